Source: an optimization exercise on an open RTL-to-GDS flow (aim: small area and a short achievable clock period). Production flows keep margins and buffers that such runs may drop. RTL that was checked went through simulation tests only; none was proved equivalent to the original. The runs stand in the order in which they began. Some may have run side by side, so a run need not build on the results above it, and the first need not be the original design. Not every run is shown, and edits may drop behaviour that the tests do not exercise. No functional check of the RTL was part of runs 2 to 4, 8 and 10.

[design/flow/design.v]
`default_nettype none
package fir_pkg;
  localparam int NUM_TAPS  = 15;
  localparam int NUM_COEF  = 8;    
  localparam int NUM_PAIRS = 7;    
  localparam int SAMPLE_W    = 20;
  localparam int COEF_W      = 16;
  localparam int PAIR_W      = 21;   
  localparam int PROD_W      = 37;   
  localparam int ACC_W       = 40;   
  localparam int COEF_ADDR_W = 3;
  localparam int LATENCY = 3;
  typedef logic [SAMPLE_W-1:0]    sample_t;
  typedef logic [COEF_W-1:0]      coef_t;
  typedef logic [COEF_ADDR_W-1:0] coef_addr_t;
  typedef logic [PAIR_W-1:0]      pair_t;
  typedef logic [PROD_W-1:0]      prod_t;
  typedef logic [ACC_W-1:0]       acc_t;
endpackage
`default_nettype wire
`timescale 1ns/100ps
`default_nettype none
module fold_delay_line (
  input  logic              clk,
  input  logic              rst_n,
  input  logic              in_valid,
  input  fir_pkg::sample_t  in_data,
  output logic              pair_valid,
  output fir_pkg::pair_t [fir_pkg::NUM_COEF-1:0] pair_sums
);
  fir_pkg::sample_t taps [fir_pkg::NUM_TAPS];
  logic shifted;
  always_ff @(posedge clk) begin
    if (!rst_n) begin
      for (int k = 0; k < fir_pkg::NUM_TAPS; k++) begin
        taps[k] <= '0;
      end
    end else if (in_valid) begin
      taps[0] <= in_data;
      for (int k = 1; k < fir_pkg::NUM_TAPS; k++) begin
        taps[k] <= taps[k-1];
      end
    end
  end
  always_ff @(posedge clk) begin
    if (!rst_n) begin
      shifted    <= 1'b0;
      pair_valid <= 1'b0;
    end else begin
      shifted    <= in_valid;
      pair_valid <= shifted;   
    end
  end
  always_ff @(posedge clk) begin
    if (!rst_n) begin
      for (int k = 0; k < fir_pkg::NUM_COEF; k++) begin
        pair_sums[k] <= '0;
      end
    end else if (shifted) begin
      for (int k = 0; k < fir_pkg::NUM_PAIRS; k++) begin
        pair_sums[k] <= fir_pkg::pair_t'(taps[k])
                      + fir_pkg::pair_t'(taps[fir_pkg::NUM_TAPS-1-k]);
      end
      pair_sums[fir_pkg::NUM_PAIRS] <= fir_pkg::pair_t'(taps[fir_pkg::NUM_PAIRS]);
    end
  end
endmodule
`default_nettype wire
`timescale 1ns/100ps
`default_nettype none
module coef_bank (
  input  logic                 clk,
  input  logic                 rst_n,
  input  logic                 coef_wr,
  input  fir_pkg::coef_addr_t  coef_addr,
  input  fir_pkg::coef_t       coef_data,
  output fir_pkg::coef_t [fir_pkg::NUM_COEF-1:0] coefs
);
  logic [fir_pkg::NUM_COEF-1:0] wr_sel;
  for (genvar k = 0; k < fir_pkg::NUM_COEF; k++) begin : g_coef
    assign wr_sel[k] = coef_wr && (coef_addr == fir_pkg::coef_addr_t'(k));
    always_ff @(posedge clk) begin
      if (!rst_n) begin
        coefs[k] <= '0;   
      end else if (wr_sel[k]) begin
        coefs[k] <= coef_data;
      end
    end
  end
endmodule
`default_nettype wire
`timescale 1ns/100ps
`default_nettype none
module symmetric_mac (
  input  logic            clk,
  input  logic            rst_n,
  input  logic            pair_valid,
  input  fir_pkg::pair_t [fir_pkg::NUM_COEF-1:0] pair_sums,
  input  fir_pkg::coef_t [fir_pkg::NUM_COEF-1:0] coefs,
  output logic            out_valid,
  output fir_pkg::acc_t   out_data
);
  fir_pkg::prod_t prods [fir_pkg::NUM_COEF];
  logic           prod_valid;
  fir_pkg::acc_t  prod_sum;
  always_ff @(posedge clk) begin
    if (!rst_n) begin
      prod_valid <= 1'b0;
      out_valid  <= 1'b0;
    end else begin
      prod_valid <= pair_valid;
      out_valid  <= prod_valid;
    end
  end
  always_ff @(posedge clk) begin
    if (!rst_n) begin
      for (int k = 0; k < fir_pkg::NUM_COEF; k++) begin
        prods[k] <= '0;
      end
    end else if (pair_valid) begin
      for (int k = 0; k < fir_pkg::NUM_COEF; k++) begin
        prods[k] <= fir_pkg::prod_t'(pair_sums[k]) * fir_pkg::prod_t'(coefs[k]);
      end
    end
  end
  always_comb begin
    prod_sum = '0;
    for (int k = 0; k < fir_pkg::NUM_COEF; k++) begin
      prod_sum = prod_sum + fir_pkg::acc_t'(prods[k]);
    end
  end
  always_ff @(posedge clk) begin
    if (!rst_n) begin
      out_data <= '0;
    end else if (prod_valid) begin
      out_data <= prod_sum;   
    end
  end
endmodule
`default_nettype wire
`timescale 1ns/100ps
`default_nettype none
module fir_sym_top (
  input  logic                 clk,
  input  logic                 rst_n,
  input  logic                 in_valid,
  input  fir_pkg::sample_t     in_data,
  input  logic                 coef_wr,
  input  fir_pkg::coef_addr_t  coef_addr,
  input  fir_pkg::coef_t       coef_data,
  output logic                 out_valid,
  output fir_pkg::acc_t        out_data
);
  logic           pair_valid;
  fir_pkg::pair_t [fir_pkg::NUM_COEF-1:0] pair_sums;
  fir_pkg::coef_t [fir_pkg::NUM_COEF-1:0] coefs;
  fold_delay_line i_fold_delay_line (
    .clk        (clk),
    .rst_n      (rst_n),
    .in_valid   (in_valid),
    .in_data    (in_data),
    .pair_valid (pair_valid),
    .pair_sums  (pair_sums)
  );
  coef_bank i_coef_bank (
    .clk       (clk),
    .rst_n     (rst_n),
    .coef_wr   (coef_wr),
    .coef_addr (coef_addr),
    .coef_data (coef_data),
    .coefs     (coefs)
  );
  symmetric_mac i_symmetric_mac (
    .clk        (clk),
    .rst_n      (rst_n),
    .pair_valid (pair_valid),
    .pair_sums  (pair_sums),
    .coefs      (coefs),
    .out_valid  (out_valid),
    .out_data   (out_data)
  );
endmodule
`default_nettype wire
[design/flow/run.sh]
#!/bin/bash
# synth_recipe.tcl (not shown) runs the flow's synth.tcl, then flattens the netlist and writes it again
# the make line also repeats each setting of config.mk as NAME=value (left out here)
make -C /OpenROAD-flow-scripts/flow DESIGN_CONFIG=/design/flow/config.mk WORK_HOME=/design/flow/orfs CLKGATE_MAP_FILE= SYNTH_SCRIPT=/design/flow/synth_recipe.tcl finish
[design/flow/config.mk]
export PLATFORM = sky130hd
export DESIGN_NAME = fir_sym_top
export DESIGN_NICKNAME = fir_sym_top
export VERILOG_FILES = /design/flow/design.v
export SDC_FILE = /design/flow/constraint.sdc
export NUM_CORES = 4
export LEC_CHECK = 0
export CAP_MARGIN = 20
export CORE_MARGIN = 2
export CORE_UTILIZATION = 40
export SLEW_MARGIN = 20
[design/flow/constraint.sdc]
create_clock -name core_clock -period 9.0 [get_ports {clk}]
set_input_delay 1.8000 -clock core_clock [delete_from_list [all_inputs] [get_ports {clk}]]
set_output_delay 1.8000 -clock core_clock [all_outputs]
set_load 0.01 [all_outputs]
==> results of run 1 <==
[cells in the mapped netlist, drive strengths merged (8+ instances only)]
cell	number
ha	1093
xor2	144
and2	956
o211ai	28
nor3	71
and4	8
o31ai	24
clkbuf	701
a211oi	34
a31o	13
o41ai	9
a21oi	413
nand2b	57
o21bai	64
nor4	9
nand3	105
nor2b	644
nor2	253
inv	2572
a41oi	10
o21ai	360
a21boi	148
o21a	38
dfxtp	934
buf	44
o31a	10
a211o	13
mux2i	543
nand4	54
o211a	30
nand2	2341
a221oi	10
or3	31
and3	44
a31oi	56
a2111oi	16
or2	16
fa	2288
a21o	217
a32o	15
xnor2	257
[area by class of cell]
| class | count | area, um^2 |
|---|---|---|
| Fill cell | 32500 | 187000 |
| Multi-Input combinational cell | 10500 | 101000 |
| Sequential cell | 934 | 18700 |
| Inverter | 2575 | 9670 |
| Tap cell | 4346 | 5440 |
| Clock buffer | 154 | 3160 |
| Timing Repair Buffer | 278 | 2330 |
| Clock inverter | 52 | 815 |
| Antenna cell | 13 | 32.5 |
[layer usage]
layer / vias up / part of all wire / GRT usage
li1: 44800 / - / -
met1: 50500 / 0.44 / 0.344
met2: 2863 / 0.46 / 0.402
met3: 527 / 0.062 / 0.0319
met4: 16 / 0.041 / 0.0924
met5: - / 0.00027 / 0
[through the flow]
step	hold slack, ns	instances	setup WS, ns
2_1_floorplan	0.425	14800	2.28
3_3_place_gp	0.439	18600	1.16
3_5_place_dp	0.448	18600	1.19
4_1_cts	0.463	18800	1.14
5_1_grt	0.492	18900	0.550
6_report	0.462	18900	0.999
[final timing paths]
kind,startpoint,end,cells after the start
setup / recovery,i_symmetric_mac.prods[1][0]$_SDFFE_PN0P_,i_symmetric_mac.out_data[35]$_SDFFE_PN0P_,29
hold / removal,i_fold_delay_line.pair_sums[79]$_SDFFE_PN0P_,i_fold_delay_line.pair_sums[79]$_SDFFE_PN0P_,2
setup reg to reg,i_symmetric_mac.prods[1][0]$_SDFFE_PN0P_,i_symmetric_mac.out_data[35]$_SDFFE_PN0P_,29
hold reg to reg,i_fold_delay_line.pair_sums[79]$_SDFFE_PN0P_,i_fold_delay_line.pair_sums[79]$_SDFFE_PN0P_,2
[logic make-up after synthesis]
kind of cell | share of synthesized area
AO/OA/AOI/OAI | 0.0768
XOR/XNOR | 0.0266
adder cells (fa/ha/maj) | 0.451
buffers and inverters | 0.0946
flip-flops | 0.142
multiplexers | 0.0413
AND/OR/NAND/NOR | 0.168
[critical path, delay by kind of cell, from the launching register on]
family	cells	cell delay, ns
buffers and inverters	2	0.13
adder cells (fa/ha/maj)	7	2.94
AO/OA/AOI/OAI	16	3.59
XOR/XNOR	2	0.49
flip-flops	1	0.32
AND/OR/NAND/NOR	2	0.38
[state kept, by name (all words and copies together) (netlist names)]
signal                        cells
i_fold_delay_line.pair_valid      1
i_symmetric_mac.prod_valid        1
i_symmetric_mac.out_data         40
i_fold_delay_line.shifted         1
i_symmetric_mac.prods           295
i_coef_bank.coefs               128
i_fold_delay_line.pair_sums     167
i_symmetric_mac.out_valid         1
i_fold_delay_line.taps          300
==> run summary, run 1 <==
- timing/DRC/antenna clean — outcome
- 578 um — overall die height
- 0.430 — final core area utilization
- 6 — CP Max Fanout
- 934 — Num Clock Sinks
- 210 — row count
- 99,600 — number of global-route vias before repair
- 0.250 — total global-route track usage
- 125 MHz — maximum achievable frequency
- 0.55 ns — delay of the slowest critical-path stage
- 83 — Port Buffer Count
- 0 — Hold Violations, Final
- 3 — Max H-tree Level
- 0 — antenna-violating nets left
- reg2reg — type of the worst setup path
- 0 — buffer count from post-CTS setup fixing
- 84 — library cells used by synthesis
- 7,852 — Starting DRT DRC Count
- 331 mm — total half-perimeter wirelength after legalization and detailed placement
- reg2reg — path category of the worst min-delay check
- 18,200 — Synthesized Nets
- 132,000 um^2 — Cell Area, Synth
- built — clock tree from TritonCTS
- 109 — number of buffers created by CTS
- 0 — Resized cells post-CTS
- 1.0 ns — Reg2Reg Setup Slack
- 84 — number of primary I/O pins
- 335,000 um^2 — overall die area
- 578 um — width of the chip
- 8.00 ns — Min Clock Period, post-route
- 9.61 ns — CP Data Required Time
- 0 — CTS hold repair buffers
- 0.0545 ns — worst clock skew
- 0.0310 — fraction of final layout cells with drive strength greater than 1
- 237 — maximum number of pins on one net before global-route repair
- 14,800 — post-synthesis cell count
- no — RSZ-0062 raised after global routing
- 0.06 ns — clock-pin slew of the registers on the worst-case setup and hold paths
- register — Worst Setup Start Kind
- 17,800 — nets
- 5.23 — Via density
- 0.78 ns — worst-skew pair later-pin latency
- 0 ns — setup tns final
- 0.229 — worst slew margin relative to its limit
- 38 — initial antenna violation count
- register — Crit. End Element
- 414 mm — WL final
- 5 — Yosys warning total
- sky130_fd_sc_hd__fa_1 — area leader, netlist
- 0 — fraction of registers with async set or reset after synthesis
- sky130_fd_sc_hd__clkbuf_16 — CTS root buffer
- 6 — drt first pass iters
- 0.949 — placer's final routability congestion estimate
- sky130_fd_sc_hd__dfxtp_1 — most common flop cell mapped by yosys
- sky130_fd_sc_hd__inv_1 — most frequent standard cell in the layout excluding fill and tap cells
- 0.889 — ratio of final minimum period to clock period
- 98,600 — via count of the routed design
- 6.83% — area added between synthesis and finish
- 0.403 — initial core utilization
- 137,000 um^2 — Post-DP Area
- 141,000 um^2 — post-route design area
- 8.61 ns — data arrival time at the worst-slack endpoint
- sky130_fd_sc_hd__fa_1 (35%), sky130_fd_sc_hd__dfxtp_1 (14%), sky130_fd_sc_hd__ha_1 (10%) — leading post-synthesis cells by cell area
- 0 — max-slew violation count
- 22.0 um — routed length per instance
- sky130_fd_sc_hd__fa_1 — crit path max-delay cell type
- 934 — number of storage elements in the synthesis netlist
- 0 — remaining design rule violation count
- 0 — Final setup violation count
- 0 — Overflow after GRT
- 0 — number of enable-type register cells in the synthesized netlist
- 0.347 — area fraction of the dominant cell type after synthesis
- 8.94 um^2 — mean instance size in the synthesized netlist
- 328,000 um^2 — core outline area
- sky130_fd_sc_hd__inv_1 (2,570), sky130_fd_sc_hd__nand2_1 (2,339), sky130_fd_sc_hd__fa_1 (2,288) — highest-count cells in the layout ignoring fill and taps
- 1.16 ns — transition time at the pin with the least slew margin
- 0 — Maximum Capacitance Violations
- 0.142 — post-synthesis sequential area ratio
- 3 — Max clock buf depth
- 630 mm — wire length of the first global-routing pass
Power of run 1 is not shown: the default activity estimate is doubtful for this run.
--- run 2: outline of the changes from run 1 ---
design/flow/design.v: 183 -> 6037 lines; modules unchanged: 2
  fold_delay_line: edited, 45 -> 39 lines
  symmetric_mac: edited, 46 -> 5906 lines, shown in part
==> module fold_delay_line, changes in run 2 <==
@@ -31,15 +31,9 @@
   end
   always_ff @(posedge clk) begin
-    if (!rst_n) begin
-      for (int k = 0; k < fir_pkg::NUM_COEF; k++) begin
-        pair_sums[k] <= '0;
-      end
-    end else if (shifted) begin
-      for (int k = 0; k < fir_pkg::NUM_PAIRS; k++) begin
-        pair_sums[k] <= fir_pkg::pair_t'(taps[k])
-                      + fir_pkg::pair_t'(taps[fir_pkg::NUM_TAPS-1-k]);
-      end
-      pair_sums[fir_pkg::NUM_PAIRS] <= fir_pkg::pair_t'(taps[fir_pkg::NUM_PAIRS]);
+    for (int k = 0; k < fir_pkg::NUM_PAIRS; k++) begin
+      pair_sums[k] <= fir_pkg::pair_t'(taps[k])
+                    + fir_pkg::pair_t'(taps[fir_pkg::NUM_TAPS-1-k]);
     end
+    pair_sums[fir_pkg::NUM_PAIRS] <= fir_pkg::pair_t'(taps[fir_pkg::NUM_PAIRS]);
   end
 endmodule
==> module symmetric_mac, changes in run 2, first 49 of 5928 lines <==
@@ -8,39 +8,5899 @@
   output fir_pkg::acc_t   out_data
 );
-  fir_pkg::prod_t prods [fir_pkg::NUM_COEF];
-  logic           prod_valid;
-  fir_pkg::acc_t  prod_sum;
-  always_ff @(posedge clk) begin
-    if (!rst_n) begin
-      prod_valid <= 1'b0;
-      out_valid  <= 1'b0;
-    end else begin
-      prod_valid <= pair_valid;
-      out_valid  <= prod_valid;
-    end
+  logic [15:0] pp0 [21];
+  logic [15:0] pp1 [21];
+  logic [15:0] pp2 [21];
+  logic [15:0] pp3 [21];
+  logic [15:0] pp4 [21];
+  logic [15:0] pp5 [21];
+  logic [15:0] pp6 [21];
+  logic [15:0] pp7 [20];
+  for (genvar i = 0; i < 21; i++) begin : g_pp0
+    assign pp0[i] = {16{pair_sums[0][i]}} & coefs[0];
+  end
+  for (genvar i = 0; i < 21; i++) begin : g_pp1
+    assign pp1[i] = {16{pair_sums[1][i]}} & coefs[1];
+  end
+  for (genvar i = 0; i < 21; i++) begin : g_pp2
+    assign pp2[i] = {16{pair_sums[2][i]}} & coefs[2];
+  end
+  for (genvar i = 0; i < 21; i++) begin : g_pp3
+    assign pp3[i] = {16{pair_sums[3][i]}} & coefs[3];
+  end
+  for (genvar i = 0; i < 21; i++) begin : g_pp4
+    assign pp4[i] = {16{pair_sums[4][i]}} & coefs[4];
   end
+  for (genvar i = 0; i < 21; i++) begin : g_pp5
+    assign pp5[i] = {16{pair_sums[5][i]}} & coefs[5];
+  end
+  for (genvar i = 0; i < 21; i++) begin : g_pp6
+    assign pp6[i] = {16{pair_sums[6][i]}} & coefs[6];
+  end
+  for (genvar i = 0; i < 20; i++) begin : g_pp7
+    assign pp7[i] = {16{pair_sums[7][i]}} & coefs[7];
+  end
+  logic s1, c2, s3, c4, s5, c6, s7, c8, s9, c10, s11, c12, s13, c14, s15, c16;
+  logic s17, c18, s19, c20, s21, c22, s23, c24, s25, c26, s27, c28, s29, c30, s31, c32;
+  logic s33, c34, s35, c36, s37, c38, s39, c40, s41, c42, s43, c44, s45, c46, s47, c48;
==> run 2 against run 1 <==
Effect of this change: still clean on timing, DRC and antenna; routed wire length grew 16%; first-iteration DRC count up 22%; fmax down 4.2%; critical path depth is 2 lower; count of clock-buffer cells in the layout fell by 8; final area down 13%; synthesized cell count down 22%; clock skew increased by 0.069 ns; critical path type unchanged.
==> run summary, run 2 <==
- 0 — fraction of registers with async set or reset after synthesis
- sky130_fd_sc_hd__inv_1 (2,827), sky130_fd_sc_hd__fa_1 (2,623), sky130_fd_sc_hd__and2_1 (2,262) — highest-count cells in the layout ignoring fill and taps
- 8.35 ns — Min Clock Period, post-route
- i_fold_delay_line.taps (300), i_fold_delay_line.pair_sums (167), i_coef_bank.coefs (128) — registers with the highest flip-flop counts
- sky130_fd_sc_hd__or4b_4 — crit path max-delay cell type
- 83,300 — via count of the routed design
- 9,559 — Starting DRT DRC Count
- sky130_fd_sc_hd__inv_1 (2,827), sky130_fd_sc_hd__fa_1 (2,623), sky130_fd_sc_hd__and2_1 (2,262), sky130_fd_sc_hd__dfxtp_1 (910), sky130_fd_sc_hd__nand2_1 (742) — Commonest cells post-synth
- 366 mm — total half-perimeter wirelength after legalization and detailed placement
- 3 — CP Max Fanout
- sky130_fd_sc_hd__inv_1 — cell with the most instances after synthesis
- 0.82 ns — worst-skew pair later-pin latency
- 102 — number of buffers created by CTS
- 0.07 ns — clock-pin slew of the registers on the worst-case setup and hold paths
- timing/DRC/antenna clean — outcome
- 0 — remaining design rule violation count
- 300 — flip-flop count of the largest register after layout
- 0 — Resized cells post-CTS
- 5.45 — Via density
- sky130_fd_sc_hd__fa_1 — library cell appearing most often on the critical path
- 0.123 ns — worst clock skew
- 287,000 um^2 — overall die area
- 122,000 um^2 — post-route design area
- i_symmetric_mac.r1_6_2$_DFF_P_ — Critical R2R Launch
- 910 — number of storage elements in the synthesis netlist
- 88,000 — number of global-route vias before repair
- i_symmetric_mac.out_data[37]$_DFF_P_ — R2R Path End
- no — RSZ-0062 raised after global routing
- 8 — drt first pass iters
- 0.0454 — fraction of final layout cells with drive strength greater than 1
- 3 — Max H-tree Level
- 0 — max-slew violation count
- 31.3 um — routed length per instance
- 0 — Maximum Capacitance Violations
- 0.928 — ratio of final minimum period to clock period
- 14,400 — Synthesized Nets
- 910 — Num Clock Sinks
- 536 um — overall die height
- 282,000 um^2 — core outline area
- 0.465 — area fraction of the dominant cell type after synthesis
- sky130_fd_sc_hd__clkbuf_16 — CTS root buffer
- 0 — Final setup violation count
- built — clock tree from TritonCTS
- 536 um — width of the chip
- 27 — worst reg-to-reg path cell count
- 0 — CTS hold repair buffers
- i_fold_delay_line.taps — Reg with most FFs
- 12 — Yosys warning total
- 0 — Overflow after GRT
- 0.337 — total global-route track usage
- 15,000 — number of placed instances, taps included
- sky130_fd_sc_hd__dfxtp_1 — most common flop cell mapped by yosys
- 0 — buffer count from post-CTS setup fixing
- 195 — row count
- 0 — antenna-violating nets left
- 27,100 — number of fill cells
- sky130_fd_sc_hd__fa_1 (46%), sky130_fd_sc_hd__dfxtp_1 (16%), sky130_fd_sc_hd__and2_1 (13%) — leading post-synthesis cells by cell area
- 120 MHz — maximum achievable frequency
- sky130_fd_sc_hd__fa_1 — area leader, netlist
- 67 — library cells used by synthesis
- 0.59 ns — delay of the slowest critical-path stage
- i_fold_delay_line.pair_sums[152]$_DFF_P_ — hold endpoint
- 9.72 ns — CP Data Required Time
- register — Worst Setup Start Kind
- 1.02 — placer's final routability congestion estimate
- 70 — initial antenna violation count
- 118,000 um^2 — Post-DP Area
- 0 — Hold Violations, Final
- 9.07 ns — data arrival time at the worst-slack endpoint
- 83 — Port Buffer Count
- 84 — number of primary I/O pins
- i_fold_delay_line.taps[7][5]$_SDFFE_PN0P_ — worst min-delay path startpoint
- 14,200 — nets
- 478 mm — WL final
- 193 — maximum number of pins on one net before global-route repair
- 113,000 um^2 — Cell Area, Synth
- 8.03% — area added between synthesis and finish
- register — Crit. End Element
- 0.65 ns — Reg2Reg Setup Slack
- 1.35 ns — transition time at the pin with the least slew margin
- 11,500 — post-synthesis cell count
- 15,300 — non-filler cells in the finished layout
- 0 — number of enable-type register cells in the synthesized netlist
- 0 — worst hold path stage count
- 9.80 um^2 — mean instance size in the synthesized netlist
- 0 ns — setup tns final
- 0.102 — worst slew margin relative to its limit
- reg2reg — path category of the worst min-delay check
- reg2reg — type of the worst setup path
- 0.401 — initial core utilization
- 669 mm — wire length of the first global-routing pass
- sky130_fd_sc_hd__inv_1 — most frequent standard cell in the layout excluding fill and tap cells
- 0.161 — post-synthesis sequential area ratio
- 0.349 ns — Hold Slack
- 3 — Max clock buf depth
[run 2: per-stage QoR]
step                      worst slack, ns   util
after detailed placement            0.774  0.420
after global placement              0.789  0.420
after floorplan                      1.87      -
after global routing                0.393  0.433
after CTS                           0.652  0.433
final                               0.651  0.434
[run 2: cell families after synthesis]
kind of cell,Yosys count,share of synthesized area
AO/OA/AOI/OAI,515,0.0304
XOR/XNOR,146,0.0113
adder cells (fa/ha/maj),2781,0.482
buffers and inverters,3372,0.112
flip-flops,910,0.161
multiplexers,302,0.0267
AND/OR/NAND/NOR,3507,0.176
[run 2: routing by layer]
layer / part of all wire / GRT usage / wire (um) / up-vias
li1: - / - / - / 32500
met1: 0.37 / 0.420 / 179000 / 43200
met2: 0.42 / 0.487 / 199000 / 5950
met3: 0.14 / 0.149 / 68800 / 1599
met4: 0.065 / 0.187 / 31000 / 36
met5: 0.0013 / 0 / 619 / -
[run 2: worst max-delay path by stage]
stage / start / to / slack, ns / cells past startpoint
4_1_cts: i_symmetric_mac.r1_6_2$_DFF_P_ / i_symmetric_mac.out_data[37]$_DFF_P_ / 0.65 / 27
3_5_place_dp: i_symmetric_mac.r1_6_2$_DFF_P_ / i_symmetric_mac.out_data[37]$_DFF_P_ / 0.77 / 27
3_3_place_gp: i_symmetric_mac.r1_6_2$_DFF_P_ / i_symmetric_mac.out_data[37]$_DFF_P_ / 0.79 / 27
6_report: i_symmetric_mac.r1_6_2$_DFF_P_ / i_symmetric_mac.out_data[37]$_DFF_P_ / 0.65 / 27
5_1_grt: i_symmetric_mac.r1_6_2$_DFF_P_ / i_symmetric_mac.out_data[37]$_DFF_P_ / 0.39 / 27
2_1_floorplan: i_symmetric_mac.r1_6_2$_DFF_P_ / i_symmetric_mac.out_data[37]$_DFF_P_ / 1.87 / 26
[run 2: cell type report]
cell class	instances	area, um^2	share of cell area
Multi-Input combinational cell	7251	82200	0.673
Sequential cell	910	18400	0.150
Inverter	2827	10600	0.0869
Tap cell	3743	4680	0.0384
Clock buffer	146	2920	0.0239
Timing Repair Buffer	299	2490	0.0204
Clock inverter	40	649	0.00532
Antenna cell	77	193	0.00158
[run 2: worst max-delay path, delay by kind of cell, from the launching register on]
kind            cells  cell delay (ns)
fa+ha+maj          13             4.87
compound gates      4             1.32
simple gates        4             1.13
flops               1             0.32
buf+inv             6             0.61
Power of run 2 is not shown: the default activity estimate is doubtful for this run.
--- run 3: outline of the changes from run 2 ---
design/flow/design.v: 6037 -> 5430 lines; modules unchanged: 0
  fold_preadd: new, 9 lines
  coef_wr_sel: new, 9 lines
  fir_and: new, 7 lines
  fir_fa: new, 10 lines
  fir_fa1: new, 9 lines
  fir_booth_enc: new, 16 lines
  fir_bsel: new, 9 lines
  fir_nor: new, 7 lines
  fir_xor: new, 7 lines
  fir_ha: new, 9 lines
  mac_stage1: new, 5065 lines, shown in part
  mac_stage2: new, 139 lines
  mac_stage3: new, 21 lines
  fir_sym_top: edited, 40 -> 81 lines
  removed: fold_delay_line, coef_bank, symmetric_mac
==> module fold_preadd as of run 3 <==
module fold_preadd (
  input  fir_pkg::sample_t [fir_pkg::NUM_TAPS-1:0]  taps,
  output fir_pkg::pair_t   [fir_pkg::NUM_PAIRS-1:0] pair_n
);
  for (genvar k = 0; k < fir_pkg::NUM_PAIRS; k++) begin : g_pair
    assign pair_n[k] = ~(fir_pkg::pair_t'(taps[k])
                       + fir_pkg::pair_t'(taps[fir_pkg::NUM_TAPS-1-k]));
  end
endmodule
==> module coef_wr_sel as of run 3 <==
module coef_wr_sel (
  input  logic                         coef_wr,
  input  fir_pkg::coef_addr_t          coef_addr,
  output logic [fir_pkg::NUM_COEF-1:0] wr_sel
);
  for (genvar k = 0; k < fir_pkg::NUM_COEF; k++) begin : g_sel
    assign wr_sel[k] = coef_wr && (coef_addr == fir_pkg::coef_addr_t'(k));
  end
endmodule
==> module fir_and as of run 3 <==
module fir_and (
  input  logic a,
  input  logic b,
  output logic y
);
  assign y = a & b;
endmodule
==> module fir_fa as of run 3 <==
module fir_fa (
  input  logic a,
  input  logic b,
  input  logic c,
  output logic s,
  output logic co
);
  assign s  = a ^ b ^ c;
  assign co = (a & (b | c)) | (b & c);
endmodule
==> module fir_fa1 as of run 3 <==
module fir_fa1 (
  input  logic a,
  input  logic b,
  output logic s,
  output logic co
);
  assign s  = ~(a ^ b);
  assign co = a | b;
endmodule
==> module fir_booth_enc as of run 3 <==
module fir_booth_enc (
  input  fir_pkg::coef_t c,
  output logic [7:0]     onen,
  output logic [7:0]     twon,
  output logic [7:0]     neg,
  output logic           topn
);
  logic [fir_pkg::COEF_W:0] b;
  assign b = {c, 1'b0};
  for (genvar r = 0; r < 8; r++) begin : g_digit
    assign onen[r] = ~(b[2*r+1] ^ b[2*r]);
    assign twon[r] = ~((b[2*r+2] & ~b[2*r+1] & ~b[2*r]) | (~b[2*r+2] & b[2*r+1] & b[2*r]));
    assign neg[r]  = b[2*r+2];
  end
  assign topn = ~c[fir_pkg::COEF_W-1];
endmodule
==> module fir_bsel as of run 3 <==
module fir_bsel (
  input  logic xn,
  input  logic xmn,
  input  logic onen,
  input  logic twon,
  output logic t
);
  assign t = ~((xn | onen) & (xmn | twon));
endmodule
==> module fir_nor as of run 3 <==
module fir_nor (
  input  logic a,
  input  logic b,
  output logic y
);
  assign y = ~(a | b);
endmodule
==> module fir_xor as of run 3 <==
module fir_xor (
  input  logic a,
  input  logic b,
  output logic y
);
  assign y = a ^ b;
endmodule
==> module fir_ha as of run 3 <==
module fir_ha (
  input  logic a,
  input  logic b,
  output logic s,
  output logic co
);
  assign s  = a ^ b;
  assign co = a & b;
endmodule
==> module mac_stage1 as of run 3, first 19 of 5065 lines <==
module mac_stage1 (
  input  fir_pkg::pair_t [fir_pkg::NUM_COEF-1:0] pair_n,
  input  fir_pkg::coef_t [fir_pkg::NUM_COEF-1:0] coefs,
  output logic [186:0] q
);
  logic p0_0_0, t0_0_0, p0_0_1, t0_0_1, p0_0_2, t0_0_2, p0_0_3, t0_0_3, p0_0_4, t0_0_4, p0_0_5, t0_0_5;
  logic p0_0_6, t0_0_6, p0_0_7, t0_0_7, p0_0_8, t0_0_8, p0_0_9, t0_0_9, p0_0_10, t0_0_10, p0_0_11, t0_0_11;
  logic p0_0_12, t0_0_12, p0_0_13, t0_0_13, p0_0_14, t0_0_14, p0_0_15, t0_0_15, p0_0_16, t0_0_16, p0_0_17, t0_0_17;
  logic p0_0_18, t0_0_18, p0_0_19, t0_0_19, p0_0_20, t0_0_20, p0_0_21, t0_0_21, e0_0, p0_1_0, t0_1_0, p0_1_1;
  logic t0_1_1, p0_1_2, t0_1_2, p0_1_3, t0_1_3, p0_1_4, t0_1_4, p0_1_5, t0_1_5, p0_1_6, t0_1_6, p0_1_7;
  logic t0_1_7, p0_1_8, t0_1_8, p0_1_9, t0_1_9, p0_1_10, t0_1_10, p0_1_11, t0_1_11, p0_1_12, t0_1_12, p0_1_13;
  logic t0_1_13, p0_1_14, t0_1_14, p0_1_15, t0_1_15, p0_1_16, t0_1_16, p0_1_17, t0_1_17, p0_1_18, t0_1_18, p0_1_19;
  logic t0_1_19, p0_1_20, t0_1_20, p0_1_21, t0_1_21, e0_1, p0_2_0, t0_2_0, p0_2_1, t0_2_1, p0_2_2, t0_2_2;
  logic p0_2_3, t0_2_3, p0_2_4, t0_2_4, p0_2_5, t0_2_5, p0_2_6, t0_2_6, p0_2_7, t0_2_7, p0_2_8, t0_2_8;
  logic p0_2_9, t0_2_9, p0_2_10, t0_2_10, p0_2_11, t0_2_11, p0_2_12, t0_2_12, p0_2_13, t0_2_13, p0_2_14, t0_2_14;
  logic p0_2_15, t0_2_15, p0_2_16, t0_2_16, p0_2_17, t0_2_17, p0_2_18, t0_2_18, p0_2_19, t0_2_19, p0_2_20, t0_2_20;
  logic p0_2_21, t0_2_21, e0_2, p0_3_0, t0_3_0, p0_3_1, t0_3_1, p0_3_2, t0_3_2, p0_3_3, t0_3_3, p0_3_4;
  logic t0_3_4, p0_3_5, t0_3_5, p0_3_6, t0_3_6, p0_3_7, t0_3_7, p0_3_8, t0_3_8, p0_3_9, t0_3_9, p0_3_10;
  logic t0_3_10, p0_3_11, t0_3_11, p0_3_12, t0_3_12, p0_3_13, t0_3_13, p0_3_14, t0_3_14, p0_3_15, t0_3_15, p0_3_16;
==> module mac_stage2 as of run 3 <==
module mac_stage2 (
  input  logic [186:0] d,
  output logic [59:0] q
);
  logic c2, s3, c4, s5, c6, s7, c8, s9, c10, s11, c12, s13;
  logic c14, s15, c16, s17, c18, s19, c20, s21, c22, s23, c24, s25;
  logic c26, s27, c28, s29, c30, s31, c32, s33, c34, s35, c36, s37;
  logic c38, s39, c40, s41, c42, s43, c44, s45, c46, s47, c48, s49;
  logic c50, s51, c52, s53, c54, s55, c56, s57, c58, s59, c60, s61;
  logic c62, s63, c64, s65, c66, s67, c68, s69, c70, s71, c72, s73;
  logic c74, s75, c76, s77, c78, s79, c80, s81, c82, s83, c84, s85;
  logic c86, s87, c88, s89, c90, s91, c92, s93, c94, s95, c96, s97;
  logic c98, s99, c100, c102, c110, s111, c112, s113, c114, s115, c116, s117;
  logic c118, s119, c120, s121, c122, s123, c124, s125, c126, s127, c128, s129;
  logic c130, s131, c132, s133, c134, s135, c136, s137, c138, s139, c140, s141;
  logic c142, s143, c144, s145, c146, s147, c148, s149, c150, s151, c152, s153;
  logic c154, s155, c156, s157, c158, c160, c162, c164, c176, s177, c178, s179;
  logic c180, s181, c182, s183, c184, s185, c186, s187, c188, s189, c190, s191;
  logic c192, s193, c194, s195, c196, c208, c210, c214, c216, c230;
  fir_fa u_s1 (.a(d[5]), .b(d[6]), .c(d[7]), .s(q[0]), .co(c2));
  fir_fa u_s3 (.a(d[10]), .b(d[11]), .c(d[12]), .s(s3), .co(c4));
  fir_fa u_s5 (.a(d[14]), .b(d[15]), .c(d[16]), .s(s5), .co(c6));
  fir_fa u_s7 (.a(d[17]), .b(d[18]), .c(d[19]), .s(s7), .co(c8));
  fir_fa u_s9 (.a(d[20]), .b(d[21]), .c(d[22]), .s(s9), .co(c10));
  fir_fa u_s11 (.a(d[25]), .b(d[26]), .c(d[27]), .s(s11), .co(c12));
  fir_fa u_s13 (.a(d[29]), .b(d[30]), .c(d[31]), .s(s13), .co(c14));
  fir_fa u_s15 (.a(d[33]), .b(d[34]), .c(d[35]), .s(s15), .co(c16));
  fir_fa u_s17 (.a(d[36]), .b(d[37]), .c(d[38]), .s(s17), .co(c18));
  fir_fa u_s19 (.a(d[39]), .b(d[40]), .c(d[41]), .s(s19), .co(c20));
  fir_fa u_s21 (.a(d[44]), .b(d[45]), .c(d[46]), .s(s21), .co(c22));
  fir_fa u_s23 (.a(d[49]), .b(d[50]), .c(d[51]), .s(s23), .co(c24));
  fir_fa u_s25 (.a(d[52]), .b(d[53]), .c(d[54]), .s(s25), .co(c26));
  fir_fa u_s27 (.a(d[56]), .b(d[57]), .c(d[58]), .s(s27), .co(c28));
  fir_fa u_s29 (.a(d[59]), .b(d[60]), .c(d[61]), .s(s29), .co(c30));
  fir_fa u_s31 (.a(d[62]), .b(d[63]), .c(d[64]), .s(s31), .co(c32));
  fir_fa u_s33 (.a(d[65]), .b(d[66]), .c(d[67]), .s(s33), .co(c34));
  fir_fa u_s35 (.a(d[68]), .b(d[69]), .c(d[70]), .s(s35), .co(c36));
  fir_fa u_s37 (.a(d[71]), .b(d[72]), .c(d[73]), .s(s37), .co(c38));
  fir_fa u_s39 (.a(d[74]), .b(d[75]), .c(d[76]), .s(s39), .co(c40));
  fir_fa u_s41 (.a(d[77]), .b(d[78]), .c(d[79]), .s(s41), .co(c42));
  fir_fa u_s43 (.a(d[81]), .b(d[82]), .c(d[83]), .s(s43), .co(c44));
  fir_fa u_s45 (.a(d[84]), .b(d[85]), .c(d[86]), .s(s45), .co(c46));
  fir_fa u_s47 (.a(d[88]), .b(d[89]), .c(d[90]), .s(s47), .co(c48));
  fir_fa u_s49 (.a(d[91]), .b(d[92]), .c(d[93]), .s(s49), .co(c50));
  fir_fa u_s51 (.a(d[96]), .b(d[97]), .c(d[98]), .s(s51), .co(c52));
  fir_fa u_s53 (.a(d[99]), .b(d[100]), .c(d[101]), .s(s53), .co(c54));
  fir_fa u_s55 (.a(d[102]), .b(d[103]), .c(d[104]), .s(s55), .co(c56));
  fir_fa u_s57 (.a(d[105]), .b(d[106]), .c(d[107]), .s(s57), .co(c58));
  fir_fa u_s59 (.a(d[110]), .b(d[111]), .c(d[112]), .s(s59), .co(c60));
  fir_fa u_s61 (.a(d[113]), .b(d[114]), .c(d[115]), .s(s61), .co(c62));
  fir_fa u_s63 (.a(d[118]), .b(d[119]), .c(d[120]), .s(s63), .co(c64));
  fir_fa u_s65 (.a(d[121]), .b(d[122]), .c(d[123]), .s(s65), .co(c66));
  fir_fa u_s67 (.a(d[124]), .b(d[125]), .c(d[126]), .s(s67), .co(c68));
  fir_fa u_s69 (.a(d[127]), .b(d[128]), .c(d[129]), .s(s69), .co(c70));
  fir_fa u_s71 (.a(d[131]), .b(d[132]), .c(d[133]), .s(s71), .co(c72));
  fir_fa u_s73 (.a(d[134]), .b(d[135]), .c(d[136]), .s(s73), .co(c74));
  fir_fa u_s75 (.a(d[138]), .b(d[139]), .c(d[140]), .s(s75), .co(c76));
  fir_fa u_s77 (.a(d[143]), .b(d[144]), .c(d[145]), .s(s77), .co(c78));
  fir_fa u_s79 (.a(d[146]), .b(d[147]), .c(d[148]), .s(s79), .co(c80));
  fir_fa u_s81 (.a(d[149]), .b(d[150]), .c(d[151]), .s(s81), .co(c82));
  fir_fa u_s83 (.a(d[152]), .b(d[153]), .c(d[154]), .s(s83), .co(c84));
  fir_fa u_s85 (.a(d[155]), .b(d[156]), .c(d[157]), .s(s85), .co(c86));
  fir_fa u_s87 (.a(d[159]), .b(d[160]), .c(d[161]), .s(s87), .co(c88));
  fir_fa u_s89 (.a(d[164]), .b(d[165]), .c(d[166]), .s(s89), .co(c90));
  fir_fa u_s91 (.a(d[169]), .b(d[170]), .c(d[171]), .s(s91), .co(c92));
  fir_fa u_s93 (.a(d[172]), .b(d[173]), .c(d[174]), .s(s93), .co(c94));
  fir_fa u_s95 (.a(d[176]), .b(d[177]), .c(d[178]), .s(s95), .co(c96));
  fir_fa u_s97 (.a(d[179]), .b(d[180]), .c(d[181]), .s(s97), .co(c98));
  fir_fa u_s99 (.a(d[182]), .b(d[183]), .c(d[184]), .s(s99), .co(c100));
  fir_fa u_s101 (.a(c2), .b(d[8]), .c(d[9]), .s(q[1]), .co(c102));
  fir_fa u_s103 (.a(c8), .b(s9), .c(d[23]), .s(q[6]), .co(q[7]));
  fir_fa u_s105 (.a(c10), .b(s11), .c(d[28]), .s(q[8]), .co(q[9]));
  fir_fa u_s107 (.a(c12), .b(s13), .c(d[32]), .s(q[10]), .co(q[11]));
  fir_fa u_s109 (.a(c14), .b(s15), .c(s17), .s(q[12]), .co(c110));
  fir_fa u_s111 (.a(c16), .b(c18), .c(s19), .s(s111), .co(c112));
  fir_fa u_s113 (.a(c20), .b(s21), .c(d[47]), .s(s113), .co(c114));
  fir_fa u_s115 (.a(c22), .b(s23), .c(s25), .s(s115), .co(c116));
  fir_fa u_s117 (.a(c24), .b(c26), .c(s27), .s(s117), .co(c118));
  fir_fa u_s119 (.a(c28), .b(c30), .c(s31), .s(s119), .co(c120));
  fir_fa u_s121 (.a(c32), .b(c34), .c(s35), .s(s121), .co(c122));
  fir_fa u_s123 (.a(c36), .b(c38), .c(s39), .s(s123), .co(c124));
  fir_fa u_s125 (.a(c40), .b(c42), .c(s43), .s(s125), .co(c126));
  fir_fa u_s127 (.a(c44), .b(c46), .c(s47), .s(s127), .co(c128));
  fir_fa u_s129 (.a(s49), .b(d[94]), .c(d[95]), .s(s129), .co(c130));
  fir_fa u_s131 (.a(c48), .b(c50), .c(s51), .s(s131), .co(c132));
  fir_fa u_s133 (.a(c52), .b(c54), .c(s55), .s(s133), .co(c134));
  fir_fa u_s135 (.a(s57), .b(d[108]), .c(d[109]), .s(s135), .co(c136));
  fir_fa u_s137 (.a(c56), .b(c58), .c(s59), .s(s137), .co(c138));
  fir_fa u_s139 (.a(s61), .b(d[116]), .c(d[117]), .s(s139), .co(c140));
  fir_fa u_s141 (.a(c60), .b(c62), .c(s63), .s(s141), .co(c142));
  fir_fa u_s143 (.a(c64), .b(c66), .c(s67), .s(s143), .co(c144));
  fir_fa u_s145 (.a(c68), .b(c70), .c(s71), .s(s145), .co(c146));
  fir_fa u_s147 (.a(c72), .b(c74), .c(s75), .s(s147), .co(c148));
  fir_fa u_s149 (.a(c76), .b(s77), .c(s79), .s(s149), .co(c150));
  fir_fa u_s151 (.a(c78), .b(c80), .c(s81), .s(s151), .co(c152));
  fir_fa u_s153 (.a(c82), .b(c84), .c(s85), .s(s153), .co(c154));
  fir_fa u_s155 (.a(c86), .b(s87), .c(d[162]), .s(s155), .co(c156));
  fir_fa u_s157 (.a(c88), .b(s89), .c(d[167]), .s(s157), .co(c158));
  fir_fa u_s159 (.a(c92), .b(s93), .c(d[175]), .s(q[54]), .co(c160));
  fir_fa u_s161 (.a(c100), .b(d[185]), .c(d[186]), .s(q[59]), .co(c162));
  fir_fa u_s163 (.a(c102), .b(s3), .c(d[13]), .s(q[2]), .co(c164));
  fir_fa u_s165 (.a(c110), .b(s111), .c(d[42]), .s(q[13]), .co(q[14]));
  fir_fa u_s167 (.a(c112), .b(s113), .c(d[48]), .s(q[15]), .co(q[16]));
  fir_fa u_s169 (.a(c114), .b(s115), .c(d[55]), .s(q[17]), .co(q[18]));
  fir_fa u_s171 (.a(c116), .b(s117), .c(s29), .s(q[19]), .co(q[20]));
  fir_fa u_s173 (.a(c118), .b(s119), .c(s33), .s(q[21]), .co(q[22]));
  fir_fa u_s175 (.a(c120), .b(s121), .c(s37), .s(q[23]), .co(c176));
  fir_fa u_s177 (.a(c122), .b(s123), .c(s41), .s(s177), .co(c178));
  fir_fa u_s179 (.a(c124), .b(s125), .c(s45), .s(s179), .co(c180));
  fir_fa u_s181 (.a(c126), .b(s127), .c(s129), .s(s181), .co(c182));
  fir_fa u_s183 (.a(c128), .b(c130), .c(s131), .s(s183), .co(c184));
  fir_fa u_s185 (.a(c132), .b(s133), .c(s135), .s(s185), .co(c186));
  fir_fa u_s187 (.a(c134), .b(c136), .c(s137), .s(s187), .co(c188));
  fir_fa u_s189 (.a(c138), .b(c140), .c(s141), .s(s189), .co(c190));
  fir_fa u_s191 (.a(c142), .b(s143), .c(s69), .s(s191), .co(c192));
  fir_fa u_s193 (.a(c144), .b(s145), .c(s73), .s(s193), .co(c194));
  fir_fa u_s195 (.a(c146), .b(s147), .c(d[141]), .s(s195), .co(c196));
  fir_fa u_s197 (.a(c150), .b(s151), .c(s83), .s(q[44]), .co(q[45]));
  fir_fa u_s199 (.a(c152), .b(s153), .c(d[158]), .s(q[46]), .co(q[47]));
  fir_fa u_s201 (.a(c154), .b(s155), .c(d[163]), .s(q[48]), .co(q[49]));
  fir_fa u_s203 (.a(c156), .b(s157), .c(d[168]), .s(q[50]), .co(q[51]));
  fir_fa u_s205 (.a(c158), .b(c90), .c(s91), .s(q[52]), .co(q[53]));
  fir_fa u_s207 (.a(c160), .b(c94), .c(s95), .s(q[55]), .co(c208));
  fir_fa u_s209 (.a(c164), .b(c4), .c(s5), .s(q[3]), .co(c210));
  fir_fa u_s211 (.a(c176), .b(s177), .c(d[80]), .s(q[24]), .co(q[25]));
  fir_fa u_s213 (.a(c178), .b(s179), .c(d[87]), .s(q[26]), .co(c214));
  fir_fa u_s215 (.a(c182), .b(s183), .c(s53), .s(q[29]), .co(c216));
  fir_fa u_s217 (.a(c186), .b(s187), .c(s139), .s(q[32]), .co(q[33]));
  fir_fa u_s219 (.a(c188), .b(s189), .c(s65), .s(q[34]), .co(q[35]));
  fir_fa u_s221 (.a(c190), .b(s191), .c(d[130]), .s(q[36]), .co(q[37]));
  fir_fa u_s223 (.a(c192), .b(s193), .c(d[137]), .s(q[38]), .co(q[39]));
  fir_fa u_s225 (.a(c194), .b(s195), .c(d[142]), .s(q[40]), .co(q[41]));
  fir_fa u_s227 (.a(c196), .b(c148), .c(s149), .s(q[42]), .co(q[43]));
  fir_fa u_s229 (.a(c208), .b(c96), .c(s97), .s(q[56]), .co(c230));
  fir_fa u_s231 (.a(c210), .b(c6), .c(s7), .s(q[4]), .co(q[5]));
  fir_fa u_s233 (.a(c214), .b(c180), .c(s181), .s(q[27]), .co(q[28]));
  fir_fa u_s235 (.a(c216), .b(c184), .c(s185), .s(q[30]), .co(q[31]));
  fir_fa u_s237 (.a(c230), .b(c98), .c(s99), .s(q[57]), .co(q[58]));
endmodule
==> module mac_stage3 as of run 3 <==
module mac_stage3 (
  input  logic [66:0] d,
  output fir_pkg::acc_t sum
);
  logic s1, c2, s3, c4, s5, c6, s7, c8, s9, c10, s11, c12;
  logic s13, c14, s15, c16, s17, c18, s19, c20;
  fir_ha u_s1 (.a(d[10]), .b(d[11]), .s(s1), .co(c2));
  fir_ha u_s3 (.a(d[13]), .b(d[14]), .s(s3), .co(c4));
  fir_ha u_s5 (.a(d[15]), .b(d[16]), .s(s5), .co(c6));
  fir_ha u_s7 (.a(d[17]), .b(d[18]), .s(s7), .co(c8));
  fir_ha u_s9 (.a(d[19]), .b(d[20]), .s(s9), .co(c10));
  fir_ha u_s11 (.a(d[21]), .b(d[22]), .s(s11), .co(c12));
  fir_ha u_s13 (.a(d[23]), .b(d[24]), .s(s13), .co(c14));
  fir_ha u_s15 (.a(d[25]), .b(d[26]), .s(s15), .co(c16));
  fir_ha u_s17 (.a(d[27]), .b(d[28]), .s(s17), .co(c18));
  fir_ha u_s19 (.a(d[29]), .b(d[30]), .s(s19), .co(c20));
  logic [39:0] row_a, row_b;
  assign row_a = {d[65], d[64], d[63], d[62], d[60], d[58], d[56], d[54], d[52], d[50], d[48], d[46], d[44], d[42], d[40], d[38], d[37], d[35], d[34], d[32], c20, c18, c16, c14, c12, c10, c8, c6, c4, c2, s1, d[9], d[8], d[7], d[6], d[5], d[4], d[3], d[2], d[0]};
  assign row_b = {d[66], 1'b0, 1'b0, 1'b0, d[61], d[59], d[57], d[55], d[53], d[51], d[49], d[47], d[45], d[43], d[41], d[39], 1'b0, d[36], 1'b0, d[33], d[31], s19, s17, s15, s13, s11, s9, s7, s5, s3, d[12], 1'b0, 1'b0, 1'b0, 1'b0, 1'b0, 1'b0, 1'b0, 1'b0, d[1]};
  assign sum = row_a + row_b;
endmodule
==> module fir_sym_top as of run 3 <==
module fir_sym_top (
  input  logic                 clk,
  input  logic                 rst_n,
  input  logic                 in_valid,
  input  fir_pkg::sample_t     in_data,
  input  logic                 coef_wr,
  input  fir_pkg::coef_addr_t  coef_addr,
  input  fir_pkg::coef_t       coef_data,
  output logic                 out_valid,
  output fir_pkg::acc_t        out_data
);
  fir_pkg::sample_t [fir_pkg::NUM_TAPS-1:0] taps;
  always_ff @(posedge clk) begin
    if (!rst_n) begin
      taps <= '0;
    end else if (in_valid) begin
      taps <= {taps[fir_pkg::NUM_TAPS-2:0], in_data};
    end
  end
  fir_pkg::coef_t [fir_pkg::NUM_COEF-1:0] coefs;
  logic [fir_pkg::NUM_COEF-1:0] wr_sel;
  coef_wr_sel i_coef_wr_sel (
    .coef_wr   (coef_wr),
    .coef_addr (coef_addr),
    .wr_sel    (wr_sel)
  );
  for (genvar k = 0; k < fir_pkg::NUM_COEF; k++) begin : g_coef
    always_ff @(posedge clk) begin
      if (!rst_n) begin
        coefs[k] <= '0;
      end else if (wr_sel[k]) begin
        coefs[k] <= coef_data;
      end
    end
  end
  logic [4:0] vld;
  always_ff @(posedge clk) begin
    if (!rst_n) begin
      vld <= '0;
    end else begin
      vld <= {vld[3:0], in_valid};
    end
  end
  assign out_valid = vld[4];
  fir_pkg::pair_t [fir_pkg::NUM_PAIRS-1:0] pair_d;
  fir_pkg::pair_t [fir_pkg::NUM_COEF-1:0]  pair_n;     
  fold_preadd i_fold_preadd (
    .taps      (taps),
    .pair_n    (pair_d)
  );
  always_ff @(posedge clk) begin
    pair_n <= {~fir_pkg::pair_t'(taps[fir_pkg::NUM_PAIRS]), pair_d};
  end
  logic [186:0] st1_q;
  logic [186:0] st1;
  mac_stage1 i_mac_stage1 (
    .pair_n    (pair_n),
    .coefs     (coefs),
    .q         (st1_q)
  );
  always_ff @(posedge clk) begin
    st1 <= {st1_q[186], st1_q[185], st1_q[184], st1_q[183], st1_q[182], st1_q[181], st1_q[180], st1_q[179], st1_q[178], st1_q[177], st1_q[176], st1_q[175], st1_q[174], st1_q[173], st1_q[172], st1_q[171], st1_q[170], st1_q[169], st1_q[168], st1_q[167], st1_q[166], st1_q[165], st1_q[164], st1_q[163], st1_q[162], st1_q[161], st1_q[160], st1_q[159], st1_q[158], st1_q[157], st1_q[156], st1_q[155], st1_q[154], st1_q[153], st1_q[152], st1_q[151], st1_q[150], st1_q[149], st1_q[148], st1_q[147], st1_q[146], st1_q[145], st1_q[144], st1_q[143], st1_q[142], st1_q[141], st1_q[140], st1_q[139], st1_q[138], st1_q[137], st1_q[136], st1_q[135], st1_q[134], st1_q[133], st1_q[132], st1_q[131], st1_q[130], st1_q[129], st1_q[128], st1_q[127], st1_q[126], st1_q[125], st1_q[124], st1_q[123], st1_q[122], st1_q[121], st1_q[120], st1_q[119], st1_q[118], st1_q[117], st1_q[116], st1_q[115], st1_q[114], st1_q[113], st1_q[112], st1_q[111], st1_q[110], st1_q[109], st1_q[108], st1_q[107], st1_q[106], st1_q[105], st1_q[104], st1_q[103], st1_q[102], st1_q[101], st1_q[100], st1_q[99], st1_q[98], st1_q[97], st1_q[96], st1_q[95], st1_q[94], st1_q[93], st1_q[92], st1_q[91], st1_q[90], st1_q[89], st1_q[88], st1_q[87], st1_q[86], st1_q[85], st1_q[84], st1_q[83], st1_q[82], st1_q[81], st1_q[80], st1_q[79], st1_q[78], st1_q[77], st1_q[76], st1_q[75], st1_q[74], st1_q[73], st1_q[72], st1_q[71], st1_q[70], st1_q[69], st1_q[68], st1_q[67], st1_q[66], st1_q[65], st1_q[64], st1_q[63], st1_q[62], st1_q[61], st1_q[60], st1_q[59], st1_q[58], st1_q[57], st1_q[56], st1_q[55], st1_q[54], st1_q[53], st1_q[52], st1_q[51], st1_q[50], st1_q[49], st1_q[48], st1_q[47], st1_q[46], st1_q[45], st1_q[44], st1_q[43], st1_q[42], st1_q[41], st1_q[40], st1_q[39], st1_q[38], st1_q[37], st1_q[36], st1_q[35], st1_q[34], st1_q[33], st1_q[32], st1_q[31], st1_q[30], st1_q[29], st1_q[28], st1_q[27], st1_q[26], st1_q[25], st1_q[24], st1_q[23], st1_q[22], st1_q[21], st1_q[20], st1_q[19], st1_q[18], st1_q[17], st1_q[16], st1_q[15], st1_q[14], st1_q[13], st1_q[12], st1_q[11], st1_q[10], st1_q[9], st1_q[8], st1_q[7], st1_q[6], st1_q[5], st1_q[4], st1_q[3], st1_q[2], st1_q[1], st1_q[0]};
  end
  logic [59:0] st2_q;
  logic [66:0] st2;
  mac_stage2 i_mac_stage2 (
    .d         (st1),
    .q         (st2_q)
  );
  always_ff @(posedge clk) begin
    st2 <= {st2_q[59], st2_q[58], st2_q[57], st2_q[56], st2_q[55], st2_q[54], st2_q[53], st2_q[52], st2_q[51], st2_q[50], st2_q[49], st2_q[48], st2_q[47], st2_q[46], st2_q[45], st2_q[44], st2_q[43], st2_q[42], st2_q[41], st2_q[40], st2_q[39], st2_q[38], st2_q[37], st2_q[36], st2_q[35], st2_q[34], st2_q[33], st2_q[32], st2_q[31], st2_q[30], st2_q[29], st2_q[28], st2_q[27], st2_q[26], st2_q[25], st2_q[24], st2_q[23], st2_q[22], st2_q[21], st2_q[20], st2_q[19], st2_q[18], st2_q[17], st2_q[16], st2_q[15], st2_q[14], st1[43], st2_q[13], st2_q[12], st2_q[11], st2_q[10], st2_q[9], st2_q[8], st2_q[7], st1[24], st2_q[6], st2_q[5], st2_q[4], st2_q[3], st2_q[2], st2_q[1], st2_q[0], st1[4], st1[3], st1[2], st1[1], st1[0]};
  end
  fir_pkg::acc_t sum;
  mac_stage3 i_mac_stage3 (
    .d         (st2),
    .sum       (sum)
  );
  always_ff @(posedge clk) begin
    out_data <= sum;
  end
endmodule
--- a/design/flow/config.mk
+++ b/design/flow/config.mk
@@ -10,2 +10,3 @@
 export CORE_UTILIZATION = 40
 export SLEW_MARGIN = 20
+export SYNTH_HIERARCHICAL = 1
==> run 3 against run 2 <==
Effect of this change: core utilization up 1.1 points; global-route usage up 2.2 points; still clean; count of clock-buffer cells in the layout down 9; cell count down 25%; routed wire length down 12%; critical path depth down 17; fmax up 37%; worst hold slack worse by 0.021 ns; area after synthesis down 20%; non-clock buffer count up 39; via count down 12%.
==> run summary, run 3 <==
- reg2reg — path category of the worst min-delay check
- 0.0891 — worst slew margin relative to its limit
- 0.403 — initial core utilization
- no — RSZ-0062 raised after global routing
- 481 um — overall die height
- 894 — Num Clock Sinks
- 10,200 — nets
- 8,040 — post-synthesis cell count
- 70,900 um^2 — area occupied by multi-input gates
- 0 — CTS hold repair buffers
- 586 mm — wire length of the first global-routing pass
- 0 — Resized cells post-CTS
- taps — Reg with most FFs
- 8 — drt first pass iters
- 0.84 ns — worst-skew pair later-pin latency
- register — Crit. End Element
- 7 — Yosys warning total
- 481 um — width of the chip
- sky130_fd_sc_hd__fa_1 — most frequent standard cell in the layout excluding fill and tap cells
- 90,900 um^2 — Cell Area, Synth
- 1.36 ns — transition time at the pin with the least slew margin
- 22 — CP Max Fanout
- register — Worst Setup Start Kind
- 0.0541 ns — worst clock skew
- 100,000 um^2 — post-route design area
- 96,100 um^2 — Post-DP Area
- 1.04 — placer's final routability congestion estimate
- 157 mm — routed length on met1
- 0 — max-slew violation count
- 0 — antenna-violating nets left
- 3.06 ns — DP Worst Slack
- 3 — Max clock buf depth
- 0 — buffer count from post-CTS setup fixing
- 325 mm — total half-perimeter wirelength after legalization and detailed placement
- met5 — Top Layer Used
- 11.3 um^2 — mean instance size in the synthesized netlist
- 83 — Port Buffer Count
- 0 — Hold Violations, Final
- 73,800 — number of global-route vias before repair
- 0.06 ns — clock-pin slew of the registers on the worst-case setup and hold paths
- 43 — initial antenna violation count
- 113 — number of buffers created by CTS
- 169 mm — detailed route wirelength on metal2
- timing/DRC/antenna clean — outcome
- 0.679 — ratio of final minimum period to clock period
- reg2reg — type of the worst setup path
- 10.4% — area added between synthesis and finish
- 21,100 — number of fill cells
- 231,000 um^2 — overall die area
- 0 — Maximum Capacitance Violations
- 36.9 um — routed length per instance
- 209 — maximum number of pins on one net before global-route repair
- 0 — Final setup violation count
- taps (300), st1 (187), pair_n (167) — registers with the highest flip-flop counts
- 9.71 ns — CP Data Required Time
- 6.11 ns — Min Clock Period, post-route
- 174 — row count
- 6.41 — Via density
- 2.89 ns — final setup slack of the worst path
- 0.328 ns — Hold Slack
- 9,227 — Starting DRT DRC Count
- 6.82 ns — data arrival time at the worst-slack endpoint
- 0.359 — total global-route track usage
- 18,000 um^2 — footprint of the flip-flops and latches
- 9,898 — Synthesized Nets
- 0.0687 — fraction of final layout cells with drive strength greater than 1
- 0 — Overflow after GRT
- 3 — Max H-tree Level
- 0 ns — setup tns final
- 73,300 — via count of the routed design
- 225,000 um^2 — core outline area
- 300 — flip-flop count of the largest register after layout
- 164 MHz — maximum achievable frequency
- sky130_fd_sc_hd__clkbuf_16 — CTS root buffer
- 84 — number of primary I/O pins
- 0 — remaining design rule violation count
- sky130_fd_sc_hd__fa_1 (1,634), sky130_fd_sc_hd__xor2_1 (1,487), sky130_fd_sc_hd__o22ai_1 (1,273) — highest-count cells in the layout ignoring fill and taps
- built — clock tree from TritonCTS
- 422 mm — WL final
- 74.1 mm — DR WL met3
[run 3: cell type report]
class,instances,share of cell area
multi-input cells,6774,0.707
flip-flops and latches,894,0.179
well taps,2992,0.0373
inverters,177,0.00663
diodes,39,0.000973
clock inverters,76,0.0102
clock buffers,137,0.0301
repair buffers,338,0.0281
[run 3: metrics by stage]
step / cells / util
floorplan: 8040 / -
global placement: 11200 / 0.426
detailed placement: 11200 / 0.426
CTS: 11400 / 0.444
global route: 11400 / 0.445
finish: 11400 / 0.445
[run 3: worst paths after layout]
kind / to / cells past startpoint / slack, ns / start
worst max-delay path: st1[6]$_DFF_P_ / 10 / 2.89 / coefs[64]$_SDFFE_PN0P_
worst min-delay path: st2[2]$_DFF_P_ / 0 / 0.33 / st1[2]$_DFF_P_
worst max register to register: st1[6]$_DFF_P_ / 10 / 2.89 / coefs[64]$_SDFFE_PN0P_
worst min register to register: st2[2]$_DFF_P_ / 0 / 0.33 / st1[2]$_DFF_P_
[run 3: layer usage]
layer  track usage  up-vias
met5        0.0296        -
met2         0.502     5801
met4         0.123       69
met1         0.444    37200
met3         0.227     1471
li1              -    28700
[run 3: worst max-delay path, cell delays in order, from the launching register on]
cell,delay (ns)
sky130_fd_sc_hd__dfxtp_1,0.31
sky130_fd_sc_hd__inv_1,0.71
sky130_fd_sc_hd__nand2_1,0.93
sky130_fd_sc_hd__o22ai_1,0.41
sky130_fd_sc_hd__xor2_1,0.24
sky130_fd_sc_hd__fa_1,0.49
sky130_fd_sc_hd__fa_1,0.64
sky130_fd_sc_hd__fa_1,0.61
sky130_fd_sc_hd__fa_1,0.52
sky130_fd_sc_hd__fa_1,0.68
sky130_fd_sc_hd__fa_1,0.46
Power of run 3 is not shown: the default activity estimate is doubtful for this run.
==> run 4, diff against run 3 <==
--- a/design/flow/design.v
+++ b/design/flow/design.v
@@ -33,4 +33,22 @@
 `timescale 1ns/100ps
 `default_nettype none
+module ld_or_keep (
+  input  logic load,
+  input  logic d,
+  input  logic keep,
+  input  logic q,
+  output logic y
+);
+  assign y = (load & d) | (keep & q);
+endmodule
+module ld_or_keep_set (
+  input  logic loadn,
+  input  logic d,
+  input  logic keepn,
+  input  logic q,
+  output logic y
+);
+  assign y = (loadn | d) & (keepn | q);
+endmodule
 module coef_wr_sel (
   input  logic                         coef_wr,
@@ -121,5 +139,5 @@
 module mac_stage1 (
   input  fir_pkg::pair_t [fir_pkg::NUM_COEF-1:0] pair_n,
-  input  fir_pkg::coef_t [fir_pkg::NUM_COEF-1:0] coefs,
+  input  logic [fir_pkg::NUM_COEF-1:0][24:0] digits,
   output logic [186:0] q
 );
@@ -616,5 +634,5 @@
   logic [7:0] onen0, twon0, neg0;
   logic       topn0;
-  fir_booth_enc u_enc0 (.c(coefs[0]), .onen(onen0), .twon(twon0), .neg(neg0), .topn(topn0));
+  assign {topn0, neg0, twon0, onen0} = digits[0];
   fir_nor u_t0_0_0 (.a(pair_n[0][0]), .b(onen0[0]), .y(t0_0_0));
   fir_xor u_p0_0_0 (.a(t0_0_0), .b(neg0[0]), .y(p0_0_0));
@@ -1000,5 +1018,5 @@
   logic [7:0] onen1, twon1, neg1;
   logic       topn1;
-  fir_booth_enc u_enc1 (.c(coefs[1]), .onen(onen1), .twon(twon1), .neg(neg1), .topn(topn1));
+  assign {topn1, neg1, twon1, onen1} = digits[1];
   fir_nor u_t1_0_0 (.a(pair_n[1][0]), .b(onen1[0]), .y(t1_0_0));
   fir_xor u_p1_0_0 (.a(t1_0_0), .b(neg1[0]), .y(p1_0_0));
@@ -1384,5 +1402,5 @@
   logic [7:0] onen2, twon2, neg2;
   logic       topn2;
-  fir_booth_enc u_enc2 (.c(coefs[2]), .onen(onen2), .twon(twon2), .neg(neg2), .topn(topn2));
+  assign {topn2, neg2, twon2, onen2} = digits[2];
   fir_nor u_t2_0_0 (.a(pair_n[2][0]), .b(onen2[0]), .y(t2_0_0));
   fir_xor u_p2_0_0 (.a(t2_0_0), .b(neg2[0]), .y(p2_0_0));
@@ -1768,5 +1786,5 @@
   logic [7:0] onen3, twon3, neg3;
   logic       topn3;
-  fir_booth_enc u_enc3 (.c(coefs[3]), .onen(onen3), .twon(twon3), .neg(neg3), .topn(topn3));
+  assign {topn3, neg3, twon3, onen3} = digits[3];
   fir_nor u_t3_0_0 (.a(pair_n[3][0]), .b(onen3[0]), .y(t3_0_0));
   fir_xor u_p3_0_0 (.a(t3_0_0), .b(neg3[0]), .y(p3_0_0));
@@ -2152,5 +2170,5 @@
   logic [7:0] onen4, twon4, neg4;
   logic       topn4;
-  fir_booth_enc u_enc4 (.c(coefs[4]), .onen(onen4), .twon(twon4), .neg(neg4), .topn(topn4));
+  assign {topn4, neg4, twon4, onen4} = digits[4];
   fir_nor u_t4_0_0 (.a(pair_n[4][0]), .b(onen4[0]), .y(t4_0_0));
   fir_xor u_p4_0_0 (.a(t4_0_0), .b(neg4[0]), .y(p4_0_0));
@@ -2536,5 +2554,5 @@
   logic [7:0] onen5, twon5, neg5;
   logic       topn5;
-  fir_booth_enc u_enc5 (.c(coefs[5]), .onen(onen5), .twon(twon5), .neg(neg5), .topn(topn5));
+  assign {topn5, neg5, twon5, onen5} = digits[5];
   fir_nor u_t5_0_0 (.a(pair_n[5][0]), .b(onen5[0]), .y(t5_0_0));
   fir_xor u_p5_0_0 (.a(t5_0_0), .b(neg5[0]), .y(p5_0_0));
@@ -2920,5 +2938,5 @@
   logic [7:0] onen6, twon6, neg6;
   logic       topn6;
-  fir_booth_enc u_enc6 (.c(coefs[6]), .onen(onen6), .twon(twon6), .neg(neg6), .topn(topn6));
+  assign {topn6, neg6, twon6, onen6} = digits[6];
   fir_nor u_t6_0_0 (.a(pair_n[6][0]), .b(onen6[0]), .y(t6_0_0));
   fir_xor u_p6_0_0 (.a(t6_0_0), .b(neg6[0]), .y(p6_0_0));
@@ -3304,5 +3322,5 @@
   logic [7:0] onen7, twon7, neg7;
   logic       topn7;
-  fir_booth_enc u_enc7 (.c(coefs[7]), .onen(onen7), .twon(twon7), .neg(neg7), .topn(topn7));
+  assign {topn7, neg7, twon7, onen7} = digits[7];
   fir_nor u_t7_0_0 (.a(pair_n[7][0]), .b(onen7[0]), .y(t7_0_0));
   fir_xor u_p7_0_0 (.a(t7_0_0), .b(neg7[0]), .y(p7_0_0));
@@ -5186,25 +5204,24 @@
 module mac_stage2 (
   input  logic [186:0] d,
-  output logic [59:0] q
+  output logic [63:0] q
 );
-  logic c2, s3, c4, s5, c6, s7, c8, s9, c10, s11, c12, s13;
-  logic c14, s15, c16, s17, c18, s19, c20, s21, c22, s23, c24, s25;
-  logic c26, s27, c28, s29, c30, s31, c32, s33, c34, s35, c36, s37;
-  logic c38, s39, c40, s41, c42, s43, c44, s45, c46, s47, c48, s49;
-  logic c50, s51, c52, s53, c54, s55, c56, s57, c58, s59, c60, s61;
-  logic c62, s63, c64, s65, c66, s67, c68, s69, c70, s71, c72, s73;
-  logic c74, s75, c76, s77, c78, s79, c80, s81, c82, s83, c84, s85;
-  logic c86, s87, c88, s89, c90, s91, c92, s93, c94, s95, c96, s97;
-  logic c98, s99, c100, c102, c110, s111, c112, s113, c114, s115, c116, s117;
-  logic c118, s119, c120, s121, c122, s123, c124, s125, c126, s127, c128, s129;
-  logic c130, s131, c132, s133, c134, s135, c136, s137, c138, s139, c140, s141;
-  logic c142, s143, c144, s145, c146, s147, c148, s149, c150, s151, c152, s153;
-  logic c154, s155, c156, s157, c158, c160, c162, c164, c176, s177, c178, s179;
-  logic c180, s181, c182, s183, c184, s185, c186, s187, c188, s189, c190, s191;
-  logic c192, s193, c194, s195, c196, c208, c210, c214, c216, c230;
+  logic c2, s3, c4, s5, c8, s9, c10, s11, c12, s13, c14, s15;
+  logic c16, s17, c18, s19, c20, s21, c22, s23, c24, s25, c26, s27;
+  logic c28, s29, c30, s31, c32, s33, c34, s35, c36, s37, c38, s39;
+  logic c40, s41, c42, s43, c44, s45, c46, s47, c48, s49, c50, s51;
+  logic c52, s53, c54, s55, c56, s57, c58, s59, c60, s61, c62, s63;
+  logic c64, s65, c66, s67, c68, s69, c70, s71, c72, s73, c74, s75;
+  logic c76, s77, c78, s79, c80, s81, c82, s83, c84, s85, c86, s87;
+  logic c88, s89, c90, s91, c92, s93, c94, s95, c96, s97, c100, c102;
+  logic c110, s111, c112, s113, c114, s115, c116, s117, c118, s119, c120, s121;
+  logic c122, s123, c124, s125, c126, s127, c128, s129, c130, s131, c132, s133;
+  logic c134, s135, c136, s137, c138, s139, c140, s141, c142, s143, c144, s145;
+  logic c146, s147, c148, s149, c150, s151, c152, s153, c154, s155, c156, s157;
+  logic c158, c160, c162, c164, c176, s177, c178, s179, c182, s183, c186, s187;
+  logic c188, s189, c190, s191, c192, s193, c194, s195, c196, c208;
   fir_fa u_s1 (.a(d[5]), .b(d[6]), .c(d[7]), .s(q[0]), .co(c2));
   fir_fa u_s3 (.a(d[10]), .b(d[11]), .c(d[12]), .s(s3), .co(c4));
-  fir_fa u_s5 (.a(d[14]), .b(d[15]), .c(d[16]), .s(s5), .co(c6));
-  fir_fa u_s7 (.a(d[17]), .b(d[18]), .c(d[19]), .s(s7), .co(c8));
+  fir_fa u_s5 (.a(d[14]), .b(d[15]), .c(d[16]), .s(s5), .co(q[5]));
+  fir_fa u_s7 (.a(d[17]), .b(d[18]), .c(d[19]), .s(q[6]), .co(c8));
   fir_fa u_s9 (.a(d[20]), .b(d[21]), .c(d[22]), .s(s9), .co(c10));
   fir_fa u_s11 (.a(d[25]), .b(d[26]), .c(d[27]), .s(s11), .co(c12));
@@ -5251,11 +5268,11 @@
   fir_fa u_s93 (.a(d[172]), .b(d[173]), .c(d[174]), .s(s93), .co(c94));
   fir_fa u_s95 (.a(d[176]), .b(d[177]), .c(d[178]), .s(s95), .co(c96));
-  fir_fa u_s97 (.a(d[179]), .b(d[180]), .c(d[181]), .s(s97), .co(c98));
-  fir_fa u_s99 (.a(d[182]), .b(d[183]), .c(d[184]), .s(s99), .co(c100));
+  fir_fa u_s97 (.a(d[179]), .b(d[180]), .c(d[181]), .s(s97), .co(q[61]));
+  fir_fa u_s99 (.a(d[182]), .b(d[183]), .c(d[184]), .s(q[62]), .co(c100));
   fir_fa u_s101 (.a(c2), .b(d[8]), .c(d[9]), .s(q[1]), .co(c102));
-  fir_fa u_s103 (.a(c8), .b(s9), .c(d[23]), .s(q[6]), .co(q[7]));
-  fir_fa u_s105 (.a(c10), .b(s11), .c(d[28]), .s(q[8]), .co(q[9]));
-  fir_fa u_s107 (.a(c12), .b(s13), .c(d[32]), .s(q[10]), .co(q[11]));
-  fir_fa u_s109 (.a(c14), .b(s15), .c(s17), .s(q[12]), .co(c110));
+  fir_fa u_s103 (.a(c8), .b(s9), .c(d[23]), .s(q[7]), .co(q[8]));
+  fir_fa u_s105 (.a(c10), .b(s11), .c(d[28]), .s(q[9]), .co(q[10]));
+  fir_fa u_s107 (.a(c12), .b(s13), .c(d[32]), .s(q[11]), .co(q[12]));
+  fir_fa u_s109 (.a(c14), .b(s15), .c(s17), .s(q[13]), .co(c110));
   fir_fa u_s111 (.a(c16), .b(c18), .c(s19), .s(s111), .co(c112));
   fir_fa u_s113 (.a(c20), .b(s21), .c(d[47]), .s(s113), .co(c114));
@@ -5282,18 +5299,18 @@
   fir_fa u_s155 (.a(c86), .b(s87), .c(d[162]), .s(s155), .co(c156));
   fir_fa u_s157 (.a(c88), .b(s89), .c(d[167]), .s(s157), .co(c158));
-  fir_fa u_s159 (.a(c92), .b(s93), .c(d[175]), .s(q[54]), .co(c160));
-  fir_fa u_s161 (.a(c100), .b(d[185]), .c(d[186]), .s(q[59]), .co(c162));
+  fir_fa u_s159 (.a(c92), .b(s93), .c(d[175]), .s(q[57]), .co(c160));
+  fir_fa u_s161 (.a(c100), .b(d[185]), .c(d[186]), .s(q[63]), .co(c162));
   fir_fa u_s163 (.a(c102), .b(s3), .c(d[13]), .s(q[2]), .co(c164));
-  fir_fa u_s165 (.a(c110), .b(s111), .c(d[42]), .s(q[13]), .co(q[14]));
-  fir_fa u_s167 (.a(c112), .b(s113), .c(d[48]), .s(q[15]), .co(q[16]));
-  fir_fa u_s169 (.a(c114), .b(s115), .c(d[55]), .s(q[17]), .co(q[18]));
-  fir_fa u_s171 (.a(c116), .b(s117), .c(s29), .s(q[19]), .co(q[20]));
-  fir_fa u_s173 (.a(c118), .b(s119), .c(s33), .s(q[21]), .co(q[22]));
-  fir_fa u_s175 (.a(c120), .b(s121), .c(s37), .s(q[23]), .co(c176));
+  fir_fa u_s165 (.a(c110), .b(s111), .c(d[42]), .s(q[14]), .co(q[15]));
+  fir_fa u_s167 (.a(c112), .b(s113), .c(d[48]), .s(q[16]), .co(q[17]));
+  fir_fa u_s169 (.a(c114), .b(s115), .c(d[55]), .s(q[18]), .co(q[19]));
+  fir_fa u_s171 (.a(c116), .b(s117), .c(s29), .s(q[20]), .co(q[21]));
+  fir_fa u_s173 (.a(c118), .b(s119), .c(s33), .s(q[22]), .co(q[23]));
+  fir_fa u_s175 (.a(c120), .b(s121), .c(s37), .s(q[24]), .co(c176));
   fir_fa u_s177 (.a(c122), .b(s123), .c(s41), .s(s177), .co(c178));
-  fir_fa u_s179 (.a(c124), .b(s125), .c(s45), .s(s179), .co(c180));
-  fir_fa u_s181 (.a(c126), .b(s127), .c(s129), .s(s181), .co(c182));
-  fir_fa u_s183 (.a(c128), .b(c130), .c(s131), .s(s183), .co(c184));
-  fir_fa u_s185 (.a(c132), .b(s133), .c(s135), .s(s185), .co(c186));
+  fir_fa u_s179 (.a(c124), .b(s125), .c(s45), .s(s179), .co(q[29]));
+  fir_fa u_s181 (.a(c126), .b(s127), .c(s129), .s(q[30]), .co(c182));
+  fir_fa u_s183 (.a(c128), .b(c130), .c(s131), .s(s183), .co(q[33]));
+  fir_fa u_s185 (.a(c132), .b(s133), .c(s135), .s(q[34]), .co(c186));
   fir_fa u_s187 (.a(c134), .b(c136), .c(s137), .s(s187), .co(c188));
   fir_fa u_s189 (.a(c138), .b(c140), .c(s141), .s(s189), .co(c190));
@@ -5301,45 +5318,46 @@
   fir_fa u_s193 (.a(c144), .b(s145), .c(s73), .s(s193), .co(c194));
   fir_fa u_s195 (.a(c146), .b(s147), .c(d[141]), .s(s195), .co(c196));
-  fir_fa u_s197 (.a(c150), .b(s151), .c(s83), .s(q[44]), .co(q[45]));
-  fir_fa u_s199 (.a(c152), .b(s153), .c(d[158]), .s(q[46]), .co(q[47]));
-  fir_fa u_s201 (.a(c154), .b(s155), .c(d[163]), .s(q[48]), .co(q[49]));
-  fir_fa u_s203 (.a(c156), .b(s157), .c(d[168]), .s(q[50]), .co(q[51]));
-  fir_fa u_s205 (.a(c158), .b(c90), .c(s91), .s(q[52]), .co(q[53]));
-  fir_fa u_s207 (.a(c160), .b(c94), .c(s95), .s(q[55]), .co(c208));
-  fir_fa u_s209 (.a(c164), .b(c4), .c(s5), .s(q[3]), .co(c210));
-  fir_fa u_s211 (.a(c176), .b(s177), .c(d[80]), .s(q[24]), .co(q[25]));
-  fir_fa u_s213 (.a(c178), .b(s179), .c(d[87]), .s(q[26]), .co(c214));
-  fir_fa u_s215 (.a(c182), .b(s183), .c(s53), .s(q[29]), .co(c216));
-  fir_fa u_s217 (.a(c186), .b(s187), .c(s139), .s(q[32]), .co(q[33]));
-  fir_fa u_s219 (.a(c188), .b(s189), .c(s65), .s(q[34]), .co(q[35]));
-  fir_fa u_s221 (.a(c190), .b(s191), .c(d[130]), .s(q[36]), .co(q[37]));
-  fir_fa u_s223 (.a(c192), .b(s193), .c(d[137]), .s(q[38]), .co(q[39]));
-  fir_fa u_s225 (.a(c194), .b(s195), .c(d[142]), .s(q[40]), .co(q[41]));
-  fir_fa u_s227 (.a(c196), .b(c148), .c(s149), .s(q[42]), .co(q[43]));
-  fir_fa u_s229 (.a(c208), .b(c96), .c(s97), .s(q[56]), .co(c230));
-  fir_fa u_s231 (.a(c210), .b(c6), .c(s7), .s(q[4]), .co(q[5]));
-  fir_fa u_s233 (.a(c214), .b(c180), .c(s181), .s(q[27]), .co(q[28]));
-  fir_fa u_s235 (.a(c216), .b(c184), .c(s185), .s(q[30]), .co(q[31]));
-  fir_fa u_s237 (.a(c230), .b(c98), .c(s99), .s(q[57]), .co(q[58]));
+  fir_fa u_s197 (.a(c150), .b(s151), .c(s83), .s(q[47]), .co(q[48]));
+  fir_fa u_s199 (.a(c152), .b(s153), .c(d[158]), .s(q[49]), .co(q[50]));
+  fir_fa u_s201 (.a(c154), .b(s155), .c(d[163]), .s(q[51]), .co(q[52]));
+  fir_fa u_s203 (.a(c156), .b(s157), .c(d[168]), .s(q[53]), .co(q[54]));
+  fir_fa u_s205 (.a(c158), .b(c90), .c(s91), .s(q[55]), .co(q[56]));
+  fir_fa u_s207 (.a(c160), .b(c94), .c(s95), .s(q[58]), .co(c208));
+  fir_fa u_s209 (.a(c164), .b(c4), .c(s5), .s(q[3]), .co(q[4]));
+  fir_fa u_s211 (.a(c176), .b(s177), .c(d[80]), .s(q[25]), .co(q[26]));
+  fir_fa u_s213 (.a(c178), .b(s179), .c(d[87]), .s(q[27]), .co(q[28]));
+  fir_fa u_s215 (.a(c182), .b(s183), .c(s53), .s(q[31]), .co(q[32]));
+  fir_fa u_s217 (.a(c186), .b(s187), .c(s139), .s(q[35]), .co(q[36]));
+  fir_fa u_s219 (.a(c188), .b(s189), .c(s65), .s(q[37]), .co(q[38]));
+  fir_fa u_s221 (.a(c190), .b(s191), .c(d[130]), .s(q[39]), .co(q[40]));
+  fir_fa u_s223 (.a(c192), .b(s193), .c(d[137]), .s(q[41]), .co(q[42]));
+  fir_fa u_s225 (.a(c194), .b(s195), .c(d[142]), .s(q[43]), .co(q[44]));
+  fir_fa u_s227 (.a(c196), .b(c148), .c(s149), .s(q[45]), .co(q[46]));
+  fir_fa u_s229 (.a(c208), .b(c96), .c(s97), .s(q[59]), .co(q[60]));
 endmodule
 module mac_stage3 (
-  input  logic [66:0] d,
+  input  logic [70:0] d,
   output fir_pkg::acc_t sum
 );
   logic s1, c2, s3, c4, s5, c6, s7, c8, s9, c10, s11, c12;
-  logic s13, c14, s15, c16, s17, c18, s19, c20;
-  fir_ha u_s1 (.a(d[10]), .b(d[11]), .s(s1), .co(c2));
-  fir_ha u_s3 (.a(d[13]), .b(d[14]), .s(s3), .co(c4));
-  fir_ha u_s5 (.a(d[15]), .b(d[16]), .s(s5), .co(c6));
-  fir_ha u_s7 (.a(d[17]), .b(d[18]), .s(s7), .co(c8));
-  fir_ha u_s9 (.a(d[19]), .b(d[20]), .s(s9), .co(c10));
-  fir_ha u_s11 (.a(d[21]), .b(d[22]), .s(s11), .co(c12));
-  fir_ha u_s13 (.a(d[23]), .b(d[24]), .s(s13), .co(c14));
-  fir_ha u_s15 (.a(d[25]), .b(d[26]), .s(s15), .co(c16));
-  fir_ha u_s17 (.a(d[27]), .b(d[28]), .s(s17), .co(c18));
-  fir_ha u_s19 (.a(d[29]), .b(d[30]), .s(s19), .co(c20));
+  logic s13, c14, s15, c16, s17, c18, s19, c20, s21, c22, s23, c24;
+  logic s25, c26, s27, c28;
+  fir_ha u_s1 (.a(d[9]), .b(d[10]), .s(s1), .co(c2));
+  fir_ha u_s3 (.a(d[12]), .b(d[13]), .s(s3), .co(c4));
+  fir_ha u_s5 (.a(d[14]), .b(d[15]), .s(s5), .co(c6));
+  fir_ha u_s7 (.a(d[16]), .b(d[17]), .s(s7), .co(c8));
+  fir_ha u_s9 (.a(d[18]), .b(d[19]), .s(s9), .co(c10));
+  fir_ha u_s11 (.a(d[20]), .b(d[21]), .s(s11), .co(c12));
+  fir_ha u_s13 (.a(d[22]), .b(d[23]), .s(s13), .co(c14));
+  fir_ha u_s15 (.a(d[24]), .b(d[25]), .s(s15), .co(c16));
+  fir_ha u_s17 (.a(d[26]), .b(d[27]), .s(s17), .co(c18));
+  fir_ha u_s19 (.a(d[28]), .b(d[29]), .s(s19), .co(c20));
+  fir_ha u_s21 (.a(d[30]), .b(d[31]), .s(s21), .co(c22));
+  fir_ha u_s23 (.a(d[35]), .b(d[36]), .s(s23), .co(c24));
+  fir_ha u_s25 (.a(d[39]), .b(d[40]), .s(s25), .co(c26));
+  fir_ha u_s27 (.a(d[67]), .b(d[68]), .s(s27), .co(c28));
   logic [39:0] row_a, row_b;
-  assign row_a = {d[65], d[64], d[63], d[62], d[60], d[58], d[56], d[54], d[52], d[50], d[48], d[46], d[44], d[42], d[40], d[38], d[37], d[35], d[34], d[32], c20, c18, c16, c14, c12, c10, c8, c6, c4, c2, s1, d[9], d[8], d[7], d[6], d[5], d[4], d[3], d[2], d[0]};
-  assign row_b = {d[66], 1'b0, 1'b0, 1'b0, d[61], d[59], d[57], d[55], d[53], d[51], d[49], d[47], d[45], d[43], d[41], d[39], 1'b0, d[36], 1'b0, d[33], d[31], s19, s17, s15, s13, s11, s9, s7, s5, s3, d[12], 1'b0, 1'b0, 1'b0, 1'b0, 1'b0, 1'b0, 1'b0, 1'b0, d[1]};
+  assign row_a = {c28, s27, d[66], d[65], d[63], d[61], d[59], d[57], d[55], d[53], d[51], d[49], d[47], d[45], d[43], c26, s25, c24, s23, d[33], c22, c20, c18, c16, c14, c12, c10, c8, c6, c4, c2, s1, d[8], d[7], d[6], d[5], d[4], d[3], d[2], d[0]};
+  assign row_b = {d[70], d[69], 1'b0, 1'b0, d[64], d[62], d[60], d[58], d[56], d[54], d[52], d[50], d[48], d[46], d[44], d[42], d[41], d[38], d[37], d[34], d[32], s21, s19, s17, s15, s13, s11, s9, s7, s5, s3, d[11], 1'b0, 1'b0, 1'b0, 1'b0, 1'b0, 1'b0, 1'b0, d[1]};
   assign sum = row_a + row_b;
 endmodule
@@ -5359,13 +5377,24 @@
 );
   fir_pkg::sample_t [fir_pkg::NUM_TAPS-1:0] taps;
+  logic tap_load, tap_keep;
+  fir_pkg::sample_t [fir_pkg::NUM_TAPS-1:0] taps_d;
+  assign tap_load = rst_n & in_valid;
+  assign tap_keep = rst_n & ~in_valid;
+  for (genvar i = 0; i < fir_pkg::NUM_TAPS * fir_pkg::SAMPLE_W; i++) begin : g_tap
+    ld_or_keep u_next (
+      .load (tap_load),
+      .d    (i < fir_pkg::SAMPLE_W ? in_data[i % fir_pkg::SAMPLE_W]
+                                   : taps[(i / fir_pkg::SAMPLE_W) - 1][i % fir_pkg::SAMPLE_W]),
+      .keep (tap_keep),
+      .q    (taps[i / fir_pkg::SAMPLE_W][i % fir_pkg::SAMPLE_W]),
+      .y    (taps_d[i / fir_pkg::SAMPLE_W][i % fir_pkg::SAMPLE_W])
+    );
+  end
   always_ff @(posedge clk) begin
-    if (!rst_n) begin
-      taps <= '0;
-    end else if (in_valid) begin
-      taps <= {taps[fir_pkg::NUM_TAPS-2:0], in_data};
-    end
+    taps <= taps_d;
   end
-  fir_pkg::coef_t [fir_pkg::NUM_COEF-1:0] coefs;
-  logic [fir_pkg::NUM_COEF-1:0] wr_sel;
+  logic [fir_pkg::NUM_COEF-1:0][24:0] digits, digits_d;
+  logic [24:0] wr_digits;
+  logic [fir_pkg::NUM_COEF-1:0] wr_sel, coef_load, coef_keep, coef_loadn, coef_keepn;
   coef_wr_sel i_coef_wr_sel (
     .coef_wr   (coef_wr),
@@ -5373,13 +5402,39 @@
     .wr_sel    (wr_sel)
   );
+  fir_booth_enc i_wr_enc (
+    .c    (coef_data),
+    .onen (wr_digits[7:0]),
+    .twon (wr_digits[15:8]),
+    .neg  (wr_digits[23:16]),
+    .topn (wr_digits[24])
+  );
+  assign coef_load  = {fir_pkg::NUM_COEF{rst_n}} & wr_sel;
+  assign coef_keep  = {fir_pkg::NUM_COEF{rst_n}} & ~wr_sel;
+  assign coef_loadn = ~coef_load;
+  assign coef_keepn = ~coef_keep;
   for (genvar k = 0; k < fir_pkg::NUM_COEF; k++) begin : g_coef
-    always_ff @(posedge clk) begin
-      if (!rst_n) begin
-        coefs[k] <= '0;
-      end else if (wr_sel[k]) begin
-        coefs[k] <= coef_data;
+    for (genvar j = 0; j < 25; j++) begin : g_bit
+      if (j >= 16 && j < 24) begin : g_clr
+        ld_or_keep u_next (
+          .load (coef_load[k]),
+          .d    (wr_digits[j]),
+          .keep (coef_keep[k]),
+          .q    (digits[k][j]),
+          .y    (digits_d[k][j])
+        );
+      end else begin : g_set
+        ld_or_keep_set u_next (
+          .loadn (coef_loadn[k]),
+          .d     (wr_digits[j]),
+          .keepn (coef_keepn[k]),
+          .q     (digits[k][j]),
+          .y     (digits_d[k][j])
+        );
       end
     end
   end
+  always_ff @(posedge clk) begin
+    digits <= digits_d;
+  end
   logic [4:0] vld;
   always_ff @(posedge clk) begin
@@ -5404,5 +5459,5 @@
   mac_stage1 i_mac_stage1 (
     .pair_n    (pair_n),
-    .coefs     (coefs),
+    .digits    (digits),
     .q         (st1_q)
   );
@@ -5410,6 +5465,6 @@
     st1 <= {st1_q[186], st1_q[185], st1_q[184], st1_q[183], st1_q[182], st1_q[181], st1_q[180], st1_q[179], st1_q[178], st1_q[177], st1_q[176], st1_q[175], st1_q[174], st1_q[173], st1_q[172], st1_q[171], st1_q[170], st1_q[169], st1_q[168], st1_q[167], st1_q[166], st1_q[165], st1_q[164], st1_q[163], st1_q[162], st1_q[161], st1_q[160], st1_q[159], st1_q[158], st1_q[157], st1_q[156], st1_q[155], st1_q[154], st1_q[153], st1_q[152], st1_q[151], st1_q[150], st1_q[149], st1_q[148], st1_q[147], st1_q[146], st1_q[145], st1_q[144], st1_q[143], st1_q[142], st1_q[141], st1_q[140], st1_q[139], st1_q[138], st1_q[137], st1_q[136], st1_q[135], st1_q[134], st1_q[133], st1_q[132], st1_q[131], st1_q[130], st1_q[129], st1_q[128], st1_q[127], st1_q[126], st1_q[125], st1_q[124], st1_q[123], st1_q[122], st1_q[121], st1_q[120], st1_q[119], st1_q[118], st1_q[117], st1_q[116], st1_q[115], st1_q[114], st1_q[113], st1_q[112], st1_q[111], st1_q[110], st1_q[109], st1_q[108], st1_q[107], st1_q[106], st1_q[105], st1_q[104], st1_q[103], st1_q[102], st1_q[101], st1_q[100], st1_q[99], st1_q[98], st1_q[97], st1_q[96], st1_q[95], st1_q[94], st1_q[93], st1_q[92], st1_q[91], st1_q[90], st1_q[89], st1_q[88], st1_q[87], st1_q[86], st1_q[85], st1_q[84], st1_q[83], st1_q[82], st1_q[81], st1_q[80], st1_q[79], st1_q[78], st1_q[77], st1_q[76], st1_q[75], st1_q[74], st1_q[73], st1_q[72], st1_q[71], st1_q[70], st1_q[69], st1_q[68], st1_q[67], st1_q[66], st1_q[65], st1_q[64], st1_q[63], st1_q[62], st1_q[61], st1_q[60], st1_q[59], st1_q[58], st1_q[57], st1_q[56], st1_q[55], st1_q[54], st1_q[53], st1_q[52], st1_q[51], st1_q[50], st1_q[49], st1_q[48], st1_q[47], st1_q[46], st1_q[45], st1_q[44], st1_q[43], st1_q[42], st1_q[41], st1_q[40], st1_q[39], st1_q[38], st1_q[37], st1_q[36], st1_q[35], st1_q[34], st1_q[33], st1_q[32], st1_q[31], st1_q[30], st1_q[29], st1_q[28], st1_q[27], st1_q[26], st1_q[25], st1_q[24], st1_q[23], st1_q[22], st1_q[21], st1_q[20], st1_q[19], st1_q[18], st1_q[17], st1_q[16], st1_q[15], st1_q[14], st1_q[13], st1_q[12], st1_q[11], st1_q[10], st1_q[9], st1_q[8], st1_q[7], st1_q[6], st1_q[5], st1_q[4], st1_q[3], st1_q[2], st1_q[1], st1_q[0]};
   end
-  logic [59:0] st2_q;
-  logic [66:0] st2;
+  logic [63:0] st2_q;
+  logic [70:0] st2;
   mac_stage2 i_mac_stage2 (
     .d         (st1),
@@ -5417,5 +5472,5 @@
   );
   always_ff @(posedge clk) begin
-    st2 <= {st2_q[59], st2_q[58], st2_q[57], st2_q[56], st2_q[55], st2_q[54], st2_q[53], st2_q[52], st2_q[51], st2_q[50], st2_q[49], st2_q[48], st2_q[47], st2_q[46], st2_q[45], st2_q[44], st2_q[43], st2_q[42], st2_q[41], st2_q[40], st2_q[39], st2_q[38], st2_q[37], st2_q[36], st2_q[35], st2_q[34], st2_q[33], st2_q[32], st2_q[31], st2_q[30], st2_q[29], st2_q[28], st2_q[27], st2_q[26], st2_q[25], st2_q[24], st2_q[23], st2_q[22], st2_q[21], st2_q[20], st2_q[19], st2_q[18], st2_q[17], st2_q[16], st2_q[15], st2_q[14], st1[43], st2_q[13], st2_q[12], st2_q[11], st2_q[10], st2_q[9], st2_q[8], st2_q[7], st1[24], st2_q[6], st2_q[5], st2_q[4], st2_q[3], st2_q[2], st2_q[1], st2_q[0], st1[4], st1[3], st1[2], st1[1], st1[0]};
+    st2 <= {st2_q[63], st2_q[62], st2_q[61], st2_q[60], st2_q[59], st2_q[58], st2_q[57], st2_q[56], st2_q[55], st2_q[54], st2_q[53], st2_q[52], st2_q[51], st2_q[50], st2_q[49], st2_q[48], st2_q[47], st2_q[46], st2_q[45], st2_q[44], st2_q[43], st2_q[42], st2_q[41], st2_q[40], st2_q[39], st2_q[38], st2_q[37], st2_q[36], st2_q[35], st2_q[34], st2_q[33], st2_q[32], st2_q[31], st2_q[30], st2_q[29], st2_q[28], st2_q[27], st2_q[26], st2_q[25], st2_q[24], st2_q[23], st2_q[22], st2_q[21], st2_q[20], st2_q[19], st2_q[18], st2_q[17], st2_q[16], st2_q[15], st1[43], st2_q[14], st2_q[13], st2_q[12], st2_q[11], st2_q[10], st2_q[9], st2_q[8], st1[24], st2_q[7], st2_q[6], st2_q[5], st2_q[4], st2_q[3], st2_q[2], st2_q[1], st2_q[0], st1[4], st1[3], st1[2], st1[1], st1[0]};
   end
   fir_pkg::acc_t sum;
--- a/design/flow/config.mk
+++ b/design/flow/config.mk
@@ -6,7 +6,7 @@
 export NUM_CORES = 4
 export LEC_CHECK = 0
-export CAP_MARGIN = 20
+export CAP_MARGIN = 50
 export CORE_MARGIN = 2
 export CORE_UTILIZATION = 40
-export SLEW_MARGIN = 20
+export SLEW_MARGIN = 70
 export SYNTH_HIERARCHICAL = 1
==> run 4 against run 3 <==
Effect of this change: still clean; count of clock-buffer cells in the layout increased by 23; fmax increased by 26%; critical path depth decreased by 1; final area decreased by 0.82%; setup slack improved by 1.3 ns; sequential share of layout area increased by 2.2 points.
==> run summary, run 4 <==
- sky130_fd_sc_hd__clkbuf_16 — CTS root buffer
- taps (300), digits (200), st1 (187) — registers with the highest flip-flop counts
- 7,430 — post-synthesis cell count
- 7 — Yosys warning total
- 19,900 — number of fill cells
- 0 — max-slew violation count
- sky130_fd_sc_hd__fa_1 (1,605), sky130_fd_sc_hd__xor2_1 (1,463), sky130_fd_sc_hd__o22ai_1 (1,273) — highest-count cells in the layout ignoring fill and taps
- 6.56 — Via density
- 35.8 um — routed length per instance
- 118 — number of buffers created by CTS
- 83 — Port Buffer Count
- 0.102 — fraction of final layout cells with drive strength greater than 1
- 71,100 — via count of the routed design
- 0.06 ns — clock-pin slew of the registers on the worst-case setup and hold paths
- 0 — Maximum Capacitance Violations
- 84 — number of primary I/O pins
- 471 um — width of the chip
- 970 — Num Clock Sinks
- 0.343 — total global-route track usage
- 13.9% — area added between synthesis and finish
- built — clock tree from TritonCTS
- 3 — Max clock buf depth
- 306 mm — total half-perimeter wirelength after legalization and detailed placement
- sky130_fd_sc_hd__fa_1 — library cell appearing most often on the critical path
- 9,716 — nets
- 10,300 — Starting DRT DRC Count
- 15 — CP Max Fanout
- 9 — drt first pass iters
- 300 — flip-flop count of the largest register after layout
- 0 — Hold Violations, Final
- 0.538 — ratio of final minimum period to clock period
- 471 um — overall die height
- 0 — antenna-violating nets left
- 9,292 — Synthesized Nets
- 0 — Resized cells post-CTS
- 0.655 — worst slew margin relative to its limit
- register — Crit. End Element
- 0.88 ns — worst-skew pair later-pin latency
- reg2reg — type of the worst setup path
- 67,900 um^2 — area occupied by multi-input gates
- 0 ns — setup tns final
- 87,300 um^2 — Cell Area, Synth
- 11.8 um^2 — mean instance size in the synthesized netlist
- timing/DRC/antenna clean — outcome
- 549 mm — wire length of the first global-routing pass
- 0.402 — initial core utilization
- 171 — row count
- 222,000 um^2 — overall die area
- 5.55 ns — data arrival time at the worst-slack endpoint
- 217,000 um^2 — core outline area
- 0 — Overflow after GRT
- 0.71 ns — delay of the slowest critical-path stage
- 3 — Max H-tree Level
- 0 — CTS hold repair buffers
- sky130_fd_sc_hd__fa_1 — most frequent standard cell in the layout excluding fill and tap cells
- 207 MHz — maximum achievable frequency
- sky130_fd_sc_hd__fa_1 — crit path max-delay cell type
- 71,600 — number of global-route vias before repair
- 0.0833 ns — worst clock skew
- 9.71 ns — CP Data Required Time
- 4.84 ns — Min Clock Period, post-route
- no — RSZ-0062 raised after global routing
- 72 — maximum number of pins on one net before global-route repair
- 1.01 — placer's final routability congestion estimate
- 0 — buffer count from post-CTS setup fixing
- register — Worst Setup Start Kind
- taps — Reg with most FFs
- 0 — Final setup violation count
- 0.516 ns — transition time at the pin with the least slew margin
- 0 — remaining design rule violation count
- 388 mm — WL final
- 20,000 um^2 — footprint of the flip-flops and latches
- reg2reg — path category of the worst min-delay check
- 38 — initial antenna violation count
- buf_4 -> o22ai_1 -> xor2_1 -> fa_1 -> fa_1 -> fa_1 -> fa_1 -> fa_1 -> fa_1 — CP Cell Sequence
## run 4: layout make-up
type	instances	share of cell area
inverter	170	0.00642
antenna	12	0.000302
sequential	970	0.202
multi-input combinational	6251	0.683
clock inverter	64	0.00593
tap	2854	0.0359
timing repair buffer	343	0.0324
clock buffer	160	0.0344
## run 4: path summary, 6_finish.rpt
check | from | to | slack, ns | cells past startpoint
setup reg to reg | digits[13]$_DFF_P_ | st1[123]$_DFF_P_ | 4.16 | 9
setup / recovery | digits[13]$_DFF_P_ | st1[123]$_DFF_P_ | 4.16 | 9
hold / removal | st1[1]$_DFF_P_ | st2[1]$_DFF_P_ | 0.33 | 0
hold reg to reg | st1[1]$_DFF_P_ | st2[1]$_DFF_P_ | 0.33 | 0
## run 4: per-stage QoR
stage               worst slack (ns)  instance area (um^2)  cells   util  hold WS (ns)
finish                          4.16                 99400  10800  0.458         0.325
global route                    4.13                 99400  10800  0.458         0.334
CTS                             4.28                 99200  10800  0.457         0.325
detailed placement              3.98                 95200  10600  0.438         0.314
global placement                3.91                 93200  10500  0.429         0.312
floorplan                      0.801                 87300   7430      -         0.310
## run 4: critical path: cells and delay by family, from the launching register on
kind / cells / cell delay (ns)
adder cells (fa/ha/maj): 6 / 3.33
buffers and inverters: 1 / 0.39
AO/OA/AOI/OAI: 1 / 0.15
flip-flops: 1 / 0.61
XOR/XNOR: 1 / 0.18
## run 4: metal layers
layer | vias to the layer above | routed length (um) | global-route usage
li1 | 27800 | - | -
met1 | 36500 | 148000 | 0.438
met5 | - | 1000 | 0.0121
met4 | 54 | 14400 | 0.0907
met3 | 1311 | 65200 | 0.193
met2 | 5324 | 159000 | 0.497
Power of run 4 is not shown: the default activity estimate is doubtful for this run.
--- run 5: outline of the changes from run 4 ---
design/flow/design.v: 5485 -> 5480 lines; modules unchanged: 12
  mac_stage1: edited, 5065 -> 4840 lines, shown in part
  mac_stage2: edited, 134 -> 330 lines, not shown
  mac_stage3: edited, 26 -> 39 lines
  fir_sym_top: edited, 118 -> 129 lines
==> module mac_stage1, changes in run 5, first 21 of 1203 lines <==
@@ -2,5 +2,5 @@
   input  fir_pkg::pair_t [fir_pkg::NUM_COEF-1:0] pair_n,
   input  logic [fir_pkg::NUM_COEF-1:0][24:0] digits,
-  output logic [186:0] q
+  output logic [366:0] q
 );
   logic p0_0_0, t0_0_0, p0_0_1, t0_0_1, p0_0_2, t0_0_2, p0_0_3, t0_0_3, p0_0_4, t0_0_4, p0_0_5, t0_0_5;
@@ -233,173 +233,172 @@
   logic p7_1_7, t7_1_7, p7_1_8, t7_1_8, p7_1_9, t7_1_9, p7_1_10, t7_1_10, p7_1_11, t7_1_11, p7_1_12, t7_1_12;
   logic p7_1_13, t7_1_13, p7_1_14, t7_1_14, p7_1_15, t7_1_15, p7_1_16, t7_1_16, p7_1_17, t7_1_17, p7_1_18, t7_1_18;
-  logic p7_1_19, t7_1_19, p7_1_20, t7_1_20, e7_1, p7_2_0, t7_2_0, p7_2_1, t7_2_1, p7_2_2, t7_2_2, p7_2_3;
-  logic t7_2_3, p7_2_4, t7_2_4, p7_2_5, t7_2_5, p7_2_6, t7_2_6, p7_2_7, t7_2_7, p7_2_8, t7_2_8, p7_2_9;
-  logic t7_2_9, p7_2_10, t7_2_10, p7_2_11, t7_2_11, p7_2_12, t7_2_12, p7_2_13, t7_2_13, p7_2_14, t7_2_14, p7_2_15;
-  logic t7_2_15, p7_2_16, t7_2_16, p7_2_17, t7_2_17, p7_2_18, t7_2_18, p7_2_19, t7_2_19, p7_2_20, t7_2_20, e7_2;
-  logic p7_3_0, t7_3_0, t7_3_1, p7_3_2, t7_3_2, p7_3_3, t7_3_3, p7_3_4, t7_3_4, p7_3_5, t7_3_5, p7_3_6;
-  logic t7_3_6, p7_3_7, t7_3_7, p7_3_8, t7_3_8, p7_3_9, t7_3_9, p7_3_10, t7_3_10, p7_3_11, t7_3_11, p7_3_12;
-  logic t7_3_12, p7_3_13, t7_3_13, p7_3_14, t7_3_14, p7_3_15, t7_3_15, p7_3_16, t7_3_16, p7_3_17, t7_3_17, p7_3_18;
-  logic t7_3_18, p7_3_19, t7_3_19, p7_3_20, t7_3_20, e7_3, p7_4_0, t7_4_0, p7_4_1, t7_4_1, p7_4_2, t7_4_2;
-  logic p7_4_3, t7_4_3, p7_4_4, t7_4_4, p7_4_5, t7_4_5, p7_4_6, t7_4_6, p7_4_7, t7_4_7, p7_4_8, t7_4_8;
-  logic p7_4_9, t7_4_9, p7_4_10, t7_4_10, p7_4_11, t7_4_11, p7_4_12, t7_4_12, p7_4_13, t7_4_13, p7_4_14, t7_4_14;
-  logic p7_4_15, t7_4_15, p7_4_16, t7_4_16, p7_4_17, t7_4_17, p7_4_18, t7_4_18, p7_4_19, t7_4_19, p7_4_20, t7_4_20;
==> module mac_stage3 as of run 5 <==
module mac_stage3 (
  input  logic [81:0] d,
  output fir_pkg::acc_t sum
);
  logic s1, c2, s3, c4, s5, c6, s7, c8, s9, c10, s11, c12;
  logic s13, c14, s15, c16, s17, c18, s19, c20, s21, c22, s23, c24;
  logic s25, c26, s27, c28, s29, c30, s31, c32, s33, c34, s35, c36;
  logic s37, c38, s39, c40, s41, c42, s43, c44, s45, c46, s47, c48;
  logic s49, c50;
  fir_ha u_s1 (.a(d[8]), .b(d[9]), .s(s1), .co(c2));
  fir_ha u_s3 (.a(d[11]), .b(d[12]), .s(s3), .co(c4));
  fir_ha u_s5 (.a(d[13]), .b(d[14]), .s(s5), .co(c6));
  fir_ha u_s7 (.a(d[15]), .b(d[16]), .s(s7), .co(c8));
  fir_ha u_s9 (.a(d[17]), .b(d[18]), .s(s9), .co(c10));
  fir_ha u_s11 (.a(d[19]), .b(d[20]), .s(s11), .co(c12));
  fir_ha u_s13 (.a(d[21]), .b(d[22]), .s(s13), .co(c14));
  fir_ha u_s15 (.a(d[23]), .b(d[24]), .s(s15), .co(c16));
  fir_ha u_s17 (.a(d[25]), .b(d[26]), .s(s17), .co(c18));
  fir_ha u_s19 (.a(d[27]), .b(d[28]), .s(s19), .co(c20));
  fir_ha u_s21 (.a(d[29]), .b(d[30]), .s(s21), .co(c22));
  fir_ha u_s23 (.a(d[31]), .b(d[32]), .s(s23), .co(c24));
  fir_fa u_s25 (.a(d[33]), .b(d[34]), .c(d[35]), .s(s25), .co(c26));
  fir_fa u_s27 (.a(d[36]), .b(d[37]), .c(d[38]), .s(s27), .co(c28));
  fir_ha u_s29 (.a(d[39]), .b(d[40]), .s(s29), .co(c30));
  fir_fa u_s31 (.a(d[41]), .b(d[42]), .c(d[43]), .s(s31), .co(c32));
  fir_ha u_s33 (.a(d[44]), .b(d[45]), .s(s33), .co(c34));
  fir_fa u_s35 (.a(d[46]), .b(d[47]), .c(d[48]), .s(s35), .co(c36));
  fir_fa u_s37 (.a(d[49]), .b(d[50]), .c(d[51]), .s(s37), .co(c38));
  fir_fa u_s39 (.a(d[52]), .b(d[53]), .c(d[54]), .s(s39), .co(c40));
  fir_fa u_s41 (.a(d[55]), .b(d[56]), .c(d[57]), .s(s41), .co(c42));
  fir_fa u_s43 (.a(d[58]), .b(d[59]), .c(d[60]), .s(s43), .co(c44));
  fir_fa u_s45 (.a(d[61]), .b(d[62]), .c(d[63]), .s(s45), .co(c46));
  fir_ha u_s47 (.a(d[76]), .b(d[77]), .s(s47), .co(c48));
  fir_ha u_s49 (.a(d[79]), .b(d[80]), .s(s49), .co(c50));
  logic [39:0] row_a, row_b;
  assign row_a = {c50, c48, s47, d[75], d[73], d[71], d[69], d[67], d[65], c46, c44, c42, c40, c38, c36, c34, c32, c30, c28, c26, c24, c22, c20, c18, c16, c14, c12, c10, c8, c6, c4, c2, s1, d[7], d[6], d[5], d[4], d[3], d[2], d[0]};
  assign row_b = {d[81], s49, d[78], 1'b0, d[74], d[72], d[70], d[68], d[66], d[64], s45, s43, s41, s39, s37, s35, s33, s31, s29, s27, s25, s23, s21, s19, s17, s15, s13, s11, s9, s7, s5, s3, d[10], 1'b0, 1'b0, 1'b0, 1'b0, 1'b0, 1'b0, d[1]};
  assign sum = row_a + row_b;
endmodule
==> module fir_sym_top as of run 5 <==
module fir_sym_top (
  input  logic                 clk,
  input  logic                 rst_n,
  input  logic                 in_valid,
  input  fir_pkg::sample_t     in_data,
  input  logic                 coef_wr,
  input  fir_pkg::coef_addr_t  coef_addr,
  input  fir_pkg::coef_t       coef_data,
  output logic                 out_valid,
  output fir_pkg::acc_t        out_data
);
  fir_pkg::sample_t in_q;
  logic             in_vq, rst_q;
  always_ff @(posedge clk) begin
    in_q  <= in_data;
    rst_q <= ~rst_n;
    if (!rst_n) begin
      in_vq <= 1'b0;
    end else begin
      in_vq <= in_valid;
    end
  end
  fir_pkg::sample_t [fir_pkg::NUM_TAPS-1:0] taps;
  logic tap_load, tap_keep;
  fir_pkg::sample_t [fir_pkg::NUM_TAPS-1:0] taps_d;
  assign tap_load = ~rst_q & in_vq;
  assign tap_keep = ~rst_q & ~in_vq;
  for (genvar i = 0; i < fir_pkg::NUM_TAPS * fir_pkg::SAMPLE_W; i++) begin : g_tap
    ld_or_keep u_next (
      .load (tap_load),
      .d    (i < fir_pkg::SAMPLE_W ? in_q[i % fir_pkg::SAMPLE_W]
                                   : taps[(i / fir_pkg::SAMPLE_W) - 1][i % fir_pkg::SAMPLE_W]),
      .keep (tap_keep),
      .q    (taps[i / fir_pkg::SAMPLE_W][i % fir_pkg::SAMPLE_W]),
      .y    (taps_d[i / fir_pkg::SAMPLE_W][i % fir_pkg::SAMPLE_W])
    );
  end
  always_ff @(posedge clk) begin
    taps <= taps_d;
  end
  logic [fir_pkg::NUM_COEF-1:0][24:0] digits, digits_d;
  logic [24:0] wr_digits;
  logic [fir_pkg::NUM_COEF-1:0] wr_sel, coef_load, coef_keep, coef_loadn, coef_keepn;
  coef_wr_sel i_coef_wr_sel (
    .coef_wr   (coef_wr),
    .coef_addr (coef_addr),
    .wr_sel    (wr_sel)
  );
  fir_booth_enc i_wr_enc (
    .c    (coef_data),
    .onen (wr_digits[7:0]),
    .twon (wr_digits[15:8]),
    .neg  (wr_digits[23:16]),
    .topn (wr_digits[24])
  );
  assign coef_load  = {fir_pkg::NUM_COEF{rst_n}} & wr_sel;
  assign coef_keep  = {fir_pkg::NUM_COEF{rst_n}} & ~wr_sel;
  assign coef_loadn = ~coef_load;
  assign coef_keepn = ~coef_keep;
  for (genvar k = 0; k < fir_pkg::NUM_COEF; k++) begin : g_coef
    for (genvar j = 0; j < 25; j++) begin : g_bit
      if (j >= 16 && j < 24) begin : g_clr
        ld_or_keep u_next (
          .load (coef_load[k]),
          .d    (wr_digits[j]),
          .keep (coef_keep[k]),
          .q    (digits[k][j]),
          .y    (digits_d[k][j])
        );
      end else begin : g_set
        ld_or_keep_set u_next (
          .loadn (coef_loadn[k]),
          .d     (wr_digits[j]),
          .keepn (coef_keepn[k]),
          .q     (digits[k][j]),
          .y     (digits_d[k][j])
        );
      end
    end
  end
  always_ff @(posedge clk) begin
    digits <= digits_d;
  end
  logic [4:0] vld;
  always_ff @(posedge clk) begin
    if (!rst_n) begin
      vld <= '0;
    end else begin
      vld <= {vld[3:0], in_vq};
    end
  end
  assign out_valid = vld[4];
  fir_pkg::pair_t [fir_pkg::NUM_PAIRS-1:0] pair_d;
  fir_pkg::pair_t [fir_pkg::NUM_COEF-1:0]  pair_n;     
  fold_preadd i_fold_preadd (
    .taps      (taps),
    .pair_n    (pair_d)
  );
  always_ff @(posedge clk) begin
    pair_n <= {~fir_pkg::pair_t'(taps[fir_pkg::NUM_PAIRS]), pair_d};
  end
  logic [366:0] st1_q;
  logic [366:0] st1;
  mac_stage1 i_mac_stage1 (
    .pair_n    (pair_n),
    .digits    (digits),
    .q         (st1_q)
  );
  always_ff @(posedge clk) begin
    st1 <= {st1_q[366], st1_q[365], st1_q[364], st1_q[363], st1_q[362], st1_q[361], st1_q[360], st1_q[359], st1_q[358], st1_q[357], st1_q[356], st1_q[355], st1_q[354], st1_q[353], st1_q[352], st1_q[351], st1_q[350], st1_q[349], st1_q[348], st1_q[347], st1_q[346], st1_q[345], st1_q[344], st1_q[343], st1_q[342], st1_q[341], st1_q[340], st1_q[339], st1_q[338], st1_q[337], st1_q[336], st1_q[335], st1_q[334], st1_q[333], st1_q[332], st1_q[331], st1_q[330], st1_q[329], st1_q[328], st1_q[327], st1_q[326], st1_q[325], st1_q[324], st1_q[323], st1_q[322], st1_q[321], st1_q[320], st1_q[319], st1_q[318], st1_q[317], st1_q[316], st1_q[315], st1_q[314], st1_q[313], st1_q[312], st1_q[311], st1_q[310], st1_q[309], st1_q[308], st1_q[307], st1_q[306], st1_q[305], st1_q[304], st1_q[303], st1_q[302], st1_q[301], st1_q[300], st1_q[299], st1_q[298], st1_q[297], st1_q[296], st1_q[295], st1_q[294], st1_q[293], st1_q[292], st1_q[291], st1_q[290], st1_q[289], st1_q[288], st1_q[287], st1_q[286], st1_q[285], st1_q[284], st1_q[283], st1_q[282], st1_q[281], st1_q[280], st1_q[279], st1_q[278], st1_q[277], st1_q[276], st1_q[275], st1_q[274], st1_q[273], st1_q[272], st1_q[271], st1_q[270], st1_q[269], st1_q[268], st1_q[267], st1_q[266], st1_q[265], st1_q[264], st1_q[263], st1_q[262], st1_q[261], st1_q[260], st1_q[259], st1_q[258], st1_q[257], st1_q[256], st1_q[255], st1_q[254], st1_q[253], st1_q[252], st1_q[251], st1_q[250], st1_q[249], st1_q[248], st1_q[247], st1_q[246], st1_q[245], st1_q[244], st1_q[243], st1_q[242], st1_q[241], st1_q[240], st1_q[239], st1_q[238], st1_q[237], st1_q[236], st1_q[235], st1_q[234], st1_q[233], st1_q[232], st1_q[231], st1_q[230], st1_q[229], st1_q[228], st1_q[227], st1_q[226], st1_q[225], st1_q[224], st1_q[223], st1_q[222], st1_q[221], st1_q[220], st1_q[219], st1_q[218], st1_q[217], st1_q[216], st1_q[215], st1_q[214], st1_q[213], st1_q[212], st1_q[211], st1_q[210], st1_q[209], st1_q[208], st1_q[207], st1_q[206], st1_q[205], st1_q[204], st1_q[203], st1_q[202], st1_q[201], st1_q[200], st1_q[199], st1_q[198], st1_q[197], st1_q[196], st1_q[195], st1_q[194], st1_q[193], st1_q[192], st1_q[191], st1_q[190], st1_q[189], st1_q[188], st1_q[187], st1_q[186], st1_q[185], st1_q[184], st1_q[183], st1_q[182], st1_q[181], st1_q[180], st1_q[179], st1_q[178], st1_q[177], st1_q[176], st1_q[175], st1_q[174], st1_q[173], st1_q[172], st1_q[171], st1_q[170], st1_q[169], st1_q[168], st1_q[167], st1_q[166], st1_q[165], st1_q[164], st1_q[163], st1_q[162], st1_q[161], st1_q[160], st1_q[159], st1_q[158], st1_q[157], st1_q[156], st1_q[155], st1_q[154], st1_q[153], st1_q[152], st1_q[151], st1_q[150], st1_q[149], st1_q[148], st1_q[147], st1_q[146], st1_q[145], st1_q[144], st1_q[143], st1_q[142], st1_q[141], st1_q[140], st1_q[139], st1_q[138], st1_q[137], st1_q[136], st1_q[135], st1_q[134], st1_q[133], st1_q[132], st1_q[131], st1_q[130], st1_q[129], st1_q[128], st1_q[127], st1_q[126], st1_q[125], st1_q[124], st1_q[123], st1_q[122], st1_q[121], st1_q[120], st1_q[119], st1_q[118], st1_q[117], st1_q[116], st1_q[115], st1_q[114], st1_q[113], st1_q[112], st1_q[111], st1_q[110], st1_q[109], st1_q[108], st1_q[107], st1_q[106], st1_q[105], st1_q[104], st1_q[103], st1_q[102], st1_q[101], st1_q[100], st1_q[99], st1_q[98], st1_q[97], st1_q[96], st1_q[95], st1_q[94], st1_q[93], st1_q[92], st1_q[91], st1_q[90], st1_q[89], st1_q[88], st1_q[87], st1_q[86], st1_q[85], st1_q[84], st1_q[83], st1_q[82], st1_q[81], st1_q[80], st1_q[79], st1_q[78], st1_q[77], st1_q[76], st1_q[75], st1_q[74], st1_q[73], st1_q[72], st1_q[71], st1_q[70], st1_q[69], st1_q[68], st1_q[67], st1_q[66], st1_q[65], st1_q[64], st1_q[63], st1_q[62], st1_q[61], st1_q[60], st1_q[59], st1_q[58], st1_q[57], st1_q[56], st1_q[55], st1_q[54], st1_q[53], st1_q[52], st1_q[51], st1_q[50], st1_q[49], st1_q[48], st1_q[47], st1_q[46], st1_q[45], st1_q[44], st1_q[43], st1_q[42], st1_q[41], st1_q[40], st1_q[39], st1_q[38], st1_q[37], st1_q[36], st1_q[35], st1_q[34], st1_q[33], st1_q[32], st1_q[31], st1_q[30], st1_q[29], st1_q[28], st1_q[27], st1_q[26], st1_q[25], st1_q[24], st1_q[23], st1_q[22], st1_q[21], st1_q[20], st1_q[19], st1_q[18], st1_q[17], st1_q[16], st1_q[15], st1_q[14], st1_q[13], st1_q[12], st1_q[11], st1_q[10], st1_q[9], st1_q[8], st1_q[7], st1_q[6], st1_q[5], st1_q[4], st1_q[3], st1_q[2], st1_q[1], st1_q[0]};
  end
  logic [76:0] st2_q;
  logic [81:0] st2;
  mac_stage2 i_mac_stage2 (
    .d         (st1),
    .q         (st2_q)
  );
  always_ff @(posedge clk) begin
    st2 <= {st2_q[76], st2_q[75], st2_q[74], st2_q[73], st2_q[72], st2_q[71], st2_q[70], st2_q[69], st2_q[68], st2_q[67], st2_q[66], st2_q[65], st2_q[64], st2_q[63], st2_q[62], st2_q[61], st2_q[60], st2_q[59], st2_q[58], st2_q[57], st2_q[56], st2_q[55], st2_q[54], st2_q[53], st2_q[52], st2_q[51], st2_q[50], st1[272], st2_q[49], st2_q[48], st2_q[47], st2_q[46], st2_q[45], st2_q[44], st2_q[43], st2_q[42], st2_q[41], st2_q[40], st2_q[39], st2_q[38], st2_q[37], st2_q[36], st2_q[35], st2_q[34], st2_q[33], st2_q[32], st2_q[31], st2_q[30], st2_q[29], st2_q[28], st2_q[27], st2_q[26], st2_q[25], st2_q[24], st2_q[23], st2_q[22], st2_q[21], st2_q[20], st2_q[19], st2_q[18], st2_q[17], st2_q[16], st2_q[15], st2_q[14], st2_q[13], st2_q[12], st2_q[11], st1[47], st2_q[10], st2_q[9], st2_q[8], st2_q[7], st2_q[6], st2_q[5], st2_q[4], st2_q[3], st2_q[2], st2_q[1], st2_q[0], st1[2], st1[1], st1[0]};
  end
  fir_pkg::acc_t sum;
  mac_stage3 i_mac_stage3 (
    .d         (st2),
    .sum       (sum)
  );
  always_ff @(posedge clk) begin
    out_data <= sum;
  end
endmodule
==> run 5 against run 4 <==
Effect of this change: first-iteration DRC count down 1.9%; count of clock-buffer cells in the layout increased by 19; global-route usage rose by 1.3 points; register-to-register slack better by 0.99 ns; sequential share of layout area grew 2.5 points.
==> run summary, run 5 <==
- timing/DRC/antenna clean — outcome
- 4.56 ns — data arrival time at the worst-slack endpoint
- 3 — Max clock buf depth
- 0.107 — fraction of final layout cells with drive strength greater than 1
- 10,100 — Starting DRT DRC Count
- 4 — Max H-tree Level
- 0.06 ns — clock-pin slew of the registers on the worst-case setup and hold paths
- 0 — CTS hold repair buffers
- 25 — initial antenna violation count
- 1.05 — placer's final routability congestion estimate
- 175 — row count
- 91,500 um^2 — Cell Area, Synth
- 12.0 um^2 — mean instance size in the synthesized netlist
- 227,000 um^2 — core outline area
- 16.1% — area added between synthesis and finish
- no — RSZ-0062 raised after global routing
- 20,500 — number of fill cells
- register — Crit. End Element
- 0 — Maximum Capacitance Violations
- 0.88 ns — worst-skew pair later-pin latency
- 68 — maximum number of pins on one net before global-route repair
- sky130_fd_sc_hd__fa_1 — most frequent standard cell in the layout excluding fill and tap cells
- 0 — remaining design rule violation count
- 419 mm — WL final
- digits[57]$_DFF_P_ — worst setup path startpoint
- reg2reg — type of the worst setup path
- 7,650 — post-synthesis cell count
- digits[57]$_DFF_P_ — Critical R2R Launch
- 9,514 — Synthesized Nets
- 37.0 um — routed length per instance
- 9.71 ns — CP Data Required Time
- 0.427 — ratio of final minimum period to clock period
- 7 — Yosys warning total
- 260 MHz — maximum achievable frequency
- 0.402 — initial core utilization
- 0 ns — setup tns final
- built — clock tree from TritonCTS
- 83 — Port Buffer Count
- 3.85 ns — Min Clock Period, post-route
- 233,000 um^2 — overall die area
- 0 — antenna-violating nets left
- 6.59 — Via density
- st1[244]$_DFF_P_ — R2R Path End
- sky130_fd_sc_hd__clkbuf_16 — CTS root buffer
- 0 — Overflow after GRT
- 482 um — overall die height
- 0 — max-slew violation count
- st1[244]$_DFF_P_ — capturing instance or port of the critical path
- 140 — number of buffers created by CTS
- 9 — drt first pass iters
- 0 — Hold Violations, Final
- 7 — worst reg-to-reg path cell count
- 0.327 ns — Hold Slack
- 0.0731 ns — worst clock skew
- 0.357 — total global-route track usage
- 76,900 — number of global-route vias before repair
- 10,100 — nets
- st1 — Reg with most FFs
- reg2reg — path category of the worst min-delay check
- 586 mm — wire length of the first global-routing pass
- 0 — buffer count from post-CTS setup fixing
- 17 — CP Max Fanout
- 1,183 — Num Clock Sinks
- 0.532 ns — transition time at the pin with the least slew margin
- 0.644 — worst slew margin relative to its limit
- 0 — Final setup violation count
- 367 — flip-flop count of the largest register after layout
- 327 mm — total half-perimeter wirelength after legalization and detailed placement
- 482 um — width of the chip
- sky130_fd_sc_hd__fa_1 (1,595), sky130_fd_sc_hd__xor2_1 (1,456), sky130_fd_sc_hd__o22ai_1 (1,274) — highest-count cells in the layout ignoring fill and taps
- 0 — Resized cells post-CTS
- 74,600 — via count of the routed design
- 5.15 ns — Reg2Reg Setup Slack
- 84 — number of primary I/O pins
- st1 (367), taps (300), digits (200) — registers with the highest flip-flop counts
- register — Worst Setup Start Kind
run 5: cell types whose count changed in the layout (fill, tap and decap cells not counted), sizes merged, moves of 8 or more:
cell	delta
buf	+99
nand2	+14
clkbuf	+21
o21bai	-8
nand4	-8
a31oi	-12
a21oi	+8
clkinv	+11
bufinv	+10
dfxtp	+213
inv	-17
run 5: how the worst min path moves through the flow:
stage | end | startpoint | cells after the start | slack (ns)
floorplan | st2[0]$_DFF_P_ | st1[0]$_DFF_P_ | 0 | 0.31
global placement | st2[0]$_DFF_P_ | st1[0]$_DFF_P_ | 0 | 0.31
detailed placement | st2[54]$_DFF_P_ | st1[272]$_DFF_P_ | 0 | 0.31
CTS | st2[54]$_DFF_P_ | st1[272]$_DFF_P_ | 0 | 0.33
global route | st2[54]$_DFF_P_ | st1[272]$_DFF_P_ | 0 | 0.33
finish | st2[54]$_DFF_P_ | st1[272]$_DFF_P_ | 0 | 0.33
run 5: final cells by class:
cell class | count | area, um^2 | share of cell area
repair buffers | 444 | 4790 | 0.0451
clock buffers | 179 | 3840 | 0.0362
inverters | 157 | 589 | 0.00555
well taps | 3009 | 3760 | 0.0354
multi-input cells | 6267 | 68100 | 0.641
diodes | 15 | 37.5 | 0.000353
clock inverters | 76 | 1080 | 0.0102
flip-flops and latches | 1183 | 24100 | 0.227
run 5: per-layer routing:
metal | up-vias | track usage | share of wire
li1 | 28700 | - | -
met1 | 37900 | 0.438 | 0.37
met2 | 6206 | 0.506 | 0.41
met3 | 1832 | 0.202 | 0.17
met4 | 33 | 0.156 | 0.052
met5 | - | 0.0212 | 0.0019
run 5: per-stage QoR:
step,std cells,setup WS (ns),instance area (um^2),utilization
4_1_cts,11300,5.28,106000,0.464
3_5_place_dp,11000,5.33,101000,0.442
2_1_floorplan,7650,2.28,91500,-
6_report,11300,5.15,106000,0.467
3_3_place_gp,11000,4.58,98000,0.431
5_1_grt,11300,5.21,106000,0.467
run 5: critical path, cell delays in order (launching register included):
cell,delay [ns]
sky130_fd_sc_hd__dfxtp_1,0.59
sky130_fd_sc_hd__buf_4,0.45
sky130_fd_sc_hd__o22ai_1,0.18
sky130_fd_sc_hd__xor2_1,0.23
sky130_fd_sc_hd__fa_1,0.49
sky130_fd_sc_hd__fa_1,0.54
sky130_fd_sc_hd__fa_1,0.72
sky130_fd_sc_hd__fa_1,0.46
Power of run 5 is not shown: the default activity estimate is doubtful for this run.
==> run 6, diff against run 5 <==
--- a/design/flow/config.mk
+++ b/design/flow/config.mk
@@ -8,5 +8,6 @@
 export CAP_MARGIN = 50
 export CORE_MARGIN = 2
-export CORE_UTILIZATION = 40
+export CORE_UTILIZATION = 55
+export PLACE_DENSITY = 0.72
 export SLEW_MARGIN = 70
 export SYNTH_HIERARCHICAL = 1
==> run 6 against run 5 <==
Effect of this change: clock skew fell by 0.016 ns; non-clock buffer count shrank 153; die area decreased by 27%; via count grew 1.7%; worst hold slack gained 0.00080 ns; global-route usage is 10 points higher; final area shrank 2.5%; setup slack got worse by 0.0045 ns; count of clock-buffer cells in the layout rose by 13; flip-flop and latch count unchanged; first-iteration DRC count up 24%; core utilization grew 16 points; critical path type unchanged.
==> run summary, run 6 <==
- timing/DRC/antenna clean — outcome
- buf_4 -> o22ai_1 -> xor2_1 -> fa_1 -> fa_1 -> fa_1 -> fa_1 — CP Cell Sequence
- 9,899 — nets
- 75 — maximum number of pins on one net before global-route repair
- 392 mm — WL final
- 367 — flip-flop count of the largest register after layout
- 0.613 — worst slew margin relative to its limit
- 0.428 — ratio of final minimum period to clock period
- 7 — worst reg-to-reg path cell count
- adder cells — critical path's top delay family
- 20 — CP Max Fanout
- 76,600 — number of global-route vias before repair
- 300 mm — total half-perimeter wirelength after legalization and detailed placement
- 12.0 um^2 — mean instance size in the synthesized netlist
- 0 — Resized cells post-CTS
- 12,500 — Starting DRT DRC Count
- st1 — Reg with most FFs
- 91,500 um^2 — Cell Area, Synth
- 165,000 um^2 — core outline area
- 0 — buffer count from post-CTS setup fixing
- 12,900 — number of fill cells
- 0.71 ns — delay of the slowest critical-path stage
- 104,000 um^2 — post-route design area
- register — Worst Setup Start Kind
- 75,900 — via count of the routed design
- 170,000 um^2 — overall die area
- 0.580 ns — transition time at the pin with the least slew margin
- 35 — initial antenna violation count
- 7 — Yosys warning total
- 412 um — overall die height
- 0.554 — initial core utilization
- 13.2% — area added between synthesis and finish
- 0 — Maximum Capacitance Violations
- 12 — drt first pass iters
- sky130_fd_sc_hd__fa_1 — crit path max-delay cell type
- 135 — number of buffers created by CTS
- sky130_fd_sc_hd__fa_1 — library cell appearing most often on the critical path
- 7.31 — Via density
- built — clock tree from TritonCTS
- 0.06 ns — clock-pin slew of the registers on the worst-case setup and hold paths
- 9.61 ns — CP Data Required Time
- reg2reg — type of the worst setup path
- 260 MHz — maximum achievable frequency
- 0 — Hold Violations, Final
- 0 — antenna-violating nets left
- 149 — row count
- 0 — worst hold path stage count
- 0 ns — setup tns final
- 0 — max-slew violation count
- 1,183 — Num Clock Sinks
- 3 — Max clock buf depth
- 412 um — width of the chip
- 0 — remaining design rule violation count
- 0.627 — final core area utilization
- 0.86 ns — worst-skew pair later-pin latency
- 0 — Final setup violation count
- 5.15 ns — Reg2Reg Setup Slack
- st1[1]$_DFF_P_ — worst min-delay path startpoint
- 1.14 — placer's final routability congestion estimate
- reg2reg — path category of the worst min-delay check
- no — RSZ-0062 raised after global routing
- 0 — CTS hold repair buffers
- st1 (367), taps (300), digits (200) — registers with the highest flip-flop counts
- sky130_fd_sc_hd__fa_1 — most frequent standard cell in the layout excluding fill and tap cells
- 83 — Port Buffer Count
- 0.0570 ns — worst clock skew
- st2[1]$_DFF_P_ — hold endpoint
- 4.46 ns — data arrival time at the worst-slack endpoint
- 9,514 — Synthesized Nets
- 0.0991 — fraction of final layout cells with drive strength greater than 1
- st1[221]$_DFF_P_ — R2R Path End
- 0 — Overflow after GRT
- 3.85 ns — Min Clock Period, post-route
- digits[180]$_DFF_P_ — Critical R2R Launch
- 98,400 um^2 — Post-DP Area
- 84 — number of primary I/O pins
- sky130_fd_sc_hd__clkbuf_16 — CTS root buffer
- 37.8 um — routed length per instance
- 1 — number of buffers and inverters on the critical path
- 4 — Max H-tree Level
- 0.460 — total global-route track usage
- sky130_fd_sc_hd__fa_1 (1,617), sky130_fd_sc_hd__xor2_1 (1,457), sky130_fd_sc_hd__o22ai_1 (1,274) — highest-count cells in the layout ignoring fill and taps
- register — Crit. End Element
- 554 mm — wire length of the first global-routing pass
- 7,650 — post-synthesis cell count
==> run 6: worst max path at each step <==
stage / cells after the start / slack (ns) / to / start
after global routing: 7 / 5.35 / st1[221]$_DFF_P_ / digits[180]$_DFF_P_
after CTS: 7 / 5.41 / st1[254]$_DFF_P_ / digits[188]$_DFF_P_
final: 7 / 5.15 / st1[221]$_DFF_P_ / digits[180]$_DFF_P_
after detailed placement: 4 / 5.43 / digits[32]$_DFF_P_ / coef_addr[2]
after global placement: 4 / 4.59 / digits[40]$_DFF_P_ / coef_data[15]
after floorplan: 2 / 2.28 / taps[0]$_DFF_P_ / in_vq$_SDFF_PN0_
==> run 6: worst register-to-register path: stages (launching register included) <==
cell,delay [ns]
sky130_fd_sc_hd__dfxtp_1,0.37
sky130_fd_sc_hd__buf_4,0.44
sky130_fd_sc_hd__o22ai_1,0.24
sky130_fd_sc_hd__xor2_1,0.19
sky130_fd_sc_hd__fa_1,0.46
sky130_fd_sc_hd__fa_1,0.59
sky130_fd_sc_hd__fa_1,0.60
sky130_fd_sc_hd__fa_1,0.71
==> run 6: stage by stage <==
| stage | cells | hold WS (ns) | worst slack (ns) |
|---|---|---|---|
| after floorplan | 7650 | 0.310 | 2.28 |
| after global placement | 10000 | 0.311 | 4.59 |
| after detailed placement | 10100 | 0.313 | 5.43 |
| after CTS | 10300 | 0.327 | 5.41 |
| after global routing | 10400 | 0.333 | 5.35 |
| final | 10400 | 0.328 | 5.15 |
==> run 6: area by class of cell <==
type,instances,area [um^2],area share
Sequential cell,1183,24500,0.236
Clock buffer,192,4040,0.0390
Tap cell,2189,2740,0.0264
Clock inverter,55,599,0.00579
Inverter,157,589,0.00569
Multi-Input combinational cell,6267,68000,0.656
Timing Repair Buffer,291,3010,0.0291
Antenna cell,49,123,0.00118
==> run 6: routing by layer <==
layer | part of all wire | track usage
met1 | 0.34 | 0.534
met5 | 0.0073 | 0.125
met3 | 0.20 | 0.328
met2 | 0.39 | 0.629
met4 | 0.062 | 0.200
Power of run 6 is not shown: the default activity estimate is doubtful for this run.
==> run 7, diff against run 6 <==
--- a/design/flow/config.mk
+++ b/design/flow/config.mk
@@ -8,6 +8,7 @@
 export CAP_MARGIN = 50
 export CORE_MARGIN = 2
-export CORE_UTILIZATION = 55
-export PLACE_DENSITY = 0.72
+export CORE_UTILIZATION = 40
+export CTS_BUF_LIST = sky130_fd_sc_hd__clkbuf_8
+export CTS_CLUSTER_SIZE = 24
 export SLEW_MARGIN = 70
 export SYNTH_HIERARCHICAL = 1
==> run 7 against run 6 <==
Effect of this change: final area up 2.5%; setup slack better by 0.0093 ns; sequential share of layout area down 0.96 points; critical path depth unchanged; die area up 37%; fmax up 0.24%; area after synthesis unchanged; routed wire length up 6.9%.
==> run summary, run 7 <==
- 1 — number of buffers and inverters on the critical path
- sky130_fd_sc_hd__fa_1 — crit path max-delay cell type
- 29 — initial antenna violation count
- 0.06 ns — clock-pin slew of the registers on the worst-case setup and hold paths
- register — Worst Setup Start Kind
- timing/DRC/antenna clean — outcome
- 0 — Maximum Capacitance Violations
- 0 — Resized cells post-CTS
- 3.84 ns — Min Clock Period, post-route
- 1,183 — Num Clock Sinks
- 84 — number of primary I/O pins
- 4 — Max H-tree Level
- 0 — Final setup violation count
- 0.440 — global-route track usage on met1
- 0.118 ns — worst clock skew
- 3 — Max clock buf depth
- 175 — row count
- 327 mm — total half-perimeter wirelength after legalization and detailed placement
- 10,100 — Starting DRT DRC Count
- 6.55 — Via density
- 0 ns — setup tns final
- 9.90 ns — CP Data Required Time
- 91,500 um^2 — Cell Area, Synth
- 8 — drt first pass iters
- met2 — grt peak-use layer
- 4.75 ns — data arrival time at the worst-slack endpoint
- 12.0 um^2 — mean instance size in the synthesized netlist
- 0.402 — initial core utilization
- 36.6 um — routed length per instance
- 588 mm — wire length of the first global-routing pass
- 0 — remaining design rule violation count
- 367 — flip-flop count of the largest register after layout
- 0 — max-slew violation count
- 5.33 ns — DP Worst Slack
- 260 MHz — maximum achievable frequency
- reg2reg — type of the worst setup path
- 5.16 ns — final setup slack of the worst path
- 83 — Port Buffer Count
- 1.05 — placer's final routability congestion estimate
- 7,650 — post-synthesis cell count
- 0.538 ns — transition time at the pin with the least slew margin
- st1 — Reg with most FFs
- reg2reg — path category of the worst min-delay check
- 482 um — overall die height
- 420 mm — WL final
- sky130_fd_sc_hd__fa_1 — library cell appearing most often on the critical path
- 17 — CP Max Fanout
- 77,600 — number of global-route vias before repair
- 16.0% — area added between synthesis and finish
- 0 — buffer count from post-CTS setup fixing
- 1.12 ns — worst-skew pair later-pin latency
- 0 — Hold Violations, Final
- 0.115 — fraction of final layout cells with drive strength greater than 1
- buf_4 -> o22ai_1 -> xor2_1 -> fa_1 -> fa_1 -> fa_1 -> fa_1 — CP Cell Sequence
- 7 — Yosys warning total
- 68 — maximum number of pins on one net before global-route repair
- no — RSZ-0062 raised after global routing
- 0.358 — total global-route track usage
- st1 (367), taps (300), digits (200) — registers with the highest flip-flop counts
- 482 um — width of the chip
- 0 — CTS hold repair buffers
- 233,000 um^2 — overall die area
- 10,100 — nets
- 0 — antenna-violating nets left
- 227,000 um^2 — core outline area
- 0.427 — ratio of final minimum period to clock period
- sky130_fd_sc_hd__fa_1 (1,596), sky130_fd_sc_hd__xor2_1 (1,456), sky130_fd_sc_hd__o22ai_1 (1,274) — highest-count cells in the layout ignoring fill and taps
- sky130_fd_sc_hd__clkbuf_8 — CTS root buffer
- 0 — Overflow after GRT
- sky130_fd_sc_hd__fa_1 — most frequent standard cell in the layout excluding fill and tap cells
- adder cells — critical path's top delay family
- 0.201 — global-route track usage on met3
- 0.72 ns — delay of the slowest critical-path stage
- register — Crit. End Element
- 0.640 — worst slew margin relative to its limit
- 0.328 ns — Hold Slack
- 210 — number of buffers created by CTS
- built — clock tree from TritonCTS
- 75,000 — via count of the routed design
- 0.506 — met2 routing resource usage after global routing
- 9,514 — Synthesized Nets
run 7: layer usage:
metal	up-vias	wire (um)
met2	6157	171000
met4	28	22200
met1	38100	157000
met3	1823	69000
met5	-	337
li1	28900	-
run 7: path summary, 6_finish.rpt:
path | start | endpoint | slack [ns] | cells past startpoint
max | digits[57]$_DFF_P_ | st1[244]$_DFF_P_ | 5.16 | 7
min | st1[272]$_DFF_P_ | st2[54]$_DFF_P_ | 0.33 | 0
max reg2reg | digits[57]$_DFF_P_ | st1[244]$_DFF_P_ | 5.16 | 7
min reg2reg | st1[272]$_DFF_P_ | st2[54]$_DFF_P_ | 0.33 | 0
run 7: stage by stage:
step,std cells,utilization,cell area [um^2]
final,11500,0.466,106000
after global routing,11400,0.466,106000
after CTS,11400,0.463,105000
after detailed placement,11000,0.442,101000
after global placement,11000,0.431,98000
after floorplan,7650,-,91500
run 7: area by class of cell:
cell class / count / area (um^2)
fillers: 20600 / 121000
multi-input cells: 6267 / 68100
flip-flops and latches: 1183 / 24100
repair buffers: 445 / 4800
well taps: 3009 / 3760
clock buffers: 238 / 3280
clock inverters: 145 / 1480
inverters: 157 / 589
diodes: 9 / 22.5
Power of run 7 is not shown: the default activity estimate is doubtful for this run.
==> run 8: too many edits to list; what changed since run 7 <==
design/flow/design.v: 5480 -> 5474 lines; modules unchanged: 12
  mac_stage1: edited, 4840 -> 4637 lines, shown in part
  mac_stage2: edited, 330 -> 492 lines, not shown
  mac_stage3: edited, 39 -> 56 lines
  mac_stage4: new, 9 lines
  fir_sym_top: edited, 129 -> 138 lines
==> module mac_stage1, changes in run 8, first 26 of 1197 lines <==
@@ -2,5 +2,5 @@
   input  fir_pkg::pair_t [fir_pkg::NUM_COEF-1:0] pair_n,
   input  logic [fir_pkg::NUM_COEF-1:0][24:0] digits,
-  output logic [366:0] q
+  output logic [528:0] q
 );
   logic p0_0_0, t0_0_0, p0_0_1, t0_0_1, p0_0_2, t0_0_2, p0_0_3, t0_0_3, p0_0_4, t0_0_4, p0_0_5, t0_0_5;
@@ -255,198 +255,157 @@
   logic t7_7_11, p7_7_12, t7_7_12, p7_7_13, t7_7_13, p7_7_14, t7_7_14, p7_7_15, t7_7_15, p7_7_16, t7_7_16, p7_7_17;
   logic t7_7_17, p7_7_18, t7_7_18, p7_7_19, t7_7_19, p7_7_20, t7_7_20, e7_7, p7_8_0, p7_8_1, p7_8_2, p7_8_3;
-  logic p7_8_4, p7_8_5, p7_8_6, p7_8_8, p7_8_11, p7_8_12, p7_8_13, p7_8_14, p7_8_16, p7_8_17, p7_8_18, s1;
-  logic c2, s3, c4, s5, c6, s7, c8, s9, c10, s11, c12, s13;
-  logic c14, s15, c16, s17, c18, s19, c20, s21, c22, s23, c24, s25;
-  logic c26, s27, c28, c30, s31, c32, s33, c34, s35, c36, s37, c38;
-  logic s39, c40, s41, c42, s43, c44, s45, c46, s47, c48, s49, c50;
-  logic s51, c52, s53, c54, s55, c56, s57, c58, s59, c60, s61, c62;
-  logic s63, c64, s65, c66, s67, c68, s69, c70, s71, c72, s73, c74;
-  logic s75, c76, s77, c78, s79, c80, s81, c82, s83, c84, s85, c86;
-  logic s87, c88, s89, c90, s91, c92, s93, c94, s95, c96, s97, c98;
-  logic s99, c100, s101, c102, s103, c104, s105, c106, s107, c108, s109, c110;
-  logic s111, c112, s113, c114, s115, c116, s117, c118, s119, c120, s121, c122;
-  logic s123, c124, s125, c126, s127, c128, s129, c130, s131, c132, s133, c134;
-  logic s135, c136, s137, c138, s139, c140, s141, c142, s143, c144, s145, c146;
-  logic s147, c148, s149, c150, s151, c152, s153, c154, s155, c156, s157, c158;
-  logic s159, c160, s161, c162, s163, c164, s165, c166, s167, c168, s169, c170;
-  logic s171, c172, s173, c174, s175, c176, s177, c178, s179, c180, s181, c182;
==> module mac_stage3 as of run 8 <==
module mac_stage3 (
  input  logic [104:0] d,
  output logic [63:0] q
);
  logic s1, c2, s3, c4, s5, c6, s7, c8, s9, c10, s11, c12;
  logic s13, c14, s15, c16, s17, c18, s19, c20, s21, c22, s23, c24;
  logic s25, c26, s27, c28, s29, c30, s31, c32;
  fir_ha u_s1 (.a(d[22]), .b(d[23]), .s(s1), .co(c2));
  fir_ha u_s3 (.a(d[26]), .b(d[27]), .s(s3), .co(c4));
  fir_ha u_s5 (.a(d[29]), .b(d[30]), .s(s5), .co(c6));
  fir_ha u_s7 (.a(d[32]), .b(d[33]), .s(s7), .co(c8));
  fir_ha u_s9 (.a(d[35]), .b(d[36]), .s(s9), .co(c10));
  fir_ha u_s11 (.a(d[38]), .b(d[39]), .s(s11), .co(c12));
  fir_fa u_s13 (.a(d[41]), .b(d[42]), .c(d[43]), .s(s13), .co(c14));
  fir_fa u_s15 (.a(d[45]), .b(d[46]), .c(d[47]), .s(s15), .co(c16));
  fir_ha u_s17 (.a(d[49]), .b(d[50]), .s(s17), .co(c18));
  fir_fa u_s19 (.a(d[52]), .b(d[53]), .c(d[54]), .s(s19), .co(c20));
  fir_ha u_s21 (.a(d[56]), .b(d[57]), .s(s21), .co(c22));
  fir_fa u_s23 (.a(d[59]), .b(d[60]), .c(d[61]), .s(s23), .co(c24));
  fir_fa u_s25 (.a(d[63]), .b(d[64]), .c(d[65]), .s(s25), .co(c26));
  fir_fa u_s27 (.a(d[67]), .b(d[68]), .c(d[69]), .s(s27), .co(c28));
  fir_fa u_s29 (.a(d[71]), .b(d[72]), .c(d[73]), .s(s29), .co(c30));
  fir_fa u_s31 (.a(d[75]), .b(d[76]), .c(d[77]), .s(s31), .co(c32));
  fir_ha u_s33 (.a(d[7]), .b(d[8]), .s(q[0]), .co(q[1]));
  fir_ha u_s35 (.a(d[10]), .b(d[11]), .s(q[2]), .co(q[3]));
  fir_ha u_s37 (.a(d[12]), .b(d[13]), .s(q[4]), .co(q[5]));
  fir_ha u_s39 (.a(d[14]), .b(d[15]), .s(q[6]), .co(q[7]));
  fir_ha u_s41 (.a(d[16]), .b(d[17]), .s(q[8]), .co(q[9]));
  fir_ha u_s43 (.a(d[18]), .b(d[19]), .s(q[10]), .co(q[11]));
  fir_ha u_s45 (.a(d[20]), .b(d[21]), .s(q[12]), .co(q[13]));
  fir_fa u_s47 (.a(s1), .b(d[24]), .c(d[25]), .s(q[14]), .co(q[15]));
  fir_fa u_s49 (.a(c2), .b(s3), .c(d[28]), .s(q[16]), .co(q[17]));
  fir_fa u_s51 (.a(c4), .b(s5), .c(d[31]), .s(q[18]), .co(q[19]));
  fir_fa u_s53 (.a(c6), .b(s7), .c(d[34]), .s(q[20]), .co(q[21]));
  fir_fa u_s55 (.a(c8), .b(s9), .c(d[37]), .s(q[22]), .co(q[23]));
  fir_fa u_s57 (.a(c10), .b(s11), .c(d[40]), .s(q[24]), .co(q[25]));
  fir_fa u_s59 (.a(c12), .b(s13), .c(d[44]), .s(q[26]), .co(q[27]));
  fir_fa u_s61 (.a(c14), .b(s15), .c(d[48]), .s(q[28]), .co(q[29]));
  fir_fa u_s63 (.a(c16), .b(s17), .c(d[51]), .s(q[30]), .co(q[31]));
  fir_fa u_s65 (.a(c18), .b(s19), .c(d[55]), .s(q[32]), .co(q[33]));
  fir_fa u_s67 (.a(c20), .b(s21), .c(d[58]), .s(q[34]), .co(q[35]));
  fir_fa u_s69 (.a(c22), .b(s23), .c(d[62]), .s(q[36]), .co(q[37]));
  fir_fa u_s71 (.a(c24), .b(s25), .c(d[66]), .s(q[38]), .co(q[39]));
  fir_fa u_s73 (.a(c26), .b(s27), .c(d[70]), .s(q[40]), .co(q[41]));
  fir_fa u_s75 (.a(c28), .b(s29), .c(d[74]), .s(q[42]), .co(q[43]));
  fir_fa u_s77 (.a(c30), .b(s31), .c(d[78]), .s(q[44]), .co(q[45]));
  fir_fa u_s79 (.a(c32), .b(d[79]), .c(d[80]), .s(q[46]), .co(q[47]));
  fir_fa u_s81 (.a(d[81]), .b(d[82]), .c(d[83]), .s(q[48]), .co(q[49]));
  fir_fa u_s83 (.a(d[84]), .b(d[85]), .c(d[86]), .s(q[50]), .co(q[51]));
  fir_fa u_s85 (.a(d[87]), .b(d[88]), .c(d[89]), .s(q[52]), .co(q[53]));
  fir_fa u_s87 (.a(d[90]), .b(d[91]), .c(d[92]), .s(q[54]), .co(q[55]));
  fir_fa u_s89 (.a(d[93]), .b(d[94]), .c(d[95]), .s(q[56]), .co(q[57]));
  fir_ha u_s91 (.a(d[97]), .b(d[98]), .s(q[58]), .co(q[59]));
  fir_ha u_s93 (.a(d[100]), .b(d[101]), .s(q[60]), .co(q[61]));
  fir_ha u_s95 (.a(d[102]), .b(d[103]), .s(q[62]), .co(q[63]));
endmodule
==> module mac_stage4 as of run 8 <==
module mac_stage4 (
  input  logic [74:0] d,
  output fir_pkg::acc_t sum
);
  logic [39:0] row_a, row_b;
  assign row_a = {d[73], d[71], d[69], d[67], d[65], d[63], d[61], d[59], d[57], d[55], d[53], d[51], d[49], d[47], d[45], d[43], d[41], d[39], d[37], d[35], d[33], d[31], d[29], d[27], d[25], d[23], d[21], d[19], d[17], d[15], d[13], d[11], d[9], d[7], d[6], d[5], d[4], d[3], d[2], d[0]};
  assign row_b = {d[74], d[72], d[70], d[68], d[66], d[64], d[62], d[60], d[58], d[56], d[54], d[52], d[50], d[48], d[46], d[44], d[42], d[40], d[38], d[36], d[34], d[32], d[30], d[28], d[26], d[24], d[22], d[20], d[18], d[16], d[14], d[12], d[10], d[8], 1'b0, 1'b0, 1'b0, 1'b0, 1'b0, d[1]};
  assign sum = row_a + row_b;
endmodule
==> module fir_sym_top as of run 8 <==
module fir_sym_top (
  input  logic                 clk,
  input  logic                 rst_n,
  input  logic                 in_valid,
  input  fir_pkg::sample_t     in_data,
  input  logic                 coef_wr,
  input  fir_pkg::coef_addr_t  coef_addr,
  input  fir_pkg::coef_t       coef_data,
  output logic                 out_valid,
  output fir_pkg::acc_t        out_data
);
  fir_pkg::sample_t in_q;
  logic             in_vq, rst_q;
  always_ff @(posedge clk) begin
    in_q  <= in_data;
    rst_q <= ~rst_n;
    if (!rst_n) begin
      in_vq <= 1'b0;
    end else begin
      in_vq <= in_valid;
    end
  end
  fir_pkg::sample_t [fir_pkg::NUM_TAPS-1:0] taps;
  logic tap_load, tap_keep;
  fir_pkg::sample_t [fir_pkg::NUM_TAPS-1:0] taps_d;
  assign tap_load = ~rst_q & in_vq;
  assign tap_keep = ~rst_q & ~in_vq;
  for (genvar i = 0; i < fir_pkg::NUM_TAPS * fir_pkg::SAMPLE_W; i++) begin : g_tap
    ld_or_keep u_next (
      .load (tap_load),
      .d    (i < fir_pkg::SAMPLE_W ? in_q[i % fir_pkg::SAMPLE_W]
                                   : taps[(i / fir_pkg::SAMPLE_W) - 1][i % fir_pkg::SAMPLE_W]),
      .keep (tap_keep),
      .q    (taps[i / fir_pkg::SAMPLE_W][i % fir_pkg::SAMPLE_W]),
      .y    (taps_d[i / fir_pkg::SAMPLE_W][i % fir_pkg::SAMPLE_W])
    );
  end
  always_ff @(posedge clk) begin
    taps <= taps_d;
  end
  logic [fir_pkg::NUM_COEF-1:0][24:0] digits, digits_d;
  logic [24:0] wr_digits;
  logic [fir_pkg::NUM_COEF-1:0] wr_sel, coef_load, coef_keep, coef_loadn, coef_keepn;
  coef_wr_sel i_coef_wr_sel (
    .coef_wr   (coef_wr),
    .coef_addr (coef_addr),
    .wr_sel    (wr_sel)
  );
  fir_booth_enc i_wr_enc (
    .c    (coef_data),
    .onen (wr_digits[7:0]),
    .twon (wr_digits[15:8]),
    .neg  (wr_digits[23:16]),
    .topn (wr_digits[24])
  );
  assign coef_load  = {fir_pkg::NUM_COEF{rst_n}} & wr_sel;
  assign coef_keep  = {fir_pkg::NUM_COEF{rst_n}} & ~wr_sel;
  assign coef_loadn = ~coef_load;
  assign coef_keepn = ~coef_keep;
  for (genvar k = 0; k < fir_pkg::NUM_COEF; k++) begin : g_coef
    for (genvar j = 0; j < 25; j++) begin : g_bit
      if (j >= 16 && j < 24) begin : g_clr
        ld_or_keep u_next (
          .load (coef_load[k]),
          .d    (wr_digits[j]),
          .keep (coef_keep[k]),
          .q    (digits[k][j]),
          .y    (digits_d[k][j])
        );
      end else begin : g_set
        ld_or_keep_set u_next (
          .loadn (coef_loadn[k]),
          .d     (wr_digits[j]),
          .keepn (coef_keepn[k]),
          .q     (digits[k][j]),
          .y     (digits_d[k][j])
        );
      end
    end
  end
  always_ff @(posedge clk) begin
    digits <= digits_d;
  end
  logic [5:0] vld;
  always_ff @(posedge clk) begin
    if (!rst_n) begin
      vld <= '0;
    end else begin
      vld <= {vld[4:0], in_vq};
    end
  end
  assign out_valid = vld[5];
  fir_pkg::pair_t [fir_pkg::NUM_PAIRS-1:0] pair_d;
  fir_pkg::pair_t [fir_pkg::NUM_COEF-1:0]  pair_n;     
  fold_preadd i_fold_preadd (
    .taps      (taps),
    .pair_n    (pair_d)
  );
  always_ff @(posedge clk) begin
    pair_n <= {~fir_pkg::pair_t'(taps[fir_pkg::NUM_PAIRS]), pair_d};
  end
  logic [528:0] st1_q;
  logic [528:0] st1;
  mac_stage1 i_mac_stage1 (
    .pair_n    (pair_n),
    .digits    (digits),
    .q         (st1_q)
  );
  always_ff @(posedge clk) begin
    st1 <= {st1_q[528], st1_q[527], st1_q[526], st1_q[525], st1_q[524], st1_q[523], st1_q[522], st1_q[521], st1_q[520], st1_q[519], st1_q[518], st1_q[517], st1_q[516], st1_q[515], st1_q[514], st1_q[513], st1_q[512], st1_q[511], st1_q[510], st1_q[509], st1_q[508], st1_q[507], st1_q[506], st1_q[505], st1_q[504], st1_q[503], st1_q[502], st1_q[501], st1_q[500], st1_q[499], st1_q[498], st1_q[497], st1_q[496], st1_q[495], st1_q[494], st1_q[493], st1_q[492], st1_q[491], st1_q[490], st1_q[489], st1_q[488], st1_q[487], st1_q[486], st1_q[485], st1_q[484], st1_q[483], st1_q[482], st1_q[481], st1_q[480], st1_q[479], st1_q[478], st1_q[477], st1_q[476], st1_q[475], st1_q[474], st1_q[473], st1_q[472], st1_q[471], st1_q[470], st1_q[469], st1_q[468], st1_q[467], st1_q[466], st1_q[465], st1_q[464], st1_q[463], st1_q[462], st1_q[461], st1_q[460], st1_q[459], st1_q[458], st1_q[457], st1_q[456], st1_q[455], st1_q[454], st1_q[453], st1_q[452], st1_q[451], st1_q[450], st1_q[449], st1_q[448], st1_q[447], st1_q[446], st1_q[445], st1_q[444], st1_q[443], st1_q[442], st1_q[441], st1_q[440], st1_q[439], st1_q[438], st1_q[437], st1_q[436], st1_q[435], st1_q[434], st1_q[433], st1_q[432], st1_q[431], st1_q[430], st1_q[429], st1_q[428], st1_q[427], st1_q[426], st1_q[425], st1_q[424], st1_q[423], st1_q[422], st1_q[421], st1_q[420], st1_q[419], st1_q[418], st1_q[417], st1_q[416], st1_q[415], st1_q[414], st1_q[413], st1_q[412], st1_q[411], st1_q[410], st1_q[409], st1_q[408], st1_q[407], st1_q[406], st1_q[405], st1_q[404], st1_q[403], st1_q[402], st1_q[401], st1_q[400], st1_q[399], st1_q[398], st1_q[397], st1_q[396], st1_q[395], st1_q[394], st1_q[393], st1_q[392], st1_q[391], st1_q[390], st1_q[389], st1_q[388], st1_q[387], st1_q[386], st1_q[385], st1_q[384], st1_q[383], st1_q[382], st1_q[381], st1_q[380], st1_q[379], st1_q[378], st1_q[377], st1_q[376], st1_q[375], st1_q[374], st1_q[373], st1_q[372], st1_q[371], st1_q[370], st1_q[369], st1_q[368], st1_q[367], st1_q[366], st1_q[365], st1_q[364], st1_q[363], st1_q[362], st1_q[361], st1_q[360], st1_q[359], st1_q[358], st1_q[357], st1_q[356], st1_q[355], st1_q[354], st1_q[353], st1_q[352], st1_q[351], st1_q[350], st1_q[349], st1_q[348], st1_q[347], st1_q[346], st1_q[345], st1_q[344], st1_q[343], st1_q[342], st1_q[341], st1_q[340], st1_q[339], st1_q[338], st1_q[337], st1_q[336], st1_q[335], st1_q[334], st1_q[333], st1_q[332], st1_q[331], st1_q[330], st1_q[329], st1_q[328], st1_q[327], st1_q[326], st1_q[325], st1_q[324], st1_q[323], st1_q[322], st1_q[321], st1_q[320], st1_q[319], st1_q[318], st1_q[317], st1_q[316], st1_q[315], st1_q[314], st1_q[313], st1_q[312], st1_q[311], st1_q[310], st1_q[309], st1_q[308], st1_q[307], st1_q[306], st1_q[305], st1_q[304], st1_q[303], st1_q[302], st1_q[301], st1_q[300], st1_q[299], st1_q[298], st1_q[297], st1_q[296], st1_q[295], st1_q[294], st1_q[293], st1_q[292], st1_q[291], st1_q[290], st1_q[289], st1_q[288], st1_q[287], st1_q[286], st1_q[285], st1_q[284], st1_q[283], st1_q[282], st1_q[281], st1_q[280], st1_q[279], st1_q[278], st1_q[277], st1_q[276], st1_q[275], st1_q[274], st1_q[273], st1_q[272], st1_q[271], st1_q[270], st1_q[269], st1_q[268], st1_q[267], st1_q[266], st1_q[265], st1_q[264], st1_q[263], st1_q[262], st1_q[261], st1_q[260], st1_q[259], st1_q[258], st1_q[257], st1_q[256], st1_q[255], st1_q[254], st1_q[253], st1_q[252], st1_q[251], st1_q[250], st1_q[249], st1_q[248], st1_q[247], st1_q[246], st1_q[245], st1_q[244], st1_q[243], st1_q[242], st1_q[241], st1_q[240], st1_q[239], st1_q[238], st1_q[237], st1_q[236], st1_q[235], st1_q[234], st1_q[233], st1_q[232], st1_q[231], st1_q[230], st1_q[229], st1_q[228], st1_q[227], st1_q[226], st1_q[225], st1_q[224], st1_q[223], st1_q[222], st1_q[221], st1_q[220], st1_q[219], st1_q[218], st1_q[217], st1_q[216], st1_q[215], st1_q[214], st1_q[213], st1_q[212], st1_q[211], st1_q[210], st1_q[209], st1_q[208], st1_q[207], st1_q[206], st1_q[205], st1_q[204], st1_q[203], st1_q[202], st1_q[201], st1_q[200], st1_q[199], st1_q[198], st1_q[197], st1_q[196], st1_q[195], st1_q[194], st1_q[193], st1_q[192], st1_q[191], st1_q[190], st1_q[189], st1_q[188], st1_q[187], st1_q[186], st1_q[185], st1_q[184], st1_q[183], st1_q[182], st1_q[181], st1_q[180], st1_q[179], st1_q[178], st1_q[177], st1_q[176], st1_q[175], st1_q[174], st1_q[173], st1_q[172], st1_q[171], st1_q[170], st1_q[169], st1_q[168], st1_q[167], st1_q[166], st1_q[165], st1_q[164], st1_q[163], st1_q[162], st1_q[161], st1_q[160], st1_q[159], st1_q[158], st1_q[157], st1_q[156], st1_q[155], st1_q[154], st1_q[153], st1_q[152], st1_q[151], st1_q[150], st1_q[149], st1_q[148], st1_q[147], st1_q[146], st1_q[145], st1_q[144], st1_q[143], st1_q[142], st1_q[141], st1_q[140], st1_q[139], st1_q[138], st1_q[137], st1_q[136], st1_q[135], st1_q[134], st1_q[133], st1_q[132], st1_q[131], st1_q[130], st1_q[129], st1_q[128], st1_q[127], st1_q[126], st1_q[125], st1_q[124], st1_q[123], st1_q[122], st1_q[121], st1_q[120], st1_q[119], st1_q[118], st1_q[117], st1_q[116], st1_q[115], st1_q[114], st1_q[113], st1_q[112], st1_q[111], st1_q[110], st1_q[109], st1_q[108], st1_q[107], st1_q[106], st1_q[105], st1_q[104], st1_q[103], st1_q[102], st1_q[101], st1_q[100], st1_q[99], st1_q[98], st1_q[97], st1_q[96], st1_q[95], st1_q[94], st1_q[93], st1_q[92], st1_q[91], st1_q[90], st1_q[89], st1_q[88], st1_q[87], st1_q[86], st1_q[85], st1_q[84], st1_q[83], st1_q[82], st1_q[81], st1_q[80], st1_q[79], st1_q[78], st1_q[77], st1_q[76], st1_q[75], st1_q[74], st1_q[73], st1_q[72], st1_q[71], st1_q[70], st1_q[69], st1_q[68], st1_q[67], st1_q[66], st1_q[65], st1_q[64], st1_q[63], st1_q[62], st1_q[61], st1_q[60], st1_q[59], st1_q[58], st1_q[57], st1_q[56], st1_q[55], st1_q[54], st1_q[53], st1_q[52], st1_q[51], st1_q[50], st1_q[49], st1_q[48], st1_q[47], st1_q[46], st1_q[45], st1_q[44], st1_q[43], st1_q[42], st1_q[41], st1_q[40], st1_q[39], st1_q[38], st1_q[37], st1_q[36], st1_q[35], st1_q[34], st1_q[33], st1_q[32], st1_q[31], st1_q[30], st1_q[29], st1_q[28], st1_q[27], st1_q[26], st1_q[25], st1_q[24], st1_q[23], st1_q[22], st1_q[21], st1_q[20], st1_q[19], st1_q[18], st1_q[17], st1_q[16], st1_q[15], st1_q[14], st1_q[13], st1_q[12], st1_q[11], st1_q[10], st1_q[9], st1_q[8], st1_q[7], st1_q[6], st1_q[5], st1_q[4], st1_q[3], st1_q[2], st1_q[1], st1_q[0]};
  end
  logic [98:0] st2_q;
  logic [104:0] st2;
  mac_stage2 i_mac_stage2 (
    .d         (st1),
    .q         (st2_q)
  );
  always_ff @(posedge clk) begin
    st2 <= {st2_q[98], st2_q[97], st2_q[96], st2_q[95], st2_q[94], st2_q[93], st2_q[92], st2_q[91], st2_q[90], st2_q[89], st2_q[88], st2_q[87], st1[497], st2_q[86], st2_q[85], st1[487], st2_q[84], st2_q[83], st2_q[82], st2_q[81], st2_q[80], st2_q[79], st2_q[78], st2_q[77], st2_q[76], st2_q[75], st2_q[74], st2_q[73], st2_q[72], st2_q[71], st2_q[70], st2_q[69], st2_q[68], st2_q[67], st1[403], st2_q[66], st2_q[65], st2_q[64], st2_q[63], st2_q[62], st2_q[61], st2_q[60], st2_q[59], st2_q[58], st2_q[57], st2_q[56], st2_q[55], st2_q[54], st2_q[53], st2_q[52], st2_q[51], st2_q[50], st2_q[49], st2_q[48], st2_q[47], st2_q[46], st2_q[45], st2_q[44], st2_q[43], st2_q[42], st2_q[41], st2_q[40], st2_q[39], st2_q[38], st2_q[37], st2_q[36], st2_q[35], st2_q[34], st2_q[33], st2_q[32], st2_q[31], st2_q[30], st2_q[29], st1[170], st2_q[28], st2_q[27], st2_q[26], st2_q[25], st2_q[24], st2_q[23], st2_q[22], st2_q[21], st2_q[20], st2_q[19], st2_q[18], st2_q[17], st2_q[16], st2_q[15], st2_q[14], st2_q[13], st2_q[12], st2_q[11], st2_q[10], st2_q[9], st2_q[8], st2_q[7], st2_q[6], st2_q[5], st2_q[4], st2_q[3], st2_q[2], st2_q[1], st2_q[0], st1[1], st1[0]};
  end
  logic [63:0] st3_q;
  logic [74:0] st3;
  mac_stage3 i_mac_stage3 (
    .d         (st2),
    .q         (st3_q)
  );
  always_ff @(posedge clk) begin
    st3 <= {st2[104], st3_q[63], st3_q[62], st3_q[61], st3_q[60], st3_q[59], st2[99], st3_q[58], st2[96], st3_q[57], st3_q[56], st3_q[55], st3_q[54], st3_q[53], st3_q[52], st3_q[51], st3_q[50], st3_q[49], st3_q[48], st3_q[47], st3_q[46], st3_q[45], st3_q[44], st3_q[43], st3_q[42], st3_q[41], st3_q[40], st3_q[39], st3_q[38], st3_q[37], st3_q[36], st3_q[35], st3_q[34], st3_q[33], st3_q[32], st3_q[31], st3_q[30], st3_q[29], st3_q[28], st3_q[27], st3_q[26], st3_q[25], st3_q[24], st3_q[23], st3_q[22], st3_q[21], st3_q[20], st3_q[19], st3_q[18], st3_q[17], st3_q[16], st3_q[15], st3_q[14], st3_q[13], st3_q[12], st3_q[11], st3_q[10], st3_q[9], st3_q[8], st3_q[7], st3_q[6], st3_q[5], st3_q[4], st3_q[3], st3_q[2], st3_q[1], st2[9], st3_q[0], st2[6], st2[5], st2[4], st2[3], st2[2], st2[1], st2[0]};
  end
  fir_pkg::acc_t sum;
  mac_stage4 i_mac_stage4 (
    .d         (st3),
    .sum       (sum)
  );
  always_ff @(posedge clk) begin
    out_data <= sum;
  end
endmodule
removed: design/flow/run.sh
==> design/flow/flow/run.sh (new file) <==
#!/bin/bash
# The standard layout (standard.sh: the standard synthesis, then ORFS from
# floorplan to finish) with two changes passed to make:
#  - the input and output ports get sky130_fd_sc_hd__buf_2 buffers instead
#    of the cell buffer_ports picks by itself (a clkdlybuf4s50_1 delay
#    cell); every port still gets one;
#  - timing repair aims for 3.1 ns (setup margin 5.9 ns at the 9 ns clock)
#    instead of stopping once the 9 ns clock is met.
# Everything else, including the clock period and constraints, is the
# standard flow's. The full make output is in standard.log.
set -euo pipefail
bash standard.sh "BUFFER_PORTS_ARGS=-buffer_cell sky130_fd_sc_hd__buf_2" \
  SETUP_SLACK_MARGIN=5.9 finish > standard.log 2>&1
==> design/flow/standard.sh (new file) <==
#!/bin/bash
# synth_recipe.tcl (not shown) runs the flow's synth.tcl, then flattens the netlist and writes it again
# the make line also repeats each setting of config.mk as NAME=value (left out here)
make -C /OpenROAD-flow-scripts/flow DESIGN_CONFIG=/design/flow/config.mk WORK_HOME=/design/flow/orfs CLKGATE_MAP_FILE= SYNTH_SCRIPT=/design/flow/synth_recipe.tcl "${@:-finish}"
--- a/design/flow/config.mk
+++ b/design/flow/config.mk
@@ -8,7 +8,6 @@
 export CAP_MARGIN = 50
 export CORE_MARGIN = 2
-export CORE_UTILIZATION = 40
-export CTS_BUF_LIST = sky130_fd_sc_hd__clkbuf_8
-export CTS_CLUSTER_SIZE = 24
+export CORE_UTILIZATION = 55
+export PLACE_DENSITY = 0.72
 export SLEW_MARGIN = 70
 export SYNTH_HIERARCHICAL = 1
==> run 8 against run 7 <==
Effect of this change: sequential share of layout area increased by 4.2 points; register-to-register slack improved by 0.61 ns; cell count decreased by 4.2%; clock skew decreased by 0.041 ns; routed wire length decreased by 0.13%.
==> run summary, run 8 <==
- timing/DRC/antenna clean — outcome
- 13.9% — area added between synthesis and finish
- 309 MHz — maximum achievable frequency
- 314 mm — total half-perimeter wirelength after legalization and detailed placement
- 529 — flip-flop count of the largest register after layout
- 0 — remaining design rule violation count
- sky130_fd_sc_hd__fa_1 (1,591), sky130_fd_sc_hd__xor2_1 (1,454), sky130_fd_sc_hd__o22ai_1 (1,274) — highest-count cells in the layout ignoring fill and taps
- reg2reg — path category of the worst min-delay check
- sky130_fd_sc_hd__fa_1 — crit path max-delay cell type
- 0.359 — ratio of final minimum period to clock period
- 3.97 ns — data arrival time at the worst-slack endpoint
- 1.12 — placer's final routability congestion estimate
- 0 ns — setup tns final
- 141 mm — routed length on met1
- 424 um — overall die height
- st1 (529), taps (300), digits (200) — registers with the highest flip-flop counts
- 5.77 ns — Reg2Reg Setup Slack
- 10,300 — nets
- 74 — maximum number of pins on one net before global-route repair
- reg2reg — type of the worst setup path
- 0.552 — initial core utilization
- 4 — Max H-tree Level
- 38.2 um — routed length per instance
- 180,000 um^2 — overall die area
- 0 — max-slew violation count
- yes — RSZ-0062 raised after global routing
- 83.5 mm — DR WL met3
- 43 — initial antenna violation count
- 0 — Maximum Capacitance Violations
- st1[79]$_DFF_P_ — R2R Path End
- 0.460 — total global-route track usage
- met5 — Top Layer Used
- 0.72 ns — delay of the slowest critical-path stage
- 0 — Hold Violations, Final
- 0.07 ns — clock-pin slew of the registers on the worst-case setup and hold paths
- 584 mm — wire length of the first global-routing pass
- 3.23 ns — Min Clock Period, post-route
- 0 — antenna-violating nets left
- 156 — number of buffers created by CTS
- st3[5]$_DFF_P_ — hold endpoint
- 21 — CP Max Fanout
- 12.2 um^2 — mean instance size in the synthesized netlist
- digits[186]$_DFF_P_ — Critical R2R Launch
- 419 mm — WL final
- 6 — logic depth of the worst setup path including buffers
- 0 — CTS hold repair buffers
- built — clock tree from TritonCTS
- 96,900 um^2 — Cell Area, Synth
- adder cells — critical path's top delay family
- 0.512 — worst slew margin relative to its limit
- 13 — drt first pass iters
- 424 um — width of the chip
- 79,600 — number of global-route vias before repair
- 0 — Final setup violation count
- sky130_fd_sc_hd__fa_1 — most frequent standard cell in the layout excluding fill and tap cells
- 13,300 — Starting DRT DRC Count
- 83 — Port Buffer Count
- 0.730 ns — transition time at the pin with the least slew margin
- 0.89 ns — worst-skew pair later-pin latency
- 7.24 — Via density
- 9.74 ns — CP Data Required Time
- 0 — buffer count from post-CTS setup fixing
- 5.71 ns — DP Worst Slack
- 79,400 — via count of the routed design
- 10,600 — number of placed instances, taps included
- buf_4 -> o22ai_1 -> xor2_1 -> fa_1 -> fa_1 -> fa_1 — CP Cell Sequence
- 154 — row count
- st2[5]$_DFF_P_ — worst min-delay path startpoint
- 84 — number of primary I/O pins
- 6 — worst reg-to-reg path cell count
- register — Worst Setup Start Kind
- sky130_fd_sc_hd__clkbuf_16 — CTS root buffer
- 9,805 — Synthesized Nets
- 0 — Overflow after GRT
- 5.77 ns — final setup slack of the worst path
- 3 — Max clock buf depth
- 176,000 um^2 — core outline area
- 0 — worst hold path stage count
- 0.0769 ns — worst clock skew
- 0.116 — fraction of final layout cells with drive strength greater than 1
- sky130_fd_sc_hd__fa_1 — library cell appearing most often on the critical path
- 162 mm — detailed route wirelength on metal2
- 1 — number of buffers and inverters on the critical path
- 11,000 — non-filler cells in the finished layout
- register — Crit. End Element
- st1 — Reg with most FFs
- 7 — Yosys warning total
- 7,939 — post-synthesis cell count
- 13,300 — number of fill cells
- 1,444 — Num Clock Sinks
## run 8: changes by cell type in the layout (fill, tap and decap cells not counted), sizes merged, moves of 21 or more
cell,before,now
dfxtp,1183,1444
buf,364,342
clkbuf,241,220
clkdlybuf4s50,74,0
inv,225,164
diode,9,96
## run 8: final cells by class
type                            count  area, um^2  share of cell area
Tap cell                         2340        2930              0.0265
Sequential cell                  1444       29700               0.269
Clock inverter                     76         951             0.00861
Clock buffer                      216        4400              0.0399
Antenna cell                       96         240             0.00218
Multi-Input combinational cell   6297       68200               0.617
Inverter                          157         589             0.00534
Timing Repair Buffer              346        3450              0.0312
## run 8: per-layer routing
layer,track usage,vias to the layer above
met4,0.230,66
met3,0.330,2502
met2,0.616,7843
met1,0.529,39400
li1,-,29600
met5,0.166,-
## run 8: metrics by stage
stage	cell area, um^2	util	hold WS (ns)
floorplan	96900	-	0.310
detailed placement	104000	0.593	0.313
global route	110000	0.628	0.332
global placement	102000	0.579	0.310
CTS	109000	0.624	0.326
finish	110000	0.629	0.327
## run 8: worst max path at each step
stage / from / endpoint / slack (ns)
floorplan: in_vq$_SDFF_PN0_ / taps[0]$_DFF_P_ / 4.98
global placement: coef_data[5] / digits[28]$_DFF_P_ / 5.35
detailed placement: st1[286]$_DFF_P_ / st2[51]$_DFF_P_ / 5.71
CTS: out_data[9]$_DFF_P_ / out_data[9] / 5.85
global route: st1[288]$_DFF_P_ / st2[51]$_DFF_P_ / 5.85
finish: digits[186]$_DFF_P_ / st1[79]$_DFF_P_ / 5.77
## run 8: what timing repair did
action                                  in CTS  in global routing
gates resized for setup                     39                 59
pin swaps                                    0                 13
endpoints found under the setup margin      62                 69
Power of run 8 is not shown: the default activity estimate is doubtful for this run.
==> run 9, diff against run 8 <==
==> design/flow/design.v: back to that of run 5 <==
--- a/design/flow/flow/run.sh
+++ b/design/flow/flow/run.sh
@@ -5,5 +5,5 @@
 #    of the cell buffer_ports picks by itself (a clkdlybuf4s50_1 delay
 #    cell); every port still gets one;
-#  - timing repair aims for 3.1 ns (setup margin 5.9 ns at the 9 ns clock)
+#  - timing repair aims for 3.4 ns (setup margin 5.6 ns at the 9 ns clock)
 #    instead of stopping once the 9 ns clock is met.
 # Everything else, including the clock period and constraints, is the
@@ -11,3 +11,3 @@
 set -euo pipefail
 bash standard.sh "BUFFER_PORTS_ARGS=-buffer_cell sky130_fd_sc_hd__buf_2" \
-  SETUP_SLACK_MARGIN=5.9 finish > standard.log 2>&1
+  SETUP_SLACK_MARGIN=5.6 finish > standard.log 2>&1
==> run 9 against run 8 <==
Effect of this change: cell count down 5.5%; setup slack worse by 0.26 ns; core utilization down 0.18 points; clock skew down 0.022 ns; routed wire length down 9.7%; count of clock-buffer cells in the layout down 16; non-clock buffer count down 82; highest routed layer unchanged.
==> run summary, run 9 <==
- st1 — Reg with most FFs
- 287 MHz — maximum achievable frequency
- 7 — Yosys warning total
- 5.51 ns — Reg2Reg Setup Slack
- 13.2% — area added between synthesis and finish
- 412 um — overall die height
- 0 — Overflow after GRT
- register — Worst Setup Start Kind
- 534 mm — wire length of the first global-routing pass
- 165,000 um^2 — core outline area
- 83 — Port Buffer Count
- 4.21 ns — data arrival time at the worst-slack endpoint
- 9,877 — nets
- 36.5 um — routed length per instance
- 0 — Final setup violation count
- 0 — Maximum Capacitance Violations
- 0.86 ns — worst-skew pair later-pin latency
- 0 — Hold Violations, Final
- 13,000 — number of fill cells
- 3.49 ns — Min Clock Period, post-route
- 149 — row count
- 367 — flip-flop count of the largest register after layout
- 0 — CTS hold repair buffers
- 3 — Max clock buf depth
- 0.288 — global-route track usage on met3
- sky130_fd_sc_hd__fa_1 — most frequent standard cell in the layout excluding fill and tap cells
- 170,000 um^2 — overall die area
- 0 — worst hold path stage count
- 0.547 ns — transition time at the pin with the least slew margin
- 0.06 ns — clock-pin slew of the registers on the worst-case setup and hold paths
- st1[0]$_DFF_P_ — worst min-delay path startpoint
- 91,500 um^2 — Cell Area, Synth
- 378 mm — WL final
- 9,514 — Synthesized Nets
- digits[28]$_DFF_P_ — Critical R2R Launch
- 9,831 — Starting DRT DRC Count
- 7 — worst reg-to-reg path cell count
- sky130_fd_sc_hd__clkbuf_16 — CTS root buffer
- 0.554 — initial core utilization
- 0 ns — setup tns final
- 0 — max-slew violation count
- 0.635 — worst slew margin relative to its limit
- 1.08 — placer's final routability congestion estimate
- 9 — drt first pass iters
- 1,183 — Num Clock Sinks
- 73,700 — via count of the routed design
- timing/DRC/antenna clean — outcome
- 7,650 — post-synthesis cell count
- yes — RSZ-0062 raised after global routing
- 12 — CP Max Fanout
- 68,100 um^2 — area occupied by multi-input gates
- 0.439 — total global-route track usage
- 12.0 um^2 — mean instance size in the synthesized netlist
- st1[55]$_DFF_P_ — R2R Path End
- 9.72 ns — CP Data Required Time
- sky130_fd_sc_hd__fa_1 (1,578), sky130_fd_sc_hd__xor2_1 (1,451), sky130_fd_sc_hd__o22ai_1 (1,273) — highest-count cells in the layout ignoring fill and taps
- reg2reg — path category of the worst min-delay check
- met2 — grt peak-use layer
- 0 — remaining design rule violation count
- 0.624 — met2 routing resource usage after global routing
- 292 mm — total half-perimeter wirelength after legalization and detailed placement
- reg2reg — type of the worst setup path
- 4 — Max H-tree Level
- 84 — number of primary I/O pins
- 0.0546 ns — worst clock skew
- built — clock tree from TritonCTS
- 33 — initial antenna violation count
- st1 (367), taps (300), digits (200) — registers with the highest flip-flop counts
- 74 — maximum number of pins on one net before global-route repair
- 0.519 — global-route track usage on met1
- 0.118 — fraction of final layout cells with drive strength greater than 1
- 74,300 — number of global-route vias before repair
- 24,600 um^2 — footprint of the flip-flops and latches
- st2[0]$_DFF_P_ — hold endpoint
- 140 — number of buffers created by CTS
- register — Crit. End Element
- 7.11 — Via density
- 412 um — width of the chip
- 0.388 — ratio of final minimum period to clock period
- 0 — antenna-violating nets left
==> run 9: worst max path at each step <==
stage                                   from         endpoint  slack [ns]
after floorplan             in_vq$_SDFF_PN0_  taps[0]$_DFF_P_        4.98
after global placement     digits[4]$_DFF_P_  st1[47]$_DFF_P_        5.01
after detailed placement  digits[58]$_DFF_P_  st1[47]$_DFF_P_        5.32
after CTS                 digits[50]$_DFF_P_  st1[47]$_DFF_P_        5.55
after global routing      digits[28]$_DFF_P_  st1[55]$_DFF_P_        5.53
final                     digits[28]$_DFF_P_  st1[55]$_DFF_P_        5.51
==> run 9: per-layer routing <==
layer,routed length [um],share of wire,vias up
li1,-,-,28400
met1,130000,0.34,36900
met2,154000,0.41,6465
met3,70900,0.19,1875
met4,22200,0.059,46
met5,1190,0.0031,-
==> run 9: what timing repair did <==
action                                  CTS  global route
pin swaps                                 0            14
gates resized for setup                  23            88
setup buffers                             0            23
endpoints found under the setup margin  164            80
==> run 9: worst max-delay path: stages (launching register included) <==
cell and delay [ns]:
sky130_fd_sc_hd__dfxtp_4 0.43, sky130_fd_sc_hd__buf_6 0.20, sky130_fd_sc_hd__o22ai_1 0.27, sky130_fd_sc_hd__xor2_1 0.23, sky130_fd_sc_hd__fa_1 0.49, sky130_fd_sc_hd__fa_1 0.62
sky130_fd_sc_hd__fa_1 0.69, sky130_fd_sc_hd__fa_1 0.44
==> run 9: cell type report <==
class                   instances  share of cell area
repair buffers                264              0.0246
flip-flops and latches       1183               0.238
diodes                         48             0.00116
clock buffers                 200              0.0399
multi-input cells            6267               0.658
well taps                    2189              0.0264
clock inverters                61             0.00673
inverters                     157             0.00569
==> run 9: per-stage QoR <==
step                      cells  utilization  area, um^2  worst slack [ns]  hold slack [ns]
after detailed placement  10000        0.591       97600              5.32            0.314
final                     10400        0.627      104000              5.51            0.325
after global placement    10000        0.578       95500              5.01            0.312
after global routing      10300        0.627      104000              5.53            0.335
after floorplan            7650            -       91500              4.98            0.310
after CTS                 10300        0.620      102000              5.55            0.325
Power of run 9 is not shown: the default activity estimate is doubtful for this run.
==> run 10, diff against run 9 <==
==> design/flow/design.v: back to that of run 8 <==
--- a/design/flow/flow/run.sh
+++ b/design/flow/flow/run.sh
@@ -5,5 +5,5 @@
 #    of the cell buffer_ports picks by itself (a clkdlybuf4s50_1 delay
 #    cell); every port still gets one;
-#  - timing repair aims for 3.4 ns (setup margin 5.6 ns at the 9 ns clock)
+#  - timing repair aims for 3.1 ns (setup margin 5.9 ns at the 9 ns clock)
 #    instead of stopping once the 9 ns clock is met.
 # Everything else, including the clock period and constraints, is the
@@ -11,3 +11,3 @@
 set -euo pipefail
 bash standard.sh "BUFFER_PORTS_ARGS=-buffer_cell sky130_fd_sc_hd__buf_2" \
-  SETUP_SLACK_MARGIN=5.6 finish > standard.log 2>&1
+  SETUP_SLACK_MARGIN=5.9 finish > standard.log 2>&1
--- a/design/flow/config.mk
+++ b/design/flow/config.mk
@@ -9,4 +9,6 @@
 export CORE_MARGIN = 2
 export CORE_UTILIZATION = 55
+export CTS_CLUSTER_DIAMETER = 90
+export CTS_CLUSTER_SIZE = 18
 export PLACE_DENSITY = 0.72
 export SLEW_MARGIN = 70
==> run 10 against run 9 <==
Effect of this change: fmax increased by 7.1%; flip-flop and latch count grew 261; register-to-register slack improved by 0.23 ns; core utilization is 1.2 points lower; synthesized cell count grew 3.8%; cell count rose by 4.4%; first-iteration DRC count grew 30%; non-clock buffer count increased by 82; via count grew 7.0%; clock skew up 0.013 ns; highest routed layer unchanged.
==> run summary, run 10 <==
- 5.74 ns — final setup slack of the worst path
- st1 — Reg with most FFs
- yes — RSZ-0062 raised after global routing
- 29,700 um^2 — footprint of the flip-flops and latches
- 424 um — width of the chip
- 68,100 um^2 — area occupied by multi-input gates
- 0.483 — worst slew margin relative to its limit
- 20 — CP Max Fanout
- 5.71 ns — DP Worst Slack
- 180,000 um^2 — overall die area
- 11.4% — area added between synthesis and finish
- 10,800 — non-filler cells in the finished layout
- 78,800 — via count of the routed design
- 307 MHz — maximum achievable frequency
- timing/DRC/antenna clean — outcome
- 0 — Hold Violations, Final
- 416 mm — WL final
- 0.456 — total global-route track usage
- 0 — max-slew violation count
- 0 — buffer count from post-CTS setup fixing
- 7 — Yosys warning total
- st1 (529), taps (300), digits (200) — registers with the highest flip-flop counts
- 0.83 ns — worst-skew pair later-pin latency
- 74 — maximum number of pins on one net before global-route repair
- reg2reg — type of the worst setup path
- sky130_fd_sc_hd__fa_1 (1,593), sky130_fd_sc_hd__xor2_1 (1,454), sky130_fd_sc_hd__o22ai_1 (1,274) — highest-count cells in the layout ignoring fill and taps
- 3.26 ns — Min Clock Period, post-route
- 3.88 ns — data arrival time at the worst-slack endpoint
- 13,700 — number of fill cells
- 0.552 — initial core utilization
- 12.2 um^2 — mean instance size in the synthesized netlist
- 9.62 ns — CP Data Required Time
- 424 um — overall die height
- 3 — Max H-tree Level
- 38.5 um — routed length per instance
- 96,900 um^2 — Cell Area, Synth
- 0.774 ns — transition time at the pin with the least slew margin
- 0.0673 ns — worst clock skew
- 84 — number of primary I/O pins
- 0 — Overflow after GRT
- register — Worst Setup Start Kind
- 11 — drt first pass iters
- 3 — Max clock buf depth
- 7,939 — post-synthesis cell count
- 154 — row count
- built — clock tree from TritonCTS
- 0.08 ns — clock-pin slew of the registers on the worst-case setup and hold paths
- 100 — number of buffers created by CTS
- 314 mm — total half-perimeter wirelength after legalization and detailed placement
- 78,600 — number of global-route vias before repair
- 10,600 — number of placed instances, taps included
- 1.12 — placer's final routability congestion estimate
- 83 — Port Buffer Count
- sky130_fd_sc_hd__clkbuf_16 — CTS root buffer
- 0 — remaining design rule violation count
- 9,805 — Synthesized Nets
- 39 — initial antenna violation count
- sky130_fd_sc_hd__fa_1 — most frequent standard cell in the layout excluding fill and tap cells
- 0 ns — setup tns final
- 1,444 — Num Clock Sinks
- 529 — flip-flop count of the largest register after layout
- reg2reg — path category of the worst min-delay check
- 580 mm — wire length of the first global-routing pass
- 0 — antenna-violating nets left
- register — Crit. End Element
- 0.362 — ratio of final minimum period to clock period
- 10,200 — nets
- 7.28 — Via density
- 0 — Final setup violation count
- 0 — Maximum Capacitance Violations
- 0.104 — fraction of final layout cells with drive strength greater than 1
- 12,800 — Starting DRT DRC Count
- 176,000 um^2 — core outline area
-- run 10: changes by cell type in the layout (fill, tap and decap cells not counted), moves of 10 or more --
cell                        change
sky130_fd_sc_hd__diode_2       +27
sky130_fd_sc_hd__clkbuf_8      -17
sky130_fd_sc_hd__dfxtp_4       -63
sky130_fd_sc_hd__buf_4         +74
sky130_fd_sc_hd__buf_6         -14
sky130_fd_sc_hd__fa_2          -17
sky130_fd_sc_hd__clkbuf_16     -47
sky130_fd_sc_hd__fa_1          +15
sky130_fd_sc_hd__dfxtp_1      +297
sky130_fd_sc_hd__buf_16        +15
sky130_fd_sc_hd__buf_2         +12
sky130_fd_sc_hd__ha_1          +10
sky130_fd_sc_hd__clkinv_2      -21
sky130_fd_sc_hd__dfxtp_2       +27
-- run 10: layer usage --
metal / GRT usage / routed length, um / share of wire / vias up
li1: - / - / - / 29400
met1: 0.532 / 141000 / 0.34 / 39200
met3: 0.323 / 83600 / 0.20 / 2434
met4: 0.222 / 27000 / 0.065 / 82
met5: 0.131 / 3600 / 0.0086 / -
met2: 0.611 / 162000 / 0.39 / 7714
-- run 10: final timing paths --
path	from	endpoint	slack (ns)	depth (start not counted)
hold / removal	st2[5]$_DFF_P_	st3[5]$_DFF_P_	0.33	0
setup / recovery	digits[186]$_DFF_P_	st1[372]$_DFF_P_	5.74	6
hold reg to reg	st2[5]$_DFF_P_	st3[5]$_DFF_P_	0.33	0
setup reg to reg	digits[186]$_DFF_P_	st1[372]$_DFF_P_	5.74	6
-- run 10: what timing repair did --
item,4_1_cts,5_1_grt
setup endpoints to repair,25,25
gates resized for setup,29,39
hold buffers,0,0
pin swaps,0,10
-- run 10: final cells by class --
type | count | area share
Multi-Input combinational cell | 6297 | 0.631
Sequential cell | 1444 | 0.275
Timing Repair Buffer | 346 | 0.0311
Tap cell | 2340 | 0.0271
Clock buffer | 136 | 0.0251
Inverter | 157 | 0.00546
Clock inverter | 28 | 0.00360
Antenna cell | 75 | 0.00174
-- run 10: critical path: stages (launching register included) --
cell	delay [ns]
sky130_fd_sc_hd__dfxtp_1	0.38
sky130_fd_sc_hd__buf_4	0.44
sky130_fd_sc_hd__o22ai_1	0.19
sky130_fd_sc_hd__xor2_1	0.18
sky130_fd_sc_hd__fa_1	0.46
sky130_fd_sc_hd__fa_1	0.70
sky130_fd_sc_hd__fa_1	0.67
-- run 10: through the flow --
step,utilization,area (um^2),hold WS [ns]
floorplan,-,96900,0.310
global placement,0.579,102000,0.310
detailed placement,0.593,104000,0.313
CTS,0.610,107000,0.330
global route,0.614,108000,0.336
finish,0.615,108000,0.330
Power of run 10 is not shown: the default activity estimate is doubtful for this run.
==> run 11, diff against run 10 <==
==> design/flow/design.v: back to that of run 5 <==
--- a/design/flow/flow/run.sh
+++ b/design/flow/flow/run.sh
@@ -5,5 +5,5 @@
 #    of the cell buffer_ports picks by itself (a clkdlybuf4s50_1 delay
 #    cell); every port still gets one;
-#  - timing repair aims for 3.1 ns (setup margin 5.9 ns at the 9 ns clock)
+#  - timing repair aims for 3.4 ns (setup margin 5.6 ns at the 9 ns clock)
 #    instead of stopping once the 9 ns clock is met.
 # Everything else, including the clock period and constraints, is the
@@ -11,3 +11,3 @@
 set -euo pipefail
 bash standard.sh "BUFFER_PORTS_ARGS=-buffer_cell sky130_fd_sc_hd__buf_2" \
-  SETUP_SLACK_MARGIN=5.9 finish > standard.log 2>&1
+  SETUP_SLACK_MARGIN=5.6 finish > standard.log 2>&1
==> run 11 against run 10 <==
Effect of this change: routed wire length fell by 9.6%; first-iteration DRC count decreased by 23%; via count decreased by 6.9%; global-route usage shrank 2.0 points; cell count shrank 5.3%; clock skew increased by 0.0080 ns; worst hold slack gained 0.0013 ns; synthesized cell count shrank 3.6%; flip-flop and latch count decreased by 261; count of clock-buffer cells in the layout is 12 lower; non-clock buffer count is 83 lower; sequential share of layout area fell by 3.2 points; critical path type unchanged; highest routed layer unchanged.
==> run summary, run 11 <==
- 0 ns — setup tns final
- 71.6 mm — DR WL met3
- 0.0752 ns — worst clock skew
- sky130_fd_sc_hd__fa_1 — library cell appearing most often on the critical path
- reg2reg — path category of the worst min-delay check
- buf_4 -> nor2_1 -> xor2_1 -> fa_1 -> fa_1 -> fa_2 -> fa_1 — CP Cell Sequence
- 531 mm — wire length of the first global-routing pass
- 0 — Maximum Capacitance Violations
- 0 — CTS hold repair buffers
- built — clock tree from TritonCTS
- st1[228]$_DFF_P_ — R2R Path End
- 367 — flip-flop count of the largest register after layout
- 7.15 — Via density
- sky130_fd_sc_hd__fa_1 — most frequent standard cell in the layout excluding fill and tap cells
- sky130_fd_sc_hd__fa_2 — crit path max-delay cell type
- 3 — Max H-tree Level
- 84 — number of buffers created by CTS
- 9,873 — Starting DRT DRC Count
- 10.8% — area added between synthesis and finish
- 74 — maximum number of pins on one net before global-route repair
- 376 mm — WL final
- reg2reg — type of the worst setup path
- 0 — Overflow after GRT
- 165,000 um^2 — core outline area
- 3 — Max clock buf depth
- 7 — Yosys warning total
- 73,700 — number of global-route vias before repair
- 9.64 ns — CP Data Required Time
- met5 — Top Layer Used
- register — Crit. End Element
- register — Worst Setup Start Kind
- 0.554 — initial core utilization
- 0.386 — ratio of final minimum period to clock period
- 288 MHz — maximum achievable frequency
- 7,650 — post-synthesis cell count
- 0.72 ns — delay of the slowest critical-path stage
- 0.630 ns — transition time at the pin with the least slew margin
- 0 — max-slew violation count
- 0 — antenna-violating nets left
- 7 — CP Max Fanout
- 129 mm — routed length on met1
- 83 — Port Buffer Count
- 5.32 ns — DP Worst Slack
- sky130_fd_sc_hd__clkbuf_16 — CTS root buffer
- 292 mm — total half-perimeter wirelength after legalization and detailed placement
- digits[34]$_DFF_P_ — Critical R2R Launch
- st1[228]$_DFF_P_ — capturing instance or port of the critical path
- 5.52 ns — final setup slack of the worst path
- 36.7 um — routed length per instance
- 13,200 — number of fill cells
- 12.0 um^2 — mean instance size in the synthesized netlist
- 153 mm — detailed route wirelength on metal2
- 412 um — width of the chip
- 73,300 — via count of the routed design
- 4.12 ns — data arrival time at the worst-slack endpoint
- 84 — number of primary I/O pins
- 412 um — overall die height
- 0 — Final setup violation count
- st1 (367), taps (300), digits (200) — registers with the highest flip-flop counts
- 0.580 — worst slew margin relative to its limit
- yes — RSZ-0062 raised after global routing
- 9,514 — Synthesized Nets
- 0 — remaining design rule violation count
- 91,500 um^2 — Cell Area, Synth
- 0.106 — fraction of final layout cells with drive strength greater than 1
- 0.436 — total global-route track usage
- 1.08 — placer's final routability congestion estimate
- 3.48 ns — Min Clock Period, post-route
- 0.08 ns — clock-pin slew of the registers on the worst-case setup and hold paths
- 28 — initial antenna violation count
- 170,000 um^2 — overall die area
- st1 — Reg with most FFs
- 149 — row count
- digits[34]$_DFF_P_ — worst setup path startpoint
- 0.614 — final core area utilization
- sky130_fd_sc_hd__fa_1 (1,569), sky130_fd_sc_hd__xor2_1 (1,452), sky130_fd_sc_hd__o22ai_1 (1,274) — highest-count cells in the layout ignoring fill and taps
- 5.52 ns — Reg2Reg Setup Slack
- timing/DRC/antenna clean — outcome
- 0.80 ns — worst-skew pair later-pin latency
- 1,183 — Num Clock Sinks
- 9,820 — nets
- 8 — drt first pass iters
- 0 — Hold Violations, Final
- 7 — worst reg-to-reg path cell count
## run 11: area by class of cell
class	count	area, um^2	share of cell area
multi-input cells	6267	68100	0.672
flip-flops and latches	1183	24700	0.243
well taps	2189	2740	0.0270
repair buffers	263	2550	0.0252
clock buffers	124	2350	0.0232
inverters	157	589	0.00581
clock inverters	22	254	0.00251
diodes	43	108	0.00106
## run 11: what timing repair did
item | in CTS | in global routing
pin swaps | 0 | 18
setup buffers | 0 | 22
gates resized for setup | 30 | 87
endpoints found under the setup margin | 174 | 90
## run 11: how the worst min path moves through the flow
| stage | from | to | slack [ns] | cells after the start |
|---|---|---|---|---|
| after CTS | st1[272]$_DFF_P_ | st2[54]$_DFF_P_ | 0.33 | 0 |
| after detailed placement | st1[47]$_DFF_P_ | st2[14]$_DFF_P_ | 0.31 | 0 |
| after floorplan | st1[0]$_DFF_P_ | st2[0]$_DFF_P_ | 0.31 | 0 |
| final | st1[47]$_DFF_P_ | st2[14]$_DFF_P_ | 0.33 | 0 |
| after global routing | st1[47]$_DFF_P_ | st2[14]$_DFF_P_ | 0.34 | 0 |
| after global placement | st1[47]$_DFF_P_ | st2[14]$_DFF_P_ | 0.31 | 0 |
## run 11: worst max-delay path, delay by kind of cell, from the launching register on
kind / cells / cell delay (ns)
and+or+nand+nor: 1 / 0.11
buffers and inverters: 1 / 0.27
DFF: 1 / 0.48
xor gates and xnor gates: 1 / 0.17
adders and majority gates: 4 / 2.30
## run 11: metal layers
layer | global-route usage | vias to the layer above
li1 | - | 28200
met5 | 0.0540 | -
met4 | 0.164 | 28
met1 | 0.515 | 36800
met3 | 0.289 | 1865
met2 | 0.622 | 6390
## run 11: through the flow
step,instances,hold slack [ns],area [um^2]
2_1_floorplan,7650,0.310,91500
3_5_place_dp,10000,0.314,97600
6_report,10200,0.331,101000
4_1_cts,10200,0.333,100000
5_1_grt,10200,0.344,101000
3_3_place_gp,10000,0.312,95500
Power of run 11 is not shown: the default activity estimate is doubtful for this run.
==> run 12, diff against run 11 <==
==> design/flow/config.mk (replaced) <==
export PLATFORM = sky130hd
export DESIGN_NAME = fir_sym_top
export DESIGN_NICKNAME = fir_sym_top
export VERILOG_FILES = /design/flow/design.v
export SDC_FILE = /design/flow/constraint.sdc
export NUM_CORES = 4
export LEC_CHECK = 0
export CAP_MARGIN = 30
export CORE_MARGIN = 2
export CORE_UTILIZATION = 55
export CTS_CLUSTER_DIAMETER = 100
export CTS_CLUSTER_SIZE = 22
export PLACE_DENSITY = 0.72
export SLEW_MARGIN = 45
export SYNTH_HIERARCHICAL = 1
==> run 12 against run 11 <==
Effect of this change: fmax rose by 1.0%; routed wire length shrank 0.59%; clock skew fell by 0.040 ns; synthesized cell count unchanged; via count decreased by 0.72%; register-to-register slack better by 0.04 ns; worst hold slack gained 0.00063 ns; critical path depth shrank 1; final area fell by 1.7%; highest routed layer unchanged.
==> run summary, run 12 <==
- 24 — CP Max Fanout
- st1[199]$_DFF_P_ — R2R Path End
- 3.44 ns — Min Clock Period, post-route
- 126 — maximum number of pins on one net before global-route repair
- 149 — row count
- 72,800 — via count of the routed design
- st1[199]$_DFF_P_ — capturing instance or port of the critical path
- register — Worst Setup Start Kind
- 3 — Max H-tree Level
- 291 mm — total half-perimeter wirelength after legalization and detailed placement
- 1,183 — Num Clock Sinks
- sky130_fd_sc_hd__fa_1 — most frequent standard cell in the layout excluding fill and tap cells
- st1 — Reg with most FFs
- 0 — Maximum Capacitance Violations
- 9,514 — Synthesized Nets
- 5.56 ns — Reg2Reg Setup Slack
- adder cells — critical path's top delay family
- 67,600 um^2 — area occupied by multi-input gates
- 8.87% — area added between synthesis and finish
- 1.08 — placer's final routability congestion estimate
- 367 — flip-flop count of the largest register after layout
- 0.554 — initial core utilization
- 3 — Max clock buf depth
- 291 MHz — maximum achievable frequency
- built — clock tree from TritonCTS
- timing/DRC/antenna clean — outcome
- reg2reg — path category of the worst min-delay check
- 374 mm — WL final
- 83 — Port Buffer Count
- 9.61 ns — CP Data Required Time
- 9 — drt first pass iters
- sky130_fd_sc_hd__fa_1 — library cell appearing most often on the critical path
- 0.872 ns — transition time at the pin with the least slew margin
- st1 (367), taps (300), digits (200) — registers with the highest flip-flop counts
- 7 — Yosys warning total
- digits[97]$_DFF_P_ — Critical R2R Launch
- 7.16 — Via density
- register — Crit. End Element
- 0 — remaining design rule violation count
- 412 um — width of the chip
- 4.05 ns — data arrival time at the worst-slack endpoint
- 0.71 ns — delay of the slowest critical-path stage
- sky130_fd_sc_hd__clkbuf_16 — CTS root buffer
- 99,600 um^2 — post-route design area
- 0 — antenna-violating nets left
- 0 — Final setup violation count
- 28 — initial antenna violation count
- 91,500 um^2 — Cell Area, Synth
- reg2reg — type of the worst setup path
- 0.382 — ratio of final minimum period to clock period
- 0.0913 — fraction of final layout cells with drive strength greater than 1
- 528 mm — wire length of the first global-routing pass
- yes — RSZ-0062 raised after global routing
- sky130_fd_sc_hd__fa_1 (1,566), sky130_fd_sc_hd__xor2_1 (1,466), sky130_fd_sc_hd__o22ai_1 (1,274) — highest-count cells in the layout ignoring fill and taps
- 0 — Overflow after GRT
- 24,600 um^2 — footprint of the flip-flops and latches
- st1[1]$_DFF_P_ — worst min-delay path startpoint
- sky130_fd_sc_hd__fa_1 — crit path max-delay cell type
- 1 — number of buffers and inverters on the critical path
- 0 ns — setup tns final
- 0.415 — worst slew margin relative to its limit
- digits[97]$_DFF_P_ — worst setup path startpoint
- 0.434 — total global-route track usage
- 6 — logic depth of the worst setup path including buffers
- 170,000 um^2 — overall die area
- 0.74 ns — worst-skew pair later-pin latency
- 0.10 ns — clock-pin slew of the registers on the worst-case setup and hold paths
- 84 — number of primary I/O pins
- 95,900 um^2 — Post-DP Area
- buf_4 -> xor2_1 -> fa_1 -> fa_1 -> fa_1 -> fa_1 — CP Cell Sequence
- 12.0 um^2 — mean instance size in the synthesized netlist
- 0.332 ns — Hold Slack
- 0.0348 ns — worst clock skew
- 9,843 — Starting DRT DRC Count
- 73,000 — number of global-route vias before repair
- 36.8 um — routed length per instance
- 13,300 — number of fill cells
- 165,000 um^2 — core outline area
- 68 — number of buffers created by CTS
- 9,771 — nets
- 6 — worst reg-to-reg path cell count
- 0 — Hold Violations, Final
- 412 um — overall die height
- 0 — max-slew violation count
- 7,650 — post-synthesis cell count
- 0 — CTS hold repair buffers
[run 12: cell types whose count changed in the layout (fill, tap and decap cells not counted), moves of 11 or more]
cell / previous run / this run
sky130_fd_sc_hd__clkbuf_16: 88 / 69
sky130_fd_sc_hd__inv_1: 146 / 157
sky130_fd_sc_hd__dfxtp_2: 13 / 49
sky130_fd_sc_hd__clkbuf_1: 35 / 1
sky130_fd_sc_hd__buf_6: 83 / 64
sky130_fd_sc_hd__xor2_1: 1452 / 1466
sky130_fd_sc_hd__xor2_4: 11 / 0
sky130_fd_sc_hd__dfxtp_4: 254 / 216
[run 12: layout make-up]
type,instances,area share
clock inverter,18,0.00245
sequential,1183,0.246
timing repair buffer,230,0.0206
antenna,49,0.00123
tap,2189,0.0275
multi-input combinational,6267,0.678
inverter,157,0.00592
clock buffer,72,0.0176
[run 12: routing by layer]
layer	vias up	global-route usage	routed length [um]
met5	-	0.0252	542
met4	24	0.164	21300
met3	1826	0.276	70200
met2	6408	0.618	153000
met1	36400	0.524	130000
li1	28100	-	-
[run 12: worst min path at each step]
stage	end	cells past startpoint	slack, ns
2_1_floorplan	st2[0]$_DFF_P_	0	0.31
3_3_place_gp	st2[14]$_DFF_P_	0	0.31
3_5_place_dp	st2[1]$_DFF_P_	0	0.31
4_1_cts	st2[1]$_DFF_P_	0	0.33
5_1_grt	st2[14]$_DFF_P_	0	0.35
6_report	st2[1]$_DFF_P_	0	0.33
[run 12: per-stage QoR]
| stage | utilization | instances | setup WS (ns) |
|---|---|---|---|
| 5_1_grt | 0.603 | 10100 | 5.49 |
| 6_report | 0.603 | 10200 | 5.56 |
| 3_5_place_dp | 0.581 | 10000 | 5.29 |
| 2_1_floorplan | - | 7650 | 4.98 |
| 3_3_place_gp | 0.578 | 10000 | 5.01 |
| 4_1_cts | 0.596 | 10100 | 5.49 |
[run 12: what timing repair did]
action / CTS / global route
setup endpoints to repair: 264 / 170
gates resized for setup: 190 / 240
pin swaps: 0 / 15
setup buffers: 0 / 16
[run 12: worst reg2reg max path: stages, from the launching register on]
cell and delay (ns):
sky130_fd_sc_hd__dfxtp_1 0.36, sky130_fd_sc_hd__buf_4 0.44, sky130_fd_sc_hd__xor2_1 0.30, sky130_fd_sc_hd__fa_1 0.47, sky130_fd_sc_hd__fa_1 0.57, sky130_fd_sc_hd__fa_1 0.71
sky130_fd_sc_hd__fa_1 0.45
Power of run 12 is not shown: the default activity estimate is doubtful for this run.
==> run 13, diff against run 12 <==
==> design/flow/config.mk (replaced) <==
export PLATFORM = sky130hd
export DESIGN_NAME = fir_sym_top
export DESIGN_NICKNAME = fir_sym_top
export VERILOG_FILES = /design/flow/design.v
export SDC_FILE = /design/flow/constraint.sdc
export NUM_CORES = 4
export LEC_CHECK = 0
export CAP_MARGIN = 20
export CORE_MARGIN = 2
export CORE_UTILIZATION = 55
export CTS_CLUSTER_DIAMETER = 110
export CTS_CLUSTER_SIZE = 26
export PLACE_DENSITY = 0.72
export SLEW_MARGIN = 30
export SYNTH_HIERARCHICAL = 1
==> run 13 against run 12 <==
Effect of this change: still clean; clock skew rose by 0.019 ns; via count rose by 0.42%; non-clock buffer count rose by 19; fmax fell by 2.9%; critical path depth rose by 1; first-iteration DRC count fell by 0.24%; area after synthesis did not move; synthesized cell count did not move; die area did not move; cell count barely moved; critical endpoint is now st1[47]$_DFF_P_.
==> run summary, run 13 <==
- 37.0 um — routed length per instance
- 0 — antenna-violating nets left
- 170,000 um^2 — overall die area
- 7,650 — post-synthesis cell count
- 214 — maximum number of pins on one net before global-route repair
- 3 — Max clock buf depth
- 1.08 — placer's final routability congestion estimate
- sky130_fd_sc_hd__fa_1 (1,544), sky130_fd_sc_hd__xor2_1 (1,473), sky130_fd_sc_hd__o22ai_1 (1,271) — highest-count cells in the layout ignoring fill and taps
- 282 MHz — maximum achievable frequency
- 149 — row count
- 5.04 ns — DP Worst Slack
- built — clock tree from TritonCTS
- 9,819 — Starting DRT DRC Count
- buf_4 -> o22ai_1 -> xor2_1 -> fa_1 -> fa_1 -> fa_1 -> fa_2 — CP Cell Sequence
- 0.11 ns — clock-pin slew of the registers on the worst-case setup and hold paths
- 0.74 ns — delay of the slowest critical-path stage
- digits[28]$_DFF_P_ — worst setup path startpoint
- 528 mm — wire length of the first global-routing pass
- 73,100 — number of global-route vias before repair
- 0 — Final setup violation count
- 5.45 ns — final setup slack of the worst path
- 0 ns — setup tns final
- 0.0541 ns — worst clock skew
- 367 — flip-flop count of the largest register after layout
- 1 — number of buffers and inverters on the critical path
- 412 um — width of the chip
- 7.19 — Via density
- 12.0 um^2 — mean instance size in the synthesized netlist
- 290 mm — total half-perimeter wirelength after legalization and detailed placement
- sky130_fd_sc_hd__fa_1 — library cell appearing most often on the critical path
- 0.554 — initial core utilization
- 84 — number of primary I/O pins
- st1 (367), taps (300), digits (200) — registers with the highest flip-flop counts
- 0.394 — ratio of final minimum period to clock period
- sky130_fd_sc_hd__clkbuf_16 — CTS root buffer
- 412 um — overall die height
- 9,777 — nets
- 1,183 — Num Clock Sinks
- 13,400 — number of fill cells
- 0 — Hold Violations, Final
- 7 — Yosys warning total
- 99,500 um^2 — post-route design area
- 0.602 — final core area utilization
- 95,600 um^2 — Post-DP Area
- digits[28]$_DFF_P_ — Critical R2R Launch
- adder cells — critical path's top delay family
- 0 — max-slew violation count
- 165,000 um^2 — core outline area
- 38 — initial antenna violation count
- sky130_fd_sc_hd__fa_1 — crit path max-delay cell type
- 1.14 ns — transition time at the pin with the least slew margin
- 91,500 um^2 — Cell Area, Synth
- register — Crit. End Element
- 83 — Port Buffer Count
- reg2reg — path category of the worst min-delay check
- sky130_fd_sc_hd__fa_1 — most frequent standard cell in the layout excluding fill and tap cells
- 0 — remaining design rule violation count
- 12 — drt first pass iters
- 9.70 ns — CP Data Required Time
- 8.68% — area added between synthesis and finish
- timing/DRC/antenna clean — outcome
- 0.0938 — fraction of final layout cells with drive strength greater than 1
- 0.433 — total global-route track usage
- 55 — number of buffers created by CTS
- 0.78 ns — worst-skew pair later-pin latency
- 2 — Max H-tree Level
- 0 — Overflow after GRT
- 0 — Maximum Capacitance Violations
- 4.25 ns — data arrival time at the worst-slack endpoint
- yes — RSZ-0062 raised after global routing
- 3.55 ns — Min Clock Period, post-route
- st1 — Reg with most FFs
- st1[47]$_DFF_P_ — worst min-delay path startpoint
- 9,514 — Synthesized Nets
- 0.236 — worst slew margin relative to its limit
- 376 mm — WL final
- reg2reg — type of the worst setup path
- 73,100 — via count of the routed design
- register — Worst Setup Start Kind
- 7 — CP Max Fanout
==> run 13: cell count changes in the layout (fill, tap and decap cells not counted), moves of 8 or more <==
cell                        change
sky130_fd_sc_hd__buf_8         +13
sky130_fd_sc_hd__fa_1          -22
sky130_fd_sc_hd__fa_2          +22
sky130_fd_sc_hd__diode_2        -8
sky130_fd_sc_hd__buf_6         -10
sky130_fd_sc_hd__buf_4         +12
sky130_fd_sc_hd__clkbuf_16     -13
==> run 13: layout make-up <==
class                           instances  area, um^2  share of cell area
Antenna cell                           41         103             0.00103
Clock buffer                           58        1430              0.0144
Clock inverter                         16         215             0.00216
Inverter                              157         589             0.00593
Multi-Input combinational cell       6267       67600               0.679
Sequential cell                      1183       24600               0.247
Tap cell                             2189        2740              0.0275
Timing Repair Buffer                  249        2250              0.0226
==> run 13: metal layers <==
metal / up-vias / GRT usage / wire length (um)
li1: 28100 / - / -
met1: 36500 / 0.524 / 129000
met2: 6503 / 0.612 / 152000
met3: 1935 / 0.279 / 70100
met4: 46 / 0.168 / 23400
met5: - / 0.0147 / 1020
==> run 13: final timing paths <==
check | end | slack [ns] | depth (start not counted)
worst max register to register | st1[47]$_DFF_P_ | 5.45 | 7
worst max-delay path | st1[47]$_DFF_P_ | 5.45 | 7
worst min-delay path | st2[14]$_DFF_P_ | 0.34 | 0
worst min register to register | st2[14]$_DFF_P_ | 0.34 | 0
==> run 13: repair_timing <==
action | in CTS | in global routing
resized for setup | 355 | 271
pin swaps | 1 | 32
hold buffers | 0 | 0
cloned | 0 | 0
setup buffers | 0 | 38
setup endpoints to repair | 338 | 161
==> run 13: stage by stage <==
stage	hold WS (ns)	std cells
finish	0.335	10200
global route	0.348	10100
CTS	0.337	10100
detailed placement	0.314	10000
global placement	0.312	10000
floorplan	0.310	7650
Power of run 13 is not shown: the default activity estimate is doubtful for this run.

==> static timing again, ports no longer ideal <==
No port has a modelled driver above. Below, the same layouts with a new extraction and two added sets of constraints.
Step 1 assumes that a clkbuf_16 drives the clock port and a buf_2 every other input.
Step 2 moves the port delays by t, midway between the first and last clock arrival at a register: inputs arrive t later, outputs are due t later. That takes back most of the time a late clock gives input paths.
a / b / c = no drivers / after step 1 / after step 2; a / b = the first two.
run | t, ns | setup WS [ns] | clock arrival spread, ns | slew at the worst register clock pin (ns)
run 1 | 0.847 | 0.999 / 0.999 / 0.999 | 0.055 / 0.055 | 0.07 / 0.07
run 2 | 0.852 | 0.651 / 0.651 / 0.651 | 0.123 / 0.123 | 0.07 / 0.07
run 3 | 0.905 | 2.886 / 2.886 / 2.886 | 0.066 / 0.066 | 0.08 / 0.08
run 4 | 0.918 | 4.160 / 4.160 / 3.932 | 0.084 / 0.083 | 0.08 / 0.08
run 5 | 0.930 | 5.153 / 5.153 / 5.153 | 0.075 / 0.075 | 0.08 / 0.08
run 6 | 0.910 | 5.149 / 5.149 / 5.149 | 0.057 / 0.057 | 0.08 / 0.08
run 7 | 1.156 | 5.158 / 5.158 / 5.158 | 0.120 / 0.120 | 0.09 / 0.09
run 8 | 0.936 | 5.766 / 5.766 / 5.766 | 0.081 / 0.080 | 0.07 / 0.07
run 9 | 0.917 | 5.510 / 5.510 / 5.510 | 0.056 / 0.056 | 0.07 / 0.07
run 10 | 0.888 | 5.741 / 5.741 / 5.741 | 0.072 / 0.072 | 0.10 / 0.10
run 11 | 0.844 | 5.522 / 5.522 / 5.522 | 0.078 / 0.078 | 0.09 / 0.09
run 12 | 0.806 | 5.558 / 5.558 / 5.323 | 0.041 / 0.041 | 0.10 / 0.10
run 13 | 0.846 | 5.454 / 5.454 / 5.301 | 0.054 / 0.054 | 0.12 / 0.12
After both steps setup and hold are still met in every run listed. For run 12, which loses most, drivers alone change the setup slack by 0.000 ns; drivers and shift together by -0.235 ns.
